What follows belongs to an exercise in optimizing a design on an open flow for small area, a short achievable clock period and few clock cycles per item; a production flow would make more cautious choices.
Where RTL was checked, it was by simulation tests only, not by an equivalence proof against the original.
Runs are listed by start time; runs that overlapped did not see each other's results, and the first one shown may already differ from the original design.
The series may have gaps, and a smaller design here may also do less where the tests do not look.
The RTL of runs 3 to 6, 13, 19 and 20 was laid out without a check of its function.
Power is estimated from default activity; no workload was simulated. The flow treats the clock pin as an ideal source, which a real chip does not have.

`design/flow/constraint.sdc`:
```
create_clock -name core_clock -period 6.0 [get_ports {clk}]
set_input_delay 1.2000 -clock core_clock [delete_from_list [all_inputs] [get_ports {clk}]]
set_output_delay 1.2000 -clock core_clock [all_outputs]
set_load 0.01 [all_outputs]
```
`design/flow/design.v`:
```
package lfulru_pkg;
  localparam int SLOTS  = 16;
  localparam int SLOT_W = (SLOTS > 1) ? $clog2(SLOTS) : 1;
  localparam int CNT_W  = $clog2(SLOTS + 1);
  localparam int KEY_W  = 32;
  localparam int DATA_W = 32;
  localparam int USES_W = 8;
  localparam int CAP_W  = 5;
  localparam logic FUNC_GET = 1'b0;
  localparam logic FUNC_PUT = 1'b1;
endpackage
module lfulru_engine (
  input  logic                             clk,
  input  logic                             rst,
  input  logic                             start,
  input  logic                             func,
  input  logic [lfulru_pkg::KEY_W-1:0]     lookup_key,
  input  logic [lfulru_pkg::DATA_W-1:0]    store_value,
  input  logic [lfulru_pkg::CNT_W-1:0]     cap_eff,
  output logic                             busy,
  output logic                             done,
  output logic                             hit,
  output logic [lfulru_pkg::DATA_W-1:0]    read_value
);
  localparam int N  = lfulru_pkg::SLOTS;
  localparam int UW = lfulru_pkg::USES_W;
  logic                          op_vld;
  logic                          op_func;
  logic [lfulru_pkg::KEY_W-1:0]  op_key;
  logic [lfulru_pkg::DATA_W-1:0] op_value;
  logic                          busy_q;
  logic [N-1:0]                  valid;
  logic [lfulru_pkg::KEY_W-1:0]  keys  [N];
  logic [lfulru_pkg::DATA_W-1:0] vals  [N];
  logic [UW-1:0]                 uses  [N];
  logic [N-1:0]                  ord   [N];    
  logic [lfulru_pkg::CNT_W-1:0]  entries;
  logic [N-1:0]                  match;
  logic                          hit_c;
  logic [UW-1:0]                 m_uses;
  logic [lfulru_pkg::DATA_W-1:0] m_data;
  logic [N-1:0]                  victim;
  logic [N-1:0]                  free_s;
  logic [N-1:0]                  tgt;
  logic [N-1:0]                  we;
  logic [N-1:0]                  lt;           
  logic [UW-1:0]                 u_new;
  logic                          cap_zero;
  logic                          at_cap;
  logic                          is_put;
  logic                          do_ins;
  logic                          do_use;
  assign busy     = busy_q;
  assign done     = op_vld;
  assign is_put   = (op_func == lfulru_pkg::FUNC_PUT);
  assign cap_zero = (cap_eff == '0);
  assign at_cap   = (entries >= cap_eff);
  always_comb begin
    for (int i = 0; i < N; i++) begin
      match[i] = valid[i] && (keys[i] == op_key);
    end
  end
  assign hit_c = |match;
  always_comb begin
    m_uses = '0;
    m_data = '0;
    for (int i = 0; i < N; i++) begin
      m_uses = m_uses | (uses[i] & {UW{match[i]}});
      m_data = m_data | (vals[i] & {lfulru_pkg::DATA_W{match[i]}});
    end
  end
  always_comb begin
    for (int i = 0; i < N; i++) begin
      victim[i] = valid[i];
      for (int j = 0; j < N; j++) begin
        if (j < i) begin
          victim[i] = victim[i] & (!ord[j][i] | !valid[j]);
        end else if (j > i) begin
          victim[i] = victim[i] & (ord[i][j] | !valid[j]);
        end
      end
    end
  end
  always_comb begin
    for (int i = 0; i < N; i++) begin
      free_s[i] = !valid[i];
      for (int j = 0; j < i; j++) begin
        free_s[i] = free_s[i] & valid[j];
      end
    end
  end
  assign do_ins = op_vld && is_put && !hit_c && !cap_zero;
  assign do_use = op_vld && (is_put ? !cap_zero : hit_c);
  always_comb begin
    if (hit_c) begin
      tgt = match;
    end else if (at_cap) begin
      tgt = victim;
    end else begin
      tgt = free_s;
    end
    we = tgt & {N{do_use}};
  end
  always_comb begin
    if (do_ins) begin
      u_new = UW'(1);
    end else if (m_uses == '1) begin
      u_new = m_uses;
    end else begin
      u_new = m_uses + UW'(1);
    end
  end
  always_comb begin
    for (int k = 0; k < N; k++) begin
      if (do_ins) begin
        lt[k] = (uses[k] > UW'(1));
      end else begin
        lt[k] = (uses[k] != '0) && (m_uses < (uses[k] - UW'(1)));
      end
    end
  end
  always_ff @(posedge clk) begin
    if (rst) begin
      op_vld  <= 1'b0;
      busy_q  <= 1'b1;
      valid   <= '0;
      entries <= '0;
    end else begin
      op_vld <= start && !busy_q;
      busy_q <= 1'b0;
      if (do_ins) begin
        valid <= valid | tgt;
        if (!at_cap) begin
          entries <= entries + lfulru_pkg::CNT_W'(1);
        end
      end
    end
  end
  always_ff @(posedge clk) begin
    op_func  <= func;
    op_key   <= lookup_key;
    op_value <= store_value;
  end
  always_ff @(posedge clk) begin
    for (int i = 0; i < N; i++) begin
      if (we[i]) begin
        uses[i] <= u_new;
        if (is_put) begin
          vals[i] <= op_value;
        end
        if (do_ins) begin
          keys[i] <= op_key;
        end
      end
      for (int j = i + 1; j < N; j++) begin
        if (we[i]) begin
          ord[i][j] <= lt[j];
        end else if (we[j]) begin
          ord[i][j] <= !lt[i];
        end
      end
    end
  end
  assign hit        = hit_c;
  assign read_value = is_put ? '0 : (m_data | {lfulru_pkg::DATA_W{!hit_c}});
endmodule
module lfu_cache_lru_tiebreak_top (
  input  logic                          clk,
  input  logic                          rst,
  input  logic                          start,
  output logic                          busy,
  input  logic                          func,
  input  logic signed [31:0]            lookup_key,
  input  logic signed [31:0]            store_value,
  output logic                          done,
  output logic                          hit,
  output logic signed [31:0]            read_value,
  input  logic                          capacity_we,
  input  logic [lfulru_pkg::CAP_W-1:0]  capacity_in_use
);
  logic [lfulru_pkg::CAP_W-1:0]   capacity;
  logic [lfulru_pkg::CNT_W-1:0]   cap_eff;
  logic [31:0]                    read_value_u;
  always_ff @(posedge clk) begin
    if (rst) begin
      capacity <= lfulru_pkg::CAP_W'(16);
    end else if (capacity_we) begin
      capacity <= capacity_in_use;
    end
  end
  always_comb begin
    if (32'(capacity) > 32'(lfulru_pkg::SLOTS)) begin
      cap_eff = lfulru_pkg::CNT_W'(lfulru_pkg::SLOTS);
    end else begin
      cap_eff = lfulru_pkg::CNT_W'(capacity);
    end
  end
  lfulru_engine u_engine (
    .clk         (clk),
    .rst         (rst),
    .start       (start),
    .func        (func),
    .lookup_key  (lookup_key),
    .store_value (store_value),
    .cap_eff     (cap_eff),
    .busy        (busy),
    .done        (done),
    .hit         (hit),
    .read_value  (read_value_u)
  );
  assign read_value = read_value_u;
endmodule
```
`design/flow/config.mk`:
```
export PLATFORM = sky130hd
export DESIGN_NAME = lfu_cache_lru_tiebreak_top
export DESIGN_NICKNAME = lfu_cache_lru_tiebreak_top
export VERILOG_FILES = /design/flow/design.v
export SDC_FILE = /design/flow/constraint.sdc
export NUM_CORES = 4
export LEC_CHECK = 0
export CAP_MARGIN = 20
export CORE_MARGIN = 2
export CORE_UTILIZATION = 40
export PLACE_DENSITY = 0.6
export SLEW_MARGIN = 20
```
`design/flow/run.sh`:
```
#!/bin/bash
# synth_recipe.tcl (not shown) runs the flow's synth.tcl, then flattens the netlist and writes it again
# the make line also repeats each setting of config.mk as NAME=value (left out here)
make -C /OpenROAD-flow-scripts/flow DESIGN_CONFIG=/design/flow/config.mk WORK_HOME=/design/flow/orfs CLKGATE_MAP_FILE= SYNTH_SCRIPT=/design/flow/synth_recipe.tcl finish
```
==> flow_summary.yaml, run 1 <==
run_status:
  status: "no timing/DRC/antenna violations"
synth:
  synth-edff-count: 1272
  synth_top_cell_area_share_pct: 64.5
  synthCells: 4109
  synth_seq_area_share_pct: 67.6
  yosys.area.top_type: "edfxtp_1"
  synth_area_leaders: "edfxtp_1 (64%), xnor2_1 (6.9%), ha_1 (3.2%)"
  synth.avg_cell_area_um2: 14.4
  synth_nets: 4334
  yosysWarnings: 6
  synth_flop_cell: "edfxtp_1"
  synthArstFlopShare_pct: 0
  synth.distinct_cells: 76
  synth_area_um2: 59300
  ys_ff_latch: 1365
cells_and_area:
  multi_input_area_um2: 17900
  fillers: 12700
  stdcell_area_um2: 70400
  finish.utilization_pct: 47.7
  final_layout_size_suffix_gt1_share_pct: 13.9
  regArea_um2: 40200
  area_growth_pct: 18.8
  finalNetCount: 4678
worst_setup_path:
  ff2ff_path_depth: 15
  r2r-start: "u_engine.op_key[30]"
  end_kind: "output pin"
  regToRegEndpoint: "u_engine.ord[8][9]"
  cp.arrival_ns: 4.68
  required_ns: 4.80
  rrSetupSlack_ns: 0.59
  cp_max_fo: 21
  worstSetupStartpointType: "flip-flop"
  crit_type: "reg -> out"
global_route:
  antenna_found_initial: 9
  grt_use_total_pct: 25.4
  grt_pass1_wl_um: 278000
  grt-ovfl-total: 0
  grt_pass1_vias: 37900
  grt_start_max_net_pins: 38
sta:
  hold_slack_ns: 0.427
  final.setup.tns_ns: 0
  rsz0062_at_grt: "false"
  drv_slew: 0
  max_freq_ghz: 0.170
  finalHoldViolations: 0
  fin_skew_ns: 0.0812
  finalSetupViolations: 0
  min_period_ns: 5.88
  max_slew.worst_pin.slew_ns: 0.977
  slew_headroom_pct: 34.3
  fin_crit_sh_pct: 98.1
worst_hold_path:
  min_to: "u_engine.op_vld"
  worstHoldPathCells: 1
  min_path_type: "reg -> reg"
  hold_path.startpoint: "u_engine.busy_q"
detailed_routing:
  vias_per_cell: 6.08
  routedWlPerCell_um: 30.1
  drt-initial-drc-count: 5384
  dr.pass1.iters: 8
  ant_nets: 0
  vias: 39500
  drc_errors: 0
  wirelength_um: 196000
placed_design:
  hpwlAfterDp_um: 120000
  routabilityCongestion: 0.987
  portBuffers: 108
  place_area_um2: 64300
cts:
  root_buffer: "clkbuf_16"
  hold_buffers: 0
  path_clk_slew_ns: 0.06
  cts_inserted_buffers: 147
  clock_sinks: 1365
  cts_buffer_depth: 3
  clock_latency_ns: 0.83
  cts_tree: "built"
  cts_max_level: 4
flow_run:
  drv_cap: 0
power:
  p_per_area_nw_per_um2: 289
  vdd_drop_max_mv: 0.232
  power_leakage_nw: 24.4
  p_total_w: 0.0204
floorplan:
  initial_core_util_pct: 40.2
  coreArea_um2: 147000
  dieHeight_um: 389
  row_count: 141
  die-area_um2: 151000
  ios: 109
  die_w_um: 389
[per-layer routing]
metal	vias up	track usage (%)	share of wire, %
met3	384	5.27	10
met2	2328	38.0	44
met1	20200	37.0	42
met5	-	0	0.018
met4	6	8.03	3.1
li1	16600	-	-
[placed cells by master (no fill, tap or decap), drive strengths merged, types with 57 or more instances in the layout]
cell and instances:
edfxtp 1272, xnor2 464, buf 298, nand2 199, clkbuf 195, nor2 153
ha 151, a221oi 148, a22o 130, nand4 123, inv 123, a21oi 111
clkdlybuf4s50 104, dfxtp 93, o21ai 86, xor2 80, a22oi 78, nor4 74
nand3 62, clkinv 62, nor3 59, nand2b 57
[flip-flops by register name (all words and copies together) (netlist names)]
| signal | count |
|---|---|
| u_engine.keys | 512 |
| u_engine.entries | 5 |
| u_engine.busy_q | 1 |
| u_engine.op_key | 32 |
| u_engine.vals | 512 |
| capacity | 5 |
| u_engine.op_func | 1 |
| u_engine.uses | 128 |
| u_engine.op_value | 32 |
| u_engine.ord | 120 |
| u_engine.valid | 16 |
| u_engine.op_vld | 1 |
[per-stage QoR]
stage | std cells | setup slack (ns)
after global routing | 6505 | 0.00328
after floorplan | 4109 | 0.0713
after CTS | 6478 | 0.000291
after detailed placement | 6160 | 0.417
final | 6506 | 0.116
after global placement | 6160 | 0.465
[power breakdown]
group          total, W  internal [W]  switching, W
clock           0.00921       0.00522       0.00399
sequential       0.0105        0.0104      0.000116
combinational  0.000643      0.000291      0.000353
[worst max-delay path, stage by stage, from the launching register on]
cell             delay [ns]
dfxtp_4                0.57
buf_12                 0.22
xnor2_1                0.10
nand4_1                0.23
nor3_1                 0.10
and3_2                 0.33
or4_1                  0.59
nor4_4                 0.29
buf_4                  0.17
buf_12                 0.19
nor2_1                 0.10
a31oi_2                0.31
clkdlybuf4s50_1        0.61
[layout make-up]
class	instances	share of cell area (%)
flip-flops and latches	1365	57.1
multi-input cells	2398	25.5
repair buffers	415	6.28
clock buffers	193	5.57
well taps	1930	3.43
clock inverters	78	1.48
inverters	126	0.681
diodes	1	0.00356
[worst max-delay path by stage]
stage / start / cells after the start / to / slack, ns
2_1_floorplan: u_engine.op_key[28] / 14 / u_engine.vals[3][0] / 0.07
3_3_place_gp: u_engine.op_key[28] / 18 / u_engine.ord[0][11] / 0.47
3_5_place_dp: u_engine.op_key[26] / 18 / u_engine.ord[0][11] / 0.42
4_1_cts: u_engine.op_key[20] / 14 / read_value[26] / 0.0003
5_1_grt: u_engine.op_key[20] / 14 / read_value[26] / 0.003
6_report: u_engine.op_key[30] / 12 / read_value[20] / 0.12
[logic make-up after synthesis]
kind of cell | synth area share [%]
xor+xnor | 8.04
fa+ha+maj | 3.19
simple gates | 7.39
buf+inv | 2.73
compound gates | 10.5
flops | 67.6
mux | 0.536
[timing repair]
action                                  4_1_cts  5_1_grt
pin swaps                                     1        0
setup buffers                                41       25
endpoints found under the setup margin       33       32
endpoints found under the hold margin         0        0
gates resized for setup                      39       20
gates cloned                                  7        2
[Yosys cell counts, drive strengths merged (5+ instances only)]
master,n
nor4,74
o2111ai,25
edfxtp,1272
a22o,130
nand3,62
a2bb2oi,8
nor2b,19
nand2b,57
a31oi,48
o21ai,86
o211ai,5
nor4b,16
mux2i,25
dfxtp,93
a22oi,78
a2111oi,12
and4,16
a221oi,148
or4,20
clkbuf,109
o21a,9
a21boi,30
clkinv,5
a21oi,111
a221o,8
o31ai,6
or3,7
nand2,199
a211oi,13
a2111o,5
ha,151
a211o,9
o221ai,14
a21o,40
and3,18
mux2,6
nor2,153
o22ai,36
xor2,80
buf,111
inv,121
nor3,59
xnor2,464
nand4,123
Testbench counts, summed over its fixed seeds: cycles 4,808, items 4,800.
==> run 2, diff against run 1 <==
--- a/design/flow/design.v
+++ b/design/flow/design.v
@@ -29,6 +29,10 @@
   logic [lfulru_pkg::KEY_W-1:0]  op_key;
   logic [lfulru_pkg::DATA_W-1:0] op_value;
   logic                          busy_q;
+  logic [N-1:0]                  match_r;      
+  logic                          done_r;
+  logic                          hit_r;
+  logic [lfulru_pkg::DATA_W-1:0] rdata_r;
   logic [N-1:0]                  valid;
   logic [lfulru_pkg::KEY_W-1:0]  keys  [N];
   logic [lfulru_pkg::DATA_W-1:0] vals  [N];
@@ -36,6 +40,8 @@
   logic [N-1:0]                  ord   [N];    
   logic [lfulru_pkg::CNT_W-1:0]  entries;
   logic [N-1:0]                  match;
+  logic [N-1:0]                  raw_match;
+  logic                          eq_prev;
   logic                          hit_c;
   logic [UW-1:0]                 m_uses;
   logic [lfulru_pkg::DATA_W-1:0] m_data;
@@ -51,22 +57,30 @@
   logic                          do_ins;
   logic                          do_use;
   assign busy     = busy_q;
-  assign done     = op_vld;
+  assign done     = done_r;
   assign is_put   = (op_func == lfulru_pkg::FUNC_PUT);
   assign cap_zero = (cap_eff == '0);
   assign at_cap   = (entries >= cap_eff);
   always_comb begin
     for (int i = 0; i < N; i++) begin
-      match[i] = valid[i] && (keys[i] == op_key);
-    end
-  end
-  assign hit_c = |match;
+      raw_match[i] = valid[i] && (keys[i] == lookup_key);
+    end
+  end
+  assign eq_prev = (lookup_key == op_key);
+  always_comb begin
+    if (eq_prev && do_ins) begin
+      match = tgt;
+    end else begin
+      match = raw_match & ~(tgt & {N{do_ins}});
+    end
+  end
+  assign hit_c = |match_r;
   always_comb begin
     m_uses = '0;
     m_data = '0;
     for (int i = 0; i < N; i++) begin
-      m_uses = m_uses | (uses[i] & {UW{match[i]}});
-      m_data = m_data | (vals[i] & {lfulru_pkg::DATA_W{match[i]}});
+      m_uses = m_uses | (uses[i] & {UW{match_r[i]}});
+      m_data = m_data | (vals[i] & {lfulru_pkg::DATA_W{match_r[i]}});
     end
   end
   always_comb begin
@@ -93,7 +107,7 @@
   assign do_use = op_vld && (is_put ? !cap_zero : hit_c);
   always_comb begin
     if (hit_c) begin
-      tgt = match;
+      tgt = match_r;
     end else if (at_cap) begin
       tgt = victim;
     end else begin
@@ -122,11 +136,13 @@
   always_ff @(posedge clk) begin
     if (rst) begin
       op_vld  <= 1'b0;
+      done_r  <= 1'b0;
       busy_q  <= 1'b1;
       valid   <= '0;
       entries <= '0;
     end else begin
       op_vld <= start && !busy_q;
+      done_r <= op_vld;
       busy_q <= 1'b0;
       if (do_ins) begin
         valid <= valid | tgt;
@@ -140,6 +156,9 @@
     op_func  <= func;
     op_key   <= lookup_key;
     op_value <= store_value;
+    match_r  <= match;
+    hit_r    <= hit_c;
+    rdata_r  <= is_put ? '0 : (m_data | {lfulru_pkg::DATA_W{!hit_c}});
   end
   always_ff @(posedge clk) begin
     for (int i = 0; i < N; i++) begin
@@ -161,8 +180,8 @@
       end
     end
   end
-  assign hit        = hit_c;
-  assign read_value = is_put ? '0 : (m_data | {lfulru_pkg::DATA_W{!hit_c}});
+  assign hit        = hit_r;
+  assign read_value = rdata_r;
 endmodule
 module lfu_cache_lru_tiebreak_top (
   input  logic                          clk,
==> run 2 against run 1 <==
  * Sequential power hardly changed
  * Clock skew is 0.043 ns lower
  * Largest cell class unchanged
  * Final area hardly changed
  * Area after synthesis is 3.2% higher
  * Still clean on timing, DRC and antenna
  * Setup slack better by 1.2 ns
  * Global-route usage is 0.088 points lower
  * Total power is 2.3% higher
==> flow_summary.yaml, run 2 <==
sta:
  fin_crit_sh_pct: 78.6
  rsz0062_at_grt: "false"
  hold_slack_ns: 0.416
  min_period_ns: 4.71
  finalSetupViolations: 0
  slew_headroom_pct: 20.3
  fin_skew_ns: 0.0382
  max_freq_ghz: 0.212
  final.setup.tns_ns: 0
  drv_slew: 0
  max_slew.worst_pin.slew_ns: 1.18
  finalHoldViolations: 0
power:
  p_per_area_nw_per_um2: 296
  power_leakage_nw: 25.1
  p_total_w: 0.0208
  vdd_drop_max_mv: 0.276
global_route:
  grt_use_total_pct: 25.3
  grt-ovfl-total: 0
  antenna_found_initial: 7
  grt_pass1_wl_um: 284000
  grt_start_max_net_pins: 37
  grt_pass1_vias: 37900
detailed_routing:
  vias: 39400
  routedWlPerCell_um: 30.5
  vias_per_cell: 5.97
  drc_errors: 0
  dr.pass1.iters: 6
  ant_nets: 0
  wirelength_um: 201000
  drt-initial-drc-count: 5079
synth:
  synthArstFlopShare_pct: 0
  synthAdderAreaFrac_pct: 3.09
  synth_comb_area_leader: "XOR/XNOR gates"
  synthTopCellsByCount: "edfxtp_1 (1,272), xnor2_1 (331), xor2_1 (311)"
  yosysWarnings: 6
  synth_area_um2: 61100
  synthCells: 4244
  ys_ff_latch: 1415
  synth-edff-count: 1272
  synth_area_leaders: "edfxtp_1 (62%), xnor2_1 (4.7%), dfxtp_1 (4.7%)"
  synth.distinct_cells: 72
  muxShareOfSynthArea_pct: 2.39
  synth.most_common_cell: "edfxtp_1"
  synthXorXnorAreaFrac_pct: 9.20
  synth-compound-area-share_pct: 8.65
  synth_flop_cell: "edfxtp_1"
  synth_seq_area_share_pct: 67.1
  synthSimpleGateAreaFrac_pct: 7.27
  synth.avg_cell_area_um2: 14.4
  synth_nets: 4469
  yosys.area.top_type: "edfxtp_1"
  synth_top_cell_area_share_pct: 62.5
worst_setup_path:
  end_kind: "flip-flop"
  cp_max_fo: 31
  cp.arrival_ns: 5.18
  timing.critical_path.cells: "inv_1 > o2111ai_1 > or4_1 > mux2i_1 > a22oi_2 > buf_4 > nor2_4 > buf_4"
  required_ns: 6.47
  crit_buf_inv: 3
  cp.depth: 8
  crit_top_cell: "buf_4"
  crit_type: "reg -> reg"
  cp_slowest_cell: "mux2i_1"
  path_delay_family: "simple AND/OR/NAND/NOR gates"
  ff2ff_path_depth: 8
  worstSetupStartpointType: "flip-flop"
  slowest_delay_ns: 0.76
placed_design:
  portBuffers: 108
  place_area_um2: 65400
  hpwlAfterDp_um: 126000
  routabilityCongestion: 0.955
floorplan:
  coreArea_um2: 152000
  ios: 109
  die-area_um2: 156000
  initial_core_util_pct: 40.3
  die_w_um: 395
  row_count: 143
  dieHeight_um: 395
cells_and_area:
  final_common_cell: "edfxtp_1"
  finish.utilization_pct: 46.4
  biggestRegsByFlops: "u_engine.keys x512, u_engine.vals x512, u_engine.uses x128"
  fillers: 13200
  area_growth_pct: 15.2
  final_cell_mix: "edfxtp_1 (1,272), xnor2_1 (330), xor2_1 (311), nand2_1 (232), a22oi_1 (231)"
  finalNetCount: 4662
  final_layout_size_suffix_gt1_share_pct: 11.5
  stdcell_area_um2: 70400
cts:
  cts_inserted_buffers: 149
  cts_buffer_depth: 3
  clock_latency_ns: 0.82
  path_clk_slew_ns: 0.06
  hold_buffers: 0
  root_buffer: "clkbuf_16"
  clock_sinks: 1415
  post-cts-setup-buffers: 0
  post_cts_resized: 0
  cts_max_level: 4
  cts_tree: "built"
flow_run:
  drv_cap: 0
run_status:
  status: "no timing/DRC/antenna violations"
worst_hold_path:
  worstHoldPathCells: 1
  min_path_type: "reg -> reg"
==> run 2: changes by cell type after synthesis, sizes merged, moves of 34 or more <==
cell and change:
nand2 +37, a221oi -82, o21ai -51, nor4 +38, a21oi -63, a22oi +173, xnor2 -133, mux2i +105
dfxtp +50, a22o -69, xor2 +231, clkbuf +49, nor2 -39, nor3 +34
==> run 2: cells by family after synthesis <==
logic type | Yosys count
buffers and inverters | 340
adders and majority gates | 151
xor gates and xnor gates | 642
muxes | 144
AOI/OAI and AO/OA | 685
DFF | 1415
and+or+nand+nor | 867
==> run 2: stage by stage <==
stage	std cells	setup slack (ns)
floorplan	4244	1.81
global placement	6315	0.914
detailed placement	6316	1.06
CTS	6594	1.48
global route	6594	1.19
finish	6596	1.29
==> run 2: area by class of cell <==
type                    count  area, um2  area share, %
clock buffers             203       4130           5.86
repair buffers            286       2440           3.46
flip-flops and latches   1415      41100           58.3
clock inverters            75        873           1.24
well taps                2030       2540           3.61
multi-input cells        2489      19000           27.0
diodes                      2       5.00        0.00711
inverters                  96        363          0.515
==> run 2: power breakdown <==
part | total (W) | switching, W | internal [W]
clock network | 0.00937 | 0.00404 | 0.00533
registers | 0.0108 | 0.0000896 | 0.0107
logic | 0.000633 | 0.000413 | 0.000219
total | 0.0208 | 0.00454 | 0.0163
==> run 2: worst paths after layout <==
kind                startpoint                    to  slack, ns
max          u_engine.valid[4]  u_engine.vals[1][30]       1.29
min            u_engine.busy_q       u_engine.op_vld       0.42
max reg2reg  u_engine.valid[4]  u_engine.vals[1][30]       1.29
min reg2reg    u_engine.busy_q       u_engine.op_vld       0.42
==> run 2: routing by layer <==
| layer | wire length, um | vias up | track usage (%) |
|---|---|---|---|
| met3 | 19100 | 366 | 5.23 |
| li1 | - | 16700 | - |
| met4 | 6240 | 6 | 8.42 |
| met2 | 90200 | 2168 | 38.6 |
| met1 | 85700 | 20200 | 36.0 |
| met5 | 46 | - | 0 |
Testbench counts for the RTL of run 2, summed over its fixed seeds: cycles 4,816, items 4,800.
==> run 3, diff against run 2 <==
--- a/design/flow/design.v
+++ b/design/flow/design.v
@@ -30,6 +30,7 @@
   logic [lfulru_pkg::DATA_W-1:0] op_value;
   logic                          busy_q;
   logic [N-1:0]                  match_r;      
+  logic                          hit_p;        
   logic                          done_r;
   logic                          hit_r;
   logic [lfulru_pkg::DATA_W-1:0] rdata_r;
@@ -74,7 +75,7 @@
       match = raw_match & ~(tgt & {N{do_ins}});
     end
   end
-  assign hit_c = |match_r;
+  assign hit_c = hit_p;
   always_comb begin
     m_uses = '0;
     m_data = '0;
@@ -126,11 +127,7 @@
   end
   always_comb begin
     for (int k = 0; k < N; k++) begin
-      if (do_ins) begin
-        lt[k] = (uses[k] > UW'(1));
-      end else begin
-        lt[k] = (uses[k] != '0) && (m_uses < (uses[k] - UW'(1)));
-      end
+      lt[k] = (u_new < uses[k]);
     end
   end
   always_ff @(posedge clk) begin
@@ -157,6 +154,7 @@
     op_key   <= lookup_key;
     op_value <= store_value;
     match_r  <= match;
+    hit_p    <= |match;
     hit_r    <= hit_c;
     rdata_r  <= is_put ? '0 : (m_data | {lfulru_pkg::DATA_W{!hit_c}});
   end
==> run 3 against run 2 <==
  * Still clean
  * Cell count shrank 4.4%
  * Final area down 3.5%
  * Clock power about the same
  * Highest routed layer unchanged
==> flow_summary.yaml, run 3 <==
detailed_routing:
  vias_per_cell: 5.93
  vias: 37400
  routedWlPerCell_um: 30.5
  drc_errors: 0
  drt-initial-drc-count: 5109
  ant_nets: 0
  wirelength_um: 192000
  dr.pass1.iters: 6
run_status:
  status: "no timing/DRC/antenna violations"
global_route:
  antenna_found_initial: 6
  grt_start_max_net_pins: 56
  grt-ovfl-total: 0
  grt_pass1_vias: 35500
  grt_pass1_wl_um: 269000
  grt_use_total_pct: 25.6
placed_design:
  hpwlAfterDp_um: 119000
  portBuffers: 108
  placed_cells: 6026
  routabilityCongestion: 0.981
floorplan:
  ios: 109
  coreArea_um2: 145000
  die-area_um2: 149000
  dieHeight_um: 386
  die_w_um: 386
  initial_core_util_pct: 40.1
  row_count: 140
power:
  p_sw_share_pct: 21.8
  combPwrFrac_pct: 3.3
  seq_power_share_pct: 51.8
  intPower_w: 0.0163
  p_sw_w: 0.00456
  clkPwrFrac_pct: 45.0
  p_per_area_nw_per_um2: 308
  power_leakage_nw: 24.0
  vdd_drop_max_mv: 0.282
worst_setup_path:
  cp.arrival_ns: 5.58
  cp_max_fo: 23
  worstSetupStartpointType: "flip-flop"
  startpoint: "u_engine.match_r[10]"
  end_kind: "flip-flop"
  required_ns: 6.51
  crit_type: "reg -> reg"
  r2r-start: "u_engine.match_r[10]"
synth:
  synth_nets: 4194
  synthTopCellsByCount: "edfxtp_1 (1,272), xnor2_1 (461), nand2_1 (243)"
  ys_ff_latch: 1416
  yosysWarnings: 6
  synth_flop_cell: "edfxtp_1"
  synth_area_leaders: "edfxtp_1 (66%), xnor2_1 (6.9%), dfxtp_1 (4.9%)"
  synth_seq_area_share_pct: 70.5
  synth-edff-count: 1272
  synthCells: 4001
  synth.most_common_cell: "edfxtp_1"
  synth.avg_cell_area_um2: 14.6
  synth.distinct_cells: 69
  synth_top_cell_area_share_pct: 65.6
  synth_area_um2: 58300
  synthArstFlopShare_pct: 0
  yosys.area.top_type: "edfxtp_1"
cells_and_area:
  final_common_cell: "edfxtp_1"
  multi_input_area_um2: 15900
  regArea_um2: 41100
  antenna_cells: 0
  area_growth_pct: 16.6
  final_layout_size_suffix_gt1_share_pct: 12.0
  finalNetCount: 4455
  final_cell_mix: "edfxtp_1 (1,272), xnor2_1 (461), nand2_1 (243), a22oi_1 (227), buf_4 (215)"
  biggestRegsByFlops: "u_engine.keys x512, u_engine.vals x512, u_engine.uses x128"
  fin_cells: 6304
  fillers: 12600
worst_hold_path:
  min_path_type: "reg -> reg"
  hold_path.startpoint: "u_engine.busy_q"
cts:
  cts_max_level: 4
  root_buffer: "clkbuf_16"
  cts_inserted_buffers: 149
  hold_buffers: 0
  clock_latency_ns: 0.81
  post_cts_resized: 0
  path_clk_slew_ns: 0.06
  clock_sinks: 1416
  post-cts-setup-buffers: 0
  cts_tree: "built"
  cts_buffer_depth: 3
sta:
  slew_headroom_pct: 17.2
  final.setup.tns_ns: 0
  min_period_ns: 5.07
  max_slew.worst_pin.slew_ns: 1.24
  finalHoldViolations: 0
  fin_skew_ns: 0.0520
  fin_crit_sh_pct: 84.6
  finalSetupViolations: 0
  drv_slew: 0
  max_freq_ghz: 0.197
  rsz0062_at_grt: "false"
flow_run:
  drv_cap: 0
-- run 3: cell count changes after synthesis, moves of 31 or more --
cell,delta
mux2i_1,-92
nor3_1,-83
nand2b_1,-38
inv_1,+71
xnor2_1,+130
xor2_1,-220
ha_1,-32
a222oi_1,+32
nand4_1,+44
a21oi_1,+76
o22ai_1,+31
nor4_1,-34
-- run 3: final cells by class --
type                       instances  share of cell area (%)
inverter                         166                   0.917
clock buffer                     214                    6.17
tap                             1917                    3.53
sequential                      1416                    60.5
timing repair buffer             330                    4.17
multi-input combinational       2199                    23.5
clock inverter                    62                    1.25
-- run 3: final timing paths --
path	slack, ns	cells after the start	to
setup / recovery	0.93	13	u_engine.ord[10][12]
setup reg to reg	0.93	13	u_engine.ord[10][12]
hold / removal	0.42	1	u_engine.op_vld
hold reg to reg	0.42	1	u_engine.op_vld
-- run 3: power groups by stage --
stage          clock network (W)  logic (W)  registers, W
4_1_cts                  0.00950   0.000676        0.0108
2_1_floorplan                  0   0.000291        0.0110
3_5_place_dp                   0   0.000672        0.0110
3_3_place_gp                   0   0.000674        0.0110
6_report                 0.00940   0.000684        0.0108
5_1_grt                  0.00988   0.000709        0.0108
-- run 3: per-layer routing --
layer | global-route usage (%) | vias to the layer above | wire length (um)
li1 | - | 15700 | -
met1 | 36.6 | 19200 | 80700
met2 | 38.9 | 2148 | 86500
met3 | 5.58 | 325 | 19300
met4 | 7.61 | 2 | 5530
met5 | 0 | - | 13
-- run 3: cells by family after synthesis --
kind of cell             synth area share [%]
flip-flops                               70.5
AND/OR/NAND/NOR                          6.79
AO/OA/AOI/OAI                            8.58
XOR/XNOR                                 8.32
buffers and inverters                    2.56
adder cells (fa/ha/maj)                  2.56
multiplexers                            0.691
-- run 3: per-stage QoR --
step	worst slack [ns]	area (um2)	total power, W	hold slack, ns	utilization, %
after floorplan	1.27	58300	0.0113	0.369	-
after global placement	0.957	62800	0.0117	0.414	43.3
after detailed placement	0.936	62800	0.0117	0.415	43.3
after CTS	0.910	67900	0.0210	0.426	46.8
after global routing	0.616	67900	0.0214	0.457	46.8
final	0.926	67900	0.0209	0.422	46.8
-- run 3: critical path, stage by stage (launching register included) --
cell and delay, ns:
dfxtp_2 0.86, buf_4 0.51, a221oi_2 0.16, nand4_1 0.20, and4_4 0.29, nand2_1 0.25, a21oi_2 0.19, buf_4 0.36
ha_1 0.32, a21o_1 0.17, a211oi_1 0.48, nand2_1 0.13, o21ai_0 0.63, mux2i_1 0.16
==> run 4, diff against run 3 <==
--- a/design/flow/config.mk
+++ b/design/flow/config.mk
@@ -5,8 +5,10 @@
 export SDC_FILE = /design/flow/constraint.sdc
 export NUM_CORES = 4
 export LEC_CHECK = 0
+export ABC_CLOCK_PERIOD_IN_PS = 3300
 export CAP_MARGIN = 20
 export CORE_MARGIN = 2
 export CORE_UTILIZATION = 40
 export PLACE_DENSITY = 0.6
+export SETUP_SLACK_MARGIN = 2.7
 export SLEW_MARGIN = 20
==> run 4 against run 3 <==
  * Setup slack improved by 1.1 ns
  * Global-route usage up 1.4 points
  * Still clean
  * Fmax up 27%
  * Sequential power hardly changed
  * Register-to-register slack improved by 1.1 ns
  * Total power decreased by 0.41%
  * Clock power decreased by 1%
==> flow_summary.yaml, run 4 <==
worst_setup_path:
  end_kind: "flip-flop"
  worstSetupStartpointType: "flip-flop"
  crit_type: "reg -> reg"
  rrSetupSlack_ns: 1.99
  required_ns: 6.64
  ff2ff_path_depth: 19
  cp_max_fo: 6
  cp.arrival_ns: 4.65
  regToRegEndpoint: "u_engine.ord[7][12]"
  r2r-start: "u_engine.uses[6][0]"
worst_hold_path:
  min_to: "u_engine.op_vld"
  worstHoldPathCells: 1
  min_path_type: "reg -> reg"
  hold_path.startpoint: "u_engine.busy_q"
flow_run:
  drv_cap: 0
sta:
  max_freq_ghz: 0.249
  slew_headroom_pct: 31.1
  min_period_ns: 4.01
  max_slew.worst_pin.slew_ns: 1.03
  finalSetupViolations: 0
  rsz0062_at_grt: "true"
  drv_slew: 0
  final.setup.tns_ns: 0
  finalHoldViolations: 0
  fin_crit_sh_pct: 66.8
  fin_skew_ns: 0.0626
  setup_ws_ns: 1.99
synth:
  synthArstFlopShare_pct: 0
  ys_ff_latch: 1416
  synth.distinct_cells: 69
  synth_area_um2: 58300
  synthCells: 4001
  synth_seq_area_share_pct: 70.5
  yosys.area.top_type: "edfxtp_1"
  synth_nets: 4194
  synth.most_common_cell: "edfxtp_1"
  synthTopCellsByCount: "edfxtp_1 (1,272), xnor2_1 (461), nand2_1 (243)"
  synth_top_cell_area_share_pct: 65.6
  synth_area_leaders: "edfxtp_1 (66%), xnor2_1 (6.9%), dfxtp_1 (4.9%)"
  synth-edff-count: 1272
  yosysWarnings: 6
  synth_flop_cell: "edfxtp_1"
  synth.avg_cell_area_um2: 14.6
cts:
  cts_max_level: 4
  clock_sinks: 1416
  cts_inserted_buffers: 150
  cts_buffer_depth: 3
  clock_latency_ns: 0.83
  root_buffer: "clkbuf_16"
  cts_tree: "built"
  path_clk_slew_ns: 0.06
  hold_buffers: 0
global_route:
  gr-usage-met3_pct: 7.11
  grt_start_max_net_pins: 36
  grt-ovfl-total: 0
  grt_pass1_vias: 37400
  gr-max-usage-layer: "met2"
  use_met1_pct: 37.8
  grt_util_met2_pct: 40.0
  antenna_found_initial: 6
  grt_pass1_wl_um: 283000
  grt_use_total_pct: 26.9
detailed_routing:
  routedWlPerCell_um: 31.6
  drc_errors: 0
  drt-initial-drc-count: 5893
  wirelength_um: 205000
  ant_nets: 0
  dr.pass1.iters: 6
  vias_per_cell: 6.06
  vias: 39300
floorplan:
  coreArea_um2: 145000
  dieHeight_um: 386
  row_count: 140
  die-area_um2: 149000
  initial_core_util_pct: 40.1
  ios: 109
  die_w_um: 386
cells_and_area:
  final_layout_size_suffix_gt1_share_pct: 22.3
  finalNetCount: 4635
  final_cell_mix: "edfxtp_1 (1,272), xnor2_1 (460), buf_4 (244), nand2_1 (229), a22oi_1 (224)"
  final_common_cell: "edfxtp_1"
  biggestRegsByFlops: "u_engine.keys x512, u_engine.vals x512, u_engine.uses x128"
  stdcell_area_um2: 72700
  fin_cells: 6490
  area_growth_pct: 24.7
placed_design:
  placed_cells: 5989
  portBuffers: 108
  place_area_um2: 62800
  hpwlAfterDp_um: 118000
  place_ws_ns: 0.715
  routabilityCongestion: 0.975
run_status:
  status: "no timing/DRC/antenna violations"
power:
  power_leakage_nw: 25.5
  vdd_drop_max_mv: 0.220
  p_per_area_nw_per_um2: 286
run 4: cell types whose count changed in the layout (fill, tap and decap cells not counted), sizes merged, moves of 3 or more:
cell,before,now
buf,224,376
clkdlybuf4s50,106,79
clkdlybuf4s15,0,16
clkinv,47,63
clkinvlp,4,15
inv,168,158
dlygate4sd2,0,7
bufbuf,0,4
clkbuf,214,218
nor2,129,133
bufinv,9,6
o21a,11,14
run 4: what timing repair did:
item | in CTS | in global routing
pin swaps | 93 | 70
setup buffers | 131 | 52
gates cloned | 23 | 12
endpoints found under the setup margin | 1262 | 804
hold endpoints to repair | 0 | 0
gates resized for setup | 440 | 151
run 4: area by class of cell:
type                       count  area [um2]
tap                         1917        2400
timing repair buffer         496        5410
sequential                  1416       41100
antenna                        2        5.00
multi-input combinational   2211       18000
clock inverter                75         826
inverter                     166         663
timing repair inverter         1        7.51
clock buffer                 206        4190
fill                       12200       72500
run 4: metal layers:
metal | share of wire, % | wire length (um) | vias to the layer above
met5 | 0.061 | 126 | -
met4 | 4.3 | 8880 | 4
met3 | 12 | 25300 | 520
met2 | 44 | 89500 | 2797
met1 | 40 | 81600 | 19800
li1 | - | - | 16100
run 4: logic make-up after synthesis:
family                   after synthesis  share of synthesized area, %
flip-flops                          1416                          70.5
AND/OR/NAND/NOR                      782                          6.79
AO/OA/AOI/OAI                        705                          8.58
XOR/XNOR                             553                          8.32
buffers and inverters                386                          2.56
adder cells (fa/ha/maj)              119                          2.56
multiplexers                          40                         0.691
run 4: per-stage QoR:
step	util, %	power, W	hold WS, ns
finish	50.0	0.0208	0.424
global route	50.0	0.0213	0.453
CTS	49.0	0.0209	0.436
detailed placement	43.3	0.0117	0.424
global placement	43.2	0.0117	0.407
floorplan	-	0.0113	0.369
run 4: how the worst max path moves through the flow:
stage,startpoint,end,slack [ns],cells after the start
5_1_grt,u_engine.uses[13][1],u_engine.ord[2][10],1.89,18
4_1_cts,u_engine.uses[8][0],u_engine.ord[2][4],2.04,19
2_1_floorplan,u_engine.match_r[2],u_engine.ord[2][10],2.15,17
3_5_place_dp,lookup_key[11],u_engine.hit_p,0.72,10
3_3_place_gp,lookup_key[11],u_engine.hit_p,0.75,10
6_report,u_engine.uses[6][0],u_engine.ord[7][12],1.99,19
run 4: report_power, final:
part,internal (W),switching (W)
Sequential,0.0107,0.0000851
Combinational,0.000251,0.000434
Clock,0.00524,0.00406
Total,0.0162,0.00458
run 4: critical path, cell delays in order (launching register included):
cell and delay, ns:
edfxtp_1 0.46, a22oi_2 0.22, nand2_2 0.11, nor4_4 0.35, inv_2 0.12, ha_4 0.20
and4_4 0.18, nand2_8 0.12, nor2_4 0.05, a21oi_4 0.12, nor2_4 0.08, buf_4 0.19
buf_6 0.11, ha_4 0.20, o21a_1 0.17, o21a_1 0.18, o21ai_2 0.17, a31oi_4 0.10
o41a_4 0.54, o21ai_0 0.20
==> run 5, diff against run 4 <==
--- a/design/flow/design.v
+++ b/design/flow/design.v
@@ -31,6 +31,7 @@
   logic                          busy_q;
   logic [N-1:0]                  match_r;      
   logic                          hit_p;        
+  logic [lfulru_pkg::USES_W-1:0] m_uses_r;     
   logic                          done_r;
   logic                          hit_r;
   logic [lfulru_pkg::DATA_W-1:0] rdata_r;
@@ -45,6 +46,7 @@
   logic                          eq_prev;
   logic                          hit_c;
   logic [UW-1:0]                 m_uses;
+  logic [UW-1:0]                 raw_uses;
   logic [lfulru_pkg::DATA_W-1:0] m_data;
   logic [N-1:0]                  victim;
   logic [N-1:0]                  free_s;
@@ -77,13 +79,14 @@
   end
   assign hit_c = hit_p;
   always_comb begin
-    m_uses = '0;
-    m_data = '0;
-    for (int i = 0; i < N; i++) begin
-      m_uses = m_uses | (uses[i] & {UW{match_r[i]}});
-      m_data = m_data | (vals[i] & {lfulru_pkg::DATA_W{match_r[i]}});
-    end
-  end
+    raw_uses = '0;
+    m_data   = '0;
+    for (int i = 0; i < N; i++) begin
+      raw_uses = raw_uses | (uses[i] & {UW{raw_match[i]}});
+      m_data   = m_data | (vals[i] & {lfulru_pkg::DATA_W{match_r[i]}});
+    end
+  end
+  assign m_uses = m_uses_r;
   always_comb begin
     for (int i = 0; i < N; i++) begin
       victim[i] = valid[i];
@@ -155,6 +158,7 @@
     op_value <= store_value;
     match_r  <= match;
     hit_p    <= |match;
+    m_uses_r <= (eq_prev && do_use) ? u_new : raw_uses;
     hit_r    <= hit_c;
     rdata_r  <= is_put ? '0 : (m_data | {lfulru_pkg::DATA_W{!hit_c}});
   end
==> run 5 against run 4 <==
  * Still clean on timing, DRC and antenna
  * Cell count rose by 3.2%
  * Global-route usage rose by 0.33 points
  * Final area rose by 3.7%
  * Clock power rose by 5.2%
  * Clock-buffer cell count fell by 17
  * Critical path type unchanged
  * Highest routed layer is now met4
==> flow_summary.yaml, run 5 <==
run_status:
  status: "no timing/DRC/antenna violations"
cts:
  clock_latency_ns: 0.84
  cts_buffer_depth: 3
  cts_inserted_buffers: 152
  cts_max_level: 4
  root_buffer: "clkbuf_16"
  hold_buffers: 0
  path_clk_slew_ns: 0.06
  cts_tree: "built"
  clock_sinks: 1424
power:
  p_total_w: 0.0214
  vdd_drop_max_mv: 0.266
  p_per_area_nw_per_um2: 284
  power_leakage_nw: 27.0
detailed_routing:
  ant_nets: 0
  drc_errors: 0
  wirelength_um: 214000
  drt-initial-drc-count: 5970
  routedWlPerCell_um: 31.9
  vias_per_cell: 6.00
  vias: 40200
  dr.pass1.iters: 9
synth:
  synth_area_um2: 58700
  synth_area_leaders: "edfxtp_1 (65%), dfxtp_1 (5.2%), xor2_1 (4.9%)"
  synth-edff-count: 1272
  synth_comb_area_leader: "compound AO/OA/AOI/OAI gates"
  synth_top_cell_area_share_pct: 65.1
  synthCells: 4057
  synth_flop_cell: "edfxtp_1"
  synth.avg_cell_area_um2: 14.5
  synthTopCellsByCount: "edfxtp_1 (1,272), xor2_1 (325), nand2_1 (233)"
  synthSimpleGateAreaFrac_pct: 7.08
  muxShareOfSynthArea_pct: 0.343
  synth.distinct_cells: 75
  yosysWarnings: 6
  ys_ff_latch: 1424
  synthAdderAreaFrac_pct: 2.54
  yosys.area.top_type: "edfxtp_1"
  synth.most_common_cell: "edfxtp_1"
  synthXorXnorAreaFrac_pct: 7.97
  synth_seq_area_share_pct: 70.3
  synthArstFlopShare_pct: 0
  synth-compound-area-share_pct: 8.77
  synth_nets: 4250
global_route:
  antenna_found_initial: 6
  grt_start_max_net_pins: 48
  grt-ovfl-total: 0
  gr-usage-met3_pct: 5.76
  grt_pass1_wl_um: 290000
  use_met1_pct: 37.1
  gr-max-usage-layer: "met2"
  grt_pass1_vias: 38200
  grt_use_total_pct: 27.2
  grt_util_met2_pct: 42.9
worst_setup_path:
  required_ns: 6.55
  startpoint: "capacity[3]"
  crit_type: "reg -> reg"
  cp.arrival_ns: 4.14
  end_kind: "flip-flop"
  cp_max_fo: 5
  r2r-start: "capacity[3]"
  worstSetupStartpointType: "flip-flop"
cells_and_area:
  area_growth_pct: 28.5
  regArea_um2: 41300
  finalNetCount: 4840
  final_common_cell: "edfxtp_1"
  fillers: 11900
  multi_input_area_um2: 18300
  final_cell_mix: "edfxtp_1 (1,272), xor2_1 (323), buf_4 (310), a22oi_1 (229), nand2_1 (228)"
  finish.utilization_pct: 51.8
  biggestRegsByFlops: "u_engine.keys x512, u_engine.vals x512, u_engine.uses x128"
  final_layout_size_suffix_gt1_share_pct: 26.0
sta:
  max_freq_ghz: 0.278
  max_slew.worst_pin.slew_ns: 1.26
  slew_headroom_pct: 16.1
  final.setup.tns_ns: 0
  fin_crit_sh_pct: 59.9
  fin_skew_ns: 0.0796
  finalHoldViolations: 0
  min_period_ns: 3.60
  rsz0062_at_grt: "true"
  finalSetupViolations: 0
  drv_slew: 0
worst_hold_path:
  min_path_type: "reg -> reg"
  hold_path.startpoint: "u_engine.op_key[1]"
placed_design:
  routabilityCongestion: 0.985
  hpwlAfterDp_um: 122000
  portBuffers: 108
floorplan:
  die_w_um: 387
  dieHeight_um: 387
  coreArea_um2: 146000
  row_count: 140
  die-area_um2: 150000
  initial_core_util_pct: 40.3
  ios: 109
flow_run:
  drv_cap: 0
-- run 5: where the power goes --
group          leakage (nW)  internal (W)  switching (W)  total (W)
combinational          12.0      0.000276       0.000448   0.000724
clock                  2.55       0.00565        0.00414    0.00978
sequential             12.4        0.0108      0.0000828     0.0109
total                  27.0        0.0167        0.00467     0.0214
-- run 5: timing repair --
action | 4_1_cts | 5_1_grt
setup endpoints to repair | 1418 | 880
pin swaps | 101 | 98
gates resized for setup | 548 | 216
setup buffers | 202 | 94
cloned | 23 | 25
-- run 5: worst max-delay path: stages, from the launching register on --
cell and delay [ns]:
dfxtp_2 0.33, or4_4 0.54, o2111a_2 0.30, buf_12 0.17, buf_12 0.14, nor2_4 0.14
buf_12 0.15, buf_12 0.11, buf_8 0.11, buf_6 0.10, ha_4 0.19, a21o_1 0.15
a21o_1 0.16, a21oi_2 0.19, o21ai_4 0.20, nor2_4 0.28, a21oi_2 0.05
-- run 5: worst paths after layout --
kind / endpoint / slack, ns / depth (start not counted)
worst min-delay path: u_engine.keys[4][1] / 0.43 / 0
worst max register to register: u_engine.ord[6][10] / 2.40 / 16
worst min register to register: u_engine.keys[4][1] / 0.43 / 0
worst max-delay path: u_engine.ord[6][10] / 2.40 / 16
-- run 5: per-layer routing --
metal | vias to the layer above | share of wire, %
met3 | 475 | 11
met5 | - | 0
met1 | 20300 | 39
met2 | 2816 | 46
li1 | 16600 | -
met4 | 0 | 4.3
-- run 5: area by class of cell --
cell class                 count  share of cell area (%)
sequential                  1424                    54.8
multi-input combinational   2235                    24.3
timing repair buffer         655                    9.67
clock buffer                 189                    5.41
tap                         1917                    3.18
clock inverter                95                    1.62
inverter                     179                   0.947
antenna                        3                 0.00996
-- run 5: kinds of logic after synthesis --
logic type / after synthesis
muxes: 20
xor gates and xnor gates: 534
DFF: 1424
and+or+nand+nor: 816
buffers and inverters: 407
adders and majority gates: 119
AOI/OAI and AO/OA: 737
-- run 5: stage by stage --
step / cell area [um2] / std cells / hold slack [ns] / worst slack, ns
6_report: 75300 / 6697 / 0.433 / 2.40
5_1_grt: 75300 / 6695 / 0.433 / 2.35
4_1_cts: 73200 / 6575 / 0.428 / 2.44
3_5_place_dp: 63300 / 6066 / 0.415 / 0.797
3_3_place_gp: 63300 / 6066 / 0.418 / 0.870
2_1_floorplan: 59300 / 4057 / 0.387 / 2.37
==> run 6, diff against run 5 <==
--- a/design/flow/config.mk
+++ b/design/flow/config.mk
@@ -5,10 +5,10 @@
 export SDC_FILE = /design/flow/constraint.sdc
 export NUM_CORES = 4
 export LEC_CHECK = 0
-export ABC_CLOCK_PERIOD_IN_PS = 3300
+export ABC_CLOCK_PERIOD_IN_PS = 2800
 export CAP_MARGIN = 20
 export CORE_MARGIN = 2
 export CORE_UTILIZATION = 40
 export PLACE_DENSITY = 0.6
-export SETUP_SLACK_MARGIN = 2.7
+export SETUP_SLACK_MARGIN = 3.2
 export SLEW_MARGIN = 20
==> run 6 against run 5 <==
  * Cell count grew 3.3%
  * Setup slack got worse by 0.059 ns
  * Final area increased by 8.4%
  * Total power decreased by 0.77%
  * Clock-buffer cell count rose by 14
  * Clock power is 3.2% lower
  * First-iteration DRC count rose by 21%
  * Non-clock buffer count increased by 226
  * Routed wire length increased by 12%
  * Fmax fell by 1.6%
  * Register-to-register slack lost 0.06 ns
==> flow_summary.yaml, run 6 <==
detailed_routing:
  drc_errors: 0
  drt-initial-drc-count: 7239
  vias_per_cell: 6.22
  wirelength_um: 239000
  routedWlPerCell_um: 34.5
  dr.pass1.iters: 9
  vias: 43000
  ant_nets: 0
worst_setup_path:
  worstSetupStartpointType: "flip-flop"
  cp.arrival_ns: 4.25
  cp_slowest_cell: "or4_4"
  timing.critical_path.cells: "or4_4 > o2111a_2 > a211oi_4 > buf_4 > buf_6 > buf_4 > ha_1 > o21ai_1 > a21oi_1 > o31ai_2 > buf_4 > nor3b_4 > buf_12 > a21oi_1"
  crit_type: "reg -> reg"
  crit_top_cell: "buf_4"
  slowest_delay_ns: 0.57
  required_ns: 6.59
  end_kind: "flip-flop"
  cp_max_fo: 10
flow_run:
  drv_cap: 0
power:
  vdd_drop_max_mv: 0.283
  p_sw_share_pct: 22.5
  combPwrFrac_pct: 4.1
  p_per_area_nw_per_um2: 260
  seq_power_share_pct: 51.3
  p_sw_w: 0.00478
  power_leakage_nw: 29.7
  clkPwrFrac_pct: 44.6
  intPower_w: 0.0164
sta:
  final.setup.tns_ns: 0
  max_freq_ghz: 0.274
  finalHoldViolations: 0
  max_slew.worst_pin.slew_ns: 0.770
  slew_headroom_pct: 48.7
  min_period_ns: 3.65
  rsz0062_at_grt: "true"
  fin_crit_sh_pct: 60.9
  fin_skew_ns: 0.0976
  finalSetupViolations: 0
  drv_slew: 0
synth:
  synth_top_cell_area_share_pct: 65.1
  yosysWarnings: 6
  synth.most_common_cell: "edfxtp_1"
  synthCells: 4057
  synthArstFlopShare_pct: 0
  synth_nets: 4250
  synthTopCellsByCount: "edfxtp_1 (1,272), xor2_1 (325), nand2_1 (233)"
  synth-edff-count: 1272
  synth_area_leaders: "edfxtp_1 (65%), dfxtp_1 (5.2%), xor2_1 (4.9%)"
  synth.distinct_cells: 75
  synth_area_um2: 58700
  synth_flop_cell: "edfxtp_1"
  synth_seq_area_share_pct: 70.3
  synth.avg_cell_area_um2: 14.5
  yosys.area.top_type: "edfxtp_1"
  ys_ff_latch: 1424
cells_and_area:
  final_common_cell: "edfxtp_1"
  fin_cells: 6915
  area_growth_pct: 39.3
  final_cell_mix: "edfxtp_1 (1,272), xor2_1 (315), buf_4 (257), a22oi_1 (223), buf_12 (204)"
  finalNetCount: 5062
  fillers: 11000
  biggestRegsByFlops: "u_engine.keys x512, u_engine.vals x512, u_engine.uses x128"
  finish.utilization_pct: 56.1
  final_layout_size_suffix_gt1_share_pct: 32.4
  multi_input_area_um2: 19400
  regArea_um2: 41300
floorplan:
  ios: 109
  die-area_um2: 150000
  coreArea_um2: 146000
  row_count: 140
  die_w_um: 387
  dieHeight_um: 387
  initial_core_util_pct: 40.3
placed_design:
  routabilityCongestion: 0.963
  placed_cells: 6051
  hpwlAfterDp_um: 120000
  portBuffers: 108
cts:
  cts_tree: "built"
  root_buffer: "clkbuf_16"
  path_clk_slew_ns: 0.06
  clock_latency_ns: 0.86
  clock_sinks: 1424
  cts_inserted_buffers: 150
  cts_buffer_depth: 3
  cts_max_level: 4
global_route:
  grt-ovfl-total: 0
  antenna_found_initial: 8
  grt_start_max_net_pins: 51
  grt_pass1_wl_um: 309000
  grt_pass1_vias: 39700
  grt_use_total_pct: 29.3
worst_hold_path:
  min_path_type: "reg -> reg"
run_status:
  status: "no timing/DRC/antenna violations"
## run 6: power groups by stage
| stage | Sequential (W) | Clock, W | Combinational (W) |
|---|---|---|---|
| after floorplan | 0.0111 | 0 | 0.000347 |
| after global placement | 0.0111 | 0 | 0.000651 |
| after detailed placement | 0.0111 | 0 | 0.000650 |
| after CTS | 0.0109 | 0.00948 | 0.000815 |
| after global routing | 0.0109 | 0.00991 | 0.000889 |
| final | 0.0109 | 0.00947 | 0.000872 |
## run 6: layout make-up
| type | instances | share of cell area, % |
|---|---|---|
| well taps | 1917 | 2.94 |
| repair buffers | 881 | 15.5 |
| clock inverters | 75 | 1.16 |
| clock buffers | 203 | 4.99 |
| multi-input cells | 2233 | 23.8 |
| inverters | 179 | 1.02 |
| flip-flops and latches | 1424 | 50.6 |
| diodes | 3 | 0.00919 |
## run 6: final timing paths
check / from / end / slack, ns / depth (start not counted)
setup / recovery: capacity[0] / u_engine.ord[5][10] / 2.35 / 14
hold / removal: u_engine.busy_q / u_engine.op_vld / 0.41 / 1
setup reg to reg: capacity[0] / u_engine.ord[5][10] / 2.35 / 14
hold reg to reg: u_engine.busy_q / u_engine.op_vld / 0.41 / 1
## run 6: cells by family after synthesis
logic type	after synthesis	synth area share, %
AOI/OAI and AO/OA	737	8.77
xor gates and xnor gates	534	7.97
adders and majority gates	119	2.54
buffers and inverters	407	2.98
DFF	1424	70.3
muxes	20	0.343
and+or+nand+nor	816	7.08
## run 6: critical path, delay by kind of cell (launching register included)
kind	cells	cell delay, ns
AOI/OAI and AO/OA	6	1.16
buffers and inverters	5	0.80
DFF	1	0.33
and+or+nand+nor	2	0.86
adders and majority gates	1	0.22
## run 6: repair_timing
item	in CTS	in global routing
hold buffers	0	0
gates resized for setup	1021	463
gates cloned	86	43
pin swaps	163	161
setup endpoints to repair	1483	1327
setup buffers	333	121
## run 6: metal layers
layer	global-route usage, %	share of wire, %	vias to the layer above
li1	-	-	17100
met3	7.79	14	802
met4	12.6	5.6	4
met5	0	0.010	-
met1	41.3	38	21600
met2	42.8	42	3479
## run 6: per-stage QoR
stage / instance area, um2 / setup slack [ns] / hold slack (ns) / total power [W]
after floorplan: 60200 / 2.47 / 0.387 / 0.0114
after global placement: 63500 / 0.789 / 0.407 / 0.0117
after detailed placement: 63500 / 0.813 / 0.413 / 0.0117
after CTS: 77400 / 2.57 / 0.418 / 0.0212
after global routing: 81700 / 2.31 / 0.433 / 0.0217
final: 81700 / 2.35 / 0.410 / 0.0212
==> run 7, diff against run 6 <==
--- a/design/flow/design.v
+++ b/design/flow/design.v
@@ -17,6 +17,7 @@
   input  logic [lfulru_pkg::KEY_W-1:0]     lookup_key,
   input  logic [lfulru_pkg::DATA_W-1:0]    store_value,
   input  logic [lfulru_pkg::CNT_W-1:0]     cap_eff,
+  input  logic                             cap_zero,
   output logic                             busy,
   output logic                             done,
   output logic                             hit,
@@ -25,13 +26,14 @@
   localparam int N  = lfulru_pkg::SLOTS;
   localparam int UW = lfulru_pkg::USES_W;
   logic                          op_vld;
-  logic                          op_func;
+  logic                          op_put;       
+  logic                          op_wr;        
   logic [lfulru_pkg::KEY_W-1:0]  op_key;
   logic [lfulru_pkg::DATA_W-1:0] op_value;
-  logic                          busy_q;
   logic [N-1:0]                  match_r;      
   logic                          hit_p;        
-  logic [lfulru_pkg::USES_W-1:0] m_uses_r;     
+  logic [UW-1:0]                 m_uses_r;     
+  logic                          busy_q;
   logic                          done_r;
   logic                          hit_r;
   logic [lfulru_pkg::DATA_W-1:0] rdata_r;
@@ -41,29 +43,26 @@
   logic [UW-1:0]                 uses  [N];
   logic [N-1:0]                  ord   [N];    
   logic [lfulru_pkg::CNT_W-1:0]  entries;
+  logic                          take;
+  logic [N-1:0]                  raw_match;
+  logic [UW-1:0]                 raw_uses;
+  logic                          eq_prev;
   logic [N-1:0]                  match;
-  logic [N-1:0]                  raw_match;
-  logic                          eq_prev;
-  logic                          hit_c;
-  logic [UW-1:0]                 m_uses;
-  logic [UW-1:0]                 raw_uses;
   logic [lfulru_pkg::DATA_W-1:0] m_data;
   logic [N-1:0]                  victim;
   logic [N-1:0]                  free_s;
   logic [N-1:0]                  tgt;
   logic [N-1:0]                  we;
   logic [N-1:0]                  lt;           
+  logic [UW-1:0]                 u_inc;
   logic [UW-1:0]                 u_new;
-  logic                          cap_zero;
   logic                          at_cap;
-  logic                          is_put;
   logic                          do_ins;
   logic                          do_use;
-  assign busy     = busy_q;
-  assign done     = done_r;
-  assign is_put   = (op_func == lfulru_pkg::FUNC_PUT);
-  assign cap_zero = (cap_eff == '0);
-  assign at_cap   = (entries >= cap_eff);
+  assign busy   = busy_q;
+  assign done   = done_r;
+  assign take   = start && !busy_q;
+  assign at_cap = (entries >= cap_eff);
   always_comb begin
     for (int i = 0; i < N; i++) begin
       raw_match[i] = valid[i] && (keys[i] == lookup_key);
@@ -77,7 +76,6 @@
       match = raw_match & ~(tgt & {N{do_ins}});
     end
   end
-  assign hit_c = hit_p;
   always_comb begin
     raw_uses = '0;
     m_data   = '0;
@@ -86,7 +84,6 @@
       m_data   = m_data | (vals[i] & {lfulru_pkg::DATA_W{match_r[i]}});
     end
   end
-  assign m_uses = m_uses_r;
   always_comb begin
     for (int i = 0; i < N; i++) begin
       victim[i] = valid[i];
@@ -107,10 +104,10 @@
       end
     end
   end
-  assign do_ins = op_vld && is_put && !hit_c && !cap_zero;
-  assign do_use = op_vld && (is_put ? !cap_zero : hit_c);
-  always_comb begin
-    if (hit_c) begin
+  assign do_ins = op_wr && !hit_p;
+  assign do_use = op_wr || (op_vld && !op_put && hit_p);
+  always_comb begin
+    if (hit_p) begin
       tgt = match_r;
     end else if (at_cap) begin
       tgt = victim;
@@ -119,29 +116,32 @@
     end
     we = tgt & {N{do_use}};
   end
-  always_comb begin
-    if (do_ins) begin
-      u_new = UW'(1);
-    end else if (m_uses == '1) begin
-      u_new = m_uses;
-    end else begin
-      u_new = m_uses + UW'(1);
-    end
-  end
+  assign u_inc = (m_uses_r == '1) ? m_uses_r : (m_uses_r + UW'(1));
+  assign u_new = do_ins ? UW'(1) : u_inc;
+  function automatic logic less_than(input logic [UW-1:0] a, input logic [UW-1:0] b);
+    logic r;
+    r = 1'b0;
+    for (int i = 0; i < UW; i++) begin
+      r = (!a[i] && b[i]) || (!(a[i] ^ b[i]) && r);
+    end
+    less_than = r;
+  endfunction
   always_comb begin
     for (int k = 0; k < N; k++) begin
-      lt[k] = (u_new < uses[k]);
+      lt[k] = less_than(u_new, uses[k]);
     end
   end
   always_ff @(posedge clk) begin
     if (rst) begin
       op_vld  <= 1'b0;
+      op_wr   <= 1'b0;
       done_r  <= 1'b0;
       busy_q  <= 1'b1;
       valid   <= '0;
       entries <= '0;
     end else begin
-      op_vld <= start && !busy_q;
+      op_vld <= take;
+      op_wr  <= take && (func == lfulru_pkg::FUNC_PUT) && !cap_zero;
       done_r <= op_vld;
       busy_q <= 1'b0;
       if (do_ins) begin
@@ -153,20 +153,20 @@
     end
   end
   always_ff @(posedge clk) begin
-    op_func  <= func;
+    op_put   <= (func == lfulru_pkg::FUNC_PUT);
     op_key   <= lookup_key;
     op_value <= store_value;
     match_r  <= match;
     hit_p    <= |match;
     m_uses_r <= (eq_prev && do_use) ? u_new : raw_uses;
-    hit_r    <= hit_c;
-    rdata_r  <= is_put ? '0 : (m_data | {lfulru_pkg::DATA_W{!hit_c}});
+    hit_r    <= hit_p;
+    rdata_r  <= op_put ? '0 : (m_data | {lfulru_pkg::DATA_W{!hit_p}});
   end
   always_ff @(posedge clk) begin
     for (int i = 0; i < N; i++) begin
       if (we[i]) begin
         uses[i] <= u_new;
-        if (is_put) begin
+        if (op_put) begin
           vals[i] <= op_value;
         end
         if (do_ins) begin
@@ -199,21 +199,20 @@
   input  logic                          capacity_we,
   input  logic [lfulru_pkg::CAP_W-1:0]  capacity_in_use
 );
-  logic [lfulru_pkg::CAP_W-1:0]   capacity;
   logic [lfulru_pkg::CNT_W-1:0]   cap_eff;
+  logic                           cap_zero;
   logic [31:0]                    read_value_u;
   always_ff @(posedge clk) begin
     if (rst) begin
-      capacity <= lfulru_pkg::CAP_W'(16);
+      cap_eff  <= lfulru_pkg::CNT_W'(lfulru_pkg::SLOTS);
+      cap_zero <= 1'b0;
     end else if (capacity_we) begin
-      capacity <= capacity_in_use;
-    end
-  end
-  always_comb begin
-    if (32'(capacity) > 32'(lfulru_pkg::SLOTS)) begin
-      cap_eff = lfulru_pkg::CNT_W'(lfulru_pkg::SLOTS);
-    end else begin
-      cap_eff = lfulru_pkg::CNT_W'(capacity);
+      if (32'(capacity_in_use) > 32'(lfulru_pkg::SLOTS)) begin
+        cap_eff <= lfulru_pkg::CNT_W'(lfulru_pkg::SLOTS);
+      end else begin
+        cap_eff <= lfulru_pkg::CNT_W'(capacity_in_use);
+      end
+      cap_zero <= (capacity_in_use == '0);
     end
   end
   lfulru_engine u_engine (
@@ -224,6 +223,7 @@
     .lookup_key  (lookup_key),
     .store_value (store_value),
     .cap_eff     (cap_eff),
+    .cap_zero    (cap_zero),
     .busy        (busy),
     .done        (done),
     .hit         (hit),
--- a/design/flow/config.mk
+++ b/design/flow/config.mk
@@ -5,10 +5,12 @@
 export SDC_FILE = /design/flow/constraint.sdc
 export NUM_CORES = 4
 export LEC_CHECK = 0
-export ABC_CLOCK_PERIOD_IN_PS = 2800
+export ABC_CLOCK_PERIOD_IN_PS = 3300
 export CAP_MARGIN = 20
 export CORE_MARGIN = 2
 export CORE_UTILIZATION = 40
+export CTS_BUF_LIST = sky130_fd_sc_hd__clkbuf_8
+export CTS_CLUSTER_SIZE = 24
 export PLACE_DENSITY = 0.6
-export SETUP_SLACK_MARGIN = 3.2
+export SETUP_SLACK_MARGIN = 2.7
 export SLEW_MARGIN = 20
==> run 7 against run 6 <==
  * Still clean on timing, DRC and antenna
  * Final area shrank 12%
  * Non-clock buffer count shrank 395
  * Fmax grew 7.2%
  * Setup slack gained 0.25 ns
  * Utilization shrank 6.8 points
  * Clock power shrank 15%
  * Global-route usage shrank 3.5 points
  * Critical path depth grew 1
  * Clock skew shrank 0.036 ns
  * Synthesized cell count shrank 2.1%
  * Sequential cell count grew 2
  * Via count shrank 9.4%
==> flow_summary.yaml, run 7 <==
power:
  vdd_drop_max_mv: 0.196
  p_total_w: 0.0196
  power_leakage_nw: 24.9
  p_per_area_nw_per_um2: 273
cts:
  path_clk_slew_ns: 0.07
  cts_max_level: 4
  cts_tree: "built"
  root_buffer: "clkbuf_8"
  clock_latency_ns: 0.99
  clock_sinks: 1426
  cts_inserted_buffers: 227
  cts_buffer_depth: 3
  hold_buffers: 0
placed_design:
  placed_cells: 5954
  routabilityCongestion: 0.961
  hpwlAfterDp_um: 119000
  portBuffers: 108
detailed_routing:
  vias_per_cell: 5.91
  wirelength_um: 204000
  ant_nets: 0
  dr.pass1.iters: 6
  drt-initial-drc-count: 5342
  routedWlPerCell_um: 30.9
  drc_errors: 0
  vias: 38900
global_route:
  grt_start_max_net_pins: 50
  grt-ovfl-total: 0
  antenna_found_initial: 4
  grt_pass1_vias: 37300
  grt_pass1_wl_um: 278000
  grt_use_total_pct: 25.8
worst_setup_path:
  end_kind: "flip-flop"
  crit_buf_inv: 6
  rrSetupSlack_ns: 2.59
  cp_max_fo: 8
  timing.critical_path.cells: "ha_4 > buf_6 > buf_6 > buf_6 > and3_4 > a31oi_1 > or3_4 > buf_12 > buf_6 > ha_4 > a2111oi_4 > nor2b_1 > a221o_2 > buf_12 > o21ai_0"
  r2r-start: "u_engine.m_uses_r[0]"
  regToRegEndpoint: "u_engine.ord[0][8]"
  ff2ff_path_depth: 15
  cp.arrival_ns: 4.11
  crit_top_cell: "buf_6"
  crit_type: "reg -> reg"
  required_ns: 6.70
  path_delay_family: "compound AO/OA/AOI/OAI gates"
  cp.depth: 15
  worstSetupStartpointType: "flip-flop"
  slowest_delay_ns: 0.42
  cp_slowest_cell: "or3_4"
sta:
  finalSetupViolations: 0
  fin_crit_sh_pct: 56.8
  final.setup.tns_ns: 0
  max_slew.worst_pin.slew_ns: 1.22
  min_period_ns: 3.41
  finalHoldViolations: 0
  max_freq_ghz: 0.293
  fin_skew_ns: 0.0612
  slew_headroom_pct: 18.5
  rsz0062_at_grt: "true"
  hold_slack_ns: 0.446
  drv_slew: 0
worst_hold_path:
  worstHoldPathCells: 0
  min_to: "u_engine.keys[13][8]"
  min_path_type: "reg -> reg"
  hold_path.startpoint: "u_engine.op_key[8]"
synth:
  synth_area_um2: 58600
  synth_flop_cell: "edfxtp_1"
  synth_top_cell_area_share_pct: 65.1
  synthCells: 3970
  yosysWarnings: 6
  synth_area_leaders: "edfxtp_1 (65%), xor2_1 (7.3%), dfxtp_1 (5.3%)"
  synth_nets: 4163
  synth.distinct_cells: 74
  synthArstFlopShare_pct: 0
  synth-edff-count: 1272
  synthTopCellsByCount: "edfxtp_1 (1,272), xor2_1 (491), nand2_1 (266)"
  synth.avg_cell_area_um2: 14.8
  yosys.area.top_type: "edfxtp_1"
  synth_seq_area_share_pct: 70.4
  ys_ff_latch: 1426
  synth.most_common_cell: "edfxtp_1"
cells_and_area:
  finish.utilization_pct: 49.3
  fillers: 12300
  final_cell_mix: "edfxtp_1 (1,272), xor2_1 (491), buf_4 (255), nand2_1 (254), clkbuf_8 (240)"
  final_layout_size_suffix_gt1_share_pct: 22.0
  finalNetCount: 4664
  biggestRegsByFlops: "u_engine.keys x512, u_engine.vals x512, u_engine.uses x128"
  final_common_cell: "edfxtp_1"
  fin_cells: 6591
  area_growth_pct: 22.4
floorplan:
  die-area_um2: 150000
  ios: 109
  initial_core_util_pct: 40.3
  die_w_um: 387
  row_count: 140
  dieHeight_um: 387
  coreArea_um2: 146000
flow_run:
  drv_cap: 0
run_status:
  status: "no timing/DRC/antenna violations"
==> run 7: cell types whose count changed after synthesis, moves of 32 or more <==
cell / change
nand2_1: +33
inv_1: -128
buf_2: +38
nor4_1: +32
nor2_1: -47
xnor2_1: -154
xor2_1: +166
==> run 7: cell type report <==
class / instances / area [um2] / area share [%]
antenna: 2 / 5.00 / 0.00697
clock buffer: 240 / 3300 / 4.60
clock inverter: 190 / 1070 / 1.49
inverter: 51 / 253 / 0.352
multi-input combinational: 2276 / 18300 / 25.5
sequential: 1426 / 41300 / 57.6
tap: 1917 / 2400 / 3.34
timing repair buffer: 486 / 5100 / 7.11
timing repair inverter: 3 / 22.5 / 0.0314
==> run 7: timing repair <==
| item | in CTS | in global routing |
|---|---|---|
| gates cloned | 15 | 14 |
| setup buffers | 66 | 108 |
| pin swaps | 38 | 111 |
| resized for setup | 231 | 317 |
| hold endpoints to repair | 0 | 0 |
| endpoints found under the setup margin | 1043 | 669 |
==> run 7: worst max-delay path by stage <==
stage,from,to
6_report,u_engine.m_uses_r[0],u_engine.ord[0][8]
5_1_grt,u_engine.m_uses_r[0],u_engine.ord[9][11]
4_1_cts,u_engine.valid[12],u_engine.ord[8][12]
3_5_place_dp,lookup_key[1],u_engine.hit_p
3_3_place_gp,lookup_key[25],u_engine.hit_p
2_1_floorplan,u_engine.hit_p,u_engine.ord[4][13]
==> run 7: metal layers <==
layer	vias up	share of wire (%)	GRT usage, %
met3	504	10	5.33
li1	16300	-	-
met4	0	4.1	9.53
met2	2417	46	41.1
met1	19700	40	35.0
met5	-	0	0
==> run 7: cells by family (layout without fill, tap and decap cells) <==
| family | Yosys count | in the layout | share of synthesized area (%) |
|---|---|---|---|
| AO/OA/AOI/OAI | 708 | 717 | 8.65 |
| XOR/XNOR | 546 | 546 | 8.16 |
| adder cells (fa/ha/maj) | 119 | 119 | 2.54 |
| buffers and inverters | 282 | 970 | 2.13 |
| flip-flops | 1426 | 1426 | 70.4 |
| multiplexers | 36 | 36 | 0.627 |
| other | 0 | 2 | 0 |
| AND/OR/NAND/NOR | 853 | 858 | 7.51 |
==> run 7: power by group <==
| part | total (W) | internal (W) | switching (W) |
|---|---|---|---|
| combinational | 0.000685 | 0.000230 | 0.000455 |
| sequential | 0.0109 | 0.0108 | 0.0000679 |
| clock | 0.00801 | 0.00397 | 0.00404 |
==> run 7: per-stage QoR <==
| step | setup WS [ns] | cell area [um2] |
|---|---|---|
| 6_report | 2.59 | 71800 |
| 5_1_grt | 2.52 | 71800 |
| 4_1_cts | 2.23 | 68900 |
| 3_5_place_dp | 1.17 | 62900 |
| 3_3_place_gp | 1.14 | 62800 |
| 2_1_floorplan | 2.68 | 58800 |
Testbench counts for the RTL of run 7, summed over its fixed seeds: cycles 4,816, items 4,800.
==> run 8, diff against run 7 <==
--- a/design/flow/config.mk
+++ b/design/flow/config.mk
@@ -9,8 +9,6 @@
 export CAP_MARGIN = 20
 export CORE_MARGIN = 2
 export CORE_UTILIZATION = 40
-export CTS_BUF_LIST = sky130_fd_sc_hd__clkbuf_8
-export CTS_CLUSTER_SIZE = 24
 export PLACE_DENSITY = 0.6
 export SETUP_SLACK_MARGIN = 2.7
 export SLEW_MARGIN = 20
==> run 8 against run 7 <==
  * Largest cell class unchanged
  * Combinational power grew 1%
  * Synthesized cell count is the same
  * Critical path depth shrank 4
  * First-iteration DRC count shrank 0.45%
  * Clock skew shrank 0.0029 ns
  * Highest routed layer unchanged
  * Sequential power is essentially flat
  * Utilization shrank 0.43 points
  * Cell count shrank 3.0%
  * Sequential share of layout area grew 0.51 points
  * Routed wire length shrank 1.9%
  * Worst hold slack gained 0.012 ns
  * Still clean on timing, DRC and antenna
==> flow_summary.yaml, run 8 <==
cells_and_area:
  fin_cells: 6392
  finalNetCount: 4538
  fillers: 12300
  final_common_cell: "edfxtp_1"
  final_layout_size_suffix_gt1_share_pct: 18.7
  biggestRegsByFlops: "u_engine.keys x512, u_engine.vals x512, u_engine.uses x128"
  final_cell_mix: "edfxtp_1 (1,272), xor2_1 (490), nand2_1 (260), buf_4 (239), a22oi_1 (222)"
  area_growth_pct: 21.4
floorplan:
  die_w_um: 387
  ios: 109
  row_count: 140
  initial_core_util_pct: 40.3
  dieHeight_um: 387
  die-area_um2: 150000
  coreArea_um2: 146000
synth:
  synth.most_common_cell: "edfxtp_1"
  ys_ff_latch: 1426
  synth.avg_cell_area_um2: 14.8
  synthArstFlopShare_pct: 0
  synth_flop_cell: "edfxtp_1"
  yosys.area.top_type: "edfxtp_1"
  synthCells: 3970
  synth_seq_area_share_pct: 70.4
  synth_nets: 4163
  synth-edff-count: 1272
  synth_area_leaders: "edfxtp_1 (65%), xor2_1 (7.3%), dfxtp_1 (5.3%)"
  synthTopCellsByCount: "edfxtp_1 (1,272), xor2_1 (491), nand2_1 (266)"
  synth.distinct_cells: 74
  synth_top_cell_area_share_pct: 65.1
  yosysWarnings: 6
  synth_area_um2: 58600
sta:
  drv_slew: 0
  min_period_ns: 3.39
  finalSetupViolations: 0
  max_freq_ghz: 0.295
  finalHoldViolations: 0
  fin_crit_sh_pct: 56.4
  max_slew.worst_pin.slew_ns: 1.24
  rsz0062_at_grt: "true"
  final.setup.tns_ns: 0
  slew_headroom_pct: 17.7
  hold_slack_ns: 0.458
  fin_skew_ns: 0.0583
placed_design:
  portBuffers: 108
  hpwlAfterDp_um: 119000
  routabilityCongestion: 0.961
  placed_cells: 5954
detailed_routing:
  ant_nets: 0
  wirelength_um: 200000
  routedWlPerCell_um: 31.3
  vias_per_cell: 5.98
  vias: 38200
  dr.pass1.iters: 6
  drc_errors: 0
  drt-initial-drc-count: 5318
worst_setup_path:
  rrSetupSlack_ns: 2.61
  cp_max_fo: 16
  end_kind: "flip-flop"
  required_ns: 6.49
  worstSetupStartpointType: "flip-flop"
  slowest_delay_ns: 0.57
  crit_type: "reg -> reg"
  crit_buf_inv: 5
  cp_slowest_cell: "or4_1"
  path_delay_family: "buffers and inverters"
  timing.critical_path.cells: "buf_4 > inv_1 > o2111ai_2 > or4_1 > mux2_2 > o21ai_2 > nand2_4 > buf_8 > nor2_4 > buf_12 > clkbuf_16"
  cp.arrival_ns: 3.88
cts:
  cts_inserted_buffers: 152
  path_clk_slew_ns: 0.05
  root_buffer: "clkbuf_16"
  clock_sinks: 1426
  cts_tree: "built"
  cts_buffer_depth: 3
  hold_buffers: 0
  clock_latency_ns: 0.82
  cts_max_level: 4
run_status:
  status: "no timing/DRC/antenna violations"
power:
  vdd_drop_max_mv: 0.206
  p_per_area_nw_per_um2: 296
  power_leakage_nw: 24.4
global_route:
  grt_pass1_wl_um: 275000
  grt_start_max_net_pins: 48
  grt_use_total_pct: 25.6
  antenna_found_initial: 2
  grt_pass1_vias: 36600
  grt-ovfl-total: 0
worst_hold_path:
  min_path_type: "reg -> reg"
flow_run:
  drv_cap: 0
==> run 8: cell counts after synthesis <==
No cell type changed its count.
==> run 8: what timing repair did <==
action / in CTS / in global routing
cloned: 10 / 11
gates resized for setup: 246 / 176
setup buffers: 70 / 61
endpoints found under the setup margin: 1089 / 710
pin swaps: 32 / 40
==> run 8: worst paths after layout <==
kind,from,endpoint,cells after the start
min,u_engine.op_key[8],u_engine.keys[13][8],0
max reg2reg,u_engine.valid[9],u_engine.vals[6][3],11
max,u_engine.valid[9],u_engine.vals[6][3],11
min reg2reg,u_engine.op_key[8],u_engine.keys[13][8],0
==> run 8: area by class of cell <==
cell class              instances  area, um2  share of cell area [%]
flip-flops and latches       1426      41300                    58.1
multi-input cells            2269      17500                    24.6
repair buffers                442       4570                    6.42
clock buffers                 217       4310                    6.06
well taps                    1917       2400                    3.37
clock inverters                66        747                    1.05
inverters                      51        246                   0.346
repair inverters                3       22.5                  0.0316
diodes                          1       2.50                 0.00352
==> run 8: cells by family after synthesis <==
group,count (synthesis),synth area share [%]
AOI/OAI and AO/OA,708,8.65
adders and majority gates,119,2.54
buffers and inverters,282,2.13
muxes,36,0.627
xor gates and xnor gates,546,8.16
and+or+nand+nor,853,7.51
DFF,1426,70.4
==> run 8: where the power goes <==
part	internal (W)	switching (W)
clock network	0.00545	0.00402
logic	0.000236	0.000456
registers	0.0108	0.0000679
==> run 8: worst register-to-register path, stage by stage, from the launching register on <==
cell and delay (ns):
dfxtp_2 0.43, buf_4 0.26, inv_1 0.15, o2111ai_2 0.21
or4_1 0.57, mux2_2 0.37, o21ai_2 0.18, nand2_4 0.15
buf_8 0.26, nor2_4 0.12, buf_12 0.15, clkbuf_16 0.23
==> run 8: through the flow <==
| step | total power, W | util (%) | setup WS, ns | cell area, um2 |
|---|---|---|---|---|
| floorplan | 0.0114 | - | 2.68 | 58800 |
| global placement | 0.0117 | 43.2 | 1.14 | 62800 |
| detailed placement | 0.0117 | 43.2 | 1.17 | 62900 |
| CTS | 0.0211 | 47.8 | 2.31 | 69600 |
| global route | 0.0216 | 48.9 | 2.60 | 71200 |
| finish | 0.0210 | 48.9 | 2.61 | 71200 |
==> run 8: layer usage <==
| metal | vias to the layer above | part of all wire (%) | GRT usage [%] |
|---|---|---|---|
| li1 | 16000 | - | - |
| met1 | 19500 | 40 | 35.1 |
| met2 | 2325 | 46 | 40.9 |
| met3 | 408 | 10 | 4.91 |
| met4 | 0 | 3.5 | 8.71 |
| met5 | - | 0 | 0 |
==> run 9, diff against run 8 <==
--- a/design/flow/design.v
+++ b/design/flow/design.v
@@ -98,10 +98,7 @@
   end
   always_comb begin
     for (int i = 0; i < N; i++) begin
-      free_s[i] = !valid[i];
-      for (int j = 0; j < i; j++) begin
-        free_s[i] = free_s[i] & valid[j];
-      end
+      free_s[i] = !valid[i] && ((i == 0) || valid[(i > 0) ? i - 1 : 0]);
     end
   end
   assign do_ins = op_wr && !hit_p;
==> run 9 against run 8 <==
  * Still clean
  * Combinational power fell by 5.1%
  * Synthesized cell count fell by 1.4%
  * Global-route usage fell by 0.47 points
  * Clock power fell by 0.6%
  * Worst hold slack got worse by 0.0075 ns
  * Critical path depth fell by 1
  * Area after synthesis barely moved
  * Critical path type is now in -> reg
==> flow_summary.yaml, run 9 <==
sta:
  max_slew.worst_pin.slew_ns: 1.11
  fin_skew_ns: 0.0640
  rsz0062_at_grt: "true"
  finalSetupViolations: 0
  slew_headroom_pct: 25.9
  finalHoldViolations: 0
  min_period_ns: 3.36
  drv_slew: 0
  max_freq_ghz: 0.298
  final.setup.tns_ns: 0
  fin_crit_sh_pct: 56.0
synth:
  yosys.area.top_type: "edfxtp_1"
  synthTopCellsByCount: "edfxtp_1 (1,272), xor2_1 (483), nand2_1 (252)"
  yosysWarnings: 6
  synth_nets: 4108
  synth_area_um2: 58600
  synth.distinct_cells: 71
  synth.avg_cell_area_um2: 15.0
  synth_area_leaders: "edfxtp_1 (65%), xor2_1 (7.2%), dfxtp_1 (5.3%)"
  ys_ff_latch: 1426
  synth.most_common_cell: "edfxtp_1"
  synth_seq_area_share_pct: 70.4
  synth-edff-count: 1272
  synth_flop_cell: "edfxtp_1"
  synthCells: 3915
  synthArstFlopShare_pct: 0
  synth_top_cell_area_share_pct: 65.1
cts:
  root_buffer: "clkbuf_16"
  hold_buffers: 0
  cts_max_level: 4
  clock_latency_ns: 0.85
  cts_buffer_depth: 3
  cts_inserted_buffers: 150
  clock_sinks: 1426
  path_clk_slew_ns: 0.06
  cts_tree: "built"
power:
  seq_power_share_pct: 52.0
  combPwrFrac_pct: 3.1
  p_per_area_nw_per_um2: 295
  p_sw_w: 0.00459
  clkPwrFrac_pct: 44.9
  intPower_w: 0.0164
  p_total_w: 0.0210
  vdd_drop_max_mv: 0.249
  power_leakage_nw: 24.4
  p_sw_share_pct: 21.9
cells_and_area:
  area_growth_pct: 21.1
  fillers: 12300
  finish.utilization_pct: 48.8
  biggestRegsByFlops: "u_engine.keys x512, u_engine.vals x512, u_engine.uses x128"
  final_common_cell: "edfxtp_1"
  finalNetCount: 4446
  final_layout_size_suffix_gt1_share_pct: 19.4
  final_cell_mix: "edfxtp_1 (1,272), xor2_1 (482), nand2_1 (250), a22oi_1 (236), buf_4 (198)"
  fin_cells: 6298
detailed_routing:
  vias_per_cell: 5.96
  ant_nets: 0
  dr.pass1.iters: 6
  vias: 37600
  drt-initial-drc-count: 5333
  routedWlPerCell_um: 31.1
  wirelength_um: 196000
  drc_errors: 0
global_route:
  grt_pass1_wl_um: 268000
  grt-ovfl-total: 0
  grt_start_max_net_pins: 53
  grt_pass1_vias: 35400
  grt_use_total_pct: 25.1
  antenna_found_initial: 3
floorplan:
  ios: 109
  row_count: 140
  initial_core_util_pct: 40.3
  coreArea_um2: 146000
  die_w_um: 387
  dieHeight_um: 387
  die-area_um2: 150000
worst_setup_path:
  crit_type: "in -> reg"
  end_kind: "flip-flop"
  cp_slowest_cell: "xor2_1"
  cp_max_fo: 10
  cp.arrival_ns: 4.05
  required_ns: 6.69
  r2r-start: "u_engine.m_uses_r[1]"
  startpoint: "lookup_key[24]"
  slowest_delay_ns: 0.57
  crit_buf_inv: 2
  worstSetupStartpointType: "input pin"
  path_delay_family: "simple AND/OR/NAND/NOR gates"
  timing.critical_path.cells: "clkdlybuf4s50_1 > xor2_1 > nor4_2 > nand4_1 > nor3_4 > buf_12 > a22o_1 > a221oi_1 > nand4_1 > mux2_2"
  crit_top_cell: "nand4_1"
placed_design:
  placed_cells: 5880
  hpwlAfterDp_um: 115000
  portBuffers: 108
  routabilityCongestion: 0.941
run_status:
  status: "no timing/DRC/antenna violations"
worst_hold_path:
  min_path_type: "reg -> reg"
  hold_path.startpoint: "u_engine.busy_q"
flow_run:
  drv_cap: 0
## run 9: power by group through the flow
stage	clock [W]	combinational, W	sequential, W
floorplan	0	0.000285	0.0111
global placement	0	0.000612	0.0111
detailed placement	0	0.000611	0.0111
CTS	0.00950	0.000629	0.0109
global route	0.00989	0.000683	0.0109
finish	0.00941	0.000657	0.0109
## run 9: path summary, 6_finish.rpt
kind	endpoint	slack, ns	depth (start not counted)
worst max-delay path	u_engine.m_uses_r[2]	2.64	10
worst min register to register	u_engine.op_vld	0.45	1
worst max register to register	u_engine.ord[1][5]	2.66	16
worst min-delay path	u_engine.op_vld	0.45	1
## run 9: kinds of logic after synthesis
logic type	synth area share (%)
muxes	0.851
and+or+nand+nor	7.17
AOI/OAI and AO/OA	8.61
xor gates and xnor gates	8.14
DFF	70.4
buffers and inverters	2.29
adders and majority gates	2.54
## run 9: worst register-to-register path: cells and delay by family, from the launching register on
family / cells / cell delay [ns]
buf+inv: 4 / 0.61
flops: 1 / 0.37
fa+ha+maj: 2 / 0.38
compound gates: 6 / 1.15
simple gates: 4 / 0.68
## run 9: per-stage QoR
stage,hold WS [ns],instance area (um2),setup WS [ns]
after global placement,0.427,62500,0.905
after CTS,0.448,69000,2.59
after detailed placement,0.434,62600,0.915
after floorplan,0.371,58700,2.60
after global routing,0.485,71000,2.55
final,0.451,71000,2.64
## run 9: what timing repair did
action                                 in CTS  in global routing
setup buffers                              52                 66
gates resized for setup                   207                218
pin swaps                                  33                 62
setup endpoints to repair                1133                726
endpoints found under the hold margin       0                  0
gates cloned                                3                 13
## run 9: metal layers
layer / track usage [%] / share of wire (%) / up-vias / wire length [um]
li1: - / - / 15700 / -
met1: 35.5 / 41 / 19200 / 79900
met2: 40.0 / 46 / 2250 / 90200
met3: 4.34 / 10 / 359 / 20000
met4: 6.92 / 3.0 / 2 / 5970
met5: 0 / 0.0076 / - / 15
## run 9: area by class of cell
class                      count  area (um2)  share of cell area, %
tap                         1917        2400                   3.38
clock buffer                 212        4200                   5.91
sequential                  1426       41300                   58.2
timing repair buffer         402        4220                   5.94
clock inverter                67         883                   1.24
timing repair inverter         1        6.26                0.00881
antenna                        1        2.50                0.00352
multi-input combinational   2219       17700                   24.9
inverter                      53         256                  0.361
Testbench counts for the RTL of run 9, summed over its fixed seeds: cycles 4,816, items 4,800.
==> run 10, diff against run 9 <==
--- a/design/flow/design.v
+++ b/design/flow/design.v
@@ -18,6 +18,8 @@
   input  logic [lfulru_pkg::DATA_W-1:0]    store_value,
   input  logic [lfulru_pkg::CNT_W-1:0]     cap_eff,
   input  logic                             cap_zero,
+  input  logic                             cap_we,
+  input  logic [lfulru_pkg::CNT_W-1:0]     cap_new,
   output logic                             busy,
   output logic                             done,
   output logic                             hit,
@@ -43,6 +45,8 @@
   logic [UW-1:0]                 uses  [N];
   logic [N-1:0]                  ord   [N];    
   logic [lfulru_pkg::CNT_W-1:0]  entries;
+  logic [lfulru_pkg::CNT_W-1:0]  entries_nx;
+  logic                          at_cap;       
   logic                          take;
   logic [N-1:0]                  raw_match;
   logic [UW-1:0]                 raw_uses;
@@ -56,13 +60,11 @@
   logic [N-1:0]                  lt;           
   logic [UW-1:0]                 u_inc;
   logic [UW-1:0]                 u_new;
-  logic                          at_cap;
   logic                          do_ins;
   logic                          do_use;
   assign busy   = busy_q;
   assign done   = done_r;
   assign take   = start && !busy_q;
-  assign at_cap = (entries >= cap_eff);
   always_comb begin
     for (int i = 0; i < N; i++) begin
       raw_match[i] = valid[i] && (keys[i] == lookup_key);
@@ -89,9 +91,9 @@
       victim[i] = valid[i];
       for (int j = 0; j < N; j++) begin
         if (j < i) begin
-          victim[i] = victim[i] & (!ord[j][i] | !valid[j]);
+          victim[i] = victim[i] & !ord[j][i];
         end else if (j > i) begin
-          victim[i] = victim[i] & (ord[i][j] | !valid[j]);
+          victim[i] = victim[i] & ord[i][j];
         end
       end
     end
@@ -101,7 +103,8 @@
       free_s[i] = !valid[i] && ((i == 0) || valid[(i > 0) ? i - 1 : 0]);
     end
   end
-  assign do_ins = op_wr && !hit_p;
+  assign do_ins     = op_wr && !hit_p;
+  assign entries_nx = (do_ins && !at_cap) ? entries + lfulru_pkg::CNT_W'(1) : entries;
   assign do_use = op_wr || (op_vld && !op_put && hit_p);
   always_comb begin
     if (hit_p) begin
@@ -125,7 +128,7 @@
   endfunction
   always_comb begin
     for (int k = 0; k < N; k++) begin
-      lt[k] = less_than(u_new, uses[k]);
+      lt[k] = !valid[k] || less_than(u_new, uses[k]);
     end
   end
   always_ff @(posedge clk) begin
@@ -136,6 +139,7 @@
       busy_q  <= 1'b1;
       valid   <= '0;
       entries <= '0;
+      at_cap  <= 1'b0;
     end else begin
       op_vld <= take;
       op_wr  <= take && (func == lfulru_pkg::FUNC_PUT) && !cap_zero;
@@ -143,10 +147,9 @@
       busy_q <= 1'b0;
       if (do_ins) begin
         valid <= valid | tgt;
-        if (!at_cap) begin
-          entries <= entries + lfulru_pkg::CNT_W'(1);
-        end
-      end
+      end
+      entries <= entries_nx;
+      at_cap  <= cap_we ? (entries_nx >= cap_new) : (entries_nx >= cap_eff);
     end
   end
   always_ff @(posedge clk) begin
@@ -198,17 +201,21 @@
 );
   logic [lfulru_pkg::CNT_W-1:0]   cap_eff;
   logic                           cap_zero;
+  logic [lfulru_pkg::CNT_W-1:0]   cap_new;
   logic [31:0]                    read_value_u;
+  always_comb begin
+    if (32'(capacity_in_use) > 32'(lfulru_pkg::SLOTS)) begin
+      cap_new = lfulru_pkg::CNT_W'(lfulru_pkg::SLOTS);
+    end else begin
+      cap_new = lfulru_pkg::CNT_W'(capacity_in_use);
+    end
+  end
   always_ff @(posedge clk) begin
     if (rst) begin
       cap_eff  <= lfulru_pkg::CNT_W'(lfulru_pkg::SLOTS);
       cap_zero <= 1'b0;
     end else if (capacity_we) begin
-      if (32'(capacity_in_use) > 32'(lfulru_pkg::SLOTS)) begin
-        cap_eff <= lfulru_pkg::CNT_W'(lfulru_pkg::SLOTS);
-      end else begin
-        cap_eff <= lfulru_pkg::CNT_W'(capacity_in_use);
-      end
+      cap_eff  <= cap_new;
       cap_zero <= (capacity_in_use == '0);
     end
   end
@@ -221,6 +228,8 @@
     .store_value (store_value),
     .cap_eff     (cap_eff),
     .cap_zero    (cap_zero),
+    .cap_we      (capacity_we),
+    .cap_new     (cap_new),
     .busy        (busy),
     .done        (done),
     .hit         (hit),
==> run 10 against run 9 <==
  * Largest power group unchanged
  * Highest routed layer unchanged
  * Fmax down 0.27%
  * Critical path depth rose by 6
  * Sequential cell count increased by 1
  * Non-clock buffer count down 75
  * Sequential power about the same
  * Routed wire length down 5.8%
==> flow_summary.yaml, run 10 <==
run_status:
  status: "no timing/DRC/antenna violations"
synth:
  synth_flop_cell: "edfxtp_1"
  synth_area_um2: 57500
  synthCells: 3774
  yosysWarnings: 6
  yosys.area.top_type: "edfxtp_1"
  synthArstFlopShare_pct: 0
  synth_area_leaders: "edfxtp_1 (66%), xor2_1 (6.4%), dfxtp_1 (5.4%)"
  synth_seq_area_share_pct: 71.8
  synthTopCellsByCount: "edfxtp_1 (1,272), xor2_1 (422), a22oi_1 (209)"
  synth_top_cell_area_share_pct: 66.4
  synth.distinct_cells: 62
  synth-edff-count: 1272
  synth_nets: 3972
  synth.avg_cell_area_um2: 15.2
  ys_ff_latch: 1427
  synth.most_common_cell: "edfxtp_1"
cts:
  cts_tree: "built"
  clock_latency_ns: 0.83
  root_buffer: "clkbuf_16"
  clock_sinks: 1427
  path_clk_slew_ns: 0.06
  cts_max_level: 4
  cts_inserted_buffers: 149
  cts_buffer_depth: 3
floorplan:
  die-area_um2: 147000
  die_w_um: 383
  row_count: 139
  initial_core_util_pct: 40.2
  dieHeight_um: 383
  ios: 109
  coreArea_um2: 143000
worst_hold_path:
  hold_path.startpoint: "u_engine.busy_q"
  min_path_type: "reg -> reg"
  worstHoldPathCells: 1
  min_to: "u_engine.op_vld"
worst_setup_path:
  timing.critical_path.cells: "ha_4 > nand4_1 > or2_4 > mux2i_1 > nor2_2 > buf_12 > inv_12 > ha_4 > nand2_1 > a211oi_2 > o211ai_1 > a21oi_2 > o21ai_2 > nand4b_1 > buf_6 > o21ai_1"
  cp.arrival_ns: 3.88
  slowest_delay_ns: 0.37
  required_ns: 6.51
  end_kind: "flip-flop"
  rrSetupSlack_ns: 2.63
  cp_max_fo: 16
  cp_slowest_cell: "dfxtp_4"
  crit_top_cell: "ha_4"
  crit_buf_inv: 3
  path_delay_family: "simple AND/OR/NAND/NOR gates"
  regToRegEndpoint: "u_engine.ord[3][8]"
  worstSetupStartpointType: "flip-flop"
  r2r-start: "u_engine.m_uses_r[0]"
  crit_type: "reg -> reg"
  ff2ff_path_depth: 16
power:
  vdd_drop_max_mv: 0.380
  p_total_w: 0.0209
  p_per_area_nw_per_um2: 305
  power_leakage_nw: 23.4
global_route:
  gr-max-usage-layer: "met2"
  grt_util_met2_pct: 39.0
  use_met1_pct: 34.4
  antenna_found_initial: 9
  gr-usage-met3_pct: 4.56
  grt_use_total_pct: 24.6
  grt_pass1_vias: 33900
  grt_pass1_wl_um: 256000
  grt_start_max_net_pins: 40
  grt-ovfl-total: 0
sta:
  max_slew.worst_pin.slew_ns: 1.12
  final.setup.tns_ns: 0
  max_freq_ghz: 0.297
  fin_crit_sh_pct: 56.1
  fin_skew_ns: 0.0661
  finalSetupViolations: 0
  slew_headroom_pct: 25.4
  setup_ws_ns: 2.63
  min_period_ns: 3.37
  finalHoldViolations: 0
  drv_slew: 0
  rsz0062_at_grt: "true"
placed_design:
  hpwlAfterDp_um: 108000
  routabilityCongestion: 0.935
  place_ws_ns: 1.08
  portBuffers: 108
  place_area_um2: 61600
cells_and_area:
  finalNetCount: 4236
  area_growth_pct: 18.9
  fillers: 12100
  stdcell_area_um2: 68400
  final_cell_mix: "edfxtp_1 (1,272), xor2_1 (422), a22oi_1 (209), nand2_1 (204), clkbuf_16 (151)"
  final_common_cell: "edfxtp_1"
  biggestRegsByFlops: "u_engine.keys x512, u_engine.vals x512, u_engine.uses x128"
  final_layout_size_suffix_gt1_share_pct: 16.3
detailed_routing:
  wirelength_um: 185000
  drc_errors: 0
  dr.pass1.iters: 6
  ant_nets: 0
  vias: 35900
  drt-initial-drc-count: 5197
  routedWlPerCell_um: 30.5
  vias_per_cell: 5.92
flow_run:
  drv_cap: 0
## run 10: area by class of cell
cell class	instances	area (um2)	share of cell area, %
Sequential cell	1427	41400	60.5
Multi-Input combinational cell	2085	16200	23.7
Clock buffer	204	4130	6.03
Timing Repair Buffer	327	3290	4.80
Tap cell	1903	2380	3.48
Clock inverter	74	847	1.24
Inverter	48	201	0.294
Antenna cell	2	5.00	0.00732
## run 10: worst register-to-register path, stage by stage, from the launching register on
cell	delay (ns)
dfxtp_4	0.37
ha_4	0.14
nand4_1	0.14
or2_4	0.32
mux2i_1	0.13
nor2_2	0.17
buf_12	0.15
inv_12	0.07
ha_4	0.26
nand2_1	0.05
a211oi_2	0.14
o211ai_1	0.14
a21oi_2	0.34
o21ai_2	0.13
nand4b_1	0.25
buf_6	0.21
o21ai_1	0.10
## run 10: kinds of logic after synthesis
kind of cell             share of synthesized area [%]
adder cells (fa/ha/maj)                           2.70
flip-flops                                        71.8
AO/OA/AOI/OAI                                     7.74
multiplexers                                     0.550
AND/OR/NAND/NOR                                   6.97
buffers and inverters                             2.00
XOR/XNOR                                          8.28
## run 10: worst max path at each step
| stage | startpoint | endpoint | cells after the start |
|---|---|---|---|
| after CTS | u_engine.m_uses_r[0] | u_engine.ord[1][12] | 14 |
| after floorplan | lookup_key[23] | u_engine.hit_p | 10 |
| after global routing | u_engine.m_uses_r[0] | u_engine.ord[3][4] | 16 |
| final | u_engine.m_uses_r[0] | u_engine.ord[3][8] | 16 |
| after global placement | lookup_key[14] | u_engine.hit_p | 10 |
| after detailed placement | lookup_key[14] | u_engine.hit_p | 10 |
## run 10: routing by layer
metal | up-vias | wire (um)
met5 | - | 13
met4 | 2 | 5760
met3 | 331 | 17900
met2 | 2043 | 86400
met1 | 18500 | 74800
li1 | 15100 | -
## run 10: metrics by stage
stage / hold slack, ns / instances / utilization (%)
detailed placement: 0.433 / 5719 / 43.1
floorplan: 0.381 / 3774 / -
finish: 0.437 / 6070 / 47.8
global placement: 0.429 / 5716 / 43.0
global route: 0.467 / 6068 / 47.8
CTS: 0.444 / 6046 / 47.3
## run 10: power breakdown
part	switching, W	internal (W)	total, W
clock network	0.00405	0.00522	0.00927
logic	0.000431	0.000239	0.000670
registers	0.000100	0.0108	0.0109
total	0.00458	0.0163	0.0209
## run 10: what timing repair did
action / CTS / global route
setup endpoints to repair: 674 / 179
setup buffers: 48 / 14
cloned: 1 / 3
gates resized for setup: 205 / 167
pin swaps: 52 / 58
hold buffers: 0 / 0
Testbench counts for the RTL of run 10, summed over its fixed seeds: cycles 4,816, items 4,800.
==> run 11, diff against run 10 <==
==> design/flow/flow/run.sh (new file) <==
#!/bin/bash
# Standard layout, with the port buffers made of buf_4 cells instead of the
# delay-type buffer the port-buffering step picks on its own. Every input and
# output port still gets its own buffer.
set -euo pipefail
export BUFFER_PORTS_ARGS="-buffer_cell sky130_fd_sc_hd__buf_4"
bash standard.sh finish > standard_flow.log 2>&1
==> design/flow/standard.sh (new file) <==
#!/bin/bash
# synth_recipe.tcl (not shown) runs the flow's synth.tcl, then flattens the netlist and writes it again
# the make line also repeats each setting of config.mk as NAME=value (left out here)
make -C /OpenROAD-flow-scripts/flow DESIGN_CONFIG=/design/flow/config.mk WORK_HOME=/design/flow/orfs CLKGATE_MAP_FILE= SYNTH_SCRIPT=/design/flow/synth_recipe.tcl "${@:-finish}"
--- a/design/flow/config.mk
+++ b/design/flow/config.mk
@@ -5,10 +5,10 @@
 export SDC_FILE = /design/flow/constraint.sdc
 export NUM_CORES = 4
 export LEC_CHECK = 0
-export ABC_CLOCK_PERIOD_IN_PS = 3300
+export ABC_CLOCK_PERIOD_IN_PS = 3000
 export CAP_MARGIN = 20
 export CORE_MARGIN = 2
 export CORE_UTILIZATION = 40
 export PLACE_DENSITY = 0.6
-export SETUP_SLACK_MARGIN = 2.7
+export SETUP_SLACK_MARGIN = 3.0
 export SLEW_MARGIN = 20
removed: design/flow/run.sh
==> run 11 against run 10 <==
  * Still clean on timing, DRC and antenna
  * Via count increased by 2.7%
  * Total power rose by 0.98%
  * Utilization grew 2.1 points
  * Final area increased by 4.4%
  * Setup slack got worse by 0.20 ns
  * Clock power up 2.3%
  * Highest routed layer unchanged
==> flow_summary.yaml, run 11 <==
run_status:
  status: "no timing/DRC/antenna violations"
detailed_routing:
  vias: 36900
  dr.pass1.iters: 7
  routedWlPerCell_um: 31.0
  drt-initial-drc-count: 5545
  ant_nets: 0
  wirelength_um: 191000
  vias_per_cell: 5.98
  drc_errors: 0
placed_design:
  routabilityCongestion: 0.923
  portBuffers: 108
  hpwlAfterDp_um: 109000
  place_ws_ns: 1.55
synth:
  yosysWarnings: 6
  synthArstFlopShare_pct: 0
  synth-edff-count: 1272
  synth_area_leaders: "edfxtp_1 (66%), xor2_1 (6.4%), dfxtp_1 (5.4%)"
  synth.most_common_cell: "edfxtp_1"
  ys_ff_latch: 1427
  synth.avg_cell_area_um2: 15.2
  synthAdderAreaFrac_pct: 2.70
  yosys.area.top_type: "edfxtp_1"
  synthXorXnorAreaFrac_pct: 8.28
  synth-compound-area-share_pct: 7.74
  synth_comb_area_leader: "XOR/XNOR gates"
  synth_top_cell_area_share_pct: 66.4
  synth.distinct_cells: 62
  synth_seq_area_share_pct: 71.8
  synthSimpleGateAreaFrac_pct: 6.97
  synth_area_um2: 57500
  synthCells: 3774
  synth_nets: 3972
  synth_flop_cell: "edfxtp_1"
  muxShareOfSynthArea_pct: 0.550
  synthTopCellsByCount: "edfxtp_1 (1,272), xor2_1 (422), a22oi_1 (209)"
cts:
  root_buffer: "clkbuf_16"
  clock_latency_ns: 0.82
  cts_buffer_depth: 3
  cts_inserted_buffers: 151
  cts_tree: "built"
  cts_max_level: 4
  path_clk_slew_ns: 0.06
  hold_buffers: 0
  clock_sinks: 1427
worst_hold_path:
  min_path_type: "reg -> reg"
cells_and_area:
  final_layout_size_suffix_gt1_share_pct: 24.7
  area_growth_pct: 24.1
  final_cell_mix: "edfxtp_1 (1,272), xor2_1 (415), buf_4 (258), a22oi_1 (209), nand2_1 (189)"
  fillers: 11800
  finalNetCount: 4338
  biggestRegsByFlops: "u_engine.keys x512, u_engine.vals x512, u_engine.uses x128"
  antenna_cells: 0
  final_common_cell: "edfxtp_1"
sta:
  max_slew.worst_pin.slew_ns: 1.15
  finalHoldViolations: 0
  finalSetupViolations: 0
  min_period_ns: 3.57
  slew_headroom_pct: 22.8
  setup_ws_ns: 2.43
  final.setup.tns_ns: 0
  fin_crit_sh_pct: 59.5
  rsz0062_at_grt: "true"
  drv_slew: 0
  fin_skew_ns: 0.0599
  max_freq_ghz: 0.280
worst_setup_path:
  cp.arrival_ns: 4.11
  required_ns: 6.54
  rrSetupSlack_ns: 2.43
  worstSetupStartpointType: "flip-flop"
  crit_type: "reg -> reg"
  cp_max_fo: 7
  end_kind: "flip-flop"
global_route:
  grt_pass1_vias: 34900
  grt_use_total_pct: 25.4
  grt_start_max_net_pins: 40
  grt_pass1_wl_um: 265000
  antenna_found_initial: 3
  grt-ovfl-total: 0
floorplan:
  die_w_um: 383
  dieHeight_um: 383
  row_count: 139
  ios: 109
  initial_core_util_pct: 40.2
  die-area_um2: 147000
  coreArea_um2: 143000
power:
  p_per_area_nw_per_um2: 295
  power_leakage_nw: 24.6
  vdd_drop_max_mv: 0.246
flow_run:
  drv_cap: 0
[run 11: cell types whose count changed in the layout (fill, tap and decap cells not counted), sizes merged, moves of 8 or more]
cell           previous run  this run
dlygate4sd2              14         0
clkbuf                  219       235
buf                     219       413
clkinvlp                  4        12
clkinv                   59        40
clkdlybuf4s50            76         0
[run 11: routing by layer]
metal,GRT usage [%],wire (um)
met2,38.4,86500
met4,8.44,5830
met5,0,9
met3,5.88,22100
met1,36.0,77000
[run 11: report_power, final]
group	internal (W)	switching [W]
Clock	0.00542	0.00406
Combinational	0.000255	0.000417
Sequential	0.0108	0.0000892
[run 11: area by class of cell]
class	count	area, um2	area share (%)
Clock buffer	228	4400	6.16
Clock inverter	55	746	1.04
Inverter	48	219	0.307
Multi-Input combinational cell	2091	17500	24.6
Sequential cell	1427	41400	57.9
Tap cell	1903	2380	3.33
Timing Repair Buffer	420	4740	6.64
Timing Repair inverter	1	11.3	0.0158
[run 11: stage by stage]
| stage | utilization, % | instances | power, W | hold slack, ns | cell area, um2 |
|---|---|---|---|---|---|
| after floorplan | - | 3774 | 0.0114 | 0.381 | 58200 |
| after global placement | 42.8 | 5690 | 0.0117 | 0.423 | 61300 |
| after detailed placement | 42.8 | 5693 | 0.0117 | 0.425 | 61300 |
| after CTS | 48.7 | 6095 | 0.0211 | 0.431 | 69700 |
| after global routing | 49.9 | 6173 | 0.0216 | 0.437 | 71400 |
| final | 49.9 | 6173 | 0.0211 | 0.433 | 71400 |
[run 11: kinds of logic after synthesis]
kind of cell             count (synthesis)
multiplexers                            31
adder cells (fa/ha/maj)                124
AND/OR/NAND/NOR                        747
XOR/XNOR                               543
flip-flops                            1427
buffers and inverters                  263
AO/OA/AOI/OAI                          639
[run 11: worst max-delay path: stages (launching register included)]
cell and delay (ns):
dfxtp_4 0.36, ha_4 0.12, nand4_1 0.13, or2_4 0.31, mux2i_4 0.20, nor2_4 0.14
buf_6 0.12, buf_12 0.09, buf_12 0.10, inv_12 0.04, ha_1 0.26, nand2_1 0.07
a211oi_2 0.19, o211ai_1 0.14, a21oi_2 0.31, o21ai_2 0.16, nand4b_1 0.21, buf_6 0.16
clkbuf_16 0.14, o21ai_2 0.05
[run 11: what timing repair did]
action                     CTS  global route
resized for setup          432           228
gates cloned                19             5
setup endpoints to repair  798           492
setup buffers              100            73
pin swaps                  121            83
[run 11: final timing paths]
| kind | startpoint | to | cells past startpoint |
|---|---|---|---|
| max | u_engine.m_uses_r[1] | u_engine.ord[6][11] | 19 |
| min | u_engine.busy_q | u_engine.op_vld | 1 |
| max reg2reg | u_engine.m_uses_r[1] | u_engine.ord[6][11] | 19 |
| min reg2reg | u_engine.busy_q | u_engine.op_vld | 1 |
==> run 12, diff against run 11 <==
--- a/design/flow/config.mk
+++ b/design/flow/config.mk
@@ -9,6 +9,7 @@
 export CAP_MARGIN = 20
 export CORE_MARGIN = 2
 export CORE_UTILIZATION = 40
+export CTS_BUF_LIST = sky130_fd_sc_hd__clkbuf_4
 export PLACE_DENSITY = 0.6
 export SETUP_SLACK_MARGIN = 3.0
 export SLEW_MARGIN = 20
==> run 12 against run 11 <==
  * Non-clock buffer count fell by 16
  * Utilization fell by 0.38 points
  * Setup slack better by 0.14 ns
  * Critical endpoint is now u_engine.ord[3][10]
  * Global-route usage is 0.17 points higher
  * First-iteration DRC count up 4.5%
  * Cell count is 6.1% higher
  * Clock skew up 0.082 ns
  * Area after synthesis is the same
  * Critical path depth fell by 3
  * Via count up 4.0%
  * Synthesized cell count did not move
==> flow_summary.yaml, run 12 <==
worst_setup_path:
  rrSetupSlack_ns: 2.57
  end_kind: "flip-flop"
  crit_top_cell: "buf_6"
  timing.critical_path.cells: "nand4_1 > or2_4 > mux2i_4 > nor2_4 > buf_6 > inv_12 > buf_6 > ha_4 > nand2_4 > a211oi_4 > o211ai_1 > a21oi_2 > o21ai_4 > buf_12 > and3b_2 > o21ai_1"
  r2r-start: "u_engine.m_uses_r[4]"
  cp_slowest_cell: "dfxtp_1"
  ff2ff_path_depth: 16
  slowest_delay_ns: 0.43
  crit_type: "reg -> reg"
  worstSetupStartpointType: "flip-flop"
  cp.arrival_ns: 4.54
  required_ns: 7.11
  cp_max_fo: 7
  regToRegEndpoint: "u_engine.ord[3][10]"
global_route:
  grt-ovfl-total: 0
  antenna_found_initial: 6
  grt_pass1_vias: 36900
  grt_pass1_wl_um: 268000
  grt_use_total_pct: 25.5
  grt_start_max_net_pins: 40
sta:
  max_freq_ghz: 0.292
  hold_slack_ns: 0.159
  rsz0062_at_grt: "true"
  min_period_ns: 3.43
  fin_skew_ns: 0.142
  final.setup.tns_ns: 0
  finalSetupViolations: 0
  finalHoldViolations: 0
  max_slew.worst_pin.slew_ns: 0.996
  drv_slew: 0
  fin_crit_sh_pct: 57.2
  slew_headroom_pct: 33.0
synth:
  synth_seq_area_share_pct: 71.8
  synth.distinct_cells: 62
  synth_top_cell_area_share_pct: 66.4
  yosys.area.top_type: "edfxtp_1"
  synth_area_leaders: "edfxtp_1 (66%), xor2_1 (6.4%), dfxtp_1 (5.4%)"
  synth_nets: 3972
  synthArstFlopShare_pct: 0
  synth.avg_cell_area_um2: 15.2
  synthTopCellsByCount: "edfxtp_1 (1,272), xor2_1 (422), a22oi_1 (209)"
  synth-edff-count: 1272
  synth_flop_cell: "edfxtp_1"
  synthCells: 3774
  synth.most_common_cell: "edfxtp_1"
  ys_ff_latch: 1427
  yosysWarnings: 6
  synth_area_um2: 57500
cells_and_area:
  area_growth_pct: 23.2
  finalNetCount: 4547
  final_common_cell: "edfxtp_1"
  fin_cells: 6552
  final_layout_size_suffix_gt1_share_pct: 30.6
  final_cell_mix: "edfxtp_1 (1,272), clkbuf_4 (623), xor2_1 (422), buf_4 (232), a22oi_1 (209)"
  biggestRegsByFlops: "u_engine.keys x512, u_engine.vals x512, u_engine.uses x128"
  fillers: 12000
floorplan:
  ios: 109
  coreArea_um2: 143000
  die_w_um: 383
  row_count: 139
  dieHeight_um: 383
  initial_core_util_pct: 40.2
  die-area_um2: 147000
placed_design:
  placed_cells: 5693
  routabilityCongestion: 0.923
  hpwlAfterDp_um: 109000
  portBuffers: 108
worst_hold_path:
  hold_path.startpoint: "rst"
  worstHoldPathCells: 1
  min_path_type: "in -> reg"
  min_to: "u_engine.busy_q"
detailed_routing:
  wirelength_um: 192000
  dr.pass1.iters: 5
  routedWlPerCell_um: 29.3
  ant_nets: 0
  vias_per_cell: 5.86
  drt-initial-drc-count: 5796
  drc_errors: 0
  vias: 38400
cts:
  clock_latency_ns: 1.36
  cts_inserted_buffers: 377
  cts_buffer_depth: 4
  clock_sinks: 1427
  root_buffer: "clkbuf_4"
  cts_max_level: 5
  path_clk_slew_ns: 0.06
  cts_tree: "built"
power:
  power_leakage_nw: 24.9
  p_per_area_nw_per_um2: 289
  vdd_drop_max_mv: 0.224
flow_run:
  drv_cap: 0
run_status:
  status: "no timing/DRC/antenna violations"
[run 12: cell counts after synthesis]
No cell type changed its count.
[run 12: where the power goes]
part | switching (W) | total, W | leakage [nW] | internal (W)
clock network | 0.00395 | 0.00889 | 3.05 | 0.00494
registers | 0.0000946 | 0.0109 | 12.5 | 0.0108
logic | 0.000412 | 0.000643 | 9.32 | 0.000231
[run 12: worst max-delay path: cells and delay by family, from the launching register on]
| family | cells | cell delay, ns |
|---|---|---|
| buf+inv | 4 | 0.44 |
| fa+ha+maj | 1 | 0.26 |
| flops | 1 | 0.43 |
| simple gates | 5 | 0.91 |
| mux | 1 | 0.20 |
| compound gates | 5 | 1.00 |
[run 12: repair_timing]
item	in CTS	in global routing
pin swaps	101	69
hold buffers	33	0
resized for setup	448	158
endpoints found under the setup margin	826	318
hold endpoints to repair	33	0
setup buffers	80	42
cloned	21	4
[run 12: worst max-delay path by stage]
stage / end / start / slack, ns
after global routing: u_engine.ord[3][10] / u_engine.m_uses_r[0] / 2.55
after CTS: u_engine.ord[6][14] / u_engine.m_uses_r[0] / 2.68
after detailed placement: u_engine.hit_p / lookup_key[28] / 1.55
after floorplan: u_engine.hit_p / lookup_key[23] / 2.59
final: u_engine.ord[3][10] / u_engine.m_uses_r[4] / 2.57
after global placement: u_engine.hit_p / lookup_key[28] / 1.60
[run 12: layout make-up]
class	instances	area, um2	area share [%]
inverters	48	208	0.293
clock inverters	48	372	0.524
repair inverters	1	20.0	0.0282
repair buffers	404	4320	6.10
diodes	8	20.0	0.0282
well taps	1903	2380	3.36
clock buffers	623	4680	6.60
flip-flops and latches	1427	41400	58.5
multi-input cells	2090	17400	24.6
[run 12: cell families after synthesis]
| logic type | share of synthesized area, % |
|---|---|
| DFF | 71.8 |
| and+or+nand+nor | 6.97 |
| AOI/OAI and AO/OA | 7.74 |
| xor gates and xnor gates | 8.28 |
| buffers and inverters | 2.00 |
| adders and majority gates | 2.70 |
| muxes | 0.550 |
[run 12: metrics by stage]
step / utilization [%] / setup slack [ns] / area [um2] / power (W)
after global routing: 49.5 / 2.55 / 70900 / 0.0211
after detailed placement: 42.8 / 1.55 / 61300 / 0.0117
after floorplan: - / 2.59 / 58200 / 0.0114
after global placement: 42.8 / 1.60 / 61300 / 0.0117
after CTS: 48.7 / 2.68 / 69700 / 0.0205
final: 49.5 / 2.57 / 70900 / 0.0204
[run 12: routing by layer]
metal,GRT usage [%],part of all wire [%]
met1,35.8,40
met2,38.8,45
met3,6.19,12
met4,8.79,3.2
met5,0,0.0068
==> run 13, diff against run 12 <==
--- a/design/flow/design.v
+++ b/design/flow/design.v
@@ -27,15 +27,20 @@
 );
   localparam int N  = lfulru_pkg::SLOTS;
   localparam int UW = lfulru_pkg::USES_W;
+  logic                          busy_q;
+  logic                          c_vld;
+  logic                          c_put;        
+  logic                          c_wr;         
+  logic [lfulru_pkg::KEY_W-1:0]  c_key;
+  logic [lfulru_pkg::DATA_W-1:0] c_value;
   logic                          op_vld;
-  logic                          op_put;       
-  logic                          op_wr;        
+  logic                          op_put;
+  logic                          op_wr;
   logic [lfulru_pkg::KEY_W-1:0]  op_key;
   logic [lfulru_pkg::DATA_W-1:0] op_value;
   logic [N-1:0]                  match_r;      
   logic                          hit_p;        
-  logic [UW-1:0]                 m_uses_r;     
-  logic                          busy_q;
+  logic [UW-1:0]                 u_new;        
   logic                          done_r;
   logic                          hit_r;
   logic [lfulru_pkg::DATA_W-1:0] rdata_r;
@@ -47,30 +52,29 @@
   logic [lfulru_pkg::CNT_W-1:0]  entries;
   logic [lfulru_pkg::CNT_W-1:0]  entries_nx;
   logic                          at_cap;       
-  logic                          take;
   logic [N-1:0]                  raw_match;
   logic [UW-1:0]                 raw_uses;
   logic                          eq_prev;
   logic [N-1:0]                  match;
+  logic                          c_hit;
+  logic [UW-1:0]                 c_uses;
+  logic [UW-1:0]                 c_inc;
   logic [lfulru_pkg::DATA_W-1:0] m_data;
   logic [N-1:0]                  victim;
   logic [N-1:0]                  free_s;
   logic [N-1:0]                  tgt;
   logic [N-1:0]                  we;
   logic [N-1:0]                  lt;           
-  logic [UW-1:0]                 u_inc;
-  logic [UW-1:0]                 u_new;
   logic                          do_ins;
   logic                          do_use;
-  assign busy   = busy_q;
-  assign done   = done_r;
-  assign take   = start && !busy_q;
-  always_comb begin
-    for (int i = 0; i < N; i++) begin
-      raw_match[i] = valid[i] && (keys[i] == lookup_key);
-    end
-  end
-  assign eq_prev = (lookup_key == op_key);
+  assign busy = busy_q;
+  assign done = done_r;
+  always_comb begin
+    for (int i = 0; i < N; i++) begin
+      raw_match[i] = valid[i] && (keys[i] == c_key);
+    end
+  end
+  assign eq_prev = (c_key == op_key);
   always_comb begin
     if (eq_prev && do_ins) begin
       match = tgt;
@@ -78,12 +82,19 @@
       match = raw_match & ~(tgt & {N{do_ins}});
     end
   end
+  assign c_hit = |match;
   always_comb begin
     raw_uses = '0;
-    m_data   = '0;
     for (int i = 0; i < N; i++) begin
       raw_uses = raw_uses | (uses[i] & {UW{raw_match[i]}});
-      m_data   = m_data | (vals[i] & {lfulru_pkg::DATA_W{match_r[i]}});
+    end
+  end
+  assign c_uses = (eq_prev && do_use) ? u_new : raw_uses;
+  assign c_inc  = (c_uses == '1) ? c_uses : (c_uses + UW'(1));
+  always_comb begin
+    m_data = '0;
+    for (int i = 0; i < N; i++) begin
+      m_data = m_data | (vals[i] & {lfulru_pkg::DATA_W{match_r[i]}});
     end
   end
   always_comb begin
@@ -104,8 +115,8 @@
     end
   end
   assign do_ins     = op_wr && !hit_p;
+  assign do_use     = op_wr || (op_vld && !op_put && hit_p);
   assign entries_nx = (do_ins && !at_cap) ? entries + lfulru_pkg::CNT_W'(1) : entries;
-  assign do_use = op_wr || (op_vld && !op_put && hit_p);
   always_comb begin
     if (hit_p) begin
       tgt = match_r;
@@ -116,8 +127,6 @@
     end
     we = tgt & {N{do_use}};
   end
-  assign u_inc = (m_uses_r == '1) ? m_uses_r : (m_uses_r + UW'(1));
-  assign u_new = do_ins ? UW'(1) : u_inc;
   function automatic logic less_than(input logic [UW-1:0] a, input logic [UW-1:0] b);
     logic r;
     r = 1'b0;
@@ -133,18 +142,22 @@
   end
   always_ff @(posedge clk) begin
     if (rst) begin
+      busy_q  <= 1'b1;
+      c_vld   <= 1'b0;
+      c_wr    <= 1'b0;
       op_vld  <= 1'b0;
       op_wr   <= 1'b0;
       done_r  <= 1'b0;
-      busy_q  <= 1'b1;
       valid   <= '0;
       entries <= '0;
       at_cap  <= 1'b0;
     end else begin
-      op_vld <= take;
-      op_wr  <= take && (func == lfulru_pkg::FUNC_PUT) && !cap_zero;
+      busy_q <= 1'b0;
+      c_vld  <= start && !busy_q;
+      c_wr   <= start && !busy_q && (func == lfulru_pkg::FUNC_PUT) && !cap_zero;
+      op_vld <= c_vld;
+      op_wr  <= c_wr;
       done_r <= op_vld;
-      busy_q <= 1'b0;
       if (do_ins) begin
         valid <= valid | tgt;
       end
@@ -153,12 +166,15 @@
     end
   end
   always_ff @(posedge clk) begin
-    op_put   <= (func == lfulru_pkg::FUNC_PUT);
-    op_key   <= lookup_key;
-    op_value <= store_value;
+    c_put    <= (func == lfulru_pkg::FUNC_PUT);
+    c_key    <= lookup_key;
+    c_value  <= store_value;
+    op_put   <= c_put;
+    op_key   <= c_key;
+    op_value <= c_value;
     match_r  <= match;
-    hit_p    <= |match;
-    m_uses_r <= (eq_prev && do_use) ? u_new : raw_uses;
+    hit_p    <= c_hit;
+    u_new    <= (c_wr && !c_hit) ? UW'(1) : c_inc;
     hit_r    <= hit_p;
     rdata_r  <= op_put ? '0 : (m_data | {lfulru_pkg::DATA_W{!hit_p}});
   end
--- a/design/flow/config.mk
+++ b/design/flow/config.mk
@@ -9,7 +9,6 @@
 export CAP_MARGIN = 20
 export CORE_MARGIN = 2
 export CORE_UTILIZATION = 40
-export CTS_BUF_LIST = sky130_fd_sc_hd__clkbuf_4
 export PLACE_DENSITY = 0.6
 export SETUP_SLACK_MARGIN = 3.0
 export SLEW_MARGIN = 20
==> run 13 against run 12 <==
  * Still clean on timing, DRC and antenna
  * First-iteration DRC count down 9.6%
  * Sequential power up 5%
  * Global-route usage up 0.56 points
  * Register-to-register slack worse by 0.20 ns
  * Fmax down 5.5%
  * Largest power group unchanged
==> flow_summary.yaml, run 13 <==
run_status:
  status: "no timing/DRC/antenna violations"
detailed_routing:
  vias_per_cell: 5.96
  drc_errors: 0
  dr.pass1.iters: 6
  vias: 38600
  routedWlPerCell_um: 31.4
  ant_nets: 0
  drt-initial-drc-count: 5241
  wirelength_um: 204000
flow_run:
  drv_cap: 0
power:
  vdd_drop_max_mv: 0.255
  p_per_area_nw_per_um2: 294
  power_leakage_nw: 25.6
sta:
  fin_skew_ns: 0.0552
  drv_slew: 0
  min_period_ns: 3.63
  finalHoldViolations: 0
  setup_ws_ns: 2.37
  fin_crit_sh_pct: 60.5
  slew_headroom_pct: 35.7
  rsz0062_at_grt: "true"
  max_freq_ghz: 0.276
  finalSetupViolations: 0
  final.setup.tns_ns: 0
  max_slew.worst_pin.slew_ns: 0.963
cts:
  clock_latency_ns: 0.82
  cts_max_level: 4
  clock_sinks: 1494
  path_clk_slew_ns: 0.06
  root_buffer: "clkbuf_16"
  cts_inserted_buffers: 154
  hold_buffers: 0
  cts_tree: "built"
  cts_buffer_depth: 3
worst_setup_path:
  slowest_delay_ns: 0.46
  cp_slowest_cell: "or3_4"
  worstSetupStartpointType: "flip-flop"
  rrSetupSlack_ns: 2.37
  required_ns: 6.70
  cp.arrival_ns: 4.33
  regToRegEndpoint: "u_engine.u_new[0]"
  r2r-start: "u_engine.c_key[27]"
  end_kind: "flip-flop"
  ff2ff_path_depth: 13
  cp_max_fo: 9
  crit_type: "reg -> reg"
  path_delay_family: "simple AND/OR/NAND/NOR gates"
  crit_buf_inv: 3
  timing.critical_path.cells: "buf_6 > xnor2_1 > nand4_1 > nor4_4 > nor3b_4 > buf_6 > a22oi_1 > and4_2 > nand4b_1 > or3_4 > buf_4 > xnor2_2 > nand2b_1"
  crit_top_cell: "buf_6"
synth:
  synth_seq_area_share_pct: 71.8
  yosysWarnings: 6
  synth.most_common_cell: "edfxtp_1"
  synth_area_um2: 59400
  synth_nets: 4151
  synth_flop_cell: "edfxtp_1"
  ys_ff_latch: 1494
  synth_top_cell_area_share_pct: 64.3
  synth-edff-count: 1272
  synthCells: 3953
  yosys.area.top_type: "edfxtp_1"
  synth_area_leaders: "edfxtp_1 (64%), dfxtp_1 (7.5%), xor2_1 (3.9%)"
  synthTopCellsByCount: "edfxtp_1 (1,272), xor2_1 (263), nand2_1 (250)"
  synth.distinct_cells: 77
  synthArstFlopShare_pct: 0
  synth.avg_cell_area_um2: 15.0
cells_and_area:
  final_cell_mix: "edfxtp_1 (1,272), buf_4 (374), xor2_1 (256), nand2_1 (233), xnor2_1 (202)"
  area_growth_pct: 24.8
  final_common_cell: "edfxtp_1"
  multi_input_area_um2: 18200
  regArea_um2: 42800
  final_layout_size_suffix_gt1_share_pct: 27.3
  biggestRegsByFlops: "u_engine.keys x512, u_engine.vals x512, u_engine.uses x128"
  finalNetCount: 4623
  fillers: 12300
  fin_cells: 6487
  finish.utilization_pct: 50.2
placed_design:
  hpwlAfterDp_um: 122000
  placed_cells: 5928
  place_ws_ns: 0.933
  portBuffers: 108
  routabilityCongestion: 0.974
floorplan:
  die_w_um: 389
  row_count: 141
  coreArea_um2: 147000
  dieHeight_um: 389
  die-area_um2: 152000
  ios: 109
  initial_core_util_pct: 40.2
global_route:
  grt_pass1_vias: 36800
  grt_start_max_net_pins: 35
  grt_pass1_wl_um: 280000
  grt_use_total_pct: 26.1
  antenna_found_initial: 9
  grt-ovfl-total: 0
worst_hold_path:
  min_path_type: "reg -> reg"
  worstHoldPathCells: 0
  hold_path.startpoint: "u_engine.c_value[25]"
  min_to: "u_engine.op_value[25]"
-- run 13: worst max-delay path by stage --
stage	startpoint	end	slack (ns)	depth (start not counted)
floorplan	u_engine.c_key[3]	u_engine.u_new[3]	2.85	15
global placement	u_engine.c_key[16]	u_engine.u_new[3]	0.90	12
detailed placement	u_engine.c_key[16]	u_engine.u_new[3]	0.93	12
CTS	u_engine.c_key[20]	u_engine.u_new[3]	2.51	15
global route	u_engine.c_key[15]	u_engine.u_new[0]	2.34	17
finish	u_engine.c_key[27]	u_engine.u_new[0]	2.37	13
-- run 13: layout make-up --
type	count	area share, %
flip-flops and latches	1494	57.8
inverters	89	0.502
clock buffers	218	5.88
clock inverters	69	1.02
well taps	1930	3.26
multi-input cells	2167	24.6
repair buffers	519	6.95
diodes	1	0.00338
-- run 13: repair_timing --
action,4_1_cts,5_1_grt
cloned,11,9
pin swaps,107,119
setup buffers,188,63
gates resized for setup,441,395
endpoints found under the setup margin,919,436
-- run 13: cell families (layout without fill, tap and decap cells) --
family	Yosys count	after routing	synth area share, %
DFF	1494	1494	71.8
and+or+nand+nor	867	876	7.93
AOI/OAI and AO/OA	664	664	7.89
xor gates and xnor gates	479	479	7.07
buffers and inverters	301	895	2.26
adders and majority gates	124	124	2.61
muxes	24	24	0.413
other	0	1	0
-- run 13: stage by stage --
stage,instance area [um2],power [W],hold WS (ns)
final,74100,0.0218,0.324
after global routing,74100,0.0223,0.320
after CTS,71800,0.0218,0.320
after detailed placement,63100,0.0122,0.312
after global placement,63000,0.0122,0.311
after floorplan,59800,0.0119,0.310
-- run 13: metal layers --
layer	global-route usage, %	vias to the layer above	share of wire [%]
li1	-	16100	-
met1	36.3	19800	40
met4	9.22	12	4.0
met5	0	-	0.041
met3	5.70	461	9.9
met2	40.4	2255	45
-- run 13: worst reg2reg max path: stages, from the launching register on --
cell,delay [ns]
dfxtp_4,0.36
buf_6,0.16
xnor2_1,0.28
nand4_1,0.34
nor4_4,0.37
nor3b_4,0.43
buf_6,0.19
a22oi_1,0.09
and4_2,0.29
nand4b_1,0.22
or3_4,0.46
buf_4,0.16
xnor2_2,0.12
nand2b_1,0.07
-- run 13: where the power goes --
group	internal (W)	switching (W)	leakage, nW	total [W]
logic	0.000280	0.000419	10.2	0.000699
clock network	0.00547	0.00419	2.50	0.00966
registers	0.0113	0.000149	12.9	0.0114
total	0.0170	0.00476	25.6	0.0218
==> run 14, diff against run 13 <==
==> design/flow/design.v: back to that of run 9 <==
--- a/design/flow/config.mk
+++ b/design/flow/config.mk
@@ -5,10 +5,10 @@
 export SDC_FILE = /design/flow/constraint.sdc
 export NUM_CORES = 4
 export LEC_CHECK = 0
-export ABC_CLOCK_PERIOD_IN_PS = 3000
+export ABC_CLOCK_PERIOD_IN_PS = 3100
 export CAP_MARGIN = 20
 export CORE_MARGIN = 2
 export CORE_UTILIZATION = 40
 export PLACE_DENSITY = 0.6
-export SETUP_SLACK_MARGIN = 3.0
+export SETUP_SLACK_MARGIN = 2.9
 export SLEW_MARGIN = 20
==> run 14 against run 13 <==
  * Register-to-register slack improved by 0.45 ns
  * Critical path depth grew 2
  * Sequential cell count down 68
  * Highest routed layer is now met4
==> flow_summary.yaml, run 14 <==
sta:
  min_period_ns: 3.18
  max_slew.worst_pin.slew_ns: 1.20
  rsz0062_at_grt: "true"
  finalSetupViolations: 0
  drv_slew: 0
  finalHoldViolations: 0
  fin_skew_ns: 0.0466
  final.setup.tns_ns: 0
  slew_headroom_pct: 19.9
  max_freq_ghz: 0.314
  fin_crit_sh_pct: 53.1
cells_and_area:
  finish.utilization_pct: 48.5
  fin_cells: 6288
  biggestRegsByFlops: "u_engine.keys x512, u_engine.vals x512, u_engine.uses x128"
  area_growth_pct: 20.4
  antenna_cells: 0
  finalNetCount: 4439
  final_common_cell: "edfxtp_1"
  final_layout_size_suffix_gt1_share_pct: 21.4
  final_cell_mix: "edfxtp_1 (1,272), xor2_1 (480), buf_4 (293), nand2_1 (241), a22oi_1 (236)"
synth:
  synth_top_cell_area_share_pct: 65.1
  synth.most_common_cell: "edfxtp_1"
  synth_nets: 4108
  synthArstFlopShare_pct: 0
  synthTopCellsByCount: "edfxtp_1 (1,272), xor2_1 (483), nand2_1 (252)"
  synth.avg_cell_area_um2: 15.0
  yosysWarnings: 6
  synth_area_leaders: "edfxtp_1 (65%), xor2_1 (7.2%), dfxtp_1 (5.3%)"
  synth_flop_cell: "edfxtp_1"
  synth-compound-area-share_pct: 8.61
  synth.distinct_cells: 71
  synth_comb_area_leader: "compound AO/OA/AOI/OAI gates"
  muxShareOfSynthArea_pct: 0.851
  synth_seq_area_share_pct: 70.4
  synth_area_um2: 58600
  synth-edff-count: 1272
  synthCells: 3915
  synthXorXnorAreaFrac_pct: 8.14
  yosys.area.top_type: "edfxtp_1"
  synthSimpleGateAreaFrac_pct: 7.17
  synthAdderAreaFrac_pct: 2.54
  ys_ff_latch: 1426
placed_design:
  portBuffers: 108
  placed_cells: 5844
  routabilityCongestion: 0.954
  hpwlAfterDp_um: 114000
cts:
  hold_buffers: 0
  clock_sinks: 1426
  cts_max_level: 4
  path_clk_slew_ns: 0.06
  root_buffer: "clkbuf_16"
  cts_inserted_buffers: 151
  cts_tree: "built"
  clock_latency_ns: 0.81
  cts_buffer_depth: 3
global_route:
  grt-ovfl-total: 0
  grt_pass1_vias: 35900
  grt_use_total_pct: 25.4
  grt_pass1_wl_um: 272000
  grt_start_max_net_pins: 66
  antenna_found_initial: 2
worst_hold_path:
  min_path_type: "reg -> reg"
  worstHoldPathCells: 1
run_status:
  status: "no timing/DRC/antenna violations"
power:
  p_per_area_nw_per_um2: 294
  p_sw_w: 0.00451
  intPower_w: 0.0162
  p_sw_share_pct: 21.7
  vdd_drop_max_mv: 0.244
  combPwrFrac_pct: 2.9
  power_leakage_nw: 24.4
  clkPwrFrac_pct: 44.5
  seq_power_share_pct: 52.6
worst_setup_path:
  end_kind: "flip-flop"
  required_ns: 6.55
  ff2ff_path_depth: 15
  timing.critical_path.cells: "ha_4 > nand4_1 > or2_4 > a21oi_4 > clkinvlp_4 > buf_12 > ha_4 > a21o_1 > a21oi_2 > nor2b_1 > a31oi_1 > o211a_4 > buf_12 > buf_4 > o21ai_2"
  cp_max_fo: 11
  slowest_delay_ns: 0.36
  rrSetupSlack_ns: 2.82
  cp_slowest_cell: "dfxtp_4"
  crit_type: "reg -> reg"
  cp.arrival_ns: 3.74
  worstSetupStartpointType: "flip-flop"
floorplan:
  die_w_um: 387
  ios: 109
  row_count: 140
  initial_core_util_pct: 40.3
  dieHeight_um: 387
  die-area_um2: 150000
  coreArea_um2: 146000
flow_run:
  drv_cap: 0
detailed_routing:
  vias_per_cell: 5.99
  dr.pass1.iters: 8
  routedWlPerCell_um: 31.3
  drc_errors: 0
  vias: 37700
  wirelength_um: 197000
  ant_nets: 0
  drt-initial-drc-count: 5422
run 14: kinds of logic (layout without fill, tap and decap cells):
logic type	after synthesis	after routing
compound gates	682	689
xor+xnor	544	544
fa+ha+maj	119	119
buf+inv	280	723
flops	1426	1426
mux	49	49
simple gates	815	821
run 14: timing repair:
action / 4_1_cts / 5_1_grt
setup buffers: 95 / 48
gates cloned: 9 / 14
pin swaps: 57 / 46
endpoints found under the hold margin: 0 / 0
resized for setup: 195 / 154
endpoints found under the setup margin: 1339 / 589
run 14: worst max-delay path: cells and delay by family, from the launching register on:
family | cells | cell delay [ns]
AO/OA/AOI/OAI | 6 | 0.99
buffers and inverters | 4 | 0.64
AND/OR/NAND/NOR | 3 | 0.55
adder cells (fa/ha/maj) | 2 | 0.39
flip-flops | 1 | 0.36
run 14: per-layer routing:
layer / part of all wire, % / up-vias / routed length (um) / GRT usage (%)
li1: - / 15700 / - / -
met1: 40 / 19200 / 79000 / 35.0
met2: 46 / 2257 / 89800 / 39.7
met3: 10 / 452 / 20000 / 4.91
met4: 4.2 / 0 / 8190 / 9.62
met5: 0 / - / 0 / 0
run 14: area by class of cell:
| cell class | instances | area, um2 |
|---|---|---|
| timing repair buffer | 391 | 3910 |
| multi-input combinational | 2222 | 17800 |
| clock inverter | 66 | 723 |
| timing repair inverter | 1 | 3.75 |
| clock buffer | 212 | 4180 |
| tap | 1917 | 2400 |
| sequential | 1426 | 41300 |
| inverter | 53 | 273 |
| fill | 12200 | 75000 |
run 14: final timing paths:
kind | to | startpoint
hold / removal | u_engine.op_vld | u_engine.busy_q
setup / recovery | u_engine.ord[2][5] | u_engine.m_uses_r[0]
hold reg to reg | u_engine.op_vld | u_engine.busy_q
setup reg to reg | u_engine.ord[2][5] | u_engine.m_uses_r[0]
run 14: per-stage QoR:
stage / worst slack, ns / instance area (um2) / power (W) / hold slack [ns]
final: 2.82 / 70600 / 0.0207 / 0.448
after floorplan: 2.58 / 59000 / 0.0114 / 0.371
after global placement: 1.47 / 62100 / 0.0117 / 0.428
after global routing: 2.72 / 70600 / 0.0212 / 0.463
after detailed placement: 1.42 / 62100 / 0.0117 / 0.430
after CTS: 2.89 / 69100 / 0.0208 / 0.443
run 14: power groups by stage:
stage	combinational [W]	sequential, W	clock, W
2_1_floorplan	0.000287	0.0111	0
3_3_place_gp	0.000566	0.0111	0
3_5_place_dp	0.000566	0.0111	0
4_1_cts	0.000587	0.0109	0.00932
5_1_grt	0.000630	0.0109	0.00971
6_report	0.000603	0.0109	0.00924
Testbench counts for the RTL of run 14, summed over its fixed seeds: cycles 4,816, items 4,800.
==> run 15, diff against run 14 <==
==> design/flow/design.v: back to that of run 10 <==
==> run 15 against run 14 <==
  * Combinational power is 4.1% higher
  * Setup slack worse by 0.30 ns
  * Cell count decreased by 2.4%
  * Total power grew 2.9%
  * Synthesized cell count decreased by 3.6%
  * Sequential share of layout area up 0.32 points
  * Via count decreased by 1.9%
  * Largest power group unchanged
==> flow_summary.yaml, run 15 <==
sta:
  setup_ws_ns: 2.52
  max_slew.worst_pin.slew_ns: 1.35
  fin_skew_ns: 0.0709
  finalHoldViolations: 0
  max_freq_ghz: 0.287
  final.setup.tns_ns: 0
  rsz0062_at_grt: "true"
  min_period_ns: 3.48
  drv_slew: 0
  finalSetupViolations: 0
  fin_crit_sh_pct: 58.1
  slew_headroom_pct: 9.16
flow_run:
  drv_cap: 0
detailed_routing:
  wl_met3_um: 21600
  vias_per_cell: 6.03
  wl_met2_um: 86200
  drt-initial-drc-count: 5207
  drt-met1-wl_um: 74900
  ant_nets: 0
  dr.pass1.iters: 6
  routedWlPerCell_um: 31.0
  top_layer: "met4"
  drc_errors: 0
  vias: 37000
  wirelength_um: 190000
synth:
  synth.distinct_cells: 62
  synth.avg_cell_area_um2: 15.2
  synth.most_common_cell: "edfxtp_1"
  synth-edff-count: 1272
  yosysWarnings: 6
  synth_seq_area_share_pct: 71.8
  synth_area_um2: 57500
  synth_flop_cell: "edfxtp_1"
  yosys.area.top_type: "edfxtp_1"
  synth_top_cell_area_share_pct: 66.4
  synth_nets: 3972
  synthArstFlopShare_pct: 0
  synthCells: 3774
  ys_ff_latch: 1427
  synthTopCellsByCount: "edfxtp_1 (1,272), xor2_1 (422), a22oi_1 (209)"
  synth_area_leaders: "edfxtp_1 (66%), xor2_1 (6.4%), dfxtp_1 (5.4%)"
cts:
  cts_max_level: 4
  hold_buffers: 0
  root_buffer: "clkbuf_16"
  clock_sinks: 1427
  cts_tree: "built"
  cts_buffer_depth: 3
  path_clk_slew_ns: 0.06
  cts_inserted_buffers: 154
  clock_latency_ns: 0.84
global_route:
  grt_pass1_vias: 35000
  grt-ovfl-total: 0
  grt_pass1_wl_um: 264000
  antenna_found_initial: 3
  grt_start_max_net_pins: 44
  grt_use_total_pct: 25.3
floorplan:
  ios: 109
  dieHeight_um: 383
  row_count: 139
  die-area_um2: 147000
  initial_core_util_pct: 40.2
  die_w_um: 383
  coreArea_um2: 143000
cells_and_area:
  fillers: 11900
  multi_input_area_um2: 17100
  final_layout_size_suffix_gt1_share_pct: 22.4
  regArea_um2: 41400
  finalNetCount: 4297
  biggestRegsByFlops: "u_engine.keys x512, u_engine.vals x512, u_engine.uses x128"
  final_common_cell: "edfxtp_1"
  area_growth_pct: 22.1
  final_cell_mix: "edfxtp_1 (1,272), xor2_1 (420), buf_4 (250), a22oi_1 (209), nand2_1 (191)"
worst_setup_path:
  crit_type: "reg -> reg"
  cp.arrival_ns: 4.13
  required_ns: 6.65
  cp_max_fo: 8
  end_kind: "flip-flop"
  worstSetupStartpointType: "flip-flop"
placed_design:
  routabilityCongestion: 0.935
  portBuffers: 108
  hpwlAfterDp_um: 109000
  place_ws_ns: 1.61
power:
  p_per_area_nw_per_um2: 304
  power_leakage_nw: 24.1
  p_total_w: 0.0213
  intPower_w: 0.0167
  vdd_drop_max_mv: 0.290
  combPwrFrac_pct: 2.9
  seq_power_share_pct: 51.1
  p_sw_share_pct: 21.8
  p_sw_w: 0.00465
  clkPwrFrac_pct: 46.0
worst_hold_path:
  min_path_type: "reg -> reg"
run_status:
  status: "no timing/DRC/antenna violations"
-- run 15: metal layers --
metal  track usage [%]  vias to the layer above
met4              8.94                        0
met1              35.4                    18800
met5                 0                        -
met3              5.02                      458
li1                  -                    15300
met2              39.3                     2445
-- run 15: layout make-up --
cell class                 instances  share of cell area, %
sequential                      1427                   58.9
multi-input combinational       2091                   24.4
clock buffer                     210                   6.07
timing repair buffer             377                   5.45
tap                             1903                   3.39
clock inverter                    77                   1.56
inverter                          48                  0.280
antenna                            1                0.00356
-- run 15: path summary, 6_finish.rpt --
path,start,to,slack (ns),cells after the start
worst max-delay path,u_engine.m_uses_r[3],u_engine.ord[0][10],2.52,16
worst min-delay path,u_engine.busy_q,u_engine.op_vld,0.44,1
worst max register to register,u_engine.m_uses_r[3],u_engine.ord[0][10],2.52,16
worst min register to register,u_engine.busy_q,u_engine.op_vld,0.44,1
-- run 15: cell families after synthesis --
family	Yosys count	share of synthesized area [%]
flops	1427	71.8
compound gates	639	7.74
xor+xnor	543	8.28
buf+inv	263	2.00
fa+ha+maj	124	2.70
simple gates	747	6.97
mux	31	0.550
-- run 15: what timing repair did --
item | CTS | global route
endpoints found under the setup margin | 805 | 425
resized for setup | 417 | 144
setup buffers | 89 | 39
pin swaps | 99 | 79
gates cloned | 15 | 4
-- run 15: through the flow --
| step | utilization (%) | cells | hold WS (ns) | area (um2) |
|---|---|---|---|---|
| detailed placement | 42.8 | 5698 | 0.435 | 61200 |
| global route | 49.1 | 6133 | 0.419 | 70200 |
| floorplan | - | 3774 | 0.381 | 58000 |
| CTS | 48.4 | 6089 | 0.409 | 69200 |
| global placement | 42.8 | 5698 | 0.435 | 61200 |
| finish | 49.1 | 6134 | 0.442 | 70300 |
-- run 15: power by group through the flow --
stage,registers (W),clock network (W),logic [W]
3_5_place_dp,0.0111,0,0.000572
3_3_place_gp,0.0111,0,0.000572
5_1_grt,0.0109,0.0103,0.000653
6_report,0.0109,0.00981,0.000628
4_1_cts,0.0109,0.00989,0.000592
2_1_floorplan,0.0111,0,0.000297
-- run 15: worst max-delay path: stages (launching register included) --
cell and delay [ns]:
dfxtp_1 0.45, nand4_1 0.16, or2_4 0.28, mux2i_4 0.20, nor2_4 0.20, inv_6 0.06
buf_12 0.15, buf_12 0.13, ha_4 0.21, nand3_2 0.07, a21oi_2 0.04, o211ai_1 0.37
a21oi_1 0.15, o31ai_1 0.30, nand4b_1 0.22, buf_6 0.22, o21ai_1 0.08
Testbench counts for the RTL of run 15, summed over its fixed seeds: cycles 4,816, items 4,800.
==> run 16, diff against run 15 <==
--- a/design/flow/design.v
+++ b/design/flow/design.v
@@ -119,12 +119,22 @@
   assign u_inc = (m_uses_r == '1) ? m_uses_r : (m_uses_r + UW'(1));
   assign u_new = do_ins ? UW'(1) : u_inc;
   function automatic logic less_than(input logic [UW-1:0] a, input logic [UW-1:0] b);
-    logic r;
-    r = 1'b0;
-    for (int i = 0; i < UW; i++) begin
-      r = (!a[i] && b[i]) || (!(a[i] ^ b[i]) && r);
-    end
-    less_than = r;
+    logic [7:0] l0, e0;
+    logic [3:0] l1, e1;
+    logic [1:0] l2, e2;
+    for (int i = 0; i < 8; i++) begin
+      l0[i] = !a[i] && b[i];
+      e0[i] = !(a[i] ^ b[i]);
+    end
+    for (int i = 0; i < 4; i++) begin
+      l1[i] = l0[2*i+1] || (e0[2*i+1] && l0[2*i]);
+      e1[i] = e0[2*i+1] && e0[2*i];
+    end
+    for (int i = 0; i < 2; i++) begin
+      l2[i] = l1[2*i+1] || (e1[2*i+1] && l1[2*i]);
+      e2[i] = e1[2*i+1] && e1[2*i];
+    end
+    less_than = l2[1] || (e2[1] && l2[0]);
   endfunction
   always_comb begin
     for (int k = 0; k < N; k++) begin
==> run 16 against run 15 <==
  * Still clean on timing, DRC and antenna
  * First-iteration DRC count fell by 4.0%
  * Clock-buffer cell count increased by 2
  * Critical endpoint is now u_engine.ord[11][15]
  * Final area decreased by 0.52%
  * Synthesized cell count is 0.95% higher
  * Largest cell class unchanged
==> flow_summary.yaml, run 16 <==
cts:
  hold_buffers: 0
  cts_tree: "built"
  path_clk_slew_ns: 0.06
  clock_latency_ns: 0.83
  cts_buffer_depth: 3
  clock_sinks: 1427
  cts_inserted_buffers: 151
  root_buffer: "clkbuf_16"
  cts_max_level: 4
power:
  power_leakage_nw: 24.5
  vdd_drop_max_mv: 0.245
  p_per_area_nw_per_um2: 298
  p_total_w: 0.0208
worst_hold_path:
  min_path_type: "reg -> reg"
  hold_path.startpoint: "cap_zero"
  worstHoldPathCells: 2
  min_to: "cap_zero"
synth:
  synth.distinct_cells: 62
  synthCells: 3810
  synthXorXnorAreaFrac_pct: 8.37
  yosysWarnings: 6
  synth.most_common_cell: "edfxtp_1"
  synth_area_leaders: "edfxtp_1 (66%), xor2_1 (7.8%), dfxtp_1 (5.4%)"
  yosys.area.top_type: "edfxtp_1"
  synth_area_um2: 57400
  muxShareOfSynthArea_pct: 0.279
  ys_ff_latch: 1427
  synth_seq_area_share_pct: 71.9
  synth_nets: 4008
  synth_flop_cell: "edfxtp_1"
  synthAdderAreaFrac_pct: 2.70
  synth.avg_cell_area_um2: 15.1
  synth_comb_area_leader: "XOR/XNOR gates"
  synthTopCellsByCount: "edfxtp_1 (1,272), xor2_1 (509), nand2_1 (221)"
  synth_top_cell_area_share_pct: 66.5
  synth-compound-area-share_pct: 7.56
  synth-edff-count: 1272
  synthSimpleGateAreaFrac_pct: 7.18
  synthArstFlopShare_pct: 0
cells_and_area:
  area_growth_pct: 21.7
  finalNetCount: 4357
  finish.utilization_pct: 48.8
  final_cell_mix: "edfxtp_1 (1,272), xor2_1 (505), buf_4 (270), a22oi_1 (201), nand2_1 (194)"
  regArea_um2: 41400
  fillers: 12000
  antenna_cells: 0
  biggestRegsByFlops: "u_engine.keys x512, u_engine.vals x512, u_engine.uses x128"
  final_layout_size_suffix_gt1_share_pct: 22.9
  final_common_cell: "edfxtp_1"
  multi_input_area_um2: 17100
floorplan:
  ios: 109
  die-area_um2: 147000
  dieHeight_um: 383
  coreArea_um2: 143000
  initial_core_util_pct: 40.1
  die_w_um: 383
  row_count: 139
detailed_routing:
  dr.pass1.iters: 6
  ant_nets: 0
  vias_per_cell: 5.94
  wirelength_um: 189000
  vias: 36800
  drt-initial-drc-count: 5000
  drc_errors: 0
  routedWlPerCell_um: 30.5
sta:
  finalSetupViolations: 0
  rsz0062_at_grt: "true"
  drv_slew: 0
  slew_headroom_pct: 18.7
  hold_slack_ns: 0.465
  final.setup.tns_ns: 0
  min_period_ns: 3.40
  max_freq_ghz: 0.294
  finalHoldViolations: 0
  fin_skew_ns: 0.0661
  max_slew.worst_pin.slew_ns: 1.22
  fin_crit_sh_pct: 56.7
worst_setup_path:
  cp_max_fo: 7
  cp.depth: 17
  regToRegEndpoint: "u_engine.ord[11][15]"
  slowest_delay_ns: 0.37
  timing.critical_path.cells: "ha_4 > nand3_2 > or2_4 > a21oi_4 > clkinvlp_4 > buf_6 > buf_6 > ha_4 > a21oi_2 > nor2b_1 > o21ai_1 > nand3b_1 > buf_6 > a2111oi_4 > buf_4 > or3_4 > o21ai_1"
  cp_slowest_cell: "dfxtp_4"
  crit_buf_inv: 5
  rrSetupSlack_ns: 2.60
  cp.arrival_ns: 3.94
  path_delay_family: "compound AO/OA/AOI/OAI gates"
  worstSetupStartpointType: "flip-flop"
  r2r-start: "u_engine.m_uses_r[0]"
  ff2ff_path_depth: 17
  required_ns: 6.54
  end_kind: "flip-flop"
  crit_top_cell: "buf_6"
  crit_type: "reg -> reg"
global_route:
  grt_start_max_net_pins: 61
  grt_pass1_vias: 34700
  grt_pass1_wl_um: 260000
  grt_use_total_pct: 24.9
  antenna_found_initial: 4
  grt-ovfl-total: 0
run_status:
  status: "no timing/DRC/antenna violations"
placed_design:
  hpwlAfterDp_um: 107000
  routabilityCongestion: 0.916
  portBuffers: 108
flow_run:
  drv_cap: 0
[run 16: worst max path at each step]
| stage | from | endpoint |
|---|---|---|
| after detailed placement | lookup_key[14] | u_engine.hit_p |
| after global routing | u_engine.m_uses_r[0] | u_engine.ord[9][15] |
| after floorplan | u_engine.m_uses_r[1] | u_engine.ord[12][15] |
| after CTS | u_engine.at_cap | u_engine.keys[1][1] |
| after global placement | lookup_key[14] | u_engine.hit_p |
| final | u_engine.m_uses_r[0] | u_engine.ord[11][15] |
[run 16: repair_timing]
item / CTS / global route
endpoints found under the setup margin: 750 / 356
cloned: 10 / 10
pin swaps: 77 / 85
resized for setup: 268 / 282
setup buffers: 90 / 60
[run 16: area by class of cell]
cell class              count  share of cell area, %
clock buffers             212                   6.20
clock inverters            66                   1.01
inverters                  57                  0.369
multi-input cells        2136                   24.5
flip-flops and latches   1427                   59.2
well taps                1903                   3.41
repair buffers            386                   5.34
[run 16: per-stage QoR]
step                cells  area [um2]  setup slack [ns]
floorplan            3810       57900              2.45
global placement     5737       61200              1.49
detailed placement   5738       61200              1.48
CTS                  6116       68200              2.71
global route         6187       69900              2.52
finish               6187       69900              2.60
[run 16: logic make-up after synthesis]
family / after synthesis
DFF: 1427
and+or+nand+nor: 799
AOI/OAI and AO/OA: 633
xor gates and xnor gates: 549
buffers and inverters: 263
adders and majority gates: 124
muxes: 15
[run 16: where the power goes]
part / switching, W / total [W] / internal [W]
sequential: 0.0000867 / 0.0109 / 0.0108
clock: 0.00405 / 0.00930 / 0.00525
combinational: 0.000427 / 0.000631 / 0.000204
total: 0.00457 / 0.0208 / 0.0163
[run 16: metal layers]
layer | track usage, % | part of all wire, % | vias to the layer above
met5 | 0 | 0.014 | -
met4 | 8.17 | 3.4 | 4
met3 | 4.86 | 10 | 364
met2 | 39.2 | 46 | 2231
met1 | 34.8 | 40 | 18800
li1 | - | - | 15400
[run 16: tightest hold or removal path: stages (launching register included)]
cell	delay, ns
dfxtp_1	0.30
nand2b_1	0.06
a21oi_1	0.06
Testbench counts for the RTL of run 16, summed over its fixed seeds: cycles 4,816, items 4,800.
==> run 17, diff against run 16 <==
==> design/flow/flow/run.sh (replaced) <==
#!/bin/bash
# Standard layout, with two changes:
# - the port buffers are buf_4 cells instead of the delay-type buffer the
#   port-buffering step picks on its own (every port still gets its own buffer);
# - clock tree synthesis clusters up to 30 sinks per leaf buffer and inserts
#   no dummy loads.
set -euo pipefail
export BUFFER_PORTS_ARGS="-buffer_cell sky130_fd_sc_hd__buf_4"
export CTS_ARGS="-sink_clustering_enable -repair_clock_nets -dont_use_dummy_load -sink_clustering_size 30 -sink_clustering_max_diameter 100"
bash standard.sh finish > standard_flow.log 2>&1
==> run 17 against run 16 <==
  * Total power fell by 23%
  * Register-to-register slack improved by 0.07 ns
  * Largest cell class unchanged
  * Final area down 5.7%
  * Still clean
==> flow_summary.yaml, run 17 <==
synth:
  synth-compound-area-share_pct: 7.56
  synth_comb_area_leader: "XOR/XNOR gates"
  synthAdderAreaFrac_pct: 2.70
  synth_nets: 4008
  synth_area_um2: 57400
  synth_seq_area_share_pct: 71.9
  yosys.area.top_type: "edfxtp_1"
  synth.distinct_cells: 62
  synth_area_leaders: "edfxtp_1 (66%), xor2_1 (7.8%), dfxtp_1 (5.4%)"
  synthCells: 3810
  synth_flop_cell: "edfxtp_1"
  ys_ff_latch: 1427
  synthSimpleGateAreaFrac_pct: 7.18
  yosysWarnings: 6
  synth.most_common_cell: "edfxtp_1"
  synth-edff-count: 1272
  muxShareOfSynthArea_pct: 0.279
  synthXorXnorAreaFrac_pct: 8.37
  synthTopCellsByCount: "edfxtp_1 (1,272), xor2_1 (509), nand2_1 (221)"
  synth_top_cell_area_share_pct: 66.5
  synthArstFlopShare_pct: 0
  synth.avg_cell_area_um2: 15.1
global_route:
  grt_use_total_pct: 24.4
  grt_start_max_net_pins: 61
  grt_pass1_vias: 33500
  grt_pass1_wl_um: 255000
  grt-ovfl-total: 0
  antenna_found_initial: 2
floorplan:
  coreArea_um2: 143000
  die-area_um2: 147000
  row_count: 139
  die_w_um: 383
  ios: 109
  initial_core_util_pct: 40.1
  dieHeight_um: 383
detailed_routing:
  ant_nets: 0
  wl_met2_um: 86200
  drt-met1-wl_um: 76700
  wl_met3_um: 17600
  drt-initial-drc-count: 5176
  dr.pass1.iters: 6
  drc_errors: 0
  vias: 35800
  top_layer: "met5"
  wirelength_um: 186000
  routedWlPerCell_um: 31.3
  vias_per_cell: 6.02
worst_setup_path:
  timing.critical_path.cells: "ha_4 > nand3_2 > or2_4 > a21oi_4 > clkinvlp_4 > buf_6 > buf_6 > ha_4 > a21oi_2 > nor2b_1 > o21ai_1 > nand3b_1 > a2111oi_4 > buf_4 > or3_4 > o21ai_1"
  cp_slowest_cell: "dfxtp_4"
  crit_type: "reg -> reg"
  cp.depth: 16
  crit_buf_inv: 4
  regToRegEndpoint: "u_engine.ord[14][15]"
  worstSetupStartpointType: "flip-flop"
  ff2ff_path_depth: 16
  path_delay_family: "compound AO/OA/AOI/OAI gates"
  required_ns: 6.47
  rrSetupSlack_ns: 2.67
  slowest_delay_ns: 0.40
  cp_max_fo: 7
  endpoint: "u_engine.ord[14][15]"
  end_kind: "flip-flop"
  startpoint: "u_engine.m_uses_r[0]"
  cp.arrival_ns: 3.80
  r2r-start: "u_engine.m_uses_r[0]"
sta:
  finalSetupViolations: 0
  rsz0062_at_grt: "true"
  setup_ws_ns: 2.67
  final.setup.tns_ns: 0
  hold_slack_ns: 0.461
  fin_crit_sh_pct: 55.6
  slew_headroom_pct: 36.0
  finalHoldViolations: 0
  min_period_ns: 3.33
  max_freq_ghz: 0.300
  max_slew.worst_pin.slew_ns: 0.955
  drv_slew: 0
  fin_skew_ns: 0.0974
cts:
  cts_max_level: 2
  path_clk_slew_ns: 0.12
  cts_tree: "built"
  hold_buffers: 0
  cts_buffer_depth: 3
  clock_latency_ns: 0.73
  root_buffer: "clkbuf_16"
  clock_sinks: 1427
  cts_inserted_buffers: 55
cells_and_area:
  finish.utilization_pct: 46.0
  finalNetCount: 4242
  final_layout_size_suffix_gt1_share_pct: 19.0
  biggestRegsByFlops: "u_engine.keys x512, u_engine.vals x512, u_engine.uses x128"
  final_cell_mix: "edfxtp_1 (1,272), xor2_1 (508), buf_4 (269), a22oi_1 (201), nand2_1 (194)"
  area_growth_pct: 14.7
  final_common_cell: "edfxtp_1"
  stdcell_area_um2: 65900
flow_run:
  drv_cap: 0
power:
  p_per_area_nw_per_um2: 244
  vdd_drop_max_mv: 0.261
  power_leakage_nw: 22.5
placed_design:
  place_area_um2: 61200
  portBuffers: 108
  routabilityCongestion: 0.916
  hpwlAfterDp_um: 107000
  place_ws_ns: 1.48
worst_hold_path:
  min_path_type: "reg -> reg"
run_status:
  status: "no timing/DRC/antenna violations"
-- run 17: cell counts after synthesis --
Identical to the previous run, type by type.
-- run 17: cell type report --
type                            count  area [um2]
Timing Repair inverter              1        3.75
Fill cell                       12400       77200
Timing Repair Buffer              364        3410
Tap cell                         1903        2380
Multi-Input combinational cell   2138       17100
Antenna cell                        1        2.50
Sequential cell                  1427       41400
Clock buffer                       55        1380
Inverter                           57         254
-- run 17: worst min path at each step --
stage | slack [ns] | from | cells past startpoint | end
after floorplan | 0.37 | u_engine.hit_p | 0 | u_engine.hit_r
after global placement | 0.44 | u_engine.busy_q | 1 | u_engine.op_vld
after detailed placement | 0.44 | u_engine.op_key[5] | 0 | u_engine.keys[9][5]
after CTS | 0.46 | u_engine.op_key[5] | 0 | u_engine.keys[9][5]
after global routing | 0.48 | u_engine.op_key[5] | 0 | u_engine.keys[9][5]
final | 0.46 | u_engine.op_key[5] | 0 | u_engine.keys[9][5]
-- run 17: power breakdown --
group	internal [W]	switching, W	leakage [nW]
logic	0.000196	0.000426	9.08
clock network	0.00165	0.00292	0.678
registers	0.0108	0.0000865	12.8
-- run 17: what timing repair did --
action	4_1_cts	5_1_grt
setup buffers	84	43
gates cloned	13	11
gates resized for setup	249	255
pin swaps	66	71
endpoints found under the setup margin	764	428
-- run 17: stage by stage --
stage               cells  total power [W]
floorplan            3810           0.0114
global placement     5737           0.0117
detailed placement   5738           0.0117
CTS                  5890           0.0161
global route         5945           0.0165
finish               5946           0.0161
-- run 17: kinds of logic after synthesis --
group | count (synthesis)
flip-flops | 1427
AND/OR/NAND/NOR | 799
AO/OA/AOI/OAI | 633
XOR/XNOR | 549
buffers and inverters | 263
adder cells (fa/ha/maj) | 124
multiplexers | 15
-- run 17: metal layers --
metal / track usage, % / up-vias
li1: - / 15000
met1: 34.8 / 18400
met5: 0 / -
met2: 38.8 / 2045
met3: 3.81 / 306
met4: 6.19 / 2
==> run 18, diff against run 17 <==
==> design/flow/flow/run.sh (replaced) <==
#!/bin/bash
# Standard layout, with two changes:
# - the port buffers are buf_4 cells instead of the delay-type buffer the
#   port-buffering step picks on its own (every port still gets its own buffer);
# - clock tree synthesis clusters up to 20 sinks per leaf buffer and inserts
#   no dummy loads.
set -euo pipefail
export BUFFER_PORTS_ARGS="-buffer_cell sky130_fd_sc_hd__buf_4"
export CTS_ARGS="-sink_clustering_enable -repair_clock_nets -dont_use_dummy_load -sink_clustering_size 20 -sink_clustering_max_diameter 80"
bash standard.sh finish > standard_flow.log 2>&1
==> run 18 against run 17 <==
  * Still clean
  * Clock-buffer cell count grew 31
  * Routed wire length grew 0.76%
  * Utilization grew 1.1 points
  * Synthesized cell count is the same
  * Global-route usage grew 0.33 points
  * Worst hold slack lost 0.0069 ns
  * First-iteration DRC count shrank 1.8%
  * Total power grew 6.8%
  * Highest routed layer unchanged
==> flow_summary.yaml, run 18 <==
worst_setup_path:
  crit_type: "reg -> reg"
  required_ns: 6.47
  cp_slowest_cell: "dfxtp_4"
  end_kind: "flip-flop"
  worstSetupStartpointType: "flip-flop"
  crit_buf_inv: 7
  timing.critical_path.cells: "ha_4 > and3_4 > xnor2_4 > a21oi_4 > clkinvlp_4 > buf_8 > buf_12 > buf_12 > ha_4 > a21oi_2 > nor2b_1 > o21ai_1 > nand3b_1 > buf_4 > nor3_2 > or3_4 > buf_12 > buf_12 > o21ai_2"
  cp.arrival_ns: 3.85
  slowest_delay_ns: 0.36
  path_delay_family: "buffers and inverters"
  rrSetupSlack_ns: 2.62
  regToRegEndpoint: "u_engine.ord[6][15]"
  cp_max_fo: 6
  ff2ff_path_depth: 19
  r2r-start: "u_engine.m_uses_r[1]"
  crit_top_cell: "buf_12"
sta:
  final.setup.tns_ns: 0
  fin_skew_ns: 0.114
  max_slew.worst_pin.slew_ns: 1.22
  max_freq_ghz: 0.295
  rsz0062_at_grt: "true"
  min_period_ns: 3.38
  slew_headroom_pct: 18.8
  finalHoldViolations: 0
  fin_crit_sh_pct: 56.4
  drv_slew: 0
  finalSetupViolations: 0
cells_and_area:
  final_common_cell: "edfxtp_1"
  area_growth_pct: 17.4
  antenna_cells: 0
  biggestRegsByFlops: "u_engine.keys x512, u_engine.vals x512, u_engine.uses x128"
  finalNetCount: 4306
  fin_cells: 6009
  final_layout_size_suffix_gt1_share_pct: 21.3
  fillers: 12200
  final_cell_mix: "edfxtp_1 (1,272), xor2_1 (501), buf_4 (280), a22oi_1 (201), nand2_1 (194)"
floorplan:
  dieHeight_um: 383
  ios: 109
  initial_core_util_pct: 40.1
  die-area_um2: 147000
  die_w_um: 383
  row_count: 139
  coreArea_um2: 143000
cts:
  cts_inserted_buffers: 86
  cts_buffer_depth: 3
  cts_tree: "built"
  hold_buffers: 0
  clock_sinks: 1427
  cts_max_level: 3
  clock_latency_ns: 0.75
  root_buffer: "clkbuf_16"
  path_clk_slew_ns: 0.09
synth:
  synth_nets: 4008
  ys_ff_latch: 1427
  synth_area_leaders: "edfxtp_1 (66%), xor2_1 (7.8%), dfxtp_1 (5.4%)"
  synth_flop_cell: "edfxtp_1"
  synthCells: 3810
  synth.distinct_cells: 62
  synthArstFlopShare_pct: 0
  yosys.area.top_type: "edfxtp_1"
  yosysWarnings: 6
  synth-edff-count: 1272
  synth_seq_area_share_pct: 71.9
  synth_area_um2: 57400
  synth.most_common_cell: "edfxtp_1"
  synthTopCellsByCount: "edfxtp_1 (1,272), xor2_1 (509), nand2_1 (221)"
  synth_top_cell_area_share_pct: 66.5
  synth.avg_cell_area_um2: 15.1
global_route:
  antenna_found_initial: 3
  grt_pass1_wl_um: 257000
  grt-ovfl-total: 0
  grt_pass1_vias: 33900
  grt_use_total_pct: 24.7
  grt_start_max_net_pins: 61
run_status:
  status: "no timing/DRC/antenna violations"
detailed_routing:
  drt-initial-drc-count: 5085
  vias: 36100
  wirelength_um: 187000
  dr.pass1.iters: 7
  routedWlPerCell_um: 31.2
  vias_per_cell: 6.00
  drc_errors: 0
  ant_nets: 0
placed_design:
  placed_cells: 5738
  routabilityCongestion: 0.916
  portBuffers: 108
  hpwlAfterDp_um: 107000
worst_hold_path:
  hold_path.startpoint: "u_engine.op_key[5]"
  min_to: "u_engine.keys[9][5]"
  min_path_type: "reg -> reg"
  worstHoldPathCells: 0
flow_run:
  drv_cap: 0
power:
  p_per_area_nw_per_um2: 255
  vdd_drop_max_mv: 0.210
  power_leakage_nw: 23.2
-- run 18: layout make-up --
class	instances	area (um2)	area share [%]
clock buffer	86	2150	3.19
inverter	57	265	0.393
multi-input combinational	2137	17400	25.8
sequential	1427	41400	61.3
tap	1903	2380	3.53
timing repair buffer	398	3900	5.78
timing repair inverter	1	6.26	0.00927
-- run 18: metrics by stage --
| stage | total power [W] | hold slack [ns] | setup slack, ns | cell area (um2) | util (%) |
|---|---|---|---|---|---|
| finish | 0.0172 | 0.454 | 2.62 | 67500 | 47.1 |
| floorplan | 0.0114 | 0.375 | 2.45 | 57900 | - |
| global route | 0.0176 | 0.473 | 2.52 | 67500 | 47.1 |
| CTS | 0.0172 | 0.453 | 2.72 | 65400 | 45.7 |
| detailed placement | 0.0117 | 0.438 | 1.48 | 61200 | 42.8 |
| global placement | 0.0117 | 0.436 | 1.49 | 61200 | 42.8 |
-- run 18: repair_timing --
item | CTS | global route
endpoints found under the setup margin | 770 | 360
gates resized for setup | 257 | 314
gates cloned | 12 | 9
setup buffers | 92 | 71
pin swaps | 72 | 98
-- run 18: worst reg2reg max path: stages (launching register included) --
cell and delay (ns):
dfxtp_4 0.36, ha_4 0.17, and3_4 0.21, xnor2_4 0.14
a21oi_4 0.26, clkinvlp_4 0.14, buf_8 0.14, buf_12 0.12
buf_12 0.12, ha_4 0.15, a21oi_2 0.12, nor2b_1 0.06
o21ai_1 0.15, nand3b_1 0.24, buf_4 0.23, nor3_2 0.10
or3_4 0.17, buf_12 0.14, buf_12 0.13, o21ai_2 0.05
-- run 18: power breakdown --
part           switching [W]  internal, W
sequential         0.0000867       0.0108
combinational       0.000430     0.000209
clock                0.00310      0.00254
-- run 18: how the worst max path moves through the flow --
stage | start | end | slack [ns] | cells after the start
global route | u_engine.m_uses_r[1] | u_engine.ord[13][15] | 2.52 | 16
floorplan | u_engine.m_uses_r[1] | u_engine.ord[12][15] | 2.45 | 15
detailed placement | lookup_key[14] | u_engine.hit_p | 1.48 | 9
finish | u_engine.m_uses_r[1] | u_engine.ord[6][15] | 2.62 | 19
global placement | lookup_key[14] | u_engine.hit_p | 1.49 | 9
CTS | u_engine.at_cap | u_engine.keys[1][17] | 2.72 | 6
-- run 18: layer usage --
| metal | track usage (%) | vias up | share of wire (%) |
|---|---|---|---|
| met5 | 0 | - | 0.015 |
| met1 | 34.9 | 18500 | 40 |
| met3 | 3.99 | 383 | 10 |
| li1 | - | 15100 | - |
| met4 | 7.55 | 4 | 3.8 |
| met2 | 39.1 | 2062 | 46 |
-- run 18: cells by family after synthesis --
logic type      count (synthesis)  share of synthesized area, %
flops                        1427                          71.9
simple gates                  799                          7.18
compound gates                633                          7.56
xor+xnor                      549                          8.37
buf+inv                       263                          2.01
fa+ha+maj                     124                          2.70
mux                            15                         0.279
==> run 19, diff against run 18 <==
--- a/design/flow/design.v
+++ b/design/flow/design.v
@@ -138,7 +138,7 @@
   endfunction
   always_comb begin
     for (int k = 0; k < N; k++) begin
-      lt[k] = !valid[k] || less_than(u_new, uses[k]);
+      lt[k] = !valid[k] || (do_ins ? (uses[k][UW-1:1] != '0) : less_than(u_inc, uses[k]));
     end
   end
   always_ff @(posedge clk) begin
==> design/flow/flow/run.sh (replaced) <==
#!/bin/bash
# Standard layout, with two changes:
# - the port buffers are buf_4 cells instead of the delay-type buffer the
#   port-buffering step picks on its own (every port still gets its own buffer);
# - clock tree synthesis clusters up to 30 sinks per leaf buffer and inserts
#   no dummy loads.
set -euo pipefail
export BUFFER_PORTS_ARGS="-buffer_cell sky130_fd_sc_hd__buf_4"
export CTS_ARGS="-sink_clustering_enable -repair_clock_nets -dont_use_dummy_load -sink_clustering_size 30 -sink_clustering_max_diameter 100"
bash standard.sh finish > standard_flow.log 2>&1
==> run 19 against run 18 <==
  * Area after synthesis increased by 0.65%
  * Largest cell class unchanged
  * Clock power decreased by 19%
  * Final area decreased by 0.51%
==> flow_summary.yaml, run 19 <==
cells_and_area:
  finalNetCount: 4278
  final_common_cell: "edfxtp_1"
  area_growth_pct: 16.1
  final_layout_size_suffix_gt1_share_pct: 19.4
  final_cell_mix: "edfxtp_1 (1,272), xor2_1 (491), buf_4 (243), nand2_1 (204), a22oi_1 (202)"
  biggestRegsByFlops: "u_engine.keys x512, u_engine.vals x512, u_engine.uses x128"
  fin_cells: 5985
synth:
  synth-compound-area-share_pct: 7.63
  synthCells: 3837
  synth_nets: 4035
  ys_ff_latch: 1427
  synthArstFlopShare_pct: 0
  yosysWarnings: 6
  synth_seq_area_share_pct: 71.4
  synthTopCellsByCount: "edfxtp_1 (1,272), xor2_1 (501), nand2_1 (217)"
  synth.distinct_cells: 61
  synth.avg_cell_area_um2: 15.1
  synth_area_leaders: "edfxtp_1 (66%), xor2_1 (7.6%), dfxtp_1 (5.4%)"
  synth-edff-count: 1272
  synth_flop_cell: "edfxtp_1"
  synthAdderAreaFrac_pct: 2.68
  synth_top_cell_area_share_pct: 66.1
  synth_area_um2: 57800
  synthXorXnorAreaFrac_pct: 8.33
  yosys.area.top_type: "edfxtp_1"
  muxShareOfSynthArea_pct: 0.677
  synth_comb_area_leader: "XOR/XNOR gates"
  synthSimpleGateAreaFrac_pct: 7.33
  synth.most_common_cell: "edfxtp_1"
sta:
  finalSetupViolations: 0
  hold_slack_ns: 0.476
  fin_crit_sh_pct: 56.3
  slew_headroom_pct: 25.2
  max_freq_ghz: 0.296
  max_slew.worst_pin.slew_ns: 1.12
  rsz0062_at_grt: "true"
  drv_slew: 0
  final.setup.tns_ns: 0
  min_period_ns: 3.38
  fin_skew_ns: 0.126
  finalHoldViolations: 0
worst_hold_path:
  worstHoldPathCells: 1
  min_path_type: "reg -> reg"
cts:
  root_buffer: "clkbuf_16"
  cts_max_level: 2
  cts_inserted_buffers: 56
  clock_sinks: 1427
  cts_tree: "built"
  hold_buffers: 0
  path_clk_slew_ns: 0.12
  cts_buffer_depth: 3
  clock_latency_ns: 0.73
worst_setup_path:
  timing.critical_path.cells: "ha_4 > nand2_4 > nor2_4 > nand3_4 > nand4_1 > xor2_4 > buf_6 > buf_6 > buf_16 > buf_12 > ha_4 > a21o_1 > a21oi_2 > nor2b_1 > o31ai_1 > nand3_1 > a31oi_4 > buf_12 > nand2_8 > o21ai_1"
  path_delay_family: "compound AO/OA/AOI/OAI gates"
  cp_max_fo: 8
  cp_slowest_cell: "dfxtp_4"
  ff2ff_path_depth: 20
  crit_type: "reg -> reg"
  cp.arrival_ns: 3.92
  slowest_delay_ns: 0.37
  end_kind: "flip-flop"
  required_ns: 6.54
  crit_buf_inv: 5
  cp.depth: 20
  worstSetupStartpointType: "flip-flop"
placed_design:
  portBuffers: 108
  routabilityCongestion: 0.953
  hpwlAfterDp_um: 112000
  placed_cells: 5766
floorplan:
  dieHeight_um: 384
  die-area_um2: 148000
  initial_core_util_pct: 40.3
  die_w_um: 384
  coreArea_um2: 143000
  row_count: 139
  ios: 109
global_route:
  grt-ovfl-total: 0
  grt_use_total_pct: 25.6
  grt_start_max_net_pins: 49
  grt_pass1_vias: 34800
  grt_pass1_wl_um: 268000
  antenna_found_initial: 5
power:
  vdd_drop_max_mv: 0.201
  p_per_area_nw_per_um2: 241
  power_leakage_nw: 23.2
detailed_routing:
  drt-initial-drc-count: 4989
  drc_errors: 0
  vias: 36100
  wirelength_um: 192000
  vias_per_cell: 6.04
  dr.pass1.iters: 6
  routedWlPerCell_um: 32.1
  ant_nets: 0
flow_run:
  drv_cap: 0
run_status:
  status: "no timing/DRC/antenna violations"
-- run 19: layer usage --
layer | share of wire (%) | global-route usage (%)
met1 | 39 | 34.1
met2 | 47 | 41.0
met3 | 9.5 | 4.64
met4 | 4.9 | 10.8
met5 | 0.028 | 0.292
-- run 19: kinds of logic (layout without fill, tap and decap cells) --
kind of cell,count (synthesis),count (layout)
and+or+nand+nor,815,826
AOI/OAI and AO/OA,626,631
buffers and inverters,257,482
DFF,1427,1427
muxes,38,38
xor gates and xnor gates,550,550
adders and majority gates,124,124
other,0,4
-- run 19: final timing paths --
path / slack, ns / end / startpoint
setup / recovery: 2.62 / u_engine.ord[7][8] / u_engine.m_uses_r[1]
hold / removal: 0.48 / u_engine.op_vld / u_engine.busy_q
setup reg to reg: 2.62 / u_engine.ord[7][8] / u_engine.m_uses_r[1]
hold reg to reg: 0.48 / u_engine.op_vld / u_engine.busy_q
-- run 19: cell type report --
| type | instances | area, um2 |
|---|---|---|
| timing repair buffer | 378 | 4100 |
| antenna | 4 | 10.0 |
| tap | 1903 | 2380 |
| fill | 12300 | 76400 |
| clock buffer | 56 | 1400 |
| inverter | 48 | 191 |
| multi-input combinational | 2169 | 17700 |
| sequential | 1427 | 41400 |
-- run 19: report_power, final --
group | internal (W) | leakage, nW | switching (W)
sequential | 0.0108 | 12.8 | 0.0000992
clock | 0.00168 | 0.690 | 0.00290
combinational | 0.000228 | 9.74 | 0.000434
-- run 19: per-stage QoR --
| step | area [um2] | utilization, % | total power [W] | setup slack, ns |
|---|---|---|---|---|
| floorplan | 58400 | - | 0.0114 | 2.49 |
| global placement | 61700 | 43.0 | 0.0117 | 1.02 |
| detailed placement | 61800 | 43.1 | 0.0117 | 1.33 |
| CTS | 66400 | 46.3 | 0.0162 | 2.63 |
| global route | 67100 | 46.8 | 0.0165 | 2.49 |
| finish | 67100 | 46.8 | 0.0162 | 2.62 |
-- run 19: what timing repair did --
action	in CTS	in global routing
gates resized for setup	430	119
gates cloned	20	1
setup endpoints to repair	900	332
pin swaps	108	41
endpoints found under the hold margin	0	0
setup buffers	117	21
==> run 20, diff against run 19 <==
--- a/design/flow/config.mk
+++ b/design/flow/config.mk
@@ -8,7 +8,7 @@
 export ABC_CLOCK_PERIOD_IN_PS = 3100
 export CAP_MARGIN = 20
 export CORE_MARGIN = 2
-export CORE_UTILIZATION = 40
-export PLACE_DENSITY = 0.6
+export CORE_UTILIZATION = 55
+export PLACE_DENSITY = 0.7
 export SETUP_SLACK_MARGIN = 2.9
 export SLEW_MARGIN = 20
==> run 20 against run 19 <==
  * Setup slack improved by 0.010 ns
  * Clock power shrank 2%
  * Still clean on timing, DRC and antenna
  * Sequential cell count stayed put
  * Worst hold slack better by 0.018 ns
  * Largest power group unchanged
  * Sequential power barely moved
  * Non-clock buffer count is 45 lower
  * Total power fell by 0.66%
  * Die area fell by 27%
  * First-iteration DRC count up 33%
  * Sequential share of layout area is 1.5 points higher
  * Final area fell by 2.3%
  * Cell count down 9.6%
==> flow_summary.yaml, run 20 <==
synth:
  synth_seq_area_share_pct: 71.4
  synthCells: 3837
  yosys.area.top_type: "edfxtp_1"
  synth.most_common_cell: "edfxtp_1"
  yosysWarnings: 6
  synth_nets: 4035
  synthArstFlopShare_pct: 0
  synth_top_cell_area_share_pct: 66.1
  synth_area_um2: 57800
  ys_ff_latch: 1427
  synth.distinct_cells: 61
  synth.avg_cell_area_um2: 15.1
  synth-edff-count: 1272
  synth_area_leaders: "edfxtp_1 (66%), xor2_1 (7.6%), dfxtp_1 (5.4%)"
  synthTopCellsByCount: "edfxtp_1 (1,272), xor2_1 (501), nand2_1 (217)"
  synth_flop_cell: "edfxtp_1"
cells_and_area:
  final_common_cell: "edfxtp_1"
  area_growth_pct: 13.4
  finalNetCount: 4229
  regArea_um2: 41300
  stdcell_area_um2: 65500
  final_cell_mix: "edfxtp_1 (1,272), xor2_1 (492), buf_4 (226), nand2_1 (204), a22oi_1 (202)"
  finish.utilization_pct: 63.1
  fillers: 7445
  multi_input_area_um2: 17500
  biggestRegsByFlops: "u_engine.keys x512, u_engine.vals x512, u_engine.uses x128"
  final_layout_size_suffix_gt1_share_pct: 18.2
global_route:
  antenna_found_initial: 6
  grt_start_max_net_pins: 37
  grt_use_total_pct: 33.6
  grt_pass1_vias: 34400
  grt_pass1_wl_um: 256000
  grt-ovfl-total: 0
sta:
  finalSetupViolations: 0
  fin_crit_sh_pct: 56.1
  fin_skew_ns: 0.0991
  rsz0062_at_grt: "true"
  slew_headroom_pct: 22.9
  max_slew.worst_pin.slew_ns: 1.16
  min_period_ns: 3.37
  max_freq_ghz: 0.297
  final.setup.tns_ns: 0
  finalHoldViolations: 0
  drv_slew: 0
placed_design:
  routabilityCongestion: 0.990
  portBuffers: 108
  hpwlAfterDp_um: 110000
  place_area_um2: 61000
cts:
  cts_inserted_buffers: 55
  cts_max_level: 2
  root_buffer: "clkbuf_16"
  hold_buffers: 0
  clock_sinks: 1427
  clock_latency_ns: 0.72
  path_clk_slew_ns: 0.11
  cts_buffer_depth: 3
  cts_tree: "built"
worst_setup_path:
  cp_slowest_cell: "dfxtp_4"
  crit_type: "reg -> reg"
  rrSetupSlack_ns: 2.63
  path_delay_family: "compound AO/OA/AOI/OAI gates"
  regToRegEndpoint: "u_engine.ord[5][10]"
  required_ns: 6.51
  end_kind: "flip-flop"
  slowest_delay_ns: 0.39
  timing.critical_path.cells: "ha_4 > nand2_4 > nor2_4 > nand3_4 > nand4_1 > xor2_4 > buf_12 > buf_12 > ha_4 > a21o_1 > a21oi_2 > nor2b_1 > o31ai_1 > nand3_1 > a31oi_4 > buf_6 > nand2_8 > o21ai_2"
  cp.arrival_ns: 3.88
  cp_max_fo: 5
  ff2ff_path_depth: 18
  worstSetupStartpointType: "flip-flop"
  crit_buf_inv: 3
  r2r-start: "u_engine.m_uses_r[0]"
detailed_routing:
  vias_per_cell: 6.80
  ant_nets: 0
  routedWlPerCell_um: 33.9
  wirelength_um: 184000
  drc_errors: 0
  drt-initial-drc-count: 6646
  dr.pass1.iters: 8
  vias: 36800
power:
  power_leakage_nw: 22.8
  p_total_w: 0.0161
  p_per_area_nw_per_um2: 245
  vdd_drop_max_mv: 0.273
flow_run:
  drv_cap: 0
worst_hold_path:
  min_path_type: "reg -> reg"
  hold_path.startpoint: "u_engine.op_key[13]"
  worstHoldPathCells: 0
  min_to: "u_engine.keys[1][13]"
floorplan:
  initial_core_util_pct: 55.6
  die_w_um: 328
  die-area_um2: 108000
  row_count: 118
  coreArea_um2: 104000
  dieHeight_um: 328
  ios: 109
run_status:
  status: "no timing/DRC/antenna violations"
run 20: repair_timing:
item / 4_1_cts / 5_1_grt
gates resized for setup: 321 / 164
endpoints found under the setup margin: 622 / 392
cloned: 15 / 1
setup buffers: 80 / 23
pin swaps: 66 / 49
run 20: layout make-up:
class,instances,area share (%)
Clock buffer,55,2.10
Tap cell,1380,2.63
Multi-Input combinational cell,2166,26.7
Sequential cell,1427,63.1
Antenna cell,2,0.00764
Timing Repair Buffer,333,5.18
Inverter,48,0.298
run 20: per-layer routing:
layer | global-route usage (%) | part of all wire, %
met1 | 48.8 | 38
met4 | 11.0 | 4.0
met3 | 7.39 | 14
met5 | 0 | 0.013
met2 | 50.8 | 45
run 20: report_power, final:
part	switching (W)	leakage (nW)	internal, W
Combinational	0.000429	9.34	0.000204
Sequential	0.0000904	12.8	0.0108
Clock	0.00286	0.678	0.00165
Total	0.00338	22.8	0.0127
run 20: how the worst max path moves through the flow:
stage                         startpoint  slack (ns)                    end  cells after the start
finish              u_engine.m_uses_r[0]        2.63    u_engine.ord[5][10]                     18
global route        u_engine.m_uses_r[0]        2.50     u_engine.ord[3][6]                     19
CTS                  u_engine.ord[2][13]        2.68  u_engine.vals[13][11]                      8
detailed placement        lookup_key[10]        1.23         u_engine.hit_p                      9
global placement          lookup_key[15]        1.14   u_engine.m_uses_r[3]                      9
floorplan                 lookup_key[24]        2.49         u_engine.hit_p                      9
run 20: cells by family after synthesis:
| group | synth area share (%) |
|---|---|
| AOI/OAI and AO/OA | 7.63 |
| adders and majority gates | 2.68 |
| DFF | 71.4 |
| muxes | 0.677 |
| xor gates and xnor gates | 8.33 |
| and+or+nand+nor | 7.33 |
| buffers and inverters | 1.93 |
run 20: through the flow:
stage	hold slack (ns)	setup slack [ns]	std cells
2_1_floorplan	0.358	2.49	3837
3_3_place_gp	0.447	1.14	5233
3_5_place_dp	0.447	1.23	5235
6_report	0.494	2.63	5411
5_1_grt	0.513	2.50	5409
4_1_cts	0.488	2.68	5385
==> run 21, diff against run 20 <==
--- a/design/flow/design.v
+++ b/design/flow/design.v
@@ -138,7 +138,7 @@
   endfunction
   always_comb begin
     for (int k = 0; k < N; k++) begin
-      lt[k] = !valid[k] || (do_ins ? (uses[k][UW-1:1] != '0) : less_than(u_inc, uses[k]));
+      lt[k] = !valid[k] || less_than(u_new, uses[k]);
     end
   end
   always_ff @(posedge clk) begin
==> run 21 against run 20 <==
  * Highest routed layer unchanged
  * Combinational power grew 2%
  * Largest cell class unchanged
  * Clock power fell by 0.9%
  * Sequential share of layout area decreased by 0.17 points
  * Non-clock buffer count up 53
  * Clock skew is 0.049 ns higher
  * Sequential cell count stayed put
  * Still clean on timing, DRC and antenna
  * Fmax is 0.85% lower
  * Routed wire length is 2.8% lower
  * Via count fell by 0.87%
  * Synthesized cell count down 0.70%
  * Total power is 0.16% lower
==> flow_summary.yaml, run 21 <==
run_status:
  status: "no timing/DRC/antenna violations"
sta:
  fin_skew_ns: 0.148
  slew_headroom_pct: 17.3
  max_freq_ghz: 0.294
  final.setup.tns_ns: 0
  fin_crit_sh_pct: 56.6
  min_period_ns: 3.40
  finalSetupViolations: 0
  finalHoldViolations: 0
  rsz0062_at_grt: "true"
  hold_slack_ns: 0.459
  drv_slew: 0
  max_slew.worst_pin.slew_ns: 1.24
synth:
  synth_nets: 4008
  yosys.area.top_type: "edfxtp_1"
  synth_top_cell_area_share_pct: 66.5
  synth_area_leaders: "edfxtp_1 (66%), xor2_1 (7.8%), dfxtp_1 (5.4%)"
  synth.distinct_cells: 62
  synth.avg_cell_area_um2: 15.1
  synthCells: 3810
  yosysWarnings: 6
  synth_seq_area_share_pct: 71.9
  synth-edff-count: 1272
  synthArstFlopShare_pct: 0
  ys_ff_latch: 1427
  synth_area_um2: 57400
  synth.most_common_cell: "edfxtp_1"
  synthTopCellsByCount: "edfxtp_1 (1,272), xor2_1 (509), nand2_1 (221)"
  synth_flop_cell: "edfxtp_1"
cells_and_area:
  area_growth_pct: 14.4
  final_cell_mix: "edfxtp_1 (1,272), xor2_1 (494), buf_4 (295), a22oi_1 (201), nand2_1 (193)"
  biggestRegsByFlops: "u_engine.keys x512, u_engine.vals x512, u_engine.uses x128"
  finish.utilization_pct: 63.5
  fin_cells: 5448
  final_common_cell: "edfxtp_1"
  finalNetCount: 4265
  final_layout_size_suffix_gt1_share_pct: 20.2
floorplan:
  die-area_um2: 107000
  die_w_um: 327
  initial_core_util_pct: 55.5
  dieHeight_um: 327
  coreArea_um2: 103000
  row_count: 118
  ios: 109
detailed_routing:
  routedWlPerCell_um: 32.8
  dr.pass1.iters: 8
  drt-initial-drc-count: 6132
  top_layer: "met5"
  ant_nets: 0
  wl_met2_um: 80300
  drt-met1-wl_um: 67900
  vias_per_cell: 6.70
  drc_errors: 0
  wirelength_um: 179000
  wl_met3_um: 23300
  vias: 36500
worst_setup_path:
  crit_type: "reg -> reg"
  end_kind: "flip-flop"
  cp.arrival_ns: 3.80
  required_ns: 6.40
  cp_max_fo: 7
  worstSetupStartpointType: "flip-flop"
global_route:
  grt_use_total_pct: 32.7
  grt_pass1_wl_um: 249000
  antenna_found_initial: 11
  grt-ovfl-total: 0
  grt_pass1_vias: 34300
  grt_start_max_net_pins: 67
power:
  p_total_w: 0.0160
  vdd_drop_max_mv: 0.257
  p_per_area_nw_per_um2: 244
  power_leakage_nw: 22.8
cts:
  clock_latency_ns: 0.75
  cts_inserted_buffers: 54
  cts_max_level: 2
  clock_sinks: 1427
  cts_buffer_depth: 3
  root_buffer: "clkbuf_16"
  hold_buffers: 0
  cts_tree: "built"
  path_clk_slew_ns: 0.12
worst_hold_path:
  min_path_type: "reg -> reg"
placed_design:
  portBuffers: 108
  placed_cells: 5199
  hpwlAfterDp_um: 103000
  routabilityCongestion: 0.938
flow_run:
  drv_cap: 0
[run 21: cell types whose count changed after synthesis, moves of 13 or more]
cell	delta
mux2i_1	-22
nor4_1	-17
nor2_1	+21
o21ai_0	+36
buf_2	+14
nand3_1	-13
a21o_1	-20
and3b_1	+14
o211ai_1	+14
[run 21: worst paths after layout]
path / startpoint / end / slack, ns / cells after the start
setup / recovery: u_engine.m_uses_r[1] / u_engine.ord[3][10] / 2.60 / 19
hold / removal: u_engine.busy_q / u_engine.op_vld / 0.46 / 1
setup reg to reg: u_engine.m_uses_r[1] / u_engine.ord[3][10] / 2.60 / 19
hold reg to reg: u_engine.busy_q / u_engine.op_vld / 0.46 / 1
[run 21: logic make-up after synthesis]
kind of cell / after synthesis / synth area share [%]
xor+xnor: 549 / 8.37
fa+ha+maj: 124 / 2.70
buf+inv: 263 / 2.01
flops: 1427 / 71.9
compound gates: 633 / 7.56
mux: 15 / 0.279
simple gates: 799 / 7.18
[run 21: critical path, stage by stage (launching register included)]
cell and delay [ns]:
dfxtp_4 0.39, ha_4 0.16, nand3_4 0.07, or2_4 0.28, buf_6 0.13, a21oi_4 0.13
buf_12 0.13, clkinvlp_4 0.10, buf_12 0.16, buf_12 0.15, ha_4 0.16, a21oi_2 0.14
nor2b_1 0.06, o21ai_1 0.15, and3b_2 0.24, o211ai_1 0.13, buf_4 0.19, nand2_8 0.12
buf_4 0.13, o21ai_2 0.04
[run 21: report_power, final]
part	leakage [nW]	total (W)	internal, W	switching [W]
registers	12.8	0.0109	0.0108	0.0000885
clock network	0.665	0.00447	0.00162	0.00285
logic	9.36	0.000649	0.000226	0.000424
[run 21: cell type report]
class,instances,area [um2]
antenna,3,7.51
clock buffer,54,1350
fill,7340,37800
inverter,57,255
multi-input combinational,2140,17300
sequential,1427,41400
tap,1380,1730
timing repair buffer,386,3710
timing repair inverter,1,3.75
[run 21: layer usage]
| layer | vias up | GRT usage (%) |
|---|---|---|
| li1 | 15000 | - |
| met1 | 18300 | 46.8 |
| met2 | 2702 | 49.8 |
| met3 | 428 | 7.52 |
| met4 | 6 | 10.8 |
| met5 | - | 0 |
[run 21: stage by stage]
| step | area, um2 | setup WS, ns |
|---|---|---|
| floorplan | 57900 | 2.45 |
| finish | 65700 | 2.60 |
| CTS | 64200 | 2.69 |
| detailed placement | 60500 | 1.44 |
| global placement | 60400 | 1.47 |
| global route | 65700 | 2.51 |
[run 21: timing repair]
action,CTS,global route
resized for setup,359,211
cloned,20,2
pin swaps,96,85
endpoints found under the hold margin,0,0
setup buffers,100,69
setup endpoints to repair,817,351
Testbench counts for the RTL of run 21, summed over its fixed seeds: cycles 4,816, items 4,800.
==> run 22, diff against run 21 <==
==> design/flow/config.mk (replaced) <==
export PLATFORM = sky130hd
export DESIGN_NAME = lfu_cache_lru_tiebreak_top
export DESIGN_NICKNAME = lfu_cache_lru_tiebreak_top
export VERILOG_FILES = /design/flow/design.v
export SDC_FILE = /design/flow/constraint.sdc
export NUM_CORES = 4
export LEC_CHECK = 0
export ABC_CLOCK_PERIOD_IN_PS = 3200
export CAP_MARGIN = 20
export CORE_MARGIN = 2
export CORE_UTILIZATION = 40
export PLACE_DENSITY = 0.6
export SETUP_SLACK_MARGIN = 2.8
export SLEW_MARGIN = 20
==> run 22 against run 21 <==
  * Still clean on timing, DRC and antenna
  * Clock power increased by 2%
  * Highest routed layer unchanged
  * Synthesized cell count unchanged
  * Sequential cell count unchanged
  * Register-to-register slack improved by 0.13 ns
  * First-iteration DRC count decreased by 19%
  * Cell count increased by 9.0%
  * Area after synthesis unchanged
  * Setup slack improved by 0.13 ns
==> flow_summary.yaml, run 22 <==
cells_and_area:
  finalNetCount: 4233
  final_cell_mix: "edfxtp_1 (1,272), xor2_1 (497), buf_4 (280), a22oi_1 (201), nand2_1 (195)"
  fin_cells: 5941
  area_growth_pct: 13.3
  final_layout_size_suffix_gt1_share_pct: 16.3
  final_common_cell: "edfxtp_1"
  stdcell_area_um2: 65100
  biggestRegsByFlops: "u_engine.keys x512, u_engine.vals x512, u_engine.uses x128"
worst_setup_path:
  r2r-start: "u_engine.m_uses_r[4]"
  regToRegEndpoint: "u_engine.ord[13][15]"
  end_kind: "flip-flop"
  rrSetupSlack_ns: 2.74
  cp_max_fo: 8
  cp.arrival_ns: 3.66
  worstSetupStartpointType: "flip-flop"
  required_ns: 6.40
  ff2ff_path_depth: 13
  crit_type: "reg -> reg"
sta:
  drv_slew: 0
  max_slew.worst_pin.slew_ns: 1.07
  finalHoldViolations: 0
  fin_crit_sh_pct: 54.4
  rsz0062_at_grt: "true"
  max_freq_ghz: 0.306
  min_period_ns: 3.26
  slew_headroom_pct: 28.2
  finalSetupViolations: 0
  final.setup.tns_ns: 0
  fin_skew_ns: 0.134
floorplan:
  die_w_um: 383
  ios: 109
  coreArea_um2: 143000
  die-area_um2: 147000
  dieHeight_um: 383
  initial_core_util_pct: 40.1
  row_count: 139
synth:
  synth_top_cell_area_share_pct: 66.5
  synth.most_common_cell: "edfxtp_1"
  synthCells: 3810
  synthArstFlopShare_pct: 0
  yosys.area.top_type: "edfxtp_1"
  synth.distinct_cells: 62
  synth_area_leaders: "edfxtp_1 (66%), xor2_1 (7.8%), dfxtp_1 (5.4%)"
  yosysWarnings: 6
  synth_nets: 4008
  synth_flop_cell: "edfxtp_1"
  synthTopCellsByCount: "edfxtp_1 (1,272), xor2_1 (509), nand2_1 (221)"
  synth_area_um2: 57400
  synth.avg_cell_area_um2: 15.1
  synth-edff-count: 1272
  synth_seq_area_share_pct: 71.9
  ys_ff_latch: 1427
worst_hold_path:
  worstHoldPathCells: 2
  min_to: "cap_zero"
  hold_path.startpoint: "cap_zero"
  min_path_type: "reg -> reg"
global_route:
  grt_pass1_wl_um: 257000
  grt_pass1_vias: 33900
  grt_use_total_pct: 24.5
  grt-ovfl-total: 0
  antenna_found_initial: 9
  grt_start_max_net_pins: 35
placed_design:
  place_area_um2: 61100
  placed_cells: 5747
  hpwlAfterDp_um: 110000
  portBuffers: 108
  routabilityCongestion: 0.953
cts:
  cts_buffer_depth: 3
  hold_buffers: 0
  cts_tree: "built"
  cts_max_level: 2
  clock_latency_ns: 0.74
  path_clk_slew_ns: 0.12
  cts_inserted_buffers: 54
  root_buffer: "clkbuf_16"
  clock_sinks: 1427
detailed_routing:
  vias: 35400
  dr.pass1.iters: 6
  ant_nets: 0
  vias_per_cell: 5.96
  drt-initial-drc-count: 4970
  drc_errors: 0
  wirelength_um: 185000
  routedWlPerCell_um: 31.1
power:
  power_leakage_nw: 22.3
  p_per_area_nw_per_um2: 247
  vdd_drop_max_mv: 0.265
flow_run:
  drv_cap: 0
run_status:
  status: "no timing/DRC/antenna violations"
==> run 22: cell counts after synthesis <==
Identical to the previous run, type by type.
==> run 22: metrics by stage <==
step	hold slack (ns)	setup slack (ns)	util [%]	total power [W]
final	0.499	2.74	45.5	0.0161
after global routing	0.528	2.63	45.5	0.0164
after CTS	0.496	2.77	44.7	0.0161
after detailed placement	0.477	1.47	42.7	0.0117
after global placement	0.473	1.46	42.7	0.0117
after floorplan	0.375	2.53	-	0.0114
==> run 22: per-layer routing <==
| layer | vias up | part of all wire [%] | GRT usage (%) |
|---|---|---|---|
| met3 | 354 | 9.0 | 3.45 |
| met5 | - | 0.024 | 0 |
| li1 | 14900 | - | - |
| met4 | 6 | 4.2 | 8.95 |
| met2 | 1959 | 47 | 39.9 |
| met1 | 18100 | 40 | 33.5 |
==> run 22: logic make-up after synthesis <==
| logic type | synth area share, % |
|---|---|
| and+or+nand+nor | 7.18 |
| adders and majority gates | 2.70 |
| DFF | 71.9 |
| muxes | 0.279 |
| xor gates and xnor gates | 8.37 |
| buffers and inverters | 2.01 |
| AOI/OAI and AO/OA | 7.56 |
==> run 22: worst max-delay path by stage <==
stage	startpoint	endpoint	slack, ns	cells after the start
after floorplan	lookup_key[22]	u_engine.hit_p	2.53	11
after global placement	lookup_key[29]	u_engine.hit_p	1.46	9
after detailed placement	lookup_key[13]	u_engine.hit_p	1.47	9
after CTS	u_engine.m_uses_r[0]	u_engine.ord[13][15]	2.77	14
after global routing	u_engine.m_uses_r[4]	u_engine.ord[7][14]	2.63	15
final	u_engine.m_uses_r[4]	u_engine.ord[13][15]	2.74	13
==> run 22: power breakdown <==
group / total, W / internal, W / leakage, nW / switching (W)
Combinational: 0.000646 / 0.000216 / 8.80 / 0.000431
Clock: 0.00454 / 0.00162 / 0.665 / 0.00292
Sequential: 0.0109 / 0.0108 / 12.8 / 0.0000860
Total: 0.0161 / 0.0127 / 22.3 / 0.00343
==> run 22: critical path: stages (launching register included) <==
cell,delay [ns]
dfxtp_2,0.41
nand4_1,0.21
or2_4,0.36
a21oi_4,0.17
clkinvlp_4,0.22
buf_6,0.20
ha_1,0.19
a21oi_2,0.14
nor2b_1,0.05
o21ai_1,0.11
nand3b_1,0.23
a2111oi_4,0.29
or3_4,0.29
mux2i_1,0.10
==> run 22: what timing repair did <==
item / CTS / global route
endpoints found under the setup margin: 764 / 389
pin swaps: 38 / 37
setup buffers: 74 / 49
cloned: 6 / 6
resized for setup: 167 / 146
==> run 22: area by class of cell <==
type | instances | area [um2]
multi-input cells | 2129 | 16300
fillers | 12500 | 78000
clock buffers | 54 | 1350
repair inverters | 1 | 6.26
repair buffers | 365 | 3460
inverters | 57 | 246
well taps | 1903 | 2380
flip-flops and latches | 1427 | 41400
diodes | 5 | 12.5
==> run 23, diff against run 22 <==
==> design/flow/flow/run.sh (replaced) <==
#!/bin/bash
# Standard layout, with two changes:
# - the port buffers are buf_4 cells instead of the delay-type buffer the
#   port-buffering step picks on its own (every port still gets its own buffer);
# - clock tree synthesis clusters up to 25 sinks per leaf buffer and inserts
#   no dummy loads.
set -euo pipefail
export BUFFER_PORTS_ARGS="-buffer_cell sky130_fd_sc_hd__buf_4"
export CTS_ARGS="-sink_clustering_enable -repair_clock_nets -dont_use_dummy_load -sink_clustering_size 25 -sink_clustering_max_diameter 100"
bash standard.sh finish > standard_flow.log 2>&1
==> run 23 against run 22 <==
  * Still clean on timing, DRC and antenna
  * Sequential power is essentially flat
  * Sequential cell count unchanged
  * Clock power increased by 11%
  * Via count grew 1.4%
  * Non-clock buffer count up 12
  * Die area unchanged
  * Final area up 1.7%
  * First-iteration DRC count is 5.7% lower
  * Setup slack got worse by 0.13 ns
  * Utilization is 0.78 points higher
  * Largest power group unchanged
==> flow_summary.yaml, run 23 <==
synth:
  synth_nets: 4008
  synth_seq_area_share_pct: 71.9
  synthArstFlopShare_pct: 0
  synthTopCellsByCount: "edfxtp_1 (1,272), xor2_1 (509), nand2_1 (221)"
  synth.distinct_cells: 62
  synth_area_leaders: "edfxtp_1 (66%), xor2_1 (7.8%), dfxtp_1 (5.4%)"
  synth.avg_cell_area_um2: 15.1
  synth-edff-count: 1272
  synth_flop_cell: "edfxtp_1"
  yosysWarnings: 6
  yosys.area.top_type: "edfxtp_1"
  synth_area_um2: 57400
  synthCells: 3810
  synth_top_cell_area_share_pct: 66.5
  synth.most_common_cell: "edfxtp_1"
  ys_ff_latch: 1427
global_route:
  antenna_found_initial: 7
  grt_start_max_net_pins: 35
  grt_use_total_pct: 24.5
  grt-ovfl-total: 0
  grt_pass1_wl_um: 256000
  grt_pass1_vias: 33900
cells_and_area:
  area_growth_pct: 15.3
  final_common_cell: "edfxtp_1"
  final_cell_mix: "edfxtp_1 (1,272), xor2_1 (497), buf_4 (280), a22oi_1 (201), nand2_1 (194)"
  biggestRegsByFlops: "u_engine.keys x512, u_engine.vals x512, u_engine.uses x128"
  finalNetCount: 4262
  fin_cells: 5967
  final_layout_size_suffix_gt1_share_pct: 19.1
  stdcell_area_um2: 66200
worst_setup_path:
  rrSetupSlack_ns: 2.61
  startpoint: "u_engine.m_uses_r[1]"
  slowest_delay_ns: 0.38
  endpoint: "u_engine.ord[13][15]"
  required_ns: 6.43
  cp_max_fo: 8
  cp_slowest_cell: "dfxtp_4"
  cp.arrival_ns: 3.82
  timing.critical_path.cells: "ha_4 > and3_4 > xnor2_2 > a21oi_4 > clkinvlp_4 > buf_6 > ha_4 > a21oi_4 > nor2b_4 > o21ai_1 > nand3b_1 > buf_4 > nor3_4 > or3_4 > mux2i_1"
  worstSetupStartpointType: "flip-flop"
  end_kind: "flip-flop"
  regToRegEndpoint: "u_engine.ord[13][15]"
  r2r-start: "u_engine.m_uses_r[1]"
  ff2ff_path_depth: 15
  crit_type: "reg -> reg"
cts:
  cts_inserted_buffers: 68
  root_buffer: "clkbuf_16"
  clock_latency_ns: 0.73
  path_clk_slew_ns: 0.11
  cts_tree: "built"
  cts_buffer_depth: 3
  hold_buffers: 0
  cts_max_level: 3
  clock_sinks: 1427
power:
  p_per_area_nw_per_um2: 251
  power_leakage_nw: 22.7
  vdd_drop_max_mv: 0.216
detailed_routing:
  vias: 35900
  drc_errors: 0
  ant_nets: 0
  vias_per_cell: 6.01
  dr.pass1.iters: 6
  drt-initial-drc-count: 4689
  wirelength_um: 187000
  routedWlPerCell_um: 31.3
floorplan:
  coreArea_um2: 143000
  die-area_um2: 147000
  dieHeight_um: 383
  row_count: 139
  die_w_um: 383
  ios: 109
  initial_core_util_pct: 40.1
sta:
  max_freq_ghz: 0.295
  rsz0062_at_grt: "true"
  min_period_ns: 3.39
  fin_skew_ns: 0.0753
  max_slew.worst_pin.slew_ns: 1.13
  finalHoldViolations: 0
  fin_crit_sh_pct: 56.6
  final.setup.tns_ns: 0
  finalSetupViolations: 0
  slew_headroom_pct: 24.3
  drv_slew: 0
flow_run:
  drv_cap: 0
placed_design:
  place_area_um2: 61100
  routabilityCongestion: 0.953
  hpwlAfterDp_um: 110000
  placed_cells: 5747
  portBuffers: 108
worst_hold_path:
  min_path_type: "reg -> reg"
run_status:
  status: "no timing/DRC/antenna violations"
## run 23: cell type report
type | count | area [um2]
diodes | 2 | 5.00
flip-flops and latches | 1427 | 41400
clock buffers | 68 | 1700
well taps | 1903 | 2380
repair inverters | 1 | 6.26
inverters | 57 | 246
multi-input cells | 2132 | 16900
repair buffers | 377 | 3580
fillers | 12400 | 76900
## run 23: kinds of logic after synthesis
group | Yosys count | share of synthesized area, %
AOI/OAI and AO/OA | 633 | 7.56
xor gates and xnor gates | 549 | 8.37
adders and majority gates | 124 | 2.70
buffers and inverters | 263 | 2.01
DFF | 1427 | 71.9
muxes | 15 | 0.279
and+or+nand+nor | 799 | 7.18
## run 23: repair_timing
| item | CTS | global route |
|---|---|---|
| pin swaps | 29 | 61 |
| cloned | 4 | 14 |
| gates resized for setup | 143 | 373 |
| endpoints found under the setup margin | 718 | 349 |
| setup buffers | 60 | 72 |
## run 23: critical path: cells and delay by family, from the launching register on
family,cells,cell delay (ns)
AO/OA/AOI/OAI,3,0.46
XOR/XNOR,1,0.15
adder cells (fa/ha/maj),2,0.33
buffers and inverters,3,0.76
flip-flops,1,0.38
multiplexers,1,0.11
AND/OR/NAND/NOR,5,0.95
## run 23: how the worst min path moves through the flow
stage / cells after the start / end / slack (ns) / start
2_1_floorplan: 0 / u_engine.hit_r / 0.37 / u_engine.hit_p
3_5_place_dp: 0 / u_engine.keys[13][20] / 0.48 / u_engine.op_key[20]
5_1_grt: 0 / u_engine.keys[13][20] / 0.53 / u_engine.op_key[20]
3_3_place_gp: 2 / cap_zero / 0.47 / cap_zero
6_report: 2 / cap_zero / 0.50 / cap_zero
4_1_cts: 2 / cap_zero / 0.49 / cap_zero
## run 23: routing by layer
layer	global-route usage [%]	vias to the layer above	part of all wire [%]
li1	-	15000	-
met2	40.0	2042	47
met1	33.3	18500	40
met4	9.18	4	4.3
met3	3.58	376	8.8
met5	0	-	0.017
## run 23: through the flow
| step | setup slack (ns) | total power [W] | util, % | hold slack, ns |
|---|---|---|---|---|
| after floorplan | 2.53 | 0.0114 | - | 0.375 |
| after global placement | 1.46 | 0.0117 | 42.7 | 0.473 |
| after detailed placement | 1.47 | 0.0117 | 42.7 | 0.477 |
| after CTS | 2.66 | 0.0166 | 44.7 | 0.494 |
| after global routing | 2.53 | 0.0170 | 46.3 | 0.527 |
| final | 2.61 | 0.0166 | 46.3 | 0.498 |
## run 23: report_power, final
| group | leakage (nW) | internal (W) | switching [W] |
|---|---|---|---|
| clock | 0.838 | 0.00204 | 0.00302 |
| combinational | 9.07 | 0.000212 | 0.000428 |
| sequential | 12.8 | 0.0108 | 0.0000877 |
==> run 24, diff against run 23 <==
==> design/flow/flow/run.sh (replaced) <==
#!/bin/bash
# Standard layout, with two changes:
# - the port buffers are buf_4 cells instead of the delay-type buffer the
#   port-buffering step picks on its own (every port still gets its own buffer);
# - clock tree synthesis clusters up to 28 sinks per leaf buffer and inserts
#   no dummy loads.
set -euo pipefail
export BUFFER_PORTS_ARGS="-buffer_cell sky130_fd_sc_hd__buf_4"
export CTS_ARGS="-sink_clustering_enable -repair_clock_nets -dont_use_dummy_load -sink_clustering_size 28 -sink_clustering_max_diameter 100"
bash standard.sh finish > standard_flow.log 2>&1
==> run 24 against run 23 <==
  * Clock power shrank 6.5%
  * Still clean
  * Non-clock buffer count grew 7
  * Clock-buffer cell count shrank 9
  * Die area is the same
  * Cell count is essentially flat
  * Fmax grew 0.95%
  * Global-route usage grew 0.16 points
==> flow_summary.yaml, run 24 <==
synth:
  synthTopCellsByCount: "edfxtp_1 (1,272), xor2_1 (509), nand2_1 (221)"
  synth_area_um2: 57400
  synth.avg_cell_area_um2: 15.1
  synth.distinct_cells: 62
  synth_top_cell_area_share_pct: 66.5
  synth.most_common_cell: "edfxtp_1"
  synth-edff-count: 1272
  synthArstFlopShare_pct: 0
  synth_flop_cell: "edfxtp_1"
  synth_area_leaders: "edfxtp_1 (66%), xor2_1 (7.8%), dfxtp_1 (5.4%)"
  synth_seq_area_share_pct: 71.9
  ys_ff_latch: 1427
  synth_nets: 4008
  synthCells: 3810
  yosysWarnings: 6
  yosys.area.top_type: "edfxtp_1"
worst_setup_path:
  cp_max_fo: 8
  crit_top_cell: "buf_6"
  cp_slowest_cell: "dfxtp_4"
  slowest_delay_ns: 0.39
  crit_type: "reg -> reg"
  path_delay_family: "simple AND/OR/NAND/NOR gates"
  cp.arrival_ns: 3.78
  timing.critical_path.cells: "nand4_1 > or2_4 > buf_6 > a21oi_4 > clkinvlp_4 > buf_6 > ha_4 > a21oi_2 > nor2b_1 > o21ai_1 > nand3b_1 > a2111oi_4 > or3_4 > o21ai_2"
  crit_buf_inv: 3
  end_kind: "flip-flop"
  required_ns: 6.42
  worstSetupStartpointType: "flip-flop"
cts:
  clock_latency_ns: 0.77
  root_buffer: "clkbuf_16"
  cts_buffer_depth: 3
  cts_tree: "built"
  hold_buffers: 0
  clock_sinks: 1427
  cts_max_level: 2
  cts_inserted_buffers: 59
  path_clk_slew_ns: 0.12
floorplan:
  row_count: 139
  die-area_um2: 147000
  die_w_um: 383
  coreArea_um2: 143000
  initial_core_util_pct: 40.1
  dieHeight_um: 383
  ios: 109
cells_and_area:
  fillers: 12400
  final_layout_size_suffix_gt1_share_pct: 18.5
  final_common_cell: "edfxtp_1"
  area_growth_pct: 14.8
  finish.utilization_pct: 46.1
  fin_cells: 5962
  biggestRegsByFlops: "u_engine.keys x512, u_engine.vals x512, u_engine.uses x128"
  finalNetCount: 4257
  final_cell_mix: "edfxtp_1 (1,272), xor2_1 (501), buf_4 (278), a22oi_1 (201), nand2_1 (195)"
sta:
  max_freq_ghz: 0.297
  drv_slew: 0
  max_slew.worst_pin.slew_ns: 1.11
  final.setup.tns_ns: 0
  fin_skew_ns: 0.122
  finalHoldViolations: 0
  min_period_ns: 3.36
  setup_ws_ns: 2.64
  rsz0062_at_grt: "true"
  slew_headroom_pct: 25.1
  fin_crit_sh_pct: 56.0
  finalSetupViolations: 0
placed_design:
  place_ws_ns: 1.47
  hpwlAfterDp_um: 110000
  portBuffers: 108
  routabilityCongestion: 0.953
  placed_cells: 5747
power:
  seq_power_share_pct: 67.0
  p_per_area_nw_per_um2: 247
  combPwrFrac_pct: 4.0
  power_leakage_nw: 22.6
  p_sw_w: 0.00349
  intPower_w: 0.0128
  p_sw_share_pct: 21.4
  clkPwrFrac_pct: 29.0
  vdd_drop_max_mv: 0.272
detailed_routing:
  ant_nets: 0
  drc_errors: 0
  vias: 35700
  dr.pass1.iters: 6
  wirelength_um: 187000
  drt-initial-drc-count: 5169
  routedWlPerCell_um: 31.4
  vias_per_cell: 5.99
worst_hold_path:
  min_path_type: "reg -> reg"
global_route:
  grt_use_total_pct: 24.7
  grt-ovfl-total: 0
  antenna_found_initial: 5
  grt_start_max_net_pins: 35
  grt_pass1_wl_um: 258000
  grt_pass1_vias: 33900
flow_run:
  drv_cap: 0
run_status:
  status: "no timing/DRC/antenna violations"
[run 24: cell counts after synthesis]
Identical to the previous run, type by type.
[run 24: stage by stage]
step | area (um2) | power (W) | hold WS, ns
global placement | 61100 | 0.0117 | 0.473
finish | 65900 | 0.0163 | 0.446
global route | 65900 | 0.0166 | 0.473
CTS | 64200 | 0.0163 | 0.449
detailed placement | 61100 | 0.0117 | 0.477
floorplan | 57700 | 0.0114 | 0.375
[run 24: routing by layer]
| metal | up-vias | track usage (%) | part of all wire [%] |
|---|---|---|---|
| li1 | 15000 | - | - |
| met1 | 18400 | 33.7 | 40 |
| met2 | 1958 | 40.2 | 47 |
| met3 | 398 | 3.41 | 8.9 |
| met4 | 2 | 9.10 | 4.5 |
| met5 | - | 0 | 0.0080 |
[run 24: final cells by class]
class | instances | area (um2) | area share, %
Sequential cell | 1427 | 41400 | 62.7
Multi-Input combinational cell | 2130 | 16800 | 25.5
Timing Repair Buffer | 384 | 3660 | 5.56
Tap cell | 1903 | 2380 | 3.61
Clock buffer | 59 | 1480 | 2.24
Inverter | 57 | 249 | 0.378
Antenna cell | 2 | 5.00 | 0.00759
[run 24: worst paths after layout]
kind | from | end | slack, ns | cells past startpoint
setup / recovery | u_engine.m_uses_r[4] | u_engine.ord[5][15] | 2.64 | 14
hold / removal | u_engine.op_key[20] | u_engine.keys[13][20] | 0.45 | 0
setup reg to reg | u_engine.m_uses_r[4] | u_engine.ord[5][15] | 2.64 | 14
hold reg to reg | u_engine.op_key[20] | u_engine.keys[13][20] | 0.45 | 0
[run 24: kinds of logic after synthesis]
family	synth area share [%]
AOI/OAI and AO/OA	7.56
xor gates and xnor gates	8.37
adders and majority gates	2.70
buffers and inverters	2.01
DFF	71.9
muxes	0.279
and+or+nand+nor	7.18
[run 24: power groups by stage]
stage | Sequential [W] | Clock, W | Combinational, W
2_1_floorplan | 0.0111 | 0 | 0.000285
6_report | 0.0109 | 0.00473 | 0.000647
4_1_cts | 0.0109 | 0.00475 | 0.000610
3_3_place_gp | 0.0111 | 0 | 0.000586
5_1_grt | 0.0109 | 0.00504 | 0.000672
3_5_place_dp | 0.0111 | 0 | 0.000586
[run 24: repair_timing]
item,CTS,global route
gates resized for setup,204,311
setup buffers,72,66
hold endpoints to repair,0,0
pin swaps,44,65
cloned,11,5
setup endpoints to repair,756,341
==> run 25, diff against run 24 <==
==> design/flow/flow/run.sh (replaced) <==
#!/bin/bash
# Standard layout, with two changes:
# - the port buffers are buf_4 cells instead of the delay-type buffer the
#   port-buffering step picks on its own (every port still gets its own buffer);
# - clock tree synthesis clusters up to 30 sinks per leaf buffer and inserts
#   no dummy loads.
set -euo pipefail
export BUFFER_PORTS_ARGS="-buffer_cell sky130_fd_sc_hd__buf_4"
export CTS_ARGS="-sink_clustering_enable -repair_clock_nets -dont_use_dummy_load -sink_clustering_size 30 -sink_clustering_max_diameter 100"
bash standard.sh finish > standard_flow.log 2>&1
--- a/design/flow/config.mk
+++ b/design/flow/config.mk
@@ -10,5 +10,5 @@
 export CORE_MARGIN = 2
 export CORE_UTILIZATION = 40
 export PLACE_DENSITY = 0.6
-export SETUP_SLACK_MARGIN = 2.8
+export SETUP_SLACK_MARGIN = 2.85
 export SLEW_MARGIN = 20
==> run 25 against run 24 <==
  * Still clean on timing, DRC and antenna
  * Combinational power is 4.6% lower
  * Critical path depth grew 3
  * Final area shrank 0.89%
  * Clock skew is 0.016 ns lower
  * Area after synthesis stayed put
  * Critical endpoint is now u_engine.ord[0][15]
==> flow_summary.yaml, run 25 <==
synth:
  synth_flop_cell: "edfxtp_1"
  synth_nets: 4008
  synth_top_cell_area_share_pct: 66.5
  synth-edff-count: 1272
  synthArstFlopShare_pct: 0
  synth.distinct_cells: 62
  synthTopCellsByCount: "edfxtp_1 (1,272), xor2_1 (509), nand2_1 (221)"
  synthCells: 3810
  ys_ff_latch: 1427
  synth_area_leaders: "edfxtp_1 (66%), xor2_1 (7.8%), dfxtp_1 (5.4%)"
  yosys.area.top_type: "edfxtp_1"
  synth.avg_cell_area_um2: 15.1
  yosysWarnings: 6
  synth_area_um2: 57400
  synth.most_common_cell: "edfxtp_1"
  synth_seq_area_share_pct: 71.9
cts:
  hold_buffers: 0
  path_clk_slew_ns: 0.12
  cts_max_level: 2
  cts_buffer_depth: 3
  clock_sinks: 1427
  cts_tree: "built"
  cts_inserted_buffers: 55
  root_buffer: "clkbuf_16"
  clock_latency_ns: 0.74
cells_and_area:
  fillers: 12400
  final_cell_mix: "edfxtp_1 (1,272), xor2_1 (508), buf_4 (260), a22oi_1 (201), nand2_1 (194)"
  stdcell_area_um2: 65400
  biggestRegsByFlops: "u_engine.keys x512, u_engine.vals x512, u_engine.uses x128"
  area_growth_pct: 13.8
  final_common_cell: "edfxtp_1"
  final_layout_size_suffix_gt1_share_pct: 17.8
  finalNetCount: 4217
worst_setup_path:
  timing.critical_path.cells: "nand4_1 > or2_4 > buf_12 > a21oi_4 > clkinvlp_4 > buf_6 > buf_6 > ha_4 > a21oi_2 > nor2b_1 > o21ai_1 > nand3b_1 > buf_4 > a2111oi_4 > buf_4 > or3_4 > o21ai_1"
  crit_buf_inv: 6
  path_delay_family: "buffers and inverters"
  end_kind: "flip-flop"
  crit_type: "reg -> reg"
  worstSetupStartpointType: "flip-flop"
  cp_max_fo: 7
  cp_slowest_cell: "dfxtp_2"
  required_ns: 6.46
  cp.arrival_ns: 3.79
  slowest_delay_ns: 0.40
run_status:
  status: "no timing/DRC/antenna violations"
floorplan:
  die_w_um: 383
  initial_core_util_pct: 40.1
  dieHeight_um: 383
  row_count: 139
  die-area_um2: 147000
  ios: 109
  coreArea_um2: 143000
worst_hold_path:
  min_path_type: "reg -> reg"
sta:
  fin_crit_sh_pct: 55.5
  min_period_ns: 3.33
  finalHoldViolations: 0
  drv_slew: 0
  final.setup.tns_ns: 0
  fin_skew_ns: 0.106
  max_freq_ghz: 0.301
  max_slew.worst_pin.slew_ns: 1.04
  rsz0062_at_grt: "true"
  slew_headroom_pct: 29.9
  finalSetupViolations: 0
  setup_ws_ns: 2.67
detailed_routing:
  drt-initial-drc-count: 4990
  drc_errors: 0
  routedWlPerCell_um: 31.1
  dr.pass1.iters: 6
  vias_per_cell: 5.95
  wirelength_um: 184000
  vias: 35200
  ant_nets: 0
power:
  intPower_w: 0.0127
  seq_power_share_pct: 67.8
  p_sw_w: 0.00340
  power_leakage_nw: 22.2
  p_per_area_nw_per_um2: 246
  combPwrFrac_pct: 3.8
  p_sw_share_pct: 21.2
  clkPwrFrac_pct: 28.3
  p_total_w: 0.0161
  vdd_drop_max_mv: 0.264
global_route:
  grt_use_total_pct: 24.2
  grt_pass1_vias: 33000
  grt-ovfl-total: 0
  grt_start_max_net_pins: 35
  grt_pass1_wl_um: 253000
  antenna_found_initial: 6
placed_design:
  place_ws_ns: 1.33
  hpwlAfterDp_um: 108000
  portBuffers: 108
  routabilityCongestion: 0.907
  place_area_um2: 61400
flow_run:
  drv_cap: 0
==> run 25: worst reg2reg max path, cell delays in order, from the launching register on <==
cell and delay, ns:
dfxtp_2 0.40, nand4_1 0.15, or2_4 0.34, buf_12 0.14
a21oi_4 0.19, clkinvlp_4 0.11, buf_6 0.14, buf_6 0.13
ha_4 0.15, a21oi_2 0.12, nor2b_1 0.05, o21ai_1 0.13
nand3b_1 0.15, buf_4 0.18, a2111oi_4 0.23, buf_4 0.21
or3_4 0.19, o21ai_1 0.07
==> run 25: layout make-up <==
class                      instances  area, um2  share of cell area, %
clock buffer                      55       1380                   2.11
multi-input combinational       2131      16800                   25.7
sequential                      1427      41400                   63.3
timing repair buffer             347       3180                   4.86
inverter                          57        274                  0.419
tap                             1903       2380                   3.64
antenna                            3       7.51                 0.0115
==> run 25: power groups by stage <==
stage          Sequential [W]  Combinational [W]  Clock [W]
6_report               0.0109           0.000617    0.00455
5_1_grt                0.0109           0.000647    0.00489
4_1_cts                0.0109           0.000609    0.00461
3_5_place_dp           0.0111           0.000586          0
3_3_place_gp           0.0111           0.000583          0
2_1_floorplan          0.0111           0.000285          0
==> run 25: final timing paths <==
check	start	end	slack (ns)	cells past startpoint
worst max-delay path	u_engine.m_uses_r[5]	u_engine.ord[0][15]	2.67	17
worst min-delay path	u_engine.op_key[24]	u_engine.keys[6][24]	0.44	0
worst max register to register	u_engine.m_uses_r[5]	u_engine.ord[0][15]	2.67	17
worst min register to register	u_engine.op_key[24]	u_engine.keys[6][24]	0.44	0
==> run 25: timing repair <==
item	in CTS	in global routing
setup endpoints to repair	788	447
cloned	7	7
gates resized for setup	160	230
setup buffers	54	44
pin swaps	39	59
==> run 25: cell families (layout without fill, tap and decap cells) <==
kind of cell / after synthesis / after routing / share of synthesized area (%)
multiplexers: 15 / 15 / 0.279
XOR/XNOR: 549 / 549 / 8.37
buffers and inverters: 263 / 459 / 2.01
flip-flops: 1427 / 1427 / 71.9
other: 0 / 3 / 0
AO/OA/AOI/OAI: 633 / 635 / 7.56
AND/OR/NAND/NOR: 799 / 808 / 7.18
adder cells (fa/ha/maj): 124 / 124 / 2.70
==> run 25: through the flow <==
stage / hold WS (ns) / cells / util, %
after global routing: 0.463 / 5920 / 45.7
after CTS: 0.442 / 5868 / 44.7
final: 0.444 / 5923 / 45.7
after detailed placement: 0.414 / 5752 / 42.9
after floorplan: 0.375 / 3810 / -
after global placement: 0.415 / 5750 / 42.9
==> run 25: metal layers <==
metal | up-vias | global-route usage, % | wire length (um)
li1 | 14900 | - | -
met1 | 18100 | 33.9 | 75000
met2 | 1926 | 39.1 | 85600
met3 | 306 | 3.28 | 16800
met4 | 0 | 7.23 | 6600
met5 | - | 0 | 0

## afterwards: timing with drivers on the ports
Ports are ideal in the flow. The routed layouts listed here were re-timed in OpenROAD. Step 1 sets driving cells, clkbuf_16 on the clock port and buf_2 on the other inputs (assumed; they add their load-dependent delay and slew). Step 2 times the ports against the registers' clock, not the clock port: input delays grow and output delays shrink by t, the midpoint of the rising clock arrivals with the driver on. Three values: no drivers, after step 1, after step 2; two values: the first two.
run	t (ns)	setup slack, ns	worst setup path after step 2	slew at the worst register clock pin (ns)
run 1	0.863	0.116 / 0.037 / 0.593	register to register	0.07 / 0.07
run 2	0.877	1.287 / 1.287 / 1.002	input to register	0.06 / 0.06
run 3	0.861	0.926 / 0.926 / 0.926	register to register	0.06 / 0.06
run 4	0.880	1.990 / 1.990 / 1.784	input to register	0.06 / 0.06
run 5	0.870	2.405 / 2.405 / 1.779	input to register	0.07 / 0.07
run 6	0.890	2.345 / 2.345 / 2.130	input to register	0.08 / 0.08
run 7	1.038	2.591 / 2.591 / 1.747	input to register	0.07 / 0.07
run 8	0.868	2.613 / 2.613 / 1.848	input to register	0.07 / 0.07
run 9	0.897	2.640 / 2.657 / 1.801	input to register	0.06 / 0.06
run 10	0.878	2.631 / 2.631 / 1.856	input to register	0.07 / 0.07
run 11	0.857	2.430 / 2.430 / 2.094	input to register	0.07 / 0.07
run 12	1.348	2.571 / 2.571 / 1.765	input to register	0.08 / 0.08
run 13	0.877	2.370 / 2.370 / 2.370	register to register	0.07 / 0.07
run 14	0.864	2.816 / 2.816 / 2.079	input to register	0.07 / 0.07
run 15	0.883	2.516 / 2.516 / 1.895	input to register	0.07 / 0.07
run 16	0.872	2.599 / 2.599 / 1.985	input to register	0.06 / 0.06
run 17	0.756	2.666 / 2.666 / 2.051	input to register	0.12 / 0.12
run 18	0.764	2.616 / 2.616 / 2.010	input to register	0.09 / 0.09
run 19	0.751	2.623 / 2.623 / 2.066	input to register	0.12 / 0.12
run 20	0.750	2.633 / 2.633 / 1.979	input to register	0.12 / 0.12
run 21	0.752	2.604 / 2.604 / 2.127	input to register	0.12 / 0.12
run 22	0.752	2.736 / 2.736 / 2.085	input to register	0.12 / 0.12
run 23	0.773	2.605 / 2.605 / 2.072	input to register	0.11 / 0.11
run 24	0.779	2.637 / 2.637 / 1.959	input to register	0.13 / 0.13
run 25	0.763	2.672 / 2.672 / 2.020	input to register	0.12 / 0.12
After both steps setup and hold are still met in every run listed. For run 7, which loses most, drivers alone change the setup slack by 0.000 ns; drivers and shift together by -0.844 ns.
